This design comes from an exercise in tuning for small area and few clock cycles on the open sky130 flow, not from production work.
Only simulation tests tie the RTL to the original design; equivalence was not proved.
Runs are listed by start time; runs that overlapped did not see each other's results, and the first one shown may already differ from the original design.
Not every run is shown, and edits may drop behaviour that the tests do not exercise. The clock port is modelled as an ideal driver; clocking choices that lean on that would not hold on a real chip.

[run.sh]
#!/bin/bash
# synth_recipe.tcl (not shown) runs the flow's synth.tcl, then flattens the netlist and writes it again
# the make line also repeats each setting of config.mk as NAME=value (left out here)
make -C /OpenROAD-flow-scripts/flow DESIGN_CONFIG=/design/flow/config.mk WORK_HOME=/design/flow/orfs CLKGATE_MAP_FILE= SYNTH_SCRIPT=/design/flow/synth_recipe.tcl finish
[config.mk]
export PLATFORM = sky130hd
export DESIGN_NAME = switch_ingress
export DESIGN_NICKNAME = switch_ingress
export VERILOG_FILES = /design/flow/design.v
export SDC_FILE = /design/flow/constraint.sdc
export NUM_CORES = 4
export LEC_CHECK = 0
export CAP_MARGIN = 20
export CORE_MARGIN = 2
export CORE_UTILIZATION = 40
export PLACE_DENSITY = 0.6
export SLEW_MARGIN = 20
[constraint.sdc]
create_clock -name core_clock -period 7.5 [get_ports {clk}]
set_input_delay 1.5000 -clock core_clock [delete_from_list [all_inputs] [get_ports {clk}]]
set_output_delay 1.5000 -clock core_clock [all_outputs]
set_load 0.01 [all_outputs]
[design.v]
`default_nettype none
package switch_pkg;
    localparam int DATA_W  = 32;
    localparam int DEST_W  = 2;
    localparam int PRIO_W  = 2;
    localparam int LEN_W   = 5;
    localparam int LEN_MAX = 16;
    localparam int CRC_W   = 16;
    localparam logic [CRC_W-1:0] CRC_POLY = 16'h1021;
    localparam logic [CRC_W-1:0] CRC_INIT = 16'hFFFF;
    localparam int HDR_LEN_LSB  = 0;
    localparam int HDR_PRIO_LSB = 5;
    localparam int HDR_DEST_LSB = 7;
    localparam int DSC_CRC_LSB  = 0;
    localparam int DSC_LEN_LSB  = 16;
    localparam int DSC_PRIO_LSB = 21;
    localparam int DSC_DEST_LSB = 23;
    typedef struct packed {
        logic              vld;
        logic              sop;
        logic              eop;
        logic [DATA_W-1:0] data;
    } wr_beat_t;
    typedef struct packed {
        logic              vld;
        logic              sop;
        logic              eop;
        logic              src;
        logic [DEST_W-1:0] dest;
        logic [DATA_W-1:0] data;
    } out_beat_t;
    typedef struct packed {
        logic              error;
        logic [CRC_W-1:0]  crc;
        logic [DEST_W-1:0] dest;
        logic [PRIO_W-1:0] prio;
        logic [LEN_W-1:0]  len;    
    } pkt_desc_t;
    typedef enum logic [1:0] {WR_IDLE, WR_DATA, WR_SEND} wr_state_t;
    typedef enum logic [1:0] {RD_IDLE, RD_DESC, RD_DATA, RD_DROP} rd_state_t;
    typedef enum logic [1:0] {ARB_IDLE, ARB_PORT0, ARB_PORT1} arb_state_t;
endpackage
`default_nettype wire
`timescale 1ns/1ns
`default_nettype none
import switch_pkg::*;
module crc16_word
(
    input  logic              clk,
    input  logic              rst_n,
    input  logic              clr,
    input  logic              en,
    input  logic [DATA_W-1:0] data_in,
    output logic [CRC_W-1:0]  crc
);
    logic [CRC_W-1:0] crc_nxt;
    logic             fb;
    always_comb begin
        crc_nxt = crc;
        fb = 1'b0;
        for (int i = DATA_W - 1; i >= 0; i--) begin
            fb = crc_nxt[CRC_W-1] ^ data_in[i];
            crc_nxt = {crc_nxt[CRC_W-2:0], 1'b0} ^ (fb ? CRC_POLY : '0);
        end
    end
    always_ff @(posedge clk) begin
        if (!rst_n) begin
            crc <= CRC_INIT;
        end else if (clr) begin
            crc <= CRC_INIT;
        end else if (en) begin
            crc <= crc_nxt;
        end
    end
endmodule
`default_nettype wire
`timescale 1ns/1ns
`default_nettype none
import switch_pkg::*;
module dc_fifo
#(
    parameter int FIFO_DEPTH = 64
)
(
    input  logic              rst_n,
    input  logic              wr_clk,
    input  logic              wr_en,
    input  logic [DATA_W-1:0] wr_data,
    input  logic              rd_clk,
    input  logic              rd_en,
    output logic [DATA_W-1:0] rd_data,
    output logic              almost_full
);
    localparam int AW = $clog2(FIFO_DEPTH);
    logic [DATA_W-1:0] mem [FIFO_DEPTH];
    logic [AW:0]       wr_bin, wr_bin_nxt, wr_gray;
    logic [AW:0]       rd_bin, rd_bin_nxt, rd_gray;
    logic [AW:0]       rd_gray_s1, rd_gray_s2;
    logic [AW:0]       wr_gray_s1, wr_gray_s2;
    logic [AW:0]       used;
    logic              rd_go;
    function automatic logic [AW:0] gray2bin(input logic [AW:0] g);
        logic [AW:0] b;
        b[AW] = g[AW];
        for (int i = AW - 1; i >= 0; i--) begin
            b[i] = b[i+1] ^ g[i];
        end
        gray2bin = b;
    endfunction
    assign wr_bin_nxt = wr_bin + 1'b1;
    assign rd_bin_nxt = rd_bin + 1'b1;
    always_ff @(posedge wr_clk) begin
        if (wr_en) begin
            mem[wr_bin[AW-1:0]] <= wr_data;
        end
    end
    always_ff @(posedge wr_clk) begin
        if (!rst_n) begin
            wr_bin     <= '0;
            wr_gray    <= '0;
            rd_gray_s1 <= '0;
            rd_gray_s2 <= '0;
        end else begin
            rd_gray_s1 <= rd_gray;
            rd_gray_s2 <= rd_gray_s1;
            if (wr_en) begin
                wr_bin  <= wr_bin_nxt;
                wr_gray <= wr_bin_nxt ^ (wr_bin_nxt >> 1);
            end
        end
    end
    assign used        = wr_bin - gray2bin(rd_gray_s2);
    assign almost_full = used > (AW+1)'(FIFO_DEPTH - LEN_MAX);
    assign rd_go   = rd_en & (rd_gray != wr_gray_s2);    
    assign rd_data = mem[rd_bin[AW-1:0]];                 
    always_ff @(posedge rd_clk) begin
        if (!rst_n) begin
            rd_bin     <= '0;
            rd_gray    <= '0;
            wr_gray_s1 <= '0;
            wr_gray_s2 <= '0;
        end else begin
            wr_gray_s1 <= wr_gray;
            wr_gray_s2 <= wr_gray_s1;
            if (rd_go) begin
                rd_bin  <= rd_bin_nxt;
                rd_gray <= rd_bin_nxt ^ (rd_bin_nxt >> 1);
            end
        end
    end
endmodule
`default_nettype wire
`timescale 1ns/1ns
`default_nettype none
import switch_pkg::*;
module cdc_handshake
(
    input  logic      rst_n,
    input  logic      tx_clk,
    input  logic      rx_clk,
    input  logic      tx_valid,
    input  switch_pkg::pkt_desc_t data_in,
    output logic      tx_ready,
    output logic      rx_valid,
    input  logic      rx_ready,
    output switch_pkg::pkt_desc_t data_out
);
    switch_pkg::pkt_desc_t data_q;
    logic      req, busy, ack_s1, ack_s2;
    logic      ack, req_s1, req_s2;
    always_ff @(posedge tx_clk) begin
        if (tx_valid && !busy) begin
            data_q <= data_in;
        end
    end
    always_ff @(posedge tx_clk) begin
        if (!rst_n) begin
            req    <= 1'b0;
            busy   <= 1'b0;
            ack_s1 <= 1'b0;
            ack_s2 <= 1'b0;
        end else begin
            ack_s1 <= ack;
            ack_s2 <= ack_s1;
            if (tx_valid && !busy) begin
                req  <= ~req;
                busy <= 1'b1;
            end else if (busy && ack_s2 == req) begin
                busy <= 1'b0;
            end
        end
    end
    assign tx_ready = ~busy;
    always_ff @(posedge rx_clk) begin
        if (!rst_n) begin
            req_s1 <= 1'b0;
            req_s2 <= 1'b0;
            ack    <= 1'b0;
        end else begin
            req_s1 <= req;
            req_s2 <= req_s1;
            if (rx_ready) begin
                ack <= req_s2;
            end
        end
    end
    assign rx_valid = req_s2 ^ ack;
    assign data_out = data_q;
endmodule
`default_nettype wire
`timescale 1ns/1ns
`default_nettype none
import switch_pkg::*;
module in_wr_ctrl
(
    input  logic             external_clk,
    input  logic             rst_n,
    input  switch_pkg::wr_beat_t         wr_in,
    input  logic             fifo_almost_full,
    input  logic             hs_ready,
    input  logic [CRC_W-1:0] crc,
    output logic             crc_clr,
    output logic             crc_en,
    output logic             fifo_wr_en,
    output switch_pkg::pkt_desc_t        desc,
    output logic             desc_valid,
    output logic             in_ready
);
    switch_pkg::wr_state_t         state;
    logic [LEN_W-1:0]  hdr_len, cnt;
    logic [PRIO_W-1:0] hdr_prio;
    logic [DEST_W-1:0] hdr_dest;
    logic              over, live;
    logic              take_hdr, take_data;
    assign in_ready  = live & (state == WR_IDLE) & hs_ready & ~fifo_almost_full;
    assign take_hdr  = in_ready & wr_in.vld & wr_in.sop;
    assign take_data = (state == WR_DATA) & wr_in.vld;
    always_ff @(posedge external_clk) begin
        if (take_hdr) begin
            hdr_len  <= wr_in.data[HDR_LEN_LSB +: LEN_W];
            hdr_prio <= wr_in.data[HDR_PRIO_LSB +: PRIO_W];
            hdr_dest <= wr_in.data[HDR_DEST_LSB +: DEST_W];
        end
    end
    always_ff @(posedge external_clk) begin
        if (!rst_n) begin
            state <= WR_IDLE;
            live  <= 1'b0;
            cnt   <= '0;
            over  <= 1'b0;
        end else begin
            live <= 1'b1;
            case (state)
                WR_IDLE: begin
                    if (take_hdr) begin
                        cnt   <= '0;
                        over  <= 1'b0;
                        state <= wr_in.eop ? WR_SEND : WR_DATA;
                    end
                end
                WR_DATA: begin
                    if (take_data) begin
                        if (cnt == LEN_W'(LEN_MAX)) begin
                            over <= 1'b1;    
                        end else begin
                            cnt <= cnt + 1'b1;
                        end
                        if (wr_in.eop) begin
                            state <= WR_SEND;
                        end
                    end
                end
                default: state <= WR_IDLE;
            endcase
        end
    end
    assign fifo_wr_en = take_data & (cnt != LEN_W'(LEN_MAX));
    assign crc_en     = fifo_wr_en;
    assign crc_clr    = take_hdr;
    assign desc_valid = (state == WR_SEND);    
    assign desc.error = over | (cnt != hdr_len);
    assign desc.crc   = crc;
    assign desc.dest  = hdr_dest;
    assign desc.prio  = hdr_prio;
    assign desc.len   = cnt;
endmodule
`default_nettype wire
`timescale 1ns/1ns
`default_nettype none
import switch_pkg::*;
module in_rd_ctrl
(
    input  logic              internal_clk,
    input  logic              rst_n,
    input  switch_pkg::pkt_desc_t         desc,
    input  logic              desc_valid,
    output logic              desc_ready,
    input  logic [DATA_W-1:0] fifo_rd_data,
    output logic              fifo_rd_en,
    input  logic              grant,
    input  logic              ready,
    output switch_pkg::out_beat_t         beat,
    output logic              head
);
    switch_pkg::rd_state_t         state;
    switch_pkg::pkt_desc_t         d_q;
    logic [LEN_W-1:0]  cnt;
    logic [DATA_W-1:0] desc_word;
    logic              xfer;
    assign desc_ready = (state == RD_IDLE) & desc_valid;
    assign head       = (state == RD_DESC);
    assign xfer       = beat.vld & ready;
    assign fifo_rd_en = (state == RD_DROP) | ((state == RD_DATA) & xfer);
    always_ff @(posedge internal_clk) begin
        if (desc_ready) begin
            d_q <= desc;
        end
    end
    always_ff @(posedge internal_clk) begin
        if (!rst_n) begin
            state <= RD_IDLE;
            cnt   <= '0;
        end else begin
            case (state)
                RD_IDLE: begin
                    if (desc_valid) begin
                        cnt <= desc.len;
                        if (!desc.error) begin
                            state <= RD_DESC;
                        end else if (desc.len != '0) begin
                            state <= RD_DROP;
                        end
                    end
                end
                RD_DESC: begin
                    if (xfer) begin
                        state <= (cnt == '0) ? RD_IDLE : RD_DATA;
                    end
                end
                RD_DATA: begin
                    if (xfer) begin
                        cnt <= cnt - 1'b1;
                        if (cnt == LEN_W'(1)) begin
                            state <= RD_IDLE;
                        end
                    end
                end
                RD_DROP: begin
                    cnt <= cnt - 1'b1;
                    if (cnt == LEN_W'(1)) begin
                        state <= RD_IDLE;
                    end
                end
                default: state <= RD_IDLE;
            endcase
        end
    end
    always_comb begin
        desc_word = '0;
        desc_word[DSC_CRC_LSB +: CRC_W]   = d_q.crc;
        desc_word[DSC_LEN_LSB +: LEN_W]   = d_q.len;
        desc_word[DSC_PRIO_LSB +: PRIO_W] = d_q.prio;
        desc_word[DSC_DEST_LSB +: DEST_W] = d_q.dest;
        beat      = '0;
        beat.vld  = grant & (state == RD_DESC || state == RD_DATA);
        beat.sop  = (state == RD_DESC);
        beat.eop  = ((state == RD_DESC) & (cnt == '0)) |
                    ((state == RD_DATA) & (cnt == LEN_W'(1)));
        beat.dest = d_q.dest;
        beat.data = (state == RD_DESC) ? desc_word : fifo_rd_data;   
    end
endmodule
`default_nettype wire
`timescale 1ns/1ns
`default_nettype none
import switch_pkg::*;
module in_port
#(
    parameter int FIFO_DEPTH = 64
)
(
    input  logic      external_clk,
    input  logic      internal_clk,
    input  logic      rst_n,
    input  switch_pkg::wr_beat_t  wr_in,
    output logic      in_ready,
    output switch_pkg::out_beat_t beat,
    output logic      head,
    input  logic      grant,
    input  logic      ready
);
    logic [CRC_W-1:0]  crc;
    logic              crc_clr, crc_en;
    logic              fifo_wr_en, fifo_rd_en, almost_full;
    logic [DATA_W-1:0] fifo_rd_data;
    switch_pkg::pkt_desc_t         wr_desc, rd_desc;
    logic              wr_desc_valid, tx_ready, hs_ready;
    logic              rd_desc_valid, rd_desc_ready;
    assign hs_ready = tx_ready & ~wr_desc_valid;
    crc16_word crc16 (
        .clk     (external_clk),
        .rst_n   (rst_n),
        .clr     (crc_clr),
        .en      (crc_en),
        .data_in (wr_in.data),
        .crc     (crc)
    );
    dc_fifo #(
        .FIFO_DEPTH (FIFO_DEPTH)
    ) fifo (
        .rst_n       (rst_n),
        .wr_clk      (external_clk),
        .wr_en       (fifo_wr_en),
        .wr_data     (wr_in.data),
        .rd_clk      (internal_clk),
        .rd_en       (fifo_rd_en),
        .rd_data     (fifo_rd_data),
        .almost_full (almost_full)
    );
    cdc_handshake handshake (
        .rst_n    (rst_n),
        .tx_clk   (external_clk),
        .rx_clk   (internal_clk),
        .tx_valid (wr_desc_valid),
        .data_in  (wr_desc),
        .tx_ready (tx_ready),
        .rx_valid (rd_desc_valid),
        .rx_ready (rd_desc_ready),
        .data_out (rd_desc)
    );
    in_wr_ctrl wr_ctrl (
        .external_clk     (external_clk),
        .rst_n            (rst_n),
        .wr_in            (wr_in),
        .fifo_almost_full (almost_full),
        .hs_ready         (hs_ready),
        .crc              (crc),
        .crc_clr          (crc_clr),
        .crc_en           (crc_en),
        .fifo_wr_en       (fifo_wr_en),
        .desc             (wr_desc),
        .desc_valid       (wr_desc_valid),
        .in_ready         (in_ready)
    );
    in_rd_ctrl rd_ctrl (
        .internal_clk (internal_clk),
        .rst_n        (rst_n),
        .desc         (rd_desc),
        .desc_valid   (rd_desc_valid),
        .desc_ready   (rd_desc_ready),
        .fifo_rd_data (fifo_rd_data),
        .fifo_rd_en   (fifo_rd_en),
        .grant        (grant),
        .ready        (ready),
        .beat         (beat),
        .head         (head)
    );
endmodule
`default_nettype wire
`timescale 1ns/1ns
`default_nettype none
import switch_pkg::*;
module port_arbiter
(
    input  logic      internal_clk,
    input  logic      rst_n,
    input  switch_pkg::out_beat_t beat0,
    input  switch_pkg::out_beat_t beat1,
    input  logic      head0,
    input  logic      head1,
    input  logic      out_ready,
    output logic      grant0,
    output logic      grant1,
    output logic      ready0,
    output logic      ready1,
    output switch_pkg::out_beat_t pkt_out
);
    switch_pkg::arb_state_t        state;
    logic              last;
    logic [PRIO_W-1:0] prio0, prio1;
    logic              pick1;
    assign prio0 = beat0.data[DSC_PRIO_LSB +: PRIO_W];
    assign prio1 = beat1.data[DSC_PRIO_LSB +: PRIO_W];
    assign pick1 = head1 & (~head0 | (prio1 > prio0) | ((prio1 == prio0) & ~last));
    always_ff @(posedge internal_clk) begin
        if (!rst_n) begin
            state <= ARB_IDLE;
            last  <= 1'b1;
        end else begin
            case (state)
                ARB_IDLE: begin
                    if (out_ready && (head0 || head1)) begin
                        state <= pick1 ? ARB_PORT1 : ARB_PORT0;
                        last  <= pick1;
                    end
                end
                default: begin
                    if (pkt_out.vld && pkt_out.eop && out_ready) begin
                        state <= ARB_IDLE;    
                    end
                end
            endcase
        end
    end
    assign grant0 = (state == ARB_PORT0);
    assign grant1 = (state == ARB_PORT1);
    assign ready0 = grant0 & out_ready;
    assign ready1 = grant1 & out_ready;
    always_comb begin
        pkt_out = '0;
        if (grant0) begin
            pkt_out     = beat0;
            pkt_out.src = 1'b0;
        end else if (grant1) begin
            pkt_out     = beat1;
            pkt_out.src = 1'b1;
        end
    end
endmodule
`default_nettype wire
`timescale 1ns/1ns
`default_nettype none
import switch_pkg::*;
module switch_ingress
#(
    parameter int FIFO_DEPTH = 32
)
(
    input  logic              clk,
    input  logic              rst_n,
    input  logic              in0_vld,
    input  logic              in0_sop,
    input  logic              in0_eop,
    input  logic [DATA_W-1:0] in0_data,
    input  logic              in1_vld,
    input  logic              in1_sop,
    input  logic              in1_eop,
    input  logic [DATA_W-1:0] in1_data,
    output logic              in_ready0,
    output logic              in_ready1,
    output logic              out_vld,
    output logic              out_sop,
    output logic              out_eop,
    output logic              out_src,
    output logic [DEST_W-1:0] out_dest,
    output logic [DATA_W-1:0] out_data,
    input  logic              out_ready
);
    switch_pkg::wr_beat_t  wr_in0, wr_in1;
    switch_pkg::out_beat_t pkt_out;
    switch_pkg::out_beat_t beat0, beat1;
    logic      head0, head1;
    logic      grant0, grant1;
    logic      ready0, ready1;
    assign wr_in0 = {in0_vld, in0_sop, in0_eop, in0_data};
    assign wr_in1 = {in1_vld, in1_sop, in1_eop, in1_data};
    assign out_vld  = pkt_out.vld;
    assign out_sop  = pkt_out.sop;
    assign out_eop  = pkt_out.eop;
    assign out_src  = pkt_out.src;
    assign out_dest = pkt_out.dest;
    assign out_data = pkt_out.data;
    in_port #(
        .FIFO_DEPTH (FIFO_DEPTH)
    ) port0 (
        .external_clk (clk),
        .internal_clk (clk),
        .rst_n        (rst_n),
        .wr_in        (wr_in0),
        .in_ready     (in_ready0),
        .beat         (beat0),
        .head         (head0),
        .grant        (grant0),
        .ready        (ready0)
    );
    in_port #(
        .FIFO_DEPTH (FIFO_DEPTH)
    ) port1 (
        .external_clk (clk),
        .internal_clk (clk),
        .rst_n        (rst_n),
        .wr_in        (wr_in1),
        .in_ready     (in_ready1),
        .beat         (beat1),
        .head         (head1),
        .grant        (grant1),
        .ready        (ready1)
    );
    port_arbiter arbiter (
        .internal_clk (clk),
        .rst_n        (rst_n),
        .beat0        (beat0),
        .beat1        (beat1),
        .head0        (head0),
        .head1        (head1),
        .out_ready    (out_ready),
        .grant0       (grant0),
        .grant1       (grant1),
        .ready0       (ready0),
        .ready1       (ready1),
        .pkt_out      (pkt_out)
    );
endmodule
`default_nettype wire
==> flow_summary.json, run 1 <==
{
  "status": "timing/DRC/antenna clean",
  "cts_tree": "built",
  "synth_seq_area_share_pct": 74.8,
  "grt_pass1_vias": 45100,
  "crit_slowest_cell": "dfxtp_4",
  "clkLatencyLatePin_ns": 0.89,
  "htree_levels": 4,
  "critPathMaxFanout": 37,
  "synthesis.area_mm2": 0.0919,
  "drive_gt1_share_pct": 26.8,
  "synth_ff_type": "edfxtp_1",
  "period_needed_ns": 6.70,
  "vias_per_cell": 5.73,
  "fmax_ghz": 0.149,
  "cts_buffers": 225,
  "drc": 0,
  "endpoint_kind": "output pin",
  "io_pins": 113,
  "r2r_setup_slack_ns": 2.88,
  "final_antenna_net_count": 0,
  "crit_top_cell": "mux4_2",
  "nNetsFinal": 4718,
  "skew_ns": 0.0446,
  "synth_nets": 4380,
  "max_stage_delay_ns": 0.92,
  "grt.total_usage_pct": 20.4,
  "place_congestion": 0.805,
  "fin_tns_setup_ns": 0,
  "post_cts_buffers": 0,
  "synthCells": 4267,
  "die_y_um": 483,
  "die_w_um": 483,
  "placedCellCount": 7384,
  "io_buffers": 112,
  "grt_antenna_before_repair": 9,
  "clkSinkCount": 2350,
  "grt_max_degree": 72,
  "drt-initial-drc-count": 5207,
  "hold_path.class": "flop to flop",
  "fin_crit_sh_pct": 89.3,
  "max_slew.worst_pin.slew_ns": 1.18,
  "grt_pass1_wl_mm": 340,
  "relSlewSlack_pct": 18.9,
  "dr.pass1.iters": 6,
  "reg2reg_depth": 14,
  "core-area_mm2": 0.228,
  "cp-endpoint": "out_data[10]",
  "cts_buffer_depth": 3,
  "cp_num_cells": 6,
  "synth_edf_count": 2168,
  "r2r-end": "port0.wr_ctrl.hdr_len[0]$_DFFE_PP_",
  "via_count": 44700,
  "async_flop_share_pct": 0,
  "timing.rr.start": "port0.fifo.rd_gray_s2[5]$_SDFF_PN0_",
  "rows": 175,
  "cts_resized": 0,
  "overflow": 0,
  "start_kind": "flop",
  "worstPathRequired_ns": 6.00,
  "crit_buf_inv": 2,
  "wl_per_cell_um": 30.9,
  "synth_cell_types": 54,
  "root_buffer": "clkbuf_16",
  "worstSetupPathType": "flop to output pin",
  "floorplan.initialDensity_pct": 40.3,
  "ctsHoldBuffers": 0,
  "cp_cell_sequence": "buf_4, mux4_2, mux4_2, mux2i_1, o221ai_1, clkdlybuf4s50_1",
  "area_growth_pct": 14.8,
  "rsz0062_at_grt": "no",
  "finalSetupViolations": 0,
  "slew_violations": 0,
  "clk_pin_slew_ns": 0.06,
  "layout.cells.non_filler": 7810,
  "cp.arrival_ns": 5.20,
  "ys_seq_elements": 2350,
  "yosysWarnings": 6,
  "avgSynthCellArea_um2": 21.5,
  "critical_path.top_delay_family": "multiplexers",
  "drv_cap": 0,
  "die_area_mm2": 0.234,
  "dp_hpwl_mm": 139,
  "routed_wl_mm": 241,
  "hold_violations": 0
}
[flip-flops by register name, summed over array words and instances (netlist names), 16 cells and up, named ones only]
name and cells:
port0.crc16.crc 16, port0.fifo.mem 1024, port0.handshake.data_q 26, port0.rd_ctrl.d_q 25, port1.crc16.crc 16, port1.fifo.mem 1024, port1.handshake.data_q 26, port1.rd_ctrl.d_q 25
[worst min path at each step]
| stage | start | end | slack [ns] | depth (start not counted) |
|---|---|---|---|---|
| final | port1.handshake.data_q[9]$_DFFE_PP_ | port1.rd_ctrl.d_q[9]$_DFFE_PP_ | 0.39 | 0 |
| after global routing | port1.handshake.data_q[14]$_DFFE_PP_ | port1.rd_ctrl.d_q[14]$_DFFE_PP_ | 0.40 | 0 |
| after CTS | port1.handshake.data_q[9]$_DFFE_PP_ | port1.rd_ctrl.d_q[9]$_DFFE_PP_ | 0.40 | 0 |
| after detailed placement | port0.handshake.data_q[11]$_DFFE_PP_ | port0.rd_ctrl.d_q[11]$_DFFE_PP_ | 0.40 | 0 |
| after global placement | port0.handshake.data_q[6]$_DFFE_PP_ | port0.rd_ctrl.d_q[6]$_DFFE_PP_ | 0.40 | 0 |
| after floorplan | port0.wr_ctrl.hdr_prio[0]$_DFFE_PP_ | port0.handshake.data_q[5]$_DFFE_PP_ | 0.40 | 0 |
[layout by cell type, fill, tap and decap left out, types with 11 or more instances in the layout]
| cell | count |
|---|---|
| ha_1 | 38 |
| o21ai_0 | 49 |
| xnor2_1 | 143 |
| nor2_4 | 56 |
| a22oi_1 | 30 |
| clkdlybuf4s50_1 | 106 |
| nand2_1 | 91 |
| xor2_1 | 66 |
| a21oi_1 | 50 |
| nand3_1 | 26 |
| bufinv_16 | 17 |
| xnor3_1 | 31 |
| clkinv_2 | 47 |
| buf_4 | 190 |
| and2_1 | 61 |
| buf_12 | 15 |
| nor3_1 | 11 |
| inv_1 | 23 |
| or3_1 | 12 |
| clkbuf_16 | 225 |
| mux4_2 | 640 |
| nor2_1 | 107 |
| clkbuf_1 | 52 |
| clkinv_1 | 48 |
| dfxtp_1 | 172 |
| o211ai_1 | 18 |
| a211oi_1 | 14 |
| o221ai_1 | 23 |
| mux2i_1 | 77 |
| edfxtp_1 | 2168 |
[per-stage QoR]
step / utilization [%] / hold WS [ns] / instance area (um2) / setup WS, ns
after CTS: 46.3 / 0.398 / 106000 / 0.728
after floorplan: - / 0.400 / 91900 / 2.54
after global routing: 46.3 / 0.400 / 106000 / 0.642
final: 46.3 / 0.385 / 106000 / 0.802
after global placement: 43.1 / 0.402 / 98200 / 1.71
after detailed placement: 43.1 / 0.405 / 98300 / 1.68
[layout make-up]
class	instances	area, um2
Fill cell	18600	122000
Sequential cell	2350	68800
Multi-Input combinational cell	1684	22800
Clock buffer	280	5870
Tap cell	3009	3760
Timing Repair Buffer	319	2870
Clock inverter	140	1380
Inverter	25	93.8
Antenna cell	3	7.51
[per-layer routing]
layer | vias up | GRT usage, % | routed length (um) | share of wire (%)
met5 | - | 0 | 27 | 0.011
met4 | 4 | 6.43 | 7570 | 3.1
met3 | 324 | 3.47 | 18100 | 7.5
met2 | 1946 | 31.6 | 113000 | 47
met1 | 24200 | 29.7 | 103000 | 43
li1 | 18300 | - | - | -
[synth_stat cells, drive strengths merged (11+ instances only)]
library cell / count / area share (%)
edfxtp: 2168 / 71
mux4: 640 / 16
dfxtp: 182 / 4.0
nor2: 164 / 0.67
xnor2: 147 / 1.4
clkbuf: 146 / 0.60
nand2: 91 / 0.37
mux2i: 79 / 0.86
xor2: 70 / 0.70
buf: 62 / 0.28
and2: 61 / 0.42
o21ai: 51 / 0.28
a21oi: 50 / 0.27
xnor3: 40 / 0.99
ha: 38 / 0.52
a22oi: 30 / 0.24
nand3: 26 / 0.14
inv: 23 / 0.094
o221ai: 23 / 0.22
nor3: 21 / 0.11
o211ai: 19 / 0.16
a211oi: 14 / 0.11
or3: 12 / 0.082
nand2b: 11 / 0.075
[logic make-up after synthesis]
kind of cell               Yosys count  synth area share [%]
AOI/OAI and AO/OA                  235                  1.68
xor gates and xnor gates           263                  3.28
and+or+nand+nor                    427                  2.18
adders and majority gates           40                 0.561
muxes                              719                  16.5
buffers and inverters              233                 0.976
DFF                               2350                  74.8
Testbench counts, summed over its fixed seeds: cycles 17,554.
Power of run 1 is not shown: the default activity estimate is doubtful for this run.
==> run 2: changes to the inputs <==
==> design.v (replaced) <==
`timescale 1ns/1ns
`default_nettype none
module crc16_word
(
    input  logic [15:0] crc_in,
    input  logic [31:0] data_in,
    output logic [15:0] crc_out
);
    logic fb;
    always_comb begin
        crc_out = crc_in;
        fb = 1'b0;
        for (int i = 31; i >= 0; i--) begin
            fb = crc_out[15] ^ data_in[i];
            crc_out = {crc_out[14:0], 1'b0} ^ (fb ? 16'h1021 : 16'h0000);
        end
    end
endmodule
`default_nettype wire
`timescale 1ns/1ns
`default_nettype none
module in_port
#(
    parameter int DEPTH = 17
)
(
    input  logic        clk,
    input  logic        rst_n,
    input  logic        vld,
    input  logic        sop,
    input  logic        eop,
    input  logic [31:0] data,
    output logic        in_ready,
    output logic [31:0] rd_data,    
    output logic        avail,      
    input  logic        rd_adv,     
    input  logic        rd_pkt      
);
    localparam int AW = $clog2(DEPTH);
    logic [31:0]   mem [DEPTH];
    logic [AW-1:0] wcur, dptr, rptr;
    logic [AW:0]   used, npk;
    logic          recv, bad, dpend;
    logic [4:0]    len, cnt;
    logic [1:0]    prio, dest;
    logic [15:0]   crc, crc_nxt;
    logic [4:0]    hlen;
    logic          fits, take_hdr, take_dat, word_ok, good_end, wen;
    logic [AW-1:0] waddr;
    logic [31:0]   wdata;
    logic [AW:0]   add, sub;
    function automatic logic [AW-1:0] inc(input logic [AW-1:0] p);
        inc = (p == AW'(DEPTH - 1)) ? '0 : p + 1'b1;
    endfunction
    crc16_word crc16 (
        .crc_in  (crc),
        .data_in (data),
        .crc_out (crc_nxt)
    );
    assign hlen = data[4:0];
    assign fits     = hlen > 5'd16 || (used + hlen + 1'b1) <= (AW+1)'(DEPTH);
    assign in_ready = ~recv & fits;
    assign take_hdr = in_ready & vld & sop;
    assign take_dat = recv & vld;
    assign word_ok  = ~bad & (cnt != len);
    assign good_end = take_dat & eop & word_ok & (cnt + 1'b1 == len);
    assign wen   = dpend | (take_dat & word_ok);
    assign waddr = dpend ? dptr : wcur;
    assign wdata = dpend ? {7'd0, dest, prio, len, crc} : data;
    always_ff @(posedge clk) begin
        if (wen) begin
            mem[waddr] <= wdata;
        end
    end
    assign rd_data = mem[rptr];
    assign avail   = (npk != '0);
    always_ff @(posedge clk) begin
        if (take_hdr) begin
            len  <= hlen;
            prio <= data[6:5];
            dest <= data[8:7];
        end
    end
    always_ff @(posedge clk) begin
        if (take_hdr) begin
            crc <= 16'hFFFF;
            cnt <= '0;
            bad <= hlen > 5'd16;
            dptr <= wcur;
        end else if (take_dat) begin
            if (word_ok) begin
                crc <= crc_nxt;
                cnt <= cnt + 1'b1;
            end else begin
                bad <= 1'b1;
            end
        end
    end
    assign add = good_end ? (AW+1)'(len) + 1'b1 :
                 (take_hdr & eop & (hlen == '0)) ? (AW+1)'(1) : '0;
    assign sub = rd_adv ? (AW+1)'(1) : '0;
    always_ff @(posedge clk) begin
        if (!rst_n) begin
            recv  <= 1'b0;
            dpend <= 1'b0;
            wcur  <= '0;
            rptr  <= '0;
            used  <= '0;
            npk   <= '0;
        end else begin
            used  <= used + add - sub;
            npk   <= npk + (dpend ? 1'b1 : 1'b0) - (rd_pkt ? 1'b1 : 1'b0);
            dpend <= 1'b0;
            if (rd_adv) begin
                rptr <= inc(rptr);
            end
            if (take_hdr) begin
                recv <= ~eop;
                if (hlen == '0 || (~eop && hlen <= 5'd16)) begin
                    wcur <= inc(wcur);        
                end
                dpend <= eop & (hlen == '0);
            end else if (take_dat) begin
                if (word_ok) begin
                    wcur <= inc(wcur);
                end
                if (eop) begin
                    recv  <= 1'b0;
                    dpend <= good_end;
                    if (!good_end) begin
                        wcur <= dptr;         
                    end
                end
            end
        end
    end
endmodule
`default_nettype wire
`timescale 1ns/1ns
`default_nettype none
module switch_ingress
#(
    parameter int DEPTH = 17
)
(
    input  logic        clk,
    input  logic        rst_n,
    input  logic        in0_vld,
    input  logic        in0_sop,
    input  logic        in0_eop,
    input  logic [31:0] in0_data,
    input  logic        in1_vld,
    input  logic        in1_sop,
    input  logic        in1_eop,
    input  logic [31:0] in1_data,
    output logic        in_ready0,
    output logic        in_ready1,
    output logic        out_vld,
    output logic        out_sop,
    output logic        out_eop,
    output logic        out_src,
    output logic [1:0]  out_dest,
    output logic [31:0] out_data,
    input  logic        out_ready
);
    logic [31:0] rd0, rd1, rd;
    logic        av0, av1;
    logic        busy, src, insop, last, ready_q;
    logic [4:0]  rem;
    logic [1:0]  dest_q;
    logic        pick1, start, cur, xfer;
    in_port #(.DEPTH(DEPTH)) port0 (
        .clk      (clk),
        .rst_n    (rst_n),
        .vld      (in0_vld),
        .sop      (in0_sop),
        .eop      (in0_eop),
        .data     (in0_data),
        .in_ready (in_ready0),
        .rd_data  (rd0),
        .avail    (av0),
        .rd_adv   (xfer & ~cur),
        .rd_pkt   (xfer & ~cur & out_sop)
    );
    in_port #(.DEPTH(DEPTH)) port1 (
        .clk      (clk),
        .rst_n    (rst_n),
        .vld      (in1_vld),
        .sop      (in1_sop),
        .eop      (in1_eop),
        .data     (in1_data),
        .in_ready (in_ready1),
        .rd_data  (rd1),
        .avail    (av1),
        .rd_adv   (xfer & cur),
        .rd_pkt   (xfer & cur & out_sop)
    );
    assign pick1 = av1 & (~av0 | (rd1[22:21] > rd0[22:21]) |
                          ((rd1[22:21] == rd0[22:21]) & ~last));
    assign start = ~busy & (av0 | av1) & ready_q;
    assign cur   = busy ? src : pick1;
    assign rd    = cur ? rd1 : rd0;
    assign out_vld  = busy | start;
    assign out_sop  = ~busy | insop;
    assign out_eop  = out_sop ? (rd[20:16] == '0) : (rem == 5'd1);
    assign out_src  = cur;
    assign out_dest = out_sop ? rd[24:23] : dest_q;
    assign out_data = rd;
    assign xfer     = out_vld & out_ready;
    always_ff @(posedge clk) begin
        if (xfer & out_sop) begin
            dest_q <= rd[24:23];
        end
        if (xfer) begin
            rem <= out_sop ? rd[20:16] : rem - 1'b1;
        end
        if (~busy) begin
            src <= pick1;
        end
    end
    always_ff @(posedge clk) begin
        if (!rst_n) begin
            busy    <= 1'b0;
            insop   <= 1'b1;
            last    <= 1'b1;
            ready_q <= 1'b0;
        end else begin
            ready_q <= out_ready;
            if (start) begin
                last <= pick1;
            end
            if (xfer & out_eop) begin
                busy  <= 1'b0;
                insop <= 1'b1;
            end else if (out_vld) begin
                busy  <= 1'b1;
                insop <= out_sop & ~xfer;
            end
        end
    end
endmodule
`default_nettype wire
==> run 2 against run 1 <==
Sequential share of layout area down 4.5 points. Die area fell by 44%. Synthesized area decreased by 44%. Routed wire length decreased by 47%. Count of clock-buffer cells in the layout shrank 120. Flip-flop and latch count shrank 1120. Largest cell class unchanged.
==> flow_summary.json, run 2 <==
{
  "synth_edf_count": 1125,
  "htree_levels": 4,
  "cts_tree": "built",
  "floorplan.initialDensity_pct": 40.4,
  "fin_tns_setup_ns": 0,
  "vias_per_cell": 5.58,
  "holdPathStages": 2,
  "synth_nets": 2891,
  "avgSynthCellArea_um2": 18.8,
  "async_flop_share_pct": 0,
  "die_area_mm2": 0.132,
  "skew_ns": 0.0248,
  "drive_gt1_share_pct": 23.8,
  "drv_cap": 0,
  "relSlewSlack_pct": 21.9,
  "die_w_um": 363,
  "clk_pin_slew_ns": 0.06,
  "ctsHoldBuffers": 0,
  "r2r-end": "port1.used[5]$_SDFF_PN0_",
  "dr.pass1.iters": 5,
  "hp-start": "port1.crc[10]$_SDFFE_PP1P_",
  "place_congestion": 0.810,
  "n_antenna_cell": 0,
  "drc": 0,
  "grt.total_usage_pct": 19.6,
  "finalSetupViolations": 0,
  "root_buffer": "clkbuf_16",
  "fin_crit_sh_pct": 94.6,
  "via_count": 26300,
  "netlist_top_cells_count": "edfxtp_1 (1,125), mux4_2 (319), xnor2_1 (130)",
  "post_cts_buffers": 0,
  "mostFrequentLayoutCells": "edfxtp_1 (1,125), mux4_2 (319), clkbuf_16 (132)",
  "grt_pass1_wl_mm": 188,
  "r2r_setup_slack_ns": 1.82,
  "final_antenna_net_count": 0,
  "cts_buffer_depth": 3,
  "synth_ff_type": "edfxtp_1",
  "critPathMaxFanout": 46,
  "synth_cell_types": 64,
  "rows": 131,
  "dp_hpwl_mm": 79.8,
  "synth_seq_area_share_pct": 69.6,
  "fillerInstances": 10600,
  "cts_buffers": 131,
  "max_slew.worst_pin.slew_ns": 1.14,
  "yosysWarnings": 3,
  "worstPathRequired_ns": 6.00,
  "wl_per_cell_um": 27.3,
  "cts_resized": 0,
  "io_pins": 113,
  "nNetsFinal": 3074,
  "drt-initial-drc-count": 2855,
  "start_kind": "flop",
  "slew_violations": 0,
  "yosysMostFrequentCell": "edfxtp_1",
  "yosys.area.top_type_share_pct": 65.5,
  "clkLatencyLatePin_ns": 0.74,
  "io_buffers": 112,
  "reg2reg_depth": 22,
  "fmax_ghz": 0.141,
  "cp.arrival_ns": 5.60,
  "mostFrequentLayoutCell": "edfxtp_1",
  "yosysTopAreaCell": "edfxtp_1",
  "grt_max_degree": 115,
  "endpoint_kind": "output pin",
  "routed_wl_mm": 129,
  "status": "timing/DRC/antenna clean",
  "worstSetupPathType": "flop to output pin",
  "area_growth_pct": 14.8,
  "clkSinkCount": 1230,
  "hold_path.class": "flop to flop",
  "synthCells": 2750,
  "rsz0062_at_grt": "no",
  "synthesis.area_mm2": 0.0516,
  "pre_cts_slack_ns": 1.14,
  "core-area_mm2": 0.128,
  "worstHoldEndpoint": "port1.crc[10]$_SDFFE_PP1P_",
  "synthTopCellsByArea": "edfxtp_1 (65%), mux4_2 (14%), dfxtp_1 (4.1%)",
  "ys_seq_elements": 1230,
  "grt_pass1_vias": 27300,
  "die_y_um": 363,
  "grt_antenna_before_repair": 3,
  "overflow": 0,
  "hold_violations": 0,
  "worst_slack_ns": 0.402,
  "period_needed_ns": 7.10
}
==> run 2: how the worst max path moves through the flow <==
stage / from / end / slack, ns / cells after the start
after CTS: flop / out_data[2] / 0.31 / 13
after global placement: flop / out_data[2] / 1.23 / 13
after floorplan: flop / out_data[22] / 0.60 / 15
final: flop / out_data[2] / 0.40 / 13
after global routing: flop / out_data[2] / 0.12 / 13
after detailed placement: flop / out_data[2] / 1.14 / 13
==> run 2: metrics by stage <==
step	cells	hold slack (ns)	util [%]	instance area, um2
after floorplan	2750	0.406	-	51600
after global placement	4459	0.486	43.1	55100
after detailed placement	4460	0.505	43.1	55100
after CTS	4700	0.513	46.3	59200
after global routing	4702	0.527	46.4	59200
final	4702	0.510	46.4	59200
==> run 2: critical path, cell delays in order (launching register included) <==
cell	delay (ns)
dfxtp_4	0.55
mux4_2	0.56
mux4_2	0.48
mux2_2	0.29
ha_1	0.30
nand2b_1	0.11
a21oi_1	0.07
a31oi_1	0.15
nor2_1	0.10
o31ai_4	0.55
buf_4	0.60
a211oi_1	0.13
a21oi_1	0.33
clkdlybuf4s50_1	0.60
==> run 2: layout make-up <==
| class | instances | area (um2) | area share, % |
|---|---|---|---|
| multi-input combinational | 1307 | 15200 | 25.6 |
| inverter | 87 | 327 | 0.551 |
| clock inverter | 80 | 704 | 1.19 |
| clock buffer | 160 | 3410 | 5.75 |
| tap | 1662 | 2080 | 3.51 |
| timing repair buffer | 176 | 1640 | 2.77 |
| sequential | 1230 | 35900 | 60.6 |
==> run 2: metal layers <==
metal	vias to the layer above	GRT usage, %	routed length, um	part of all wire, %
met3	153	3.09	7800	6.1
met5	-	0	0	0
li1	11300	-	-	-
met4	0	4.82	2310	1.8
met1	13900	27.4	55400	43
met2	850	32.3	63000	49
==> run 2: kinds of logic (layout without fill, tap and decap cells) <==
group	Yosys count	count (layout)	synth area share, %
mux	417	417	16.0
xor+xnor	252	252	5.09
fa+ha+maj	68	68	1.74
flops	1230	1230	69.6
compound gates	223	223	2.82
buf+inv	213	503	1.56
simple gates	347	347	3.26
Testbench counts for the RTL of run 2, summed over its fixed seeds: cycles 15,832.
Power of run 2 is not shown: the default activity estimate is doubtful for this run.
==> run 3: changes to the inputs <==
==> design.v (replaced) <==
`timescale 1ns/1ns
`default_nettype none
module crc16_word
(
    input  logic [15:0] crc_in,
    input  logic [31:0] data_in,
    output logic [15:0] crc_out
);
    logic fb;
    always_comb begin
        crc_out = crc_in;
        fb = 1'b0;
        for (int i = 31; i >= 0; i--) begin
            fb = crc_out[15] ^ data_in[i];
            crc_out = {crc_out[14:0], 1'b0} ^ (fb ? 16'h1021 : 16'h0000);
        end
    end
endmodule
`default_nettype wire
`timescale 1ns/1ns
`default_nettype none
module in_port
(
    input  logic        clk,
    input  logic        rst_n,
    input  logic        vld,
    input  logic        sop,
    input  logic        eop,
    input  logic [31:0] data,
    output logic        in_ready,
    input  logic        rd_sel,     
    input  logic        dsc_sel,    
    output logic [31:0] rd_data,    
    output logic [1:0]  dsc_prio,   
    output logic        avail,      
    input  logic        rd_adv,     
    input  logic        rd_pkt      
);
    logic [31:0] mem [16];
    logic [4:0]  wptr, wbase, rptr;
    logic        recv, drop, bad, full;
    logic [4:0]  len, cnt;
    logic [1:0]  prio, dest;
    logic [15:0] crc, crc_nxt;
    logic [4:0]  hlen, used;
    logic        nowr, fits, take_hdr, take_wr, word_ok, good_end;
    crc16_word crc16 (
        .crc_in  (crc),
        .data_in (data),
        .crc_out (crc_nxt)
    );
    assign hlen = data[4:0];
    assign nowr     = (hlen > 5'd16) | (eop != (hlen == '0));
    assign used     = wbase - rptr;
    assign fits     = ({1'b0, used} + hlen) <= 6'd16;
    assign in_ready = ~recv & ~drop & (nowr | (~full & fits));
    assign take_hdr = in_ready & vld & sop;
    assign take_wr  = take_hdr & ~nowr;
    assign word_ok  = recv & vld & ~bad & (cnt != len);
    assign good_end = word_ok & eop & (cnt + 1'b1 == len);
    always_ff @(posedge clk) begin
        if (word_ok) begin
            mem[wptr[3:0]] <= data;
        end
    end
    always_comb begin
        rd_data = dsc_sel ? {7'd0, dest, prio, len, crc} : 32'd0;
        for (int i = 0; i < 16; i++) begin
            rd_data = rd_data | ((rd_sel && rptr[3:0] == 4'(i)) ? mem[i] : 32'd0);
        end
    end
    assign dsc_prio = prio;
    assign avail   = full;
    always_ff @(posedge clk) begin
        if (take_wr) begin
            len  <= hlen;
            prio <= data[6:5];
            dest <= data[8:7];
            crc  <= 16'hFFFF;
            cnt  <= '0;
            bad  <= 1'b0;
        end else if (recv & vld) begin
            if (word_ok) begin
                crc <= crc_nxt;
                cnt <= cnt + 1'b1;
            end else begin
                bad <= 1'b1;
            end
        end
    end
    always_ff @(posedge clk) begin
        if (!rst_n) begin
            recv  <= 1'b0;
            drop  <= 1'b0;
            full  <= 1'b0;
            wptr  <= '0;
            wbase <= '0;
            rptr  <= '0;
        end else begin
            if (rd_adv) begin
                rptr <= rptr + 1'b1;
            end
            if (rd_pkt) begin
                full <= 1'b0;
            end
            if (take_hdr & nowr) begin
                drop <= ~eop;
            end else if (drop & vld & eop) begin
                drop <= 1'b0;
            end
            if (take_wr) begin
                recv <= ~eop;
                full <= eop;              
            end else if (recv & vld) begin
                if (word_ok) begin
                    wptr <= wptr + 1'b1;
                end
                if (eop) begin
                    recv <= 1'b0;
                    if (good_end) begin
                        full  <= 1'b1;
                        wbase <= wptr + 1'b1;
                    end else begin
                        wptr <= wbase;    
                    end
                end
            end
        end
    end
endmodule
`default_nettype wire
`timescale 1ns/1ns
`default_nettype none
module switch_ingress
(
    input  logic        clk,
    input  logic        rst_n,
    input  logic        in0_vld,
    input  logic        in0_sop,
    input  logic        in0_eop,
    input  logic [31:0] in0_data,
    input  logic        in1_vld,
    input  logic        in1_sop,
    input  logic        in1_eop,
    input  logic [31:0] in1_data,
    output logic        in_ready0,
    output logic        in_ready1,
    output logic        out_vld,
    output logic        out_sop,
    output logic        out_eop,
    output logic        out_src,
    output logic [1:0]  out_dest,
    output logic [31:0] out_data,
    input  logic        out_ready
);
    logic [31:0] rd0, rd1, rd;
    logic [1:0]  pr0, pr1;
    logic        av0, av1;
    logic        busy, src, insop, last, ready_q;
    logic [4:0]  rem;
    logic [1:0]  dest_q;
    logic        pick1, start, cur, xfer;
    in_port port0 (
        .clk      (clk),
        .rst_n    (rst_n),
        .vld      (in0_vld),
        .sop      (in0_sop),
        .eop      (in0_eop),
        .data     (in0_data),
        .in_ready (in_ready0),
        .rd_sel   (~cur & ~out_sop),
        .dsc_sel  (~cur & out_sop),
        .rd_data  (rd0),
        .dsc_prio (pr0),
        .avail    (av0),
        .rd_adv   (xfer & ~cur & ~out_sop),
        .rd_pkt   (xfer & ~cur & out_sop)
    );
    in_port port1 (
        .clk      (clk),
        .rst_n    (rst_n),
        .vld      (in1_vld),
        .sop      (in1_sop),
        .eop      (in1_eop),
        .data     (in1_data),
        .in_ready (in_ready1),
        .rd_sel   (cur & ~out_sop),
        .dsc_sel  (cur & out_sop),
        .rd_data  (rd1),
        .dsc_prio (pr1),
        .avail    (av1),
        .rd_adv   (xfer & cur & ~out_sop),
        .rd_pkt   (xfer & cur & out_sop)
    );
    assign pick1 = av1 & (~av0 | (pr1 > pr0) | ((pr1 == pr0) & ~last));
    assign start = ~busy & (av0 | av1) & ready_q;
    assign cur   = busy ? src : pick1;
    assign rd    = rd0 | rd1;
    assign out_vld  = busy | start;
    assign out_sop  = ~busy | insop;
    assign out_eop  = out_sop ? (rd[20:16] == '0) : (rem == 5'd1);
    assign out_src  = cur;
    assign out_dest = out_sop ? rd[24:23] : dest_q;
    assign out_data = rd;
    assign xfer     = out_vld & out_ready;
    always_ff @(posedge clk) begin
        if (xfer & out_sop) begin
            dest_q <= rd[24:23];
        end
        if (xfer) begin
            rem <= out_sop ? rd[20:16] : rem - 1'b1;
        end
        if (~busy) begin
            src <= pick1;
        end
    end
    always_ff @(posedge clk) begin
        if (!rst_n) begin
            busy    <= 1'b0;
            insop   <= 1'b1;
            last    <= 1'b1;
            ready_q <= 1'b0;
        end else begin
            ready_q <= out_ready;
            if (start) begin
                last <= pick1;
            end
            if (xfer & out_eop) begin
                busy  <= 1'b0;
                insop <= 1'b1;
            end else if (out_vld) begin
                busy  <= 1'b1;
                insop <= out_sop & ~xfer;
            end
        end
    end
endmodule
`default_nettype wire
==> run 3 against run 2 <==
Still clean on timing, DRC and antenna. Core utilization rose by 0.47 points. Sequential share of layout area grew 2.4 points. Critical path depth decreased by 3. Routed wire length is 30% higher. Hold slack got worse by 0.054 ns. Register-to-register slack gained 1.2 ns. Fmax is 5.1% higher. Non-clock buffer count grew 60. Synthesized cell count increased by 3.8%. Global-route usage rose by 8.6 points. Critical endpoint is now out_dest[0]. Highest routed layer is now met5.
==> flow_summary.json, run 3 <==
{
  "status": "timing/DRC/antenna clean",
  "drv_cap": 0,
  "synth_ff_type": "edfxtp_1",
  "grt_pass1_wl_mm": 228,
  "via_count": 29600,
  "cp.arrival_ns": 5.25,
  "overflow": 0,
  "clk_pin_slew_ns": 0.07,
  "grtUsageMet2_pct": 45.5,
  "routed_wl_mm": 167,
  "hold_violations": 0,
  "ctsHoldBuffers": 0,
  "cts_tree": "built",
  "fin_crit_sh_pct": 90.0,
  "die_y_um": 341,
  "critPathMaxFanout": 22,
  "crit_top_cell": "nand2_1",
  "nNetsFinal": 3177,
  "cts_buffer_depth": 3,
  "yosysWarnings": 3,
  "synth_edf_count": 1049,
  "final_antenna_net_count": 0,
  "htree_levels": 3,
  "root_buffer": "clkbuf_16",
  "worstPathRequired_ns": 6.00,
  "grt.total_usage_pct": 28.2,
  "die_area_mm2": 0.116,
  "grt_max_degree": 33,
  "slew_violations": 0,
  "io_buffers": 112,
  "drc": 0,
  "hold_path.class": "flop to flop",
  "skew_ns": 0.0350,
  "period_needed_ns": 6.75,
  "avgSynthCellArea_um2": 15.9,
  "ys_seq_elements": 1134,
  "floorplan.initialDensity_pct": 40.3,
  "grt_busiest_layer": "met2",
  "synthesis.area_mm2": 0.0454,
  "reg2reg_depth": 11,
  "synth_cell_types": 71,
  "cts_resized": 0,
  "mostFrequentLayoutCells": "edfxtp_1 (1,049), a22oi_1 (436), nand2_1 (172)",
  "clkSinkCount": 1134,
  "post_cts_buffers": 0,
  "place_congestion": 0.926,
  "io_pins": 113,
  "dr.pass1.iters": 9,
  "holdPathStages": 2,
  "synth_nets": 2971,
  "clkLatencyLatePin_ns": 0.73,
  "yosysMostFrequentCell": "edfxtp_1",
  "grtUsageMet1_pct": 37.6,
  "wl_per_cell_um": 35.9,
  "die_w_um": 341,
  "drt-initial-drc-count": 5420,
  "critical_path.top_delay_family": "simple AND/OR/NAND/NOR gates",
  "fin_tns_setup_ns": 0,
  "dp_hpwl_mm": 99.8,
  "grt_antenna_before_repair": 8,
  "crit_buf_inv": 2,
  "rsz0062_at_grt": "no",
  "fmax_ghz": 0.148,
  "async_flop_share_pct": 0,
  "worstSetupPathType": "flop to output pin",
  "mostFrequentLayoutCell": "edfxtp_1",
  "relSlewSlack_pct": 16.8,
  "max_slew.worst_pin.slew_ns": 1.24,
  "rows": 123,
  "start_kind": "flop",
  "netlist_top_cells_count": "edfxtp_1 (1,049), a22oi_1 (436), nand2_1 (172)",
  "synth_seq_area_share_pct": 73.2,
  "yosys.area.top_type_share_pct": 69.4,
  "vias_per_cell": 6.36,
  "crit_slowest_cell": "nor3_4",
  "synthTopCellsByArea": "edfxtp_1 (69%), a22oi_1 (7.2%), dfxtp_1 (3.8%)",
  "cp_cell_sequence": "nand4b_1, nor3_4, buf_4, a22oi_1, nand2_1, nor4_1, nand2_1, a221o_1, mux2_2, clkdlybuf4s50_1",
  "area_growth_pct": 16.2,
  "finalSetupViolations": 0,
  "drive_gt1_share_pct": 12.7,
  "synthCells": 2854,
  "cp_num_cells": 10,
  "cts_buffers": 110,
  "grt_pass1_vias": 28600,
  "core-area_mm2": 0.112,
  "max_stage_delay_ns": 1.02,
  "endpoint_kind": "output pin",
  "gr-usage-met3_pct": 6.36,
  "yosysTopAreaCell": "edfxtp_1"
}
run 3: changes by cell type after synthesis, sizes merged, moves of 41 or more:
cell and change:
nor2b -42, nand2 +77, inv -48, mux4 -319, mux2 -41, edfxtp -76, a22oi +420, nand4 +63
run 3: kinds of logic (layout without fill, tap and decap cells):
group           after synthesis  in the layout  share of synthesized area (%)
compound gates              642            642                           10.7
fa+ha+maj                    44             44                           1.28
other cells                   0              2                              0
simple gates                592            592                           6.39
xor+xnor                    240            240                           6.42
buf+inv                     181            482                           1.55
flops                      1134           1134                           73.2
mux                          21             21                          0.491
run 3: area by class of cell:
class / count / area (um2)
Antenna cell: 2 / 5.00
Timing Repair Buffer: 236 / 2090
Clock inverter: 69 / 583
Sequential cell: 1134 / 33200
Fill cell: 9483 / 59800
Multi-Input combinational cell: 1539 / 11900
Tap cell: 1500 / 1880
Inverter: 39 / 146
Clock buffer: 138 / 2950
run 3: worst register-to-register path: cells and delay by family, from the launching register on:
kind,cells,cell delay [ns]
adders and majority gates,3,0.94
and+or+nand+nor,1,0.94
xor gates and xnor gates,2,0.46
DFF,1,0.48
buffers and inverters,2,0.58
AOI/OAI and AO/OA,3,0.72
run 3: per-layer routing:
| layer | share of wire, % | routed length (um) |
|---|---|---|
| met1 | 37 | 61400 |
| met2 | 47 | 78400 |
| met3 | 13 | 21100 |
| met4 | 3.8 | 6420 |
| met5 | 0.016 | 27 |
run 3: metrics by stage:
step                area [um2]  setup slack, ns  std cells  hold slack (ns)  utilization (%)
global placement         49100             1.64       4445            0.442             43.7
floorplan                45400             2.03       2854            0.426                -
CTS                      52700            0.852       4655            0.458             46.9
detailed placement       49200             1.64       4448            0.443             43.7
global route             52700            0.695       4655            0.476             46.9
finish                   52700            0.749       4657            0.457             46.9
run 3: final timing paths:
check                                           startpoint                      end  slack (ns)
worst min register to register      port1.bad$_SDFFE_PP0P_   port1.bad$_SDFFE_PP0P_        0.46
worst max-delay path                     busy$_SDFFE_PP0N_              out_dest[0]        0.75
worst max register to register  port0.rptr[0]$_SDFFE_PN0P_  port0.prio[1]$_DFFE_PP_        3.04
worst min-delay path                port1.bad$_SDFFE_PP0P_   port1.bad$_SDFFE_PP0P_        0.46
Testbench counts for the RTL of run 3, summed over its fixed seeds: cycles 16,115.
Power of run 3 is not shown: the default activity estimate is doubtful for this run.
==> run 4: changes to the inputs <==
--- a/config.mk
+++ b/config.mk
@@ -8,5 +8,6 @@
 export CAP_MARGIN = 20
 export CORE_MARGIN = 2
 export CORE_UTILIZATION = 40
+export CTS_BUF_LIST = sky130_fd_sc_hd__clkbuf_4
 export PLACE_DENSITY = 0.6
 export SLEW_MARGIN = 20
==> run 4 against run 3 <==
Clock skew grew 0.084 ns. Routed wire length rose by 0.86%. Non-clock buffer count unchanged. Still clean.
==> flow_summary.json, run 4 <==
{
  "worstSetupPathType": "flop to output pin",
  "fmax_ghz": 0.139,
  "routed_wl_mm": 169,
  "rows": 123,
  "yosysTopAreaCell": "edfxtp_1",
  "cts_buffer_depth": 4,
  "overflow": 0,
  "cp.arrival_ns": 5.67,
  "skew_ns": 0.119,
  "synth_nets": 2971,
  "endpoint_kind": "output pin",
  "grt_pass1_vias": 30300,
  "netlist_top_cells_count": "edfxtp_1 (1,049), a22oi_1 (436), nand2_1 (172)",
  "io_buffers": 112,
  "drt-initial-drc-count": 5216,
  "avgSynthCellArea_um2": 15.9,
  "synthTopCellsByArea": "edfxtp_1 (69%), a22oi_1 (7.2%), dfxtp_1 (3.8%)",
  "finalSetupViolations": 0,
  "die_y_um": 341,
  "fin_tns_setup_ns": 0,
  "critPathMaxFanout": 22,
  "core-area_mm2": 0.112,
  "grt_pass1_wl_mm": 231,
  "synthCells": 2854,
  "regArea_mm2": 0.0332,
  "post_cts_buffers": 0,
  "ctsHoldBuffers": 0,
  "cp_cell_sequence": "nand4b_1, nor3_4, buf_4, a22oi_1, nand2_1, nor4_1, nand2_1, a221o_1, mux2_2, clkdlybuf4s50_1",
  "drc": 0,
  "rsz0062_at_grt": "no",
  "max_stage_delay_ns": 1.04,
  "cts_tree": "built",
  "fillerInstances": 9646,
  "fin_util_pct": 46.9,
  "yosysWarnings": 3,
  "period_needed_ns": 7.17,
  "hold_violations": 0,
  "start_kind": "flop",
  "synthesis.area_mm2": 0.0454,
  "crit_slowest_cell": "nor3_4",
  "synth_edf_count": 1049,
  "slew_violations": 0,
  "nNetsFinal": 3366,
  "synth_cell_types": 71,
  "place_congestion": 0.926,
  "worstPathRequired_ns": 6.00,
  "drive_gt1_share_pct": 19.7,
  "grt_antenna_before_repair": 10,
  "multi_input_area_mm2": 0.0119,
  "clk_pin_slew_ns": 0.06,
  "yosysMostFrequentCell": "edfxtp_1",
  "synth_seq_area_share_pct": 73.2,
  "wl_per_cell_um": 34.1,
  "mostFrequentLayoutCells": "edfxtp_1 (1,049), a22oi_1 (436), clkbuf_4 (414)",
  "drv_cap": 0,
  "clkLatencyLatePin_ns": 1.19,
  "die_area_mm2": 0.116,
  "relSlewSlack_pct": 18.5,
  "floorplan.initialDensity_pct": 40.3,
  "io_pins": 113,
  "via_count": 30700,
  "status": "timing/DRC/antenna clean",
  "cts_resized": 0,
  "synth_ff_type": "edfxtp_1",
  "die_w_um": 341,
  "cts_buffers": 299,
  "clkSinkCount": 1134,
  "htree_levels": 5,
  "mostFrequentLayoutCell": "edfxtp_1",
  "async_flop_share_pct": 0,
  "fin_crit_sh_pct": 95.6,
  "yosys.area.top_type_share_pct": 69.4,
  "crit_top_cell": "nand2_1",
  "vias_per_cell": 6.21,
  "root_buffer": "clkbuf_4",
  "dp_hpwl_mm": 99.8,
  "dr.pass1.iters": 9,
  "final_antenna_net_count": 0,
  "max_slew.worst_pin.slew_ns": 1.22,
  "grt.total_usage_pct": 28.6,
  "area_growth_pct": 16.2,
  "ys_seq_elements": 1134,
  "grt_max_degree": 33,
  "hold_path.class": "flop to flop"
}
run 4: kinds of logic after synthesis:
logic type,count (synthesis),share of synthesized area [%]
DFF,1134,73.2
AOI/OAI and AO/OA,642,10.7
and+or+nand+nor,592,6.39
xor gates and xnor gates,240,6.42
buffers and inverters,181,1.55
adders and majority gates,44,1.28
muxes,21,0.491
run 4: critical path, delay by kind of cell, from the launching register on:
kind                   cells  cell delay [ns]
AO/OA/AOI/OAI              2             0.41
flip-flops                 1             0.77
AND/OR/NAND/NOR            5             2.25
multiplexers               1             0.19
buffers and inverters      2             0.95
run 4: area by class of cell:
cell class                      count  share of cell area, %
Multi-Input combinational cell   1539                   22.5
Timing Repair Buffer              236                   3.97
Tap cell                         1500                   3.56
Clock inverter                     75                  0.771
Inverter                           39                  0.278
Sequential cell                  1134                   63.0
Clock buffer                      414                   5.90
Antenna cell                        5                 0.0237
run 4: per-stage QoR:
step | cells | hold WS (ns) | setup slack (ns) | cell area [um2]
floorplan | 2854 | 0.426 | 2.03 | 45400
global placement | 4445 | 0.442 | 1.64 | 49100
detailed placement | 4448 | 0.443 | 1.64 | 49200
CTS | 4937 | 0.458 | 0.380 | 52700
global route | 4938 | 0.477 | 0.286 | 52700
finish | 4942 | 0.456 | 0.331 | 52700
run 4: per-layer routing:
layer / vias to the layer above / share of wire, % / track usage, %
li1: 12300 / - / -
met1: 15500 / 36 / 37.4
met2: 2487 / 47 / 46.0
met3: 359 / 13 / 7.22
met4: 0 / 3.7 / 10.9
met5: - / 0 / 0
run 4: worst paths after layout:
path                                                 start  slack, ns  cells after the start                      end
worst max register to register  port0.rptr[0]$_SDFFE_PN0P_       3.04                     11  port0.prio[1]$_DFFE_PP_
worst min register to register      port1.bad$_SDFFE_PP0P_       0.46                      2   port1.bad$_SDFFE_PP0P_
worst max-delay path                     busy$_SDFFE_PP0N_       0.33                     10              out_dest[0]
worst min-delay path                port1.bad$_SDFFE_PP0P_       0.46                      2   port1.bad$_SDFFE_PP0P_
Power of run 4 is not shown: the default activity estimate is doubtful for this run.
==> run 5: changes to the inputs <==
--- a/design.v
+++ b/design.v
@@ -32,6 +32,7 @@
     input  logic        dsc_sel,    
     output logic [31:0] rd_data,    
     output logic [1:0]  dsc_prio,   
+    output logic [4:0]  dsc_len,    
     output logic        avail,      
     input  logic        rd_adv,     
     input  logic        rd_pkt      
@@ -53,7 +54,7 @@
     assign nowr     = (hlen > 5'd16) | (eop != (hlen == '0));
     assign used     = wbase - rptr;
     assign fits     = ({1'b0, used} + hlen) <= 6'd16;
-    assign in_ready = ~recv & ~drop & (nowr | (~full & fits));
+    assign in_ready = ~recv & ~drop & (nowr | ((~full | rd_pkt) & fits));
     assign take_hdr = in_ready & vld & sop;
     assign take_wr  = take_hdr & ~nowr;
     assign word_ok  = recv & vld & ~bad & (cnt != len);
@@ -70,6 +71,7 @@
         end
     end
     assign dsc_prio = prio;
+    assign dsc_len  = len;
     assign avail   = full;
     always_ff @(posedge clk) begin
         if (take_wr) begin
@@ -155,6 +157,9 @@
 );
     logic [31:0] rd0, rd1, rd;
     logic [1:0]  pr0, pr1;
+    logic [4:0]  ln0, ln1;
+    logic [3:0]  lowcnt;
+    logic        pmode, prio1;
     logic        av0, av1;
     logic        busy, src, insop, last, ready_q;
     logic [4:0]  rem;
@@ -172,6 +177,7 @@
         .dsc_sel  (~cur & out_sop),
         .rd_data  (rd0),
         .dsc_prio (pr0),
+        .dsc_len  (ln0),
         .avail    (av0),
         .rd_adv   (xfer & ~cur & ~out_sop),
         .rd_pkt   (xfer & ~cur & out_sop)
@@ -188,11 +194,14 @@
         .dsc_sel  (cur & out_sop),
         .rd_data  (rd1),
         .dsc_prio (pr1),
+        .dsc_len  (ln1),
         .avail    (av1),
         .rd_adv   (xfer & cur & ~out_sop),
         .rd_pkt   (xfer & cur & out_sop)
     );
-    assign pick1 = av1 & (~av0 | (pr1 > pr0) | ((pr1 == pr0) & ~last));
+    assign prio1 = (pr1 > pr0) | ((pr1 == pr0) & ~last);
+    assign pick1 = av1 & (~av0 | (pmode ? prio1 :
+                                  ((ln1 < ln0) | ((ln1 == ln0) & prio1))));
     assign start = ~busy & (av0 | av1) & ready_q;
     assign cur   = busy ? src : pick1;
     assign rd    = rd0 | rd1;
@@ -220,8 +229,16 @@
             insop   <= 1'b1;
             last    <= 1'b1;
             ready_q <= 1'b0;
+            lowcnt  <= 4'd0;
+            pmode   <= 1'b1;
         end else begin
             ready_q <= out_ready;
+            lowcnt  <= out_ready ? 4'd0 : lowcnt + (lowcnt != 4'd15);
+            if (lowcnt == 4'd15) begin
+                pmode <= 1'b1;
+            end else if (start) begin
+                pmode <= 1'b0;
+            end
             if (start) begin
                 last <= pick1;
             end
--- a/config.mk
+++ b/config.mk
@@ -8,6 +8,5 @@
 export CAP_MARGIN = 20
 export CORE_MARGIN = 2
 export CORE_UTILIZATION = 40
-export CTS_BUF_LIST = sky130_fd_sc_hd__clkbuf_4
 export PLACE_DENSITY = 0.6
 export SLEW_MARGIN = 20
==> run 5 against run 4 <==
Register-to-register slack got worse by 0.90 ns. Clock skew is 0.070 ns lower. Via count shrank 3.3%. Setup slack improved by 0.12 ns.
==> flow_summary.json, run 5 <==
{
  "synth_comb_area_leader": "compound AO/OA/AOI/OAI gates",
  "io_pins": 113,
  "drv_cap": 0,
  "crit_buf_inv": 3,
  "worstSetupPathType": "flop to output pin",
  "grt_max_degree": 33,
  "io_buffers": 112,
  "fmax_ghz": 0.142,
  "grt_pass1_wl_mm": 232,
  "cp_cell_sequence": "inv_1, ha_1, and3_1, a31oi_1, a311oi_1, o21ai_0, o21a_1, buf_4, a2111oi_1, nand2_1, clkdlybuf4s50_1",
  "via_count": 29700,
  "r2r-end": "port1.len[0]$_DFFE_PP_",
  "max_stage_delay_ns": 0.89,
  "synth_nets": 2899,
  "die_y_um": 340,
  "avgSynthCellArea_um2": 16.3,
  "clkLatencyLatePin_ns": 0.72,
  "htree_levels": 3,
  "status": "timing/DRC/antenna clean",
  "synth_seq_area_share_pct": 73.7,
  "floorplan.initialDensity_pct": 40.3,
  "pre_cts_slack_ns": 1.16,
  "yosysTopAreaCell": "edfxtp_1",
  "area_growth_pct": 16.6,
  "hold_path.class": "flop to flop",
  "synthesis.area_mm2": 0.0452,
  "dr.pass1.iters": 6,
  "yosys.area_share.adder_pct": 1.48,
  "muxShareOfSynthArea_pct": 0.208,
  "fin_crit_sh_pct": 93.9,
  "r2r_setup_slack_ns": 2.14,
  "worstPathRequired_ns": 6.00,
  "fin_tns_setup_ns": 0,
  "grt_antenna_before_repair": 3,
  "async_flop_share_pct": 0,
  "synth_xor_area_share_pct": 6.18,
  "wl_per_cell_um": 37.3,
  "yosys.area_share.simple_pct": 5.34,
  "synth_compound_area_share_pct": 11.5,
  "synthTopCellsByArea": "edfxtp_1 (70%), a22oi_1 (4.5%), dfxtp_1 (4.0%)",
  "clkSinkCount": 1139,
  "drc": 0,
  "drive_gt1_share_pct": 12.3,
  "dp_hpwl_mm": 99.2,
  "ctsHoldBuffers": 0,
  "timing.rr.start": "port0.len[2]$_DFFE_PP_",
  "final_antenna_net_count": 0,
  "grt_pass1_vias": 28400,
  "netlist_top_cells_count": "edfxtp_1 (1,049), a22oi_1 (270), xnor2_1 (129)",
  "post_cts_buffers": 0,
  "critPathMaxFanout": 14,
  "vias_per_cell": 6.49,
  "cp.arrival_ns": 5.55,
  "crit_path_start": "port0.len[2]$_DFFE_PP_",
  "drt-initial-drc-count": 5080,
  "critical_path.top_delay_family": "compound AO/OA/AOI/OAI gates",
  "die_w_um": 340,
  "routed_wl_mm": 171,
  "reg2reg_depth": 10,
  "yosysMostFrequentCell": "edfxtp_1",
  "synth_edf_count": 1049,
  "overflow": 0,
  "clk_pin_slew_ns": 0.06,
  "rows": 123,
  "hold_violations": 0,
  "synthCells": 2775,
  "cts_buffers": 113,
  "finalSetupViolations": 0,
  "die_area_mm2": 0.116,
  "max_slew.worst_pin.slew_ns": 1.25,
  "ys_seq_elements": 1139,
  "yosys.area.top_type_share_pct": 69.8,
  "skew_ns": 0.0496,
  "slew_violations": 0,
  "worstHoldEndpoint": "port1.wbase[0]$_SDFFE_PN0P_",
  "root_buffer": "clkbuf_16",
  "crit_slowest_cell": "a2111oi_1",
  "worst_slack_ns": 0.454,
  "synth_cell_types": 70,
  "cts_resized": 0,
  "nNetsFinal": 3099,
  "grt.total_usage_pct": 28.9,
  "mostFrequentLayoutCell": "edfxtp_1",
  "mostFrequentLayoutCells": "edfxtp_1 (1,049), a22oi_1 (270), xnor2_1 (129)",
  "start_kind": "flop",
  "period_needed_ns": 7.05,
  "synth_ff_type": "edfxtp_1",
  "endpoint_kind": "output pin",
  "hp-start": "port1.wbase[0]$_SDFFE_PN0P_",
  "cts_buffer_depth": 3,
  "relSlewSlack_pct": 16.2,
  "yosysWarnings": 3,
  "core-area_mm2": 0.112,
  "rsz0062_at_grt": "no",
  "cts_tree": "built",
  "place_congestion": 0.920,
  "holdPathStages": 2
}
run 5: changes by cell type after synthesis, moves of 22 or more:
cell | before | now
a221oi_1 | 3 | 118
a22o_1 | 38 | 117
a22oi_1 | 436 | 270
and3_1 | 46 | 21
nand2_1 | 172 | 104
nor4_1 | 28 | 6
run 5: worst max-delay path by stage:
stage / end / slack, ns / depth (start not counted)
final: out_data[4] / 0.45 / 11
after detailed placement: out_data[4] / 1.16 / 11
after global routing: out_data[4] / 0.44 / 11
after CTS: out_data[4] / 0.40 / 11
after global placement: out_data[4] / 1.17 / 11
after floorplan: port1.mem[1][0]$_DFFE_PP_ / 2.03 / 5
run 5: final cells by class:
cell class                      count  area, um2
Fill cell                        9465      59600
Sequential cell                  1139      33300
Multi-Input combinational cell   1451      11500
Clock buffer                      140       2990
Timing Repair Buffer              230       2050
Tap cell                         1500       1880
Clock inverter                     65        778
Inverter                           40        150
Antenna cell                        3       7.51
run 5: per-layer routing:
metal  up-vias  share of wire (%)  track usage, %
li1      11600                  -               -
met1     15200                 37            39.3
met2      2446                 46            45.3
met3       450                 12            5.76
met4         6                4.8            12.6
met5         -              0.035               0
run 5: cell families (layout without fill, tap and decap cells):
family,Yosys count,after routing
AOI/OAI and AO/OA,667,667
xor gates and xnor gates,240,240
buffers and inverters,185,475
adders and majority gates,51,51
and+or+nand+nor,484,484
DFF,1139,1139
muxes,9,9
other,0,3
run 5: metrics by stage:
step | util [%] | area [um2] | cells | hold slack (ns)
after floorplan | - | 45200 | 2775 | 0.445
after global placement | 43.5 | 48800 | 4357 | 0.482
after detailed placement | 43.5 | 48900 | 4360 | 0.497
after CTS | 46.9 | 52600 | 4565 | 0.500
after global routing | 46.9 | 52600 | 4566 | 0.539
final | 46.9 | 52600 | 4568 | 0.505
run 5: worst register-to-register path: cells and delay by family, from the launching register on:
kind                       cells  cell delay [ns]
AOI/OAI and AO/OA              5             1.94
and+or+nand+nor                2             1.21
buffers and inverters          2             0.99
DFF                            1             0.52
adders and majority gates      1             0.28
Testbench counts for the RTL of run 5, summed over its fixed seeds: cycles 15,698.
Power of run 5 is not shown: the default activity estimate is doubtful for this run.
==> run 6: changes to the inputs <==
==> flow/run.sh (new file) <==
#!/bin/bash
set -euo pipefail
export BUFFER_PORTS_ARGS="-buffer_cell sky130_fd_sc_hd__buf_1"
export CTS_ARGS="-sink_clustering_enable -repair_clock_nets -dont_use_dummy_load"
bash standard.sh > standard_flow.log 2>&1
==> standard.sh (new file) <==
#!/bin/bash
# synth_recipe.tcl (not shown) runs the flow's synth.tcl, then flattens the netlist and writes it again
# the make line also repeats each setting of config.mk as NAME=value (left out here)
make -C /OpenROAD-flow-scripts/flow DESIGN_CONFIG=/design/flow/config.mk WORK_HOME=/design/flow/orfs CLKGATE_MAP_FILE= SYNTH_SCRIPT=/design/flow/synth_recipe.tcl "${@:-finish}"
removed: run.sh
==> run 6 against run 5 <==
Still clean. Fmax rose by 9.6%. Register-to-register slack better by 0.67 ns. Design area decreased by 3.3%. Critical path depth did not move. Via count fell by 1.9%. First-iteration DRC count is 7.5% lower. Clock skew is 0.040 ns higher. Synthesized area stayed put. Global-route usage down 0.72 points. Count of clock-buffer cells in the layout down 32. Setup slack gained 0.61 ns. Non-clock buffer count increased by 8. Highest routed layer unchanged.
==> flow_summary.json, run 6 <==
{
  "status": "timing/DRC/antenna clean",
  "ctsHoldBuffers": 0,
  "timing.rr.start": "port0.len[2]$_DFFE_PP_",
  "grt_antenna_before_repair": 9,
  "clkLatencyLatePin_ns": 0.72,
  "cp_cell_sequence": "inv_1, ha_1, and3_1, a31oi_1, a311oi_1, o21ai_0, o21a_1, buf_4, a2111oi_0, nand2_1, buf_1",
  "crit_buf_inv": 3,
  "drv_cap": 0,
  "area_growth_pct": 12.7,
  "floorplan.initialDensity_pct": 40.3,
  "die_w_um": 340,
  "dr.pass1.iters": 6,
  "drt-initial-drc-count": 4699,
  "r2r-end": "port0.full$_SDFF_PN0_",
  "synthTopCellsByArea": "edfxtp_1 (70%), a22oi_1 (4.5%), dfxtp_1 (4.0%)",
  "clk_pin_slew_ns": 0.05,
  "critPathMaxFanout": 20,
  "worstSetupPathType": "flop to output pin",
  "crit_path_start": "port0.len[2]$_DFFE_PP_",
  "overflow": 0,
  "avgSynthCellArea_um2": 16.3,
  "fin_util_pct": 45.3,
  "fmax_ghz": 0.155,
  "yosys.area.top_type_share_pct": 69.8,
  "cts_buffers": 108,
  "fin_crit_sh_pct": 85.8,
  "grt_pass1_wl_mm": 226,
  "synth_ff_type": "edfxtp_1",
  "worstHoldEndpoint": "port1.bad$_SDFFE_PP0P_",
  "async_flop_share_pct": 0,
  "io_buffers": 112,
  "grt_max_degree": 34,
  "post_cts_buffers": 0,
  "max_stage_delay_ns": 0.99,
  "place_congestion": 0.936,
  "start_kind": "flop",
  "hp-start": "port1.bad$_SDFFE_PP0P_",
  "dp_hpwl_mm": 94.0,
  "synthCells": 2775,
  "place_area_mm2": 0.0482,
  "mostFrequentLayoutCell": "edfxtp_1",
  "hold_path.class": "flop to flop",
  "grt_pass1_vias": 28000,
  "relSlewSlack_pct": 16.5,
  "drive_gt1_share_pct": 11.2,
  "vias_per_cell": 6.50,
  "crit_slowest_cell": "a2111oi_0",
  "cts_tree": "built",
  "slew_violations": 0,
  "cts_resized": 0,
  "drc": 0,
  "period_needed_ns": 6.43,
  "fillerInstances": 9597,
  "yosysMostFrequentCell": "edfxtp_1",
  "grt.total_usage_pct": 28.2,
  "synth_cell_types": 70,
  "synth_seq_area_share_pct": 73.7,
  "rsz0062_at_grt": "no",
  "io_pins": 113,
  "core-area_mm2": 0.112,
  "finalSetupViolations": 0,
  "die_y_um": 340,
  "regArea_mm2": 0.0333,
  "synth_nets": 2899,
  "max_slew.worst_pin.slew_ns": 1.25,
  "worstPathRequired_ns": 6.00,
  "holdPathStages": 2,
  "htree_levels": 3,
  "r2r_setup_slack_ns": 2.81,
  "final_antenna_net_count": 0,
  "mostFrequentLayoutCells": "edfxtp_1 (1,049), a22oi_1 (270), xnor2_1 (129)",
  "wl_per_cell_um": 37.2,
  "yosysTopAreaCell": "edfxtp_1",
  "die_area_mm2": 0.116,
  "cts_buffer_depth": 3,
  "ys_seq_elements": 1139,
  "yosysWarnings": 3,
  "final_area_mm2": 0.0509,
  "critical_path.top_delay_family": "compound AO/OA/AOI/OAI gates",
  "synth_edf_count": 1049,
  "netlist_top_cells_count": "edfxtp_1 (1,049), a22oi_1 (270), xnor2_1 (129)",
  "multi_input_area_mm2": 0.0115,
  "via_count": 29100,
  "routed_wl_mm": 166,
  "hold_violations": 0,
  "reg2reg_depth": 12,
  "cp.arrival_ns": 4.93,
  "root_buffer": "clkbuf_16",
  "synthesis.area_mm2": 0.0452,
  "endpoint_kind": "output pin",
  "rows": 123,
  "nNetsFinal": 3102,
  "clkSinkCount": 1139,
  "fin_tns_setup_ns": 0,
  "skew_ns": 0.0896
}
## run 6: cell counts after synthesis
No cell type changed its count.
## run 6: metrics by stage
step / setup slack [ns] / hold slack, ns / instances
floorplan: 2.03 / 0.445 / 2775
global placement: 1.64 / 0.477 / 4368
detailed placement: 1.67 / 0.496 / 4368
CTS: 0.972 / 0.506 / 4476
global route: 0.876 / 0.540 / 4478
finish: 1.07 / 0.507 / 4478
## run 6: worst max-delay path by stage
| stage | end | slack, ns | cells after the start |
|---|---|---|---|
| 6_report | out_data[3] | 1.07 | 11 |
| 5_1_grt | out_dest[1] | 0.88 | 10 |
| 3_3_place_gp | out_data[9] | 1.64 | 11 |
| 2_1_floorplan | port1.mem[1][0]$_DFFE_PP_ | 2.03 | 5 |
| 3_5_place_dp | out_data[9] | 1.67 | 11 |
| 4_1_cts | out_data[9] | 0.97 | 11 |
## run 6: area by class of cell
class,instances,area share (%)
flip-flops and latches,1139,65.5
multi-input cells,1451,22.5
clock buffers,108,5.31
well taps,1500,3.69
repair buffers,238,2.69
inverters,40,0.295
diodes,2,0.00984
## run 6: worst register-to-register path: stages, from the launching register on
cell and delay, ns:
edfxtp_1 0.51, inv_1 0.09, ha_1 0.29, and3_1 0.19, a31oi_1 0.30, a311oi_1 0.15
o21ai_0 0.59, o211ai_1 0.27, a21oi_1 0.35, nand2_1 0.63, inv_1 0.90, nand2_1 0.12
a31oi_1 0.18
## run 6: cell families after synthesis
kind of cell,count (synthesis),synth area share (%)
AOI/OAI and AO/OA,667,11.5
DFF,1139,73.7
xor gates and xnor gates,240,6.18
adders and majority gates,51,1.48
and+or+nand+nor,484,5.34
buffers and inverters,185,1.56
muxes,9,0.208
## run 6: metal layers
layer,track usage [%],vias up,wire [um]
met5,0,-,36
met4,12.0,6,7880
met2,44.7,2303,76800
met1,37.4,14900,61300
met3,6.50,413,20300
li1,-,11500,-
Power of run 6 is not shown: the default activity estimate is doubtful for this run.
==> run 7: changes to the inputs <==
==> run.sh (new file) <==
#!/bin/bash
# synth_recipe.tcl (not shown) runs the flow's synth.tcl, then flattens the netlist and writes it again
# the make line also repeats each setting of config.mk as NAME=value (left out here)
make -C /OpenROAD-flow-scripts/flow DESIGN_CONFIG=/design/flow/config.mk WORK_HOME=/design/flow/orfs CLKGATE_MAP_FILE= SYNTH_SCRIPT=/design/flow/synth_recipe.tcl finish
--- a/config.mk
+++ b/config.mk
@@ -8,5 +8,7 @@
 export CAP_MARGIN = 20
 export CORE_MARGIN = 2
 export CORE_UTILIZATION = 40
+export CTS_CLUSTER_DIAMETER = 120
+export CTS_CLUSTER_SIZE = 24
 export PLACE_DENSITY = 0.6
 export SLEW_MARGIN = 20
removed: flow/run.sh
removed: standard.sh
==> run 7 against run 6 <==
Still clean on timing, DRC and antenna. Setup slack got worse by 0.49 ns. Design area is 0.92% lower. Critical endpoint is now out_data[4]. Routed wire length up 1.6%. Core utilization shrank 0.42 points. Synthesized cell count unchanged. Final cell count fell by 0.36%. First-iteration DRC count is 6.5% higher. Register-to-register slack worse by 0.52 ns.
==> flow_summary.json, run 7 <==
{
  "synthCells": 2775,
  "ys_seq_elements": 1139,
  "fmax_ghz": 0.144,
  "avgSynthCellArea_um2": 16.3,
  "r2r-end": "port1.prio[1]$_DFFE_PP_",
  "overflow": 0,
  "cts_tree": "built",
  "critPathMaxFanout": 14,
  "mostFrequentLayoutCells": "edfxtp_1 (1,049), a22oi_1 (270), xnor2_1 (129)",
  "clkLatencyLatePin_ns": 0.69,
  "clkSinkCount": 1139,
  "ctsHoldBuffers": 0,
  "vias_per_cell": 6.51,
  "routed_wl_mm": 169,
  "worstPathRequired_ns": 6.00,
  "slew_violations": 0,
  "grt_pass1_wl_mm": 229,
  "cts_resized": 0,
  "async_flop_share_pct": 0,
  "area_growth_pct": 11.6,
  "worstSetupPathType": "flop to output pin",
  "holdWs_ns": 0.513,
  "dp_hpwl_mm": 99.2,
  "drc": 0,
  "floorplan.initialDensity_pct": 40.3,
  "finalSetupViolations": 0,
  "r2r_setup_slack_ns": 2.29,
  "die_y_um": 340,
  "synthTopCellsByArea": "edfxtp_1 (70%), a22oi_1 (4.5%), dfxtp_1 (4.0%)",
  "synthesis.area_mm2": 0.0452,
  "max_slew.worst_pin.slew_ns": 1.26,
  "clk_pin_slew_ns": 0.10,
  "htree_levels": 2,
  "cts_buffers": 53,
  "yosysTopAreaCell": "edfxtp_1",
  "relSlewSlack_pct": 15.7,
  "yosysMostFrequentCell": "edfxtp_1",
  "fin_crit_sh_pct": 92.3,
  "period_needed_ns": 6.92,
  "synth_seq_area_share_pct": 73.7,
  "reg2reg_depth": 10,
  "hold_path.class": "flop to flop",
  "timing.rr.start": "port0.len[3]$_DFFE_PP_",
  "start_kind": "flop",
  "synth_ff_type": "edfxtp_1",
  "grt_pass1_vias": 27700,
  "io_pins": 113,
  "hold_violations": 0,
  "synth_nets": 2899,
  "drt-initial-drc-count": 5003,
  "endpoint_kind": "output pin",
  "root_buffer": "clkbuf_16",
  "fin_tns_setup_ns": 0,
  "grt.total_usage_pct": 28.6,
  "rows": 123,
  "synth_cell_types": 70,
  "synth_edf_count": 1049,
  "drv_cap": 0,
  "yosys.area.top_type_share_pct": 69.8,
  "die_area_mm2": 0.116,
  "core-area_mm2": 0.112,
  "netlist_top_cells_count": "edfxtp_1 (1,049), a22oi_1 (270), xnor2_1 (129)",
  "via_count": 29100,
  "grt_max_degree": 33,
  "wl_per_cell_um": 37.9,
  "post_cts_buffers": 0,
  "die_w_um": 340,
  "grt_antenna_before_repair": 3,
  "cp-endpoint": "out_data[4]",
  "io_buffers": 112,
  "dr.pass1.iters": 6,
  "nNetsFinal": 3039,
  "cp.arrival_ns": 5.42,
  "drive_gt1_share_pct": 9.19,
  "place_congestion": 0.920,
  "rsz0062_at_grt": "no",
  "final_antenna_net_count": 0,
  "yosysWarnings": 3,
  "skew_ns": 0.0339,
  "crit_path_start": "port0.len[3]$_DFFE_PP_",
  "cts_buffer_depth": 3,
  "mostFrequentLayoutCell": "edfxtp_1",
  "status": "timing/DRC/antenna clean"
}
[run 7: cell count changes in the layout (fill, tap and decap cells not counted), sizes merged]
cell / before / now
buf: 238 / 118
clkinv: 2 / 5
clkbuf: 108 / 96
clkdlybuf4s50: 0 / 112
inv: 38 / 39
[run 7: layout make-up]
class | instances | area (um2)
Antenna cell | 2 | 5.00
Sequential cell | 1139 | 33300
Tap cell | 1500 | 1880
Inverter | 40 | 150
Fill cell | 9681 | 61800
Multi-Input combinational cell | 1451 | 11500
Clock inverter | 4 | 57.6
Timing Repair Buffer | 230 | 2050
Clock buffer | 96 | 1490
[run 7: metal layers]
layer	share of wire, %	routed length (um)	vias up	GRT usage, %
met3	12	20500	400	5.69
met1	37	63400	14900	39.1
met2	46	77800	2385	45.4
met4	4.4	7440	0	10.6
met5	0	0	-	0
li1	-	-	11400	-
[run 7: cells by family (layout without fill, tap and decap cells)]
family / count (synthesis) / after routing / share of synthesized area [%]
adders and majority gates: 51 / 51 / 1.48
AOI/OAI and AO/OA: 667 / 667 / 11.5
DFF: 1139 / 1139 / 73.7
other: 0 / 2 / 0
muxes: 9 / 9 / 0.208
buffers and inverters: 185 / 370 / 1.56
and+or+nand+nor: 484 / 484 / 5.34
xor gates and xnor gates: 240 / 240 / 6.18
[run 7: how the worst min path moves through the flow]
| stage | start | to | cells after the start |
|---|---|---|---|
| finish | port1.bad$_SDFFE_PP0P_ | port1.bad$_SDFFE_PP0P_ | 2 |
| global route | port1.bad$_SDFFE_PP0P_ | port1.bad$_SDFFE_PP0P_ | 2 |
| CTS | port1.bad$_SDFFE_PP0P_ | port1.bad$_SDFFE_PP0P_ | 2 |
| detailed placement | port1.bad$_SDFFE_PP0P_ | port1.bad$_SDFFE_PP0P_ | 2 |
| global placement | port1.bad$_SDFFE_PP0P_ | port1.bad$_SDFFE_PP0P_ | 2 |
| floorplan | port1.bad$_SDFFE_PP0P_ | port1.bad$_SDFFE_PP0P_ | 2 |
[run 7: per-stage QoR]
step / std cells / util (%) / setup WS, ns / instance area (um2)
2_1_floorplan: 2775 / - / 2.03 / 45200
3_3_place_gp: 4357 / 43.5 / 1.17 / 48800
3_5_place_dp: 4360 / 43.5 / 1.16 / 48900
4_1_cts: 4460 / 44.9 / 0.417 / 50400
5_1_grt: 4461 / 44.9 / 0.434 / 50400
6_report: 4462 / 44.9 / 0.576 / 50400
[run 7: critical path, stage by stage (launching register included)]
cell	delay, ns
edfxtp_1	0.51
inv_1	0.08
ha_1	0.30
and3_1	0.18
a31oi_1	0.13
a311oi_1	0.41
o21ai_0	0.34
o21a_1	0.57
buf_4	0.43
a2111oi_1	0.86
nand2_1	0.31
clkdlybuf4s50_1	0.59
Power of run 7 is not shown: the default activity estimate is doubtful for this run.
==> run 8: changes to the inputs <==
==> flow/run.sh (new file) <==
#!/bin/bash
set -euo pipefail
export BUFFER_PORTS_ARGS="-buffer_cell sky130_fd_sc_hd__buf_1"
export CTS_ARGS="-sink_clustering_enable -repair_clock_nets -dont_use_dummy_load -sink_clustering_size 24 -sink_clustering_max_diameter 120"
bash standard.sh > standard_flow.log 2>&1
==> standard.sh (new file) <==
#!/bin/bash
# synth_recipe.tcl (not shown) runs the flow's synth.tcl, then flattens the netlist and writes it again
# the make line also repeats each setting of config.mk as NAME=value (left out here)
make -C /OpenROAD-flow-scripts/flow DESIGN_CONFIG=/design/flow/config.mk WORK_HOME=/design/flow/orfs CLKGATE_MAP_FILE= SYNTH_SCRIPT=/design/flow/synth_recipe.tcl "${@:-finish}"
--- a/config.mk
+++ b/config.mk
@@ -5,10 +5,9 @@
 export SDC_FILE = /design/flow/constraint.sdc
 export NUM_CORES = 4
 export LEC_CHECK = 0
+export ABC_AREA = 1
 export CAP_MARGIN = 20
 export CORE_MARGIN = 2
 export CORE_UTILIZATION = 40
-export CTS_CLUSTER_DIAMETER = 120
-export CTS_CLUSTER_SIZE = 24
 export PLACE_DENSITY = 0.6
 export SLEW_MARGIN = 20
removed: run.sh
==> run 8 against run 7 <==
First-iteration DRC count increased by 2.3%. Sequential share of layout area decreased by 2.5 points. Fmax increased by 19%. Critical endpoint is now out_data[29]. Count of clock-buffer cells in the layout decreased by 43. Flip-flop and latch count unchanged. Non-clock buffer count increased by 7. Register-to-register slack improved by 0.94 ns. Hold slack got worse by 0.065 ns. Still clean on timing, DRC and antenna. Die area increased by 6.1%.
==> flow_summary.json, run 8 <==
{
  "fin_util_pct": 44.2,
  "fmax_ghz": 0.172,
  "io_pins": 113,
  "crit_path_start": "port0.rptr[0]$_SDFFE_PN0P_",
  "synthesis.area_mm2": 0.0479,
  "period_needed_ns": 5.82,
  "fillerInstances": 10900,
  "yosys.area.top_type_share_pct": 65.7,
  "clkSinkCount": 1139,
  "area_growth_pct": 9.28,
  "io_buffers": 112,
  "root_buffer": "clkbuf_16",
  "r2r-end": "port0.mem[8][25]$_DFFE_PP_",
  "yosysWarnings": 3,
  "critPathMaxFanout": 18,
  "die_y_um": 350,
  "worstSetupPathType": "flop to output pin",
  "overflow": 0,
  "die_area_mm2": 0.123,
  "synthCells": 3993,
  "max_stage_delay_ns": 1.01,
  "synthTopCellsByArea": "edfxtp_1 (66%), nand2_1 (9.3%), dfxtp_1 (3.8%)",
  "synth_xor_area_share_pct": 1.99,
  "grt_pass1_wl_mm": 235,
  "drive_gt1_share_pct": 9.31,
  "relSlewSlack_pct": 15.7,
  "cp-endpoint": "out_data[29]",
  "final_antenna_net_count": 0,
  "cp.arrival_ns": 4.32,
  "grt.total_usage_pct": 27.3,
  "worstPathRequired_ns": 6.00,
  "floorplan.initialDensity_pct": 40.5,
  "clk_pin_slew_ns": 0.06,
  "post_cts_buffers": 0,
  "cp_cell_sequence": "inv_1, ha_1, inv_1, nor2_1, buf_4, nand2_2, inv_2, buf_4, nand2_1, nand3_1, a221oi_1, nand4_1, a211oi_1, nand3_1, buf_1",
  "drc": 0,
  "drv_cap": 0,
  "via_count": 33400,
  "status": "timing/DRC/antenna clean",
  "synth_ff_type": "edfxtp_1",
  "reg2reg_depth": 8,
  "clkLatencyLatePin_ns": 0.69,
  "async_flop_share_pct": 0,
  "synth_nets": 4117,
  "htree_levels": 2,
  "grt_pass1_vias": 31200,
  "yosys.area_share.simple_pct": 18.2,
  "rows": 126,
  "yosysTopAreaCell": "edfxtp_1",
  "netlist_top_cells_count": "nand2_1 (1,185), edfxtp_1 (1,049), inv_1 (281)",
  "vias_per_cell": 5.80,
  "ctsHoldBuffers": 0,
  "yosys.area_share.adder_pct": 1.39,
  "nNetsFinal": 4285,
  "timing.rr.start": "port0.len[3]$_DFFE_PP_",
  "grt_antenna_before_repair": 5,
  "dr.pass1.iters": 6,
  "synth_seq_area_share_pct": 69.5,
  "finalSetupViolations": 0,
  "fin_tns_setup_ns": 0,
  "cts_resized": 0,
  "drt-initial-drc-count": 5116,
  "synth_edf_count": 1049,
  "start_kind": "flop",
  "synth_compound_area_share_pct": 5.20,
  "mostFrequentLayoutCells": "nand2_1 (1,185), edfxtp_1 (1,049), inv_1 (281)",
  "r2r_setup_slack_ns": 3.23,
  "placedCellCount": 5706,
  "avgSynthCellArea_um2": 12.0,
  "slew_violations": 0,
  "mostFrequentLayoutCell": "nand2_1",
  "cts_buffer_depth": 3,
  "crit_slowest_cell": "a211oi_1",
  "skew_ns": 0.0548,
  "dp_hpwl_mm": 108,
  "yosysMostFrequentCell": "nand2_1",
  "hold_violations": 0,
  "synth_comb_area_leader": "simple AND/OR/NAND/NOR gates",
  "core-area_mm2": 0.118,
  "place_congestion": 0.882,
  "fin_crit_sh_pct": 77.6,
  "muxShareOfSynthArea_pct": 0.0209,
  "cts_buffers": 53,
  "endpoint_kind": "output pin",
  "rsz0062_at_grt": "no",
  "synth_cell_types": 54,
  "die_w_um": 350,
  "max_slew.worst_pin.slew_ns": 1.26,
  "cts_tree": "built",
  "grt_max_degree": 33,
  "layout.cells.non_filler": 5761,
  "hold_path.class": "flop to flop",
  "routed_wl_mm": 170,
  "ys_seq_elements": 1139,
  "wl_per_cell_um": 29.5
}
==> run 8: changes by cell type in the layout (fill, tap and decap cells not counted), moves of 107 or more <==
| cell | previous run | this run |
|---|---|---|
| nand2_1 | 104 | 1185 |
| buf_1 | 0 | 107 |
| a22oi_1 | 270 | 0 |
| clkdlybuf4s50_1 | 112 | 0 |
| nand3_1 | 51 | 246 |
| inv_1 | 38 | 281 |
==> run 8: cell type report <==
class | instances | area (um2) | area share, %
Multi-Input combinational cell | 2434 | 13200 | 25.2
Antenna cell | 2 | 5.00 | 0.00956
Sequential cell | 1139 | 33300 | 63.6
Clock buffer | 53 | 1330 | 2.53
Timing Repair Buffer | 237 | 1430 | 2.74
Tap cell | 1600 | 2000 | 3.82
Inverter | 296 | 1110 | 2.12
==> run 8: stage by stage <==
step	cell area, um2	hold slack [ns]	setup WS [ns]
global route	52400	0.462	1.61
floorplan	47900	0.425	3.00
global placement	50900	0.433	2.31
finish	52400	0.448	1.68
detailed placement	51000	0.439	2.23
CTS	52400	0.452	1.80
==> run 8: worst min path at each step <==
stage | start | endpoint | depth (start not counted)
3_5_place_dp | port1.drop$_SDFFE_PN0P_ | port1.drop$_SDFFE_PN0P_ | 2
4_1_cts | port0.drop$_SDFFE_PN0P_ | port0.drop$_SDFFE_PN0P_ | 2
2_1_floorplan | port0.drop$_SDFFE_PN0P_ | port0.drop$_SDFFE_PN0P_ | 2
5_1_grt | port0.drop$_SDFFE_PN0P_ | port0.drop$_SDFFE_PN0P_ | 2
6_report | port0.drop$_SDFFE_PN0P_ | port0.drop$_SDFFE_PN0P_ | 2
3_3_place_gp | port0.drop$_SDFFE_PN0P_ | port0.drop$_SDFFE_PN0P_ | 2
==> run 8: critical path, delay by kind of cell (launching register included) <==
kind,cells,cell delay [ns]
fa+ha+maj,1,0.26
simple gates,6,0.67
flops,1,0.43
compound gates,2,1.25
buf+inv,6,1.06
==> run 8: kinds of logic after synthesis <==
group | Yosys count
adder cells (fa/ha/maj) | 51
multiplexers | 1
AO/OA/AOI/OAI | 339
XOR/XNOR | 108
buffers and inverters | 420
AND/OR/NAND/NOR | 1935
flip-flops | 1139
==> run 8: layer usage <==
metal  vias up  share of wire [%]  GRT usage, %
met5         -              0.022             0
li1      14400                  -             -
met1     16700                 40          37.8
met2      2016                 45          42.4
met4         6                4.7          11.3
met3       325                 11          4.82
Power of run 8 is not shown: the default activity estimate is doubtful for this run.
==> run 9: changes to the inputs <==
--- a/config.mk
+++ b/config.mk
@@ -5,7 +5,6 @@
 export SDC_FILE = /design/flow/constraint.sdc
 export NUM_CORES = 4
 export LEC_CHECK = 0
-export ABC_AREA = 1
 export CAP_MARGIN = 20
 export CORE_MARGIN = 2
 export CORE_UTILIZATION = 40
==> run 9 against run 8 <==
Non-clock buffer count up 1. Still clean. Global-route usage up 0.70 points. Hold slack better by 0.065 ns.
==> flow_summary.json, run 9 <==
{
  "status": "timing/DRC/antenna clean",
  "clkLatencyLatePin_ns": 0.69,
  "start_kind": "flop",
  "via_count": 28900,
  "finalSetupViolations": 0,
  "worstPathRequired_ns": 6.00,
  "die_y_um": 340,
  "synth_seq_area_share_pct": 73.7,
  "worstSetupPathType": "flop to output pin",
  "period_needed_ns": 6.49,
  "synthCells": 2775,
  "async_flop_share_pct": 0,
  "yosys.area.top_type_share_pct": 69.8,
  "yosysMostFrequentCell": "edfxtp_1",
  "relSlewSlack_pct": 16.6,
  "nNetsFinal": 3047,
  "final_antenna_net_count": 0,
  "routed_wl_mm": 165,
  "max_slew.worst_pin.slew_ns": 1.25,
  "io_buffers": 112,
  "dr.pass1.iters": 6,
  "rows": 123,
  "fin_crit_sh_pct": 86.5,
  "die_w_um": 340,
  "netlist_top_cells_count": "edfxtp_1 (1,049), a22oi_1 (270), xnor2_1 (129)",
  "final_area_mm2": 0.0495,
  "grt_pass1_vias": 27500,
  "io_pins": 113,
  "slew_violations": 0,
  "rsz0062_at_grt": "no",
  "post_cts_buffers": 0,
  "cts_buffer_depth": 3,
  "vias_per_cell": 6.53,
  "synth_cell_types": 70,
  "grt.total_usage_pct": 28.0,
  "drv_cap": 0,
  "avgSynthCellArea_um2": 16.3,
  "cts_tree": "built",
  "grt_max_degree": 34,
  "endpoint_kind": "output pin",
  "yosysTopAreaCell": "edfxtp_1",
  "skew_ns": 0.0497,
  "fillerInstances": 9726,
  "synthesis.area_mm2": 0.0452,
  "drt-initial-drc-count": 5062,
  "fmax_ghz": 0.154,
  "synth_nets": 2899,
  "place_congestion": 0.936,
  "hold_violations": 0,
  "synth_ff_type": "edfxtp_1",
  "die_area_mm2": 0.116,
  "yosysWarnings": 3,
  "area_growth_pct": 9.61,
  "ctsHoldBuffers": 0,
  "floorplan.initialDensity_pct": 40.3,
  "cts_resized": 0,
  "dp_hpwl_mm": 94.0,
  "core-area_mm2": 0.112,
  "critPathMaxFanout": 20,
  "drive_gt1_share_pct": 9.48,
  "cp.arrival_ns": 4.99,
  "drc": 0,
  "root_buffer": "clkbuf_16",
  "htree_levels": 2,
  "cts_buffers": 53,
  "hold_path.class": "flop to flop",
  "fin_tns_setup_ns": 0,
  "grt_antenna_before_repair": 8,
  "holdWs_ns": 0.513,
  "place_area_mm2": 0.0482,
  "clkSinkCount": 1139,
  "clk_pin_slew_ns": 0.09,
  "mostFrequentLayoutCells": "edfxtp_1 (1,049), a22oi_1 (270), xnor2_1 (129)",
  "synth_edf_count": 1049,
  "grt_pass1_wl_mm": 225,
  "synthTopCellsByArea": "edfxtp_1 (70%), a22oi_1 (4.5%), dfxtp_1 (4.0%)",
  "ys_seq_elements": 1139,
  "wl_per_cell_um": 37.4,
  "overflow": 0,
  "mostFrequentLayoutCell": "edfxtp_1"
}
[run 9: cell types whose count changed in the layout (fill, tap and decap cells not counted), sizes merged, moves of 76 or more]
cell	previous run	this run
a22oi	0	270
inv	295	38
nand2	1290	104
nand3	260	51
nand4	155	79
xnor2	44	137
[run 9: per-layer routing]
layer | GRT usage, % | up-vias | part of all wire, %
li1 | - | 11300 | -
met1 | 37.3 | 14800 | 37
met2 | 44.6 | 2312 | 46
met3 | 6.43 | 385 | 12
met4 | 10.7 | 8 | 4.4
met5 | 0 | - | 0.029
[run 9: final timing paths]
kind	from	to	slack (ns)	depth (start not counted)
worst max-delay path	port0.len[2]$_DFFE_PP_	out_data[3]	1.01	11
worst min-delay path	port1.bad$_SDFFE_PP0P_	port1.bad$_SDFFE_PP0P_	0.51	2
worst max register to register	port0.len[2]$_DFFE_PP_	port0.full$_SDFF_PN0_	2.80	12
worst min register to register	port1.bad$_SDFFE_PP0P_	port1.bad$_SDFFE_PP0P_	0.51	2
[run 9: cells by family (layout without fill, tap and decap cells)]
kind of cell,after synthesis,in the layout,synth area share (%)
AND/OR/NAND/NOR,484,484,5.34
buffers and inverters,185,331,1.56
other,0,2,0
flip-flops,1139,1139,73.7
adder cells (fa/ha/maj),51,51,1.48
multiplexers,9,9,0.208
AO/OA/AOI/OAI,667,667,11.5
XOR/XNOR,240,240,6.18
[run 9: layout make-up]
| cell class | count | area (um2) | share of cell area (%) |
|---|---|---|---|
| well taps | 1500 | 1880 | 3.79 |
| clock buffers | 53 | 1330 | 2.68 |
| diodes | 2 | 5.00 | 0.0101 |
| inverters | 40 | 150 | 0.303 |
| flip-flops and latches | 1139 | 33300 | 67.3 |
| multi-input cells | 1451 | 11500 | 23.2 |
| repair buffers | 238 | 1370 | 2.76 |
[run 9: worst max-delay path, stage by stage (launching register included)]
cell	delay, ns
edfxtp_1	0.53
inv_1	0.08
ha_1	0.28
and3_1	0.17
a31oi_1	0.15
a311oi_1	0.49
o21ai_0	0.38
o21a_1	0.34
buf_4	0.29
a2111oi_0	0.99
nand2_1	0.40
buf_1	0.22
[run 9: per-stage QoR]
| stage | setup WS (ns) | std cells | util, % |
|---|---|---|---|
| floorplan | 2.03 | 2775 | - |
| global placement | 1.64 | 4368 | 42.9 |
| detailed placement | 1.67 | 4368 | 42.9 |
| CTS | 0.961 | 4421 | 44.1 |
| global route | 0.858 | 4422 | 44.1 |
| finish | 1.01 | 4423 | 44.1 |
Power of run 9 is not shown: the default activity estimate is doubtful for this run.
==> run 10: changes to the inputs <==
--- a/config.mk
+++ b/config.mk
@@ -5,8 +5,8 @@
 export SDC_FILE = /design/flow/constraint.sdc
 export NUM_CORES = 4
 export LEC_CHECK = 0
-export CAP_MARGIN = 20
+export CAP_MARGIN = 0
 export CORE_MARGIN = 2
 export CORE_UTILIZATION = 40
 export PLACE_DENSITY = 0.6
-export SLEW_MARGIN = 20
+export SLEW_MARGIN = 0
==> run 10 against run 9 <==
Register-to-register slack about the same. Clock skew up 0.0010 ns. Via count down 0.14%.
==> flow_summary.json, run 10 <==
{
  "status": "timing/DRC/antenna clean",
  "grt_antenna_before_repair": 8,
  "multi_input_area_mm2": 0.0115,
  "grt_pass1_vias": 27500,
  "root_buffer": "clkbuf_16",
  "skew_ns": 0.0507,
  "max_slew.worst_pin.slew_ns": 1.28,
  "regArea_mm2": 0.0333,
  "synth_cell_types": 70,
  "io_pins": 113,
  "clkSinkCount": 1139,
  "clkLatencyLatePin_ns": 0.69,
  "drt-initial-drc-count": 5064,
  "synth_ff_type": "edfxtp_1",
  "ys_seq_elements": 1139,
  "cp.arrival_ns": 5.05,
  "mostFrequentLayoutCells": "edfxtp_1 (1,049), a22oi_1 (270), xnor2_1 (129)",
  "synth_seq_area_share_pct": 73.7,
  "synth_edf_count": 1049,
  "worstSetupPathType": "flop to output pin",
  "area_growth_pct": 9.61,
  "yosysMostFrequentCell": "edfxtp_1",
  "fin_tns_setup_ns": 0,
  "rows": 123,
  "yosysTopAreaCell": "edfxtp_1",
  "cts_tree": "built",
  "dp_hpwl_mm": 94.0,
  "post_cts_buffers": 0,
  "htree_levels": 2,
  "netlist_top_cells_count": "edfxtp_1 (1,049), a22oi_1 (270), xnor2_1 (129)",
  "vias_per_cell": 6.52,
  "endpoint_kind": "output pin",
  "overflow": 0,
  "synthesis.area_mm2": 0.0452,
  "grt.total_usage_pct": 28.0,
  "synthTopCellsByArea": "edfxtp_1 (70%), a22oi_1 (4.5%), dfxtp_1 (4.0%)",
  "worstPathRequired_ns": 6.00,
  "cts_buffer_depth": 3,
  "period_needed_ns": 6.55,
  "io_buffers": 112,
  "floorplan.initialDensity_pct": 40.3,
  "synth_nets": 2899,
  "fillerInstances": 9729,
  "grt_max_degree": 34,
  "yosys.area.top_type_share_pct": 69.8,
  "synthCells": 2775,
  "cts_resized": 0,
  "start_kind": "flop",
  "avgSynthCellArea_um2": 16.3,
  "dr.pass1.iters": 5,
  "ctsHoldBuffers": 0,
  "mostFrequentLayoutCell": "edfxtp_1",
  "die_area_mm2": 0.116,
  "wl_per_cell_um": 37.4,
  "place_congestion": 0.936,
  "hold_violations": 0,
  "rsz0062_at_grt": "no",
  "yosysWarnings": 3,
  "fmax_ghz": 0.153,
  "die_y_um": 340,
  "slew_violations": 0,
  "core-area_mm2": 0.112,
  "cts_buffers": 53,
  "relSlewSlack_pct": 14.7,
  "final_antenna_net_count": 0,
  "die_w_um": 340,
  "nNetsFinal": 3047,
  "hold_path.class": "flop to flop",
  "critPathMaxFanout": 20,
  "drv_cap": 0,
  "async_flop_share_pct": 0,
  "via_count": 28800,
  "fin_crit_sh_pct": 87.3,
  "routed_wl_mm": 165,
  "grt_pass1_wl_mm": 225,
  "finalSetupViolations": 0,
  "clk_pin_slew_ns": 0.10,
  "drc": 0,
  "drive_gt1_share_pct": 9.45
}
==> run 10: cell counts after synthesis <==
No cell type changed its count.
==> run 10: cell families after synthesis <==
group / after synthesis / synth area share (%)
buffers and inverters: 185 / 1.56
muxes: 9 / 0.208
and+or+nand+nor: 484 / 5.34
DFF: 1139 / 73.7
AOI/OAI and AO/OA: 667 / 11.5
xor gates and xnor gates: 240 / 6.18
adders and majority gates: 51 / 1.48
==> run 10: final timing paths <==
check / startpoint / end / slack [ns] / cells after the start
max: port0.len[2]$_DFFE_PP_ / out_data[9] / 0.95 / 11
min: port1.bad$_SDFFE_PP0P_ / port1.bad$_SDFFE_PP0P_ / 0.51 / 2
max reg2reg: port0.len[2]$_DFFE_PP_ / port0.full$_SDFF_PN0_ / 2.80 / 12
min reg2reg: port1.bad$_SDFFE_PP0P_ / port1.bad$_SDFFE_PP0P_ / 0.51 / 2
==> run 10: metal layers <==
layer	GRT usage (%)	wire length (um)
met1	37.3	60800
met2	44.6	76600
met3	6.43	20600
met4	10.7	7360
met5	0	52
==> run 10: critical path, stage by stage, from the launching register on <==
cell,delay (ns)
edfxtp_1,0.53
inv_1,0.08
ha_1,0.28
and3_1,0.17
a31oi_1,0.15
a311oi_1,0.48
o21ai_0,0.38
o21a_1,0.34
buf_4,0.29
a2111oi_0,1.03
nand2_1,0.42
buf_1,0.22
==> run 10: final cells by class <==
class | instances | share of cell area, %
Inverter | 40 | 0.303
Sequential cell | 1139 | 67.3
Antenna cell | 2 | 0.0101
Tap cell | 1500 | 3.79
Clock buffer | 53 | 2.68
Multi-Input combinational cell | 1451 | 23.2
Timing Repair Buffer | 238 | 2.76
==> run 10: through the flow <==
step	setup WS, ns	cell area (um2)	util [%]	instances	hold slack, ns
after floorplan	2.03	45200	-	2775	0.445
after CTS	0.961	49500	44.1	4421	0.512
after detailed placement	1.67	48200	42.9	4368	0.496
after global placement	1.64	48200	42.9	4368	0.477
after global routing	0.726	49500	44.1	4422	0.547
final	0.954	49500	44.1	4423	0.513
Power of run 10 is not shown: the default activity estimate is doubtful for this run.
==> run 11: changes to the inputs <==
==> config.mk (replaced) <==
export PLATFORM = sky130hd
export DESIGN_NAME = switch_ingress
export DESIGN_NICKNAME = switch_ingress
export VERILOG_FILES = /design/flow/design.v
export SDC_FILE = /design/flow/constraint.sdc
export NUM_CORES = 4
export LEC_CHECK = 0
export CAP_MARGIN = 20
export CORE_MARGIN = 2
export CORE_UTILIZATION = 60
export PLACE_DENSITY = 0.75
export SLEW_MARGIN = 20
==> run 11 against run 10 <==
Clock skew decreased by 0.00066 ns. Routed wire length decreased by 5.7%. Fmax increased by 0.41%. Flip-flop and latch count unchanged. Global-route usage increased by 12 points. Final cell count decreased by 12%. Setup slack improved by 0.027 ns. Core utilization increased by 21 points. Non-clock buffer count decreased by 10. Die area decreased by 33%. First-iteration DRC count increased by 18%. Synthesized cell count unchanged.
==> flow_summary.json, run 11 <==
{
  "rsz0062_at_grt": "no",
  "worstSetupPathType": "flop to output pin",
  "cts_buffer_depth": 3,
  "via_count": 29400,
  "clk_pin_slew_ns": 0.11,
  "avgSynthCellArea_um2": 16.3,
  "rows": 100,
  "root_buffer": "clkbuf_16",
  "die_w_um": 278,
  "yosysMostFrequentCell": "edfxtp_1",
  "finalSetupViolations": 0,
  "mostFrequentLayoutCell": "edfxtp_1",
  "slew_violations": 0,
  "synth_seq_area_share_pct": 73.7,
  "wl_per_cell_um": 40.2,
  "relSlewSlack_pct": 19.4,
  "start_kind": "flop",
  "endpoint_kind": "output pin",
  "skew_ns": 0.0501,
  "io_buffers": 112,
  "mostFrequentLayoutCells": "edfxtp_1 (1,049), a22oi_1 (270), xnor2_1 (129)",
  "cts_resized": 0,
  "grt_max_degree": 33,
  "critPathMaxFanout": 32,
  "grt_antenna_before_repair": 11,
  "io_pins": 113,
  "core-area_mm2": 0.0744,
  "floorplan.initialDensity_pct": 60.7,
  "yosysWarnings": 3,
  "synthesis.area_mm2": 0.0452,
  "ctsHoldBuffers": 0,
  "yosys.area.top_type_share_pct": 69.8,
  "grt_pass1_vias": 27700,
  "netlist_top_cells_count": "edfxtp_1 (1,049), a22oi_1 (270), xnor2_1 (129)",
  "final_antenna_net_count": 0,
  "nNetsFinal": 3037,
  "htree_levels": 2,
  "cts_buffers": 53,
  "cts_tree": "built",
  "die_area_mm2": 0.0775,
  "place_congestion": 0.962,
  "clkSinkCount": 1139,
  "hold_violations": 0,
  "overflow": 0,
  "synthTopCellsByArea": "edfxtp_1 (70%), a22oi_1 (4.5%), dfxtp_1 (4.0%)",
  "routed_wl_mm": 156,
  "fillerInstances": 4968,
  "multi_input_area_mm2": 0.0115,
  "vias_per_cell": 7.58,
  "grt.total_usage_pct": 39.9,
  "synth_cell_types": 70,
  "synth_ff_type": "edfxtp_1",
  "drv_cap": 0,
  "clkLatencyLatePin_ns": 0.68,
  "synth_edf_count": 1049,
  "status": "timing/DRC/antenna clean",
  "cp.arrival_ns": 5.02,
  "drt-initial-drc-count": 6000,
  "async_flop_share_pct": 0,
  "dr.pass1.iters": 8,
  "die_y_um": 278,
  "synthCells": 2775,
  "worstPathRequired_ns": 6.00,
  "fin_crit_sh_pct": 86.9,
  "drive_gt1_share_pct": 9.24,
  "ys_seq_elements": 1139,
  "grt_pass1_wl_mm": 213,
  "dp_hpwl_mm": 88.6,
  "regArea_mm2": 0.0333,
  "area_growth_pct": 8.09,
  "yosysTopAreaCell": "edfxtp_1",
  "drc": 0,
  "fmax_ghz": 0.153,
  "hold_path.class": "flop to flop",
  "max_slew.worst_pin.slew_ns": 1.21,
  "fin_tns_setup_ns": 0,
  "post_cts_buffers": 0,
  "period_needed_ns": 6.52,
  "synth_nets": 2899
}
[run 11: cell type report]
type | instances | share of cell area (%)
inverters | 40 | 0.308
well taps | 969 | 2.48
repair buffers | 228 | 2.74
diodes | 4 | 0.0205
clock buffers | 53 | 2.72
multi-input cells | 1451 | 23.5
flip-flops and latches | 1139 | 68.2
[run 11: kinds of logic (layout without fill, tap and decap cells)]
logic type                 count (synthesis)  after routing  share of synthesized area (%)
AOI/OAI and AO/OA                        667            667                           11.5
xor gates and xnor gates                 240            240                           6.18
adders and majority gates                 51             51                           1.48
buffers and inverters                    185            321                           1.56
DFF                                     1139           1139                           73.7
muxes                                      9              9                          0.208
other                                      0              4                              0
and+or+nand+nor                          484            484                           5.34
[run 11: worst paths after layout]
kind                                from                     endpoint  slack [ns]  cells after the start
max                    busy$_SDFFE_PP0N_                      out_eop        0.98                     11
min          port1.wbase[0]$_SDFFE_PN0P_  port1.wbase[0]$_SDFFE_PN0P_        0.51                      2
min reg2reg  port1.wbase[0]$_SDFFE_PN0P_  port1.wbase[0]$_SDFFE_PN0P_        0.51                      2
max reg2reg       port0.len[2]$_DFFE_PP_      port1.dest[1]$_DFFE_PP_        2.87                     10
[run 11: per-layer routing]
layer  track usage [%]  vias to the layer above  share of wire (%)
li1                  -                    11300                  -
met1              53.6                    14300                 33
met2              59.7                     3101                 44
met3              11.7                      656                 17
met4              21.1                       16                6.6
met5                 0                        -              0.071
[run 11: stage by stage]
stage | util, % | setup slack, ns | instances | cell area, um2 | hold WS [ns]
floorplan | - | 2.03 | 2775 | 45200 | 0.445
global placement | 63.7 | 2.17 | 3826 | 47400 | 0.482
detailed placement | 63.8 | 1.93 | 3827 | 47500 | 0.497
CTS | 65.5 | 1.18 | 3880 | 48800 | 0.514
global route | 65.6 | 0.901 | 3880 | 48800 | 0.532
finish | 65.6 | 0.981 | 3884 | 48800 | 0.511
[run 11: worst max-delay path, stage by stage, from the launching register on]
cell and delay [ns]:
dfxtp_1 0.69, nor2b_1 0.76, clkinv_1 0.61, nor3_2 0.30
buf_4 0.72, a22oi_1 0.21, nand4_1 0.17, or4_1 0.19
a221oi_1 0.08, and2_1 0.23, a21bo_2 0.26, buf_1 0.14
Power of run 11 is not shown: the default activity estimate is doubtful for this run.
==> run 12: changes to the inputs <==
==> flow/run.sh (replaced) <==
#!/bin/bash
set -euo pipefail
export BUFFER_PORTS_ARGS="-buffer_cell sky130_fd_sc_hd__buf_1"
export CTS_ARGS="-sink_clustering_enable -repair_clock_nets -dont_use_dummy_load -sink_clustering_size 32 -sink_clustering_max_diameter 100"
bash standard.sh > standard_flow.log 2>&1
--- a/config.mk
+++ b/config.mk
@@ -7,6 +7,6 @@
 export LEC_CHECK = 0
 export CAP_MARGIN = 20
 export CORE_MARGIN = 2
-export CORE_UTILIZATION = 60
-export PLACE_DENSITY = 0.75
+export CORE_UTILIZATION = 40
+export PLACE_DENSITY = 0.6
 export SLEW_MARGIN = 20
==> run 12 against run 11 <==
Critical path depth unchanged. Largest cell class unchanged. Routed wire length increased by 5.8%. Core utilization decreased by 22 points. Count of clock-buffer cells in the layout decreased by 11. Final cell count increased by 14%. Still clean on timing, DRC and antenna. Non-clock buffer count increased by 10.
==> flow_summary.json, run 12 <==
{
  "finalSetupViolations": 0,
  "yosysMostFrequentCell": "edfxtp_1",
  "critPathMaxFanout": 20,
  "dp_hpwl_mm": 94.0,
  "fin_crit_sh_pct": 86.2,
  "clk_pin_slew_ns": 0.12,
  "hold_path.class": "flop to flop",
  "final_area_mm2": 0.0492,
  "grt_pass1_wl_mm": 224,
  "fmax_ghz": 0.155,
  "yosysWarnings": 3,
  "grt.total_usage_pct": 27.9,
  "netlist_top_cells_count": "edfxtp_1 (1,049), a22oi_1 (270), xnor2_1 (129)",
  "place_congestion": 0.936,
  "ctsHoldBuffers": 0,
  "dr.pass1.iters": 6,
  "cts_resized": 0,
  "rows": 123,
  "drt-initial-drc-count": 4959,
  "synthCells": 2775,
  "die_w_um": 340,
  "cts_tree": "built",
  "via_count": 28700,
  "place_area_mm2": 0.0482,
  "worstPathRequired_ns": 6.00,
  "layout.cells.non_filler": 4411,
  "worst_slack_ns": 1.04,
  "mostFrequentLayoutCells": "edfxtp_1 (1,049), a22oi_1 (270), xnor2_1 (129)",
  "overflow": 0,
  "worstSetupPathType": "flop to output pin",
  "die_area_mm2": 0.116,
  "ys_seq_elements": 1139,
  "grt_pass1_vias": 27400,
  "status": "timing/DRC/antenna clean",
  "clkSinkCount": 1139,
  "synth_edf_count": 1049,
  "fillerInstances": 9736,
  "drc": 0,
  "yosys.area.top_type_share_pct": 69.8,
  "routed_wl_mm": 165,
  "synthesis.area_mm2": 0.0452,
  "yosysTopAreaCell": "edfxtp_1",
  "cts_buffers": 42,
  "pre_cts_slack_ns": 1.67,
  "avgSynthCellArea_um2": 16.3,
  "grt_max_degree": 34,
  "async_flop_share_pct": 0,
  "io_pins": 113,
  "synth_cell_types": 70,
  "synthTopCellsByArea": "edfxtp_1 (70%), a22oi_1 (4.5%), dfxtp_1 (4.0%)",
  "cts_buffer_depth": 3,
  "start_kind": "flop",
  "synth_ff_type": "edfxtp_1",
  "endpoint_kind": "output pin",
  "rsz0062_at_grt": "no",
  "io_buffers": 112,
  "area_growth_pct": 9.00,
  "floorplan.initialDensity_pct": 40.3,
  "grt_antenna_before_repair": 7,
  "placedCellCount": 4368,
  "nNetsFinal": 3036,
  "root_buffer": "clkbuf_16",
  "max_slew.worst_pin.slew_ns": 1.25,
  "post_cts_buffers": 0,
  "htree_levels": 2,
  "relSlewSlack_pct": 16.8,
  "clkLatencyLatePin_ns": 0.67,
  "drv_cap": 0,
  "synth_nets": 2899,
  "period_needed_ns": 6.46,
  "slew_violations": 0,
  "die_y_um": 340,
  "fin_tns_setup_ns": 0,
  "cp.arrival_ns": 4.96,
  "vias_per_cell": 6.51,
  "wl_per_cell_um": 37.4,
  "mostFrequentLayoutCell": "edfxtp_1",
  "core-area_mm2": 0.112,
  "drive_gt1_share_pct": 9.14,
  "synth_seq_area_share_pct": 73.7,
  "skew_ns": 0.0902,
  "final_antenna_net_count": 0,
  "hold_violations": 0
}
[run 12: cell count changes in the layout (fill, tap and decap cells not counted), moves of 2 or more]
cell       previous run  this run
buf_4               113       126
clkbuf_16            53        42
diode_2               4         1
buf_12                2         0
clkbuf_2              2         0
[run 12: worst max-delay path, cell delays in order, from the launching register on]
cell and delay (ns):
edfxtp_1 0.55, inv_1 0.09, ha_1 0.28, and3_1 0.17, a31oi_1 0.15, a311oi_1 0.52, o21ai_0 0.41, o21a_1 0.34
buf_4 0.30, a2111oi_0 0.93, nand2_1 0.38, buf_1 0.21
[run 12: layout make-up]
class	instances	area, um2	share of cell area (%)
repair buffers	238	1370	2.78
well taps	1500	1880	3.81
clock buffers	42	1050	2.14
flip-flops and latches	1139	33300	67.7
inverters	40	150	0.305
diodes	1	2.50	0.00508
multi-input cells	1451	11500	23.3
[run 12: stage by stage]
stage	util (%)	hold WS (ns)
after floorplan	-	0.445
after global placement	42.9	0.477
after detailed placement	42.9	0.496
after CTS	43.9	0.515
after global routing	43.9	0.549
final	43.9	0.516
[run 12: path summary, 6_finish.rpt]
check | from | endpoint | slack, ns | cells after the start
setup / recovery | port0.len[2]$_DFFE_PP_ | out_data[3] | 1.04 | 11
hold / removal | port1.bad$_SDFFE_PP0P_ | port1.bad$_SDFFE_PP0P_ | 0.52 | 2
setup reg to reg | port0.len[2]$_DFFE_PP_ | port1.prio[1]$_DFFE_PP_ | 2.80 | 10
hold reg to reg | port1.bad$_SDFFE_PP0P_ | port1.bad$_SDFFE_PP0P_ | 0.52 | 2
[run 12: kinds of logic after synthesis]
| family | after synthesis | share of synthesized area [%] |
|---|---|---|
| adders and majority gates | 51 | 1.48 |
| AOI/OAI and AO/OA | 667 | 11.5 |
| muxes | 9 | 0.208 |
| buffers and inverters | 185 | 1.56 |
| xor gates and xnor gates | 240 | 6.18 |
| DFF | 1139 | 73.7 |
| and+or+nand+nor | 484 | 5.34 |
[run 12: layer usage]
layer | up-vias | track usage [%] | part of all wire [%]
met1 | 14800 | 37.3 | 37
met3 | 366 | 6.13 | 12
li1 | 11300 | - | -
met4 | 4 | 10.3 | 4.3
met2 | 2230 | 44.7 | 46
met5 | - | 0 | 0.016
Power of run 12 is not shown: the default activity estimate is doubtful for this run.
==> run 13: changes to the inputs <==
--- a/design.v
+++ b/design.v
@@ -39,11 +39,11 @@
 );
     logic [31:0] mem [16];
     logic [4:0]  wptr, wbase, rptr;
-    logic        recv, drop, bad, full;
-    logic [4:0]  len, cnt;
+    logic        recv, bad, full;
+    logic [4:0]  len;
     logic [1:0]  prio, dest;
     logic [15:0] crc, crc_nxt;
-    logic [4:0]  hlen, used;
+    logic [4:0]  hlen, used, cnt;
     logic        nowr, fits, take_hdr, take_wr, word_ok, good_end;
     crc16_word crc16 (
         .crc_in  (crc),
@@ -54,9 +54,10 @@
     assign nowr     = (hlen > 5'd16) | (eop != (hlen == '0));
     assign used     = wbase - rptr;
     assign fits     = ({1'b0, used} + hlen) <= 6'd16;
-    assign in_ready = ~recv & ~drop & (nowr | ((~full | rd_pkt) & fits));
+    assign in_ready = ~recv & (nowr | ((~full | rd_pkt) & fits));
     assign take_hdr = in_ready & vld & sop;
     assign take_wr  = take_hdr & ~nowr;
+    assign cnt      = wptr - wbase;       
     assign word_ok  = recv & vld & ~bad & (cnt != len);
     assign good_end = word_ok & eop & (cnt + 1'b1 == len);
     always_ff @(posedge clk) begin
@@ -72,28 +73,21 @@
     end
     assign dsc_prio = prio;
     assign dsc_len  = len;
-    assign avail   = full;
+    assign avail    = full;
     always_ff @(posedge clk) begin
         if (take_wr) begin
             len  <= hlen;
             prio <= data[6:5];
             dest <= data[8:7];
             crc  <= 16'hFFFF;
-            cnt  <= '0;
-            bad  <= 1'b0;
-        end else if (recv & vld) begin
-            if (word_ok) begin
-                crc <= crc_nxt;
-                cnt <= cnt + 1'b1;
-            end else begin
-                bad <= 1'b1;
-            end
+        end else if (word_ok) begin
+            crc  <= crc_nxt;
         end
     end
     always_ff @(posedge clk) begin
         if (!rst_n) begin
             recv  <= 1'b0;
-            drop  <= 1'b0;
+            bad   <= 1'b0;
             full  <= 1'b0;
             wptr  <= '0;
             wbase <= '0;
@@ -105,17 +99,17 @@
             if (rd_pkt) begin
                 full <= 1'b0;
             end
-            if (take_hdr & nowr) begin
-                drop <= ~eop;
-            end else if (drop & vld & eop) begin
-                drop <= 1'b0;
-            end
-            if (take_wr) begin
+            if (take_hdr) begin
                 recv <= ~eop;
-                full <= eop;              
+                bad  <= nowr;
+                if (!nowr) begin
+                    full <= eop;          
+                end
             end else if (recv & vld) begin
                 if (word_ok) begin
                     wptr <= wptr + 1'b1;
+                end else begin
+                    bad  <= 1'b1;
                 end
                 if (eop) begin
                     recv <= 1'b0;
@@ -158,7 +152,7 @@
     logic [31:0] rd0, rd1, rd;
     logic [1:0]  pr0, pr1;
     logic [4:0]  ln0, ln1;
-    logic [3:0]  lowcnt;
+    logic [2:0]  lowcnt;
     logic        pmode, prio1;
     logic        av0, av1;
     logic        busy, src, insop, last, ready_q;
@@ -229,12 +223,12 @@
             insop   <= 1'b1;
             last    <= 1'b1;
             ready_q <= 1'b0;
-            lowcnt  <= 4'd0;
+            lowcnt  <= 3'd0;
             pmode   <= 1'b1;
         end else begin
             ready_q <= out_ready;
-            lowcnt  <= out_ready ? 4'd0 : lowcnt + (lowcnt != 4'd15);
-            if (lowcnt == 4'd15) begin
+            lowcnt  <= out_ready ? 3'd0 : lowcnt + (lowcnt != 3'd7);
+            if (lowcnt == 3'd7) begin
                 pmode <= 1'b1;
             end else if (start) begin
                 pmode <= 1'b0;
==> flow/run.sh (replaced) <==
#!/bin/bash
set -euo pipefail
export BUFFER_PORTS_ARGS="-buffer_cell sky130_fd_sc_hd__buf_1"
export CTS_ARGS="-sink_clustering_enable -repair_clock_nets -dont_use_dummy_load -sink_clustering_size 24 -sink_clustering_max_diameter 120"
bash standard.sh > standard_flow.log 2>&1
==> run 13 against run 12 <==
Design area increased by 0.56%. Flip-flop and latch count decreased by 13. Hold slack got worse by 0.0041 ns. Critical endpoint is now out_eop. Largest cell class unchanged.
==> flow_summary.json, run 13 <==
{
  "die_w_um": 339,
  "clkLatencyLatePin_ns": 0.68,
  "fillerInstances": 9888,
  "via_count": 28800,
  "status": "timing/DRC/antenna clean",
  "fin_crit_sh_pct": 86.0,
  "holdPathStages": 2,
  "dp_hpwl_mm": 97.6,
  "post_cts_buffers": 0,
  "synth_ff_type": "edfxtp_1",
  "skew_ns": 0.0544,
  "drv_cap": 0,
  "grt.total_usage_pct": 27.5,
  "period_needed_ns": 6.45,
  "netlist_top_cells_count": "edfxtp_1 (1,049), a22oi_1 (327), xnor2_1 (132)",
  "start_kind": "flop",
  "yosysMostFrequentCell": "edfxtp_1",
  "htree_levels": 2,
  "mostFrequentLayoutCell": "edfxtp_1",
  "floorplan.initialDensity_pct": 40.1,
  "final_area_mm2": 0.0495,
  "io_pins": 113,
  "area_growth_pct": 10.1,
  "grt_antenna_before_repair": 8,
  "mostFrequentLayoutCells": "edfxtp_1 (1,049), a22oi_1 (327), buf_4 (138)",
  "multi_input_area_mm2": 0.0115,
  "cts_resized": 0,
  "max_slew.worst_pin.slew_ns": 1.30,
  "cts_tree": "built",
  "grt_pass1_wl_mm": 221,
  "cp.arrival_ns": 4.95,
  "place_congestion": 0.961,
  "regArea_mm2": 0.0330,
  "dr.pass1.iters": 8,
  "rsz0062_at_grt": "no",
  "avgSynthCellArea_um2": 16.0,
  "finalSetupViolations": 0,
  "synth_edf_count": 1049,
  "vias_per_cell": 6.43,
  "fin_tns_setup_ns": 0,
  "endpoint_kind": "output pin",
  "fmax_ghz": 0.155,
  "slew_violations": 0,
  "place_area_mm2": 0.0481,
  "r2r_setup_slack_ns": 2.43,
  "worstPathRequired_ns": 6.00,
  "grt_pass1_vias": 27500,
  "clk_pin_slew_ns": 0.10,
  "async_flop_share_pct": 0,
  "nNetsFinal": 3108,
  "synthCells": 2805,
  "drt-initial-drc-count": 5015,
  "synthesis.area_mm2": 0.0450,
  "yosysWarnings": 3,
  "reg2reg_depth": 12,
  "yosysTopAreaCell": "edfxtp_1",
  "die_area_mm2": 0.115,
  "hold_violations": 0,
  "drive_gt1_share_pct": 10.5,
  "synth_nets": 2939,
  "critPathMaxFanout": 19,
  "worstSetupPathType": "flop to output pin",
  "cts_buffers": 53,
  "ys_seq_elements": 1126,
  "overflow": 0,
  "synth_seq_area_share_pct": 73.5,
  "routed_wl_mm": 163,
  "ctsHoldBuffers": 0,
  "grt_max_degree": 33,
  "die_y_um": 339,
  "final_antenna_net_count": 0,
  "root_buffer": "clkbuf_16",
  "core-area_mm2": 0.112,
  "clkSinkCount": 1126,
  "relSlewSlack_pct": 13.6,
  "hold_path.class": "flop to flop",
  "cts_buffer_depth": 3,
  "synth_cell_types": 69,
  "drc": 0,
  "yosys.area.top_type_share_pct": 70.1,
  "rows": 123,
  "io_buffers": 112,
  "wl_per_cell_um": 36.4,
  "synthTopCellsByArea": "edfxtp_1 (70%), a22oi_1 (5.5%), dfxtp_1 (3.4%)"
}
run 13: cell count changes in the layout (fill, tap and decap cells not counted), moves of 12 or more:
cell / change
a221oi_1: -25
a22o_1: -27
a22oi_1: +57
and3_1: +44
buf_4: +12
dfxtp_1: -13
inv_1: +23
nand3_1: +26
nand4_1: -21
nor2_1: -28
o21ai_0: -13
xnor2_2: +28
xnor3_1: -21
run 13: through the flow:
step	hold WS [ns]	util, %	setup slack (ns)	instances
5_1_grt	0.528	44.2	1.04	4473
3_5_place_dp	0.495	43.0	1.84	4418
3_3_place_gp	0.492	42.9	1.75	4415
6_report	0.512	44.2	1.05	4473
4_1_cts	0.508	44.2	1.13	4471
2_1_floorplan	0.447	-	1.96	2805
run 13: cell families after synthesis:
logic type,count (synthesis),synth area share [%]
AO/OA/AOI/OAI,655,11.3
XOR/XNOR,239,5.54
adder cells (fa/ha/maj),61,1.80
buffers and inverters,201,1.68
flip-flops,1126,73.5
multiplexers,14,0.317
AND/OR/NAND/NOR,509,5.90
run 13: final timing paths:
check                               endpoint                       start
setup / recovery                     out_eop  port1.rptr[0]$_SDFFE_PN0P_
hold / removal            pmode$_SDFFE_PP1P_          pmode$_SDFFE_PP1P_
setup reg to reg  port1.mem[10][7]$_DFFE_PP_  port1.wptr[0]$_SDFFE_PN0P_
hold reg to reg           pmode$_SDFFE_PP1P_          pmode$_SDFFE_PP1P_
run 13: metal layers:
| layer | part of all wire, % | global-route usage, % |
|---|---|---|
| met1 | 37 | 37.0 |
| met2 | 46 | 44.1 |
| met3 | 12 | 5.83 |
| met4 | 4.4 | 10.1 |
| met5 | 0.029 | 0 |
run 13: final cells by class:
type,instances,share of cell area [%]
flip-flops and latches,1126,66.8
well taps,1500,3.79
repair buffers,254,3.15
inverters,61,0.463
multi-input cells,1478,23.2
diodes,1,0.00506
clock buffers,53,2.68
run 13: worst max-delay path, cell delays in order, from the launching register on:
cell,delay (ns)
dfxtp_1,0.47
inv_1,0.10
ha_1,0.27
and3_2,0.50
a2111oi_0,1.06
nand3_1,0.25
or4_1,0.59
a221oi_1,0.47
nand4_1,0.15
o21ai_1,0.26
buf_1,0.19
Testbench counts for the RTL of run 13, summed over its fixed seeds: cycles 15,698.
Power of run 13 is not shown: the default activity estimate is doubtful for this run.
==> run 14: changes to the inputs <==
==> flow/run.sh (replaced) <==
#!/bin/bash
set -euo pipefail
export BUFFER_PORTS_ARGS="-buffer_cell sky130_fd_sc_hd__buf_1"
export CTS_ARGS="-sink_clustering_enable -repair_clock_nets -dont_use_dummy_load -sink_clustering_size 28 -sink_clustering_max_diameter 90"
bash standard.sh > standard_flow.log 2>&1
==> run 14 against run 13 <==
Core utilization is 0.051 points lower. Non-clock buffer count is 1 higher. Hold slack better by 0.0014 ns. Via count is 0.42% lower. Routed wire length is 0.28% lower. Fmax is 0.42% higher. Critical path type unchanged. Critical endpoint unchanged. Largest cell class unchanged.
==> flow_summary.json, run 14 <==
{
  "synth_cell_types": 69,
  "routed_wl_mm": 162,
  "drv_cap": 0,
  "synth_nets": 2939,
  "mostFrequentLayoutCells": "edfxtp_1 (1,049), a22oi_1 (327), buf_4 (138)",
  "dp_hpwl_mm": 97.6,
  "crit_slowest_cell": "a2111oi_0",
  "worstSetupPathType": "flop to output pin",
  "yosys.area.top_type_share_pct": 70.1,
  "async_flop_share_pct": 0,
  "endpoint_kind": "output pin",
  "cts_buffer_depth": 3,
  "core-area_mm2": 0.112,
  "clk_pin_slew_ns": 0.08,
  "drt-initial-drc-count": 4836,
  "yosysWarnings": 3,
  "post_cts_buffers": 0,
  "max_stage_delay_ns": 1.03,
  "floorplan.initialDensity_pct": 40.1,
  "synth_ff_type": "edfxtp_1",
  "relSlewSlack_pct": 16.2,
  "place_congestion": 0.961,
  "start_kind": "flop",
  "nNetsFinal": 3106,
  "grt_max_degree": 33,
  "yosysTopAreaCell": "edfxtp_1",
  "grt_antenna_before_repair": 6,
  "synth_edf_count": 1049,
  "avgSynthCellArea_um2": 16.0,
  "die_area_mm2": 0.115,
  "finalSetupViolations": 0,
  "ys_seq_elements": 1126,
  "drive_gt1_share_pct": 10.4,
  "synthCells": 2805,
  "worstPathRequired_ns": 6.00,
  "mostFrequentLayoutCell": "edfxtp_1",
  "via_count": 28700,
  "period_needed_ns": 6.43,
  "area_growth_pct": 9.94,
  "cp.arrival_ns": 4.93,
  "synthesis.area_mm2": 0.0450,
  "vias_per_cell": 6.41,
  "netlist_top_cells_count": "edfxtp_1 (1,049), a22oi_1 (327), xnor2_1 (132)",
  "root_buffer": "clkbuf_16",
  "die_y_um": 339,
  "yosysMostFrequentCell": "edfxtp_1",
  "cts_resized": 0,
  "io_buffers": 112,
  "hold_path.class": "flop to flop",
  "status": "timing/DRC/antenna clean",
  "critPathMaxFanout": 19,
  "wl_per_cell_um": 36.3,
  "drc": 0,
  "grt_pass1_vias": 27400,
  "cts_tree": "built",
  "synth_seq_area_share_pct": 73.5,
  "io_pins": 113,
  "rsz0062_at_grt": "no",
  "overflow": 0,
  "clkLatencyLatePin_ns": 0.65,
  "crit_buf_inv": 2,
  "grt.total_usage_pct": 27.4,
  "cp_cell_sequence": "inv_1, ha_1, and3_2, a2111oi_0, nand3_1, or4_1, a221oi_1, nand4_1, o21ai_1, buf_1",
  "skew_ns": 0.0435,
  "ctsHoldBuffers": 0,
  "hold_violations": 0,
  "fin_crit_sh_pct": 85.7,
  "final_antenna_net_count": 0,
  "synthTopCellsByArea": "edfxtp_1 (70%), a22oi_1 (5.5%), dfxtp_1 (3.4%)",
  "grt_pass1_wl_mm": 221,
  "critical_path.top_delay_family": "compound AO/OA/AOI/OAI gates",
  "fin_tns_setup_ns": 0,
  "fmax_ghz": 0.156,
  "dr.pass1.iters": 5,
  "max_slew.worst_pin.slew_ns": 1.26,
  "die_w_um": 339,
  "cts_buffers": 50,
  "htree_levels": 2,
  "slew_violations": 0,
  "clkSinkCount": 1126,
  "rows": 123
}
==> run 14: changes by cell type in the layout (fill, tap and decap cells not counted) <==
| cell | previous run | this run |
|---|---|---|
| diode_2 | 1 | 2 |
| clkbuf_16 | 53 | 50 |
| buf_8 | 0 | 1 |
==> run 14: final timing paths <==
check | from | end | slack, ns | depth (start not counted)
max | port1.rptr[0]$_SDFFE_PN0P_ | out_eop | 1.07 | 10
min | pmode$_SDFFE_PP1P_ | pmode$_SDFFE_PP1P_ | 0.51 | 2
max reg2reg | port1.wptr[0]$_SDFFE_PN0P_ | port1.mem[4][10]$_DFFE_PP_ | 2.41 | 12
min reg2reg | pmode$_SDFFE_PP1P_ | pmode$_SDFFE_PP1P_ | 0.51 | 2
==> run 14: worst min-delay path, stage by stage, from the launching register on <==
cell and delay [ns]:
dfxtp_1 0.33, nand2_1 0.06, nand3_1 0.07
==> run 14: cells by family (layout without fill, tap and decap cells) <==
kind of cell	count (synthesis)	count (layout)	share of synthesized area [%]
other	0	2	0
flip-flops	1126	1126	73.5
multiplexers	14	14	0.317
adder cells (fa/ha/maj)	61	61	1.80
AO/OA/AOI/OAI	655	655	11.3
XOR/XNOR	239	239	5.54
AND/OR/NAND/NOR	509	509	5.90
buffers and inverters	201	366	1.68
==> run 14: area by class of cell <==
type	count	area, um2
Sequential cell	1126	33000
Antenna cell	2	5.00
Multi-Input combinational cell	1478	11500
Clock buffer	50	1250
Timing Repair Buffer	255	1570
Tap cell	1500	1880
Inverter	61	229
Fill cell	9886	62600
==> run 14: per-layer routing <==
metal | vias to the layer above | share of wire, % | track usage, %
li1 | 11400 | - | -
met1 | 14700 | 38 | 37.1
met2 | 2137 | 46 | 43.7
met3 | 348 | 12 | 5.52
met4 | 6 | 4.2 | 10.5
met5 | - | 0.022 | 0
==> run 14: stage by stage <==
step / utilization (%) / instances / setup slack, ns / hold WS (ns) / cell area [um2]
after floorplan: - / 2805 / 1.96 / 0.447 / 45000
after global placement: 42.9 / 4415 / 1.75 / 0.492 / 48100
after detailed placement: 43.0 / 4418 / 1.84 / 0.495 / 48100
after CTS: 44.1 / 4468 / 1.15 / 0.505 / 49400
after global routing: 44.1 / 4472 / 1.05 / 0.524 / 49400
final: 44.1 / 4472 / 1.07 / 0.513 / 49400
Power of run 14 is not shown: the default activity estimate is doubtful for this run.
==> run 15: changes to the inputs <==
==> flow/run.sh (replaced) <==
#!/bin/bash
set -euo pipefail
export BUFFER_PORTS_ARGS="-buffer_cell sky130_fd_sc_hd__buf_1"
export CTS_ARGS="-sink_clustering_enable -repair_clock_nets -dont_use_dummy_load -sink_clustering_size 14 -sink_clustering_max_diameter 60 -buf_list sky130_fd_sc_hd__clkbuf_8"
bash standard.sh > standard_flow.log 2>&1
==> run 15 against run 14 <==
Setup slack lost 0.13 ns. Critical path depth unchanged. Via count rose by 1.3%. Critical endpoint unchanged. Still clean. Synthesized cell count is the same. Design area is 0.30% higher. Critical path type unchanged. Core utilization is 0.13 points higher. Largest cell class unchanged. Highest routed layer unchanged.
==> flow_summary.json, run 15 <==
{
  "status": "timing/DRC/antenna clean",
  "floorplan.initialDensity_pct": 40.1,
  "yosys.area_share.simple_pct": 5.90,
  "r2r-end": "port1.mem[4][27]$_DFFE_PP_",
  "hp-start": "pmode$_SDFFE_PP1P_",
  "rows": 123,
  "worstSetupPathType": "flop to output pin",
  "period_needed_ns": 6.56,
  "fin_util_pct": 44.3,
  "cp_num_cells": 10,
  "yosysTopAreaCell": "edfxtp_1",
  "post_cts_buffers": 0,
  "yosys.area_share.adder_pct": 1.80,
  "drive_gt1_share_pct": 11.9,
  "synth_xor_area_share_pct": 5.54,
  "root_buffer": "clkbuf_8",
  "endpoint_kind": "output pin",
  "nNetsFinal": 3157,
  "clk_pin_slew_ns": 0.06,
  "cp_cell_sequence": "inv_1, ha_1, and3_2, a2111oi_0, nand3_1, or4_1, a221oi_1, nand4_1, o21ai_1, buf_1",
  "timing.rr.start": "port1.wptr[0]$_SDFFE_PN0P_",
  "avgSynthCellArea_um2": 16.0,
  "synth_cell_types": 69,
  "yosysMostFrequentCell": "edfxtp_1",
  "rsz0062_at_grt": "no",
  "clkSinkCount": 1126,
  "hold_path.class": "flop to flop",
  "cts_tree": "built",
  "ctsHoldBuffers": 0,
  "max_stage_delay_ns": 1.05,
  "wl_per_cell_um": 36.2,
  "synth_comb_area_leader": "compound AO/OA/AOI/OAI gates",
  "slew_violations": 0,
  "worst_slack_ns": 0.944,
  "drv_cap": 0,
  "htree_levels": 3,
  "die_y_um": 339,
  "mostFrequentLayoutCell": "edfxtp_1",
  "vias_per_cell": 6.41,
  "overflow": 0,
  "grt_antenna_before_repair": 7,
  "fmax_ghz": 0.153,
  "reg2reg_depth": 12,
  "r2r_setup_slack_ns": 2.40,
  "cts_resized": 0,
  "worstHoldEndpoint": "pmode$_SDFFE_PP1P_",
  "cp.arrival_ns": 5.06,
  "hold_violations": 0,
  "synth_seq_area_share_pct": 73.5,
  "io_pins": 113,
  "holdPathStages": 2,
  "fin_crit_sh_pct": 87.4,
  "yosysWarnings": 3,
  "place_congestion": 0.961,
  "synthTopCellsByArea": "edfxtp_1 (70%), a22oi_1 (5.5%), dfxtp_1 (3.4%)",
  "start_kind": "flop",
  "via_count": 29000,
  "skew_ns": 0.0834,
  "yosys.area.top_type_share_pct": 70.1,
  "max_slew.worst_pin.slew_ns": 1.26,
  "drt-initial-drc-count": 4927,
  "final_antenna_net_count": 0,
  "finalSetupViolations": 0,
  "critPathMaxFanout": 19,
  "synth_ff_type": "edfxtp_1",
  "die_area_mm2": 0.115,
  "crit_buf_inv": 2,
  "routed_wl_mm": 164,
  "synth_compound_area_share_pct": 11.3,
  "synthesis.area_mm2": 0.0450,
  "mostFrequentLayoutCells": "edfxtp_1 (1,049), a22oi_1 (327), buf_4 (138)",
  "pre_cts_slack_ns": 1.84,
  "synth_edf_count": 1049,
  "grt_pass1_wl_mm": 223,
  "core-area_mm2": 0.112,
  "ys_seq_elements": 1126,
  "area_growth_pct": 10.3,
  "grt_pass1_vias": 27900,
  "io_buffers": 112,
  "drc": 0,
  "worstPathRequired_ns": 6.00,
  "clkLatencyLatePin_ns": 0.80,
  "die_w_um": 339,
  "synth_nets": 2939,
  "muxShareOfSynthArea_pct": 0.317,
  "relSlewSlack_pct": 15.7,
  "cts_buffers": 101,
  "holdWs_ns": 0.510,
  "fin_tns_setup_ns": 0,
  "grt.total_usage_pct": 27.7,
  "synthCells": 2805,
  "dp_hpwl_mm": 97.6,
  "critical_path.top_delay_family": "compound AO/OA/AOI/OAI gates",
  "crit_slowest_cell": "a2111oi_0",
  "cts_buffer_depth": 3,
  "netlist_top_cells_count": "edfxtp_1 (1,049), a22oi_1 (327), xnor2_1 (132)",
  "grt_max_degree": 33,
  "dr.pass1.iters": 6,
  "async_flop_share_pct": 0
}
-- run 15: cell counts after synthesis --
Identical to the previous run, type by type.
-- run 15: through the flow --
step / cell area [um2] / std cells
after floorplan: 45000 / 2805
after CTS: 49500 / 4519
after global routing: 49600 / 4525
final: 49600 / 4525
after detailed placement: 48100 / 4418
after global placement: 48100 / 4415
-- run 15: final cells by class --
cell class / instances / area [um2]
multi-input cells: 1478 / 11500
clock buffers: 101 / 1390
inverters: 61 / 229
fillers: 9890 / 62500
repair buffers: 255 / 1580
well taps: 1500 / 1880
flip-flops and latches: 1126 / 33000
diodes: 4 / 10.0
-- run 15: cells by family after synthesis --
family	Yosys count
compound gates	655
xor+xnor	239
fa+ha+maj	61
buf+inv	201
flops	1126
mux	14
simple gates	509
-- run 15: worst max-delay path by stage --
stage                               startpoint                   endpoint  slack [ns]
finish              port1.rptr[0]$_SDFFE_PN0P_                    out_eop        0.94
floorplan                              in0_vld  port0.mem[1][0]$_DFFE_PP_        1.96
global route        port1.rptr[0]$_SDFFE_PN0P_                    out_eop        0.91
CTS                 port1.rptr[0]$_SDFFE_PN0P_                    out_eop         1.0
global placement                   in0_data[0]                  in_ready0        1.75
detailed placement  port1.rptr[0]$_SDFFE_PN0P_                    out_eop        1.84
-- run 15: worst min-delay path, cell delays in order, from the launching register on --
cell	delay, ns
dfxtp_1	0.33
nand2_1	0.06
nand3_1	0.07
-- run 15: metal layers --
| metal | up-vias | part of all wire (%) | track usage (%) | routed length (um) |
|---|---|---|---|---|
| met1 | 14900 | 37 | 37.1 | 61300 |
| met2 | 2188 | 46 | 43.8 | 75800 |
| met5 | - | 0.018 | 0 | 30 |
| met3 | 399 | 12 | 6.42 | 19800 |
| li1 | 11500 | - | - | - |
| met4 | 6 | 4.3 | 11.2 | 7020 |
Power of run 15 is not shown: the default activity estimate is doubtful for this run.
==> run 16: changes to the inputs <==
==> flow/run.sh (replaced) <==
#!/bin/bash
set -euo pipefail
export BUFFER_PORTS_ARGS="-buffer_cell sky130_fd_sc_hd__buf_2"
export CTS_ARGS="-sink_clustering_enable -repair_clock_nets -dont_use_dummy_load -sink_clustering_size 24 -sink_clustering_max_diameter 120"
bash standard.sh > standard_flow.log 2>&1
==> run 16 against run 15 <==
Synthesized area did not move. Die area is the same. Sequential share of layout area is 0.62 points higher. Design area decreased by 0.92%. Critical path type unchanged. Highest routed layer unchanged.
==> flow_summary.json, run 16 <==
{
  "die_area_mm2": 0.115,
  "max_stage_delay_ns": 0.98,
  "worstPathRequired_ns": 6.00,
  "yosysWarnings": 3,
  "yosys.area.top_type_share_pct": 70.1,
  "ys_seq_elements": 1126,
  "r2r_setup_slack_ns": 2.51,
  "grtUsageMet2_pct": 44.4,
  "final_area_mm2": 0.0491,
  "holdWs_ns": 0.519,
  "cts_tree": "built",
  "grtUsageMet1_pct": 37.2,
  "synth_ff_type": "edfxtp_1",
  "start_kind": "flop",
  "grt_antenna_before_repair": 14,
  "cts_buffer_depth": 3,
  "nNetsFinal": 3045,
  "grt_pass1_wl_mm": 225,
  "mostFrequentLayoutCell": "edfxtp_1",
  "max_slew.worst_pin.slew_ns": 1.17,
  "grt_max_degree": 37,
  "finalSetupViolations": 0,
  "core-area_mm2": 0.112,
  "synthesis.area_mm2": 0.0450,
  "place_area_mm2": 0.0478,
  "drc": 0,
  "rows": 123,
  "critPathMaxFanout": 21,
  "hold_violations": 0,
  "wl_per_cell_um": 37.5,
  "period_needed_ns": 6.37,
  "die_y_um": 339,
  "netlist_top_cells_count": "edfxtp_1 (1,049), a22oi_1 (327), xnor2_1 (132)",
  "ctsHoldBuffers": 0,
  "synth_cell_types": 69,
  "final_antenna_net_count": 0,
  "vias_per_cell": 6.54,
  "routed_wl_mm": 165,
  "synth_edf_count": 1049,
  "fin_tns_setup_ns": 0,
  "clkSinkCount": 1126,
  "slew_violations": 0,
  "fmax_ghz": 0.157,
  "cts_buffers": 52,
  "fin_crit_sh_pct": 85.0,
  "synthCells": 2805,
  "async_flop_share_pct": 0,
  "clkLatencyLatePin_ns": 0.67,
  "gr-usage-met3_pct": 6.01,
  "io_buffers": 112,
  "fillerInstances": 9923,
  "drive_gt1_share_pct": 12.4,
  "cp_cell_sequence": "ha_1, nor4bb_1, buf_4, and2_2, a2111oi_0, and3_1, nand4_1, a221oi_1, nand2_1, o21ai_1, buf_2",
  "post_cts_buffers": 0,
  "worstSetupPathType": "flop to output pin",
  "via_count": 28900,
  "synthTopCellsByArea": "edfxtp_1 (70%), a22oi_1 (5.5%), dfxtp_1 (3.4%)",
  "regArea_mm2": 0.0330,
  "grt_pass1_vias": 27600,
  "io_pins": 113,
  "dr.pass1.iters": 7,
  "avgSynthCellArea_um2": 16.0,
  "root_buffer": "clkbuf_16",
  "drt-initial-drc-count": 5491,
  "floorplan.initialDensity_pct": 40.1,
  "synth_nets": 2939,
  "grt_busiest_layer": "met2",
  "multi_input_area_mm2": 0.0115,
  "mostFrequentLayoutCells": "edfxtp_1 (1,049), a22oi_1 (327), xnor2_1 (132)",
  "cts_resized": 0,
  "yosysTopAreaCell": "edfxtp_1",
  "rsz0062_at_grt": "no",
  "synth_seq_area_share_pct": 73.5,
  "status": "timing/DRC/antenna clean",
  "clk_pin_slew_ns": 0.10,
  "htree_levels": 2,
  "overflow": 0,
  "grt.total_usage_pct": 27.9,
  "crit_slowest_cell": "a2111oi_0",
  "skew_ns": 0.0469,
  "endpoint_kind": "output pin",
  "area_growth_pct": 9.26,
  "place_congestion": 0.919,
  "hold_path.class": "flop to flop",
  "cp.arrival_ns": 4.87,
  "die_w_um": 339,
  "relSlewSlack_pct": 21.7,
  "dp_hpwl_mm": 97.3,
  "yosysMostFrequentCell": "edfxtp_1",
  "drv_cap": 0
}
[run 16: cell counts after synthesis]
No cell type changed its count.
[run 16: kinds of logic after synthesis]
logic type | after synthesis | synth area share [%]
and+or+nand+nor | 509 | 5.90
AOI/OAI and AO/OA | 655 | 11.3
adders and majority gates | 61 | 1.80
buffers and inverters | 201 | 1.68
xor gates and xnor gates | 239 | 5.54
DFF | 1126 | 73.5
muxes | 14 | 0.317
[run 16: final timing paths]
path                                            startpoint                         end  depth (start not counted)
worst max-delay path            port0.rptr[0]$_SDFFE_PN0P_                     out_eop                         11
worst min-delay path                     last$_SDFFE_PN1P_           last$_SDFFE_PN1P_                          2
worst min register to register           last$_SDFFE_PN1P_           last$_SDFFE_PN1P_                          2
worst max register to register  port1.wptr[0]$_SDFFE_PN0P_  port1.mem[6][17]$_DFFE_PP_                         12
[run 16: critical path, delay by kind of cell, from the launching register on]
kind | cells | cell delay [ns]
AOI/OAI and AO/OA | 3 | 1.72
and+or+nand+nor | 5 | 1.47
DFF | 1 | 0.39
buffers and inverters | 2 | 0.39
adders and majority gates | 1 | 0.26
[run 16: metal layers]
| layer | part of all wire, % | vias to the layer above |
|---|---|---|
| met5 | 0.030 | - |
| met4 | 5.0 | 8 |
| met3 | 12 | 436 |
| met2 | 46 | 2285 |
| met1 | 37 | 14800 |
| li1 | - | 11300 |
[run 16: cell type report]
cell class | count | area share, %
Clock buffer | 52 | 2.65
Antenna cell | 4 | 0.0204
Inverter | 61 | 0.466
Sequential cell | 1126 | 67.3
Timing Repair Buffer | 192 | 2.46
Multi-Input combinational cell | 1478 | 23.3
Tap cell | 1500 | 3.82
[run 16: stage by stage]
step	util (%)	std cells	setup WS, ns
CTS	43.8	4409	1.18
global route	43.8	4409	1.09
finish	43.9	4413	1.13
global placement	42.6	4355	1.85
detailed placement	42.7	4357	1.89
floorplan	-	2805	1.96
Power of run 16 is not shown: the default activity estimate is doubtful for this run.
==> run 17: changes to the inputs <==
==> flow/run.sh (replaced) <==
#!/bin/bash
set -euo pipefail
export BUFFER_PORTS_ARGS="-buffer_cell sky130_fd_sc_hd__buf_2"
export CTS_ARGS="-sink_clustering_enable -repair_clock_nets -dont_use_dummy_load -sink_clustering_size 32 -sink_clustering_max_diameter 80"
bash standard.sh > standard_flow.log 2>&1
--- a/config.mk
+++ b/config.mk
@@ -7,6 +7,6 @@
 export LEC_CHECK = 0
 export CAP_MARGIN = 20
 export CORE_MARGIN = 2
-export CORE_UTILIZATION = 40
-export PLACE_DENSITY = 0.6
+export CORE_UTILIZATION = 60
+export PLACE_DENSITY = 0.8
 export SLEW_MARGIN = 20
==> run 17 against run 16 <==
Still clean on timing, DRC and antenna. Critical path depth is 1 higher. Final cell count is 12% lower. Core utilization is 21 points higher. Global-route usage is 11 points higher. Critical endpoint unchanged.
==> flow_summary.json, run 17 <==
{
  "hold_violations": 0,
  "relSlewSlack_pct": 15.1,
  "final_antenna_net_count": 0,
  "cts_buffer_depth": 3,
  "worstSetupPathType": "flop to output pin",
  "post_cts_buffers": 0,
  "yosysWarnings": 3,
  "cts_tree": "built",
  "io_pins": 113,
  "synth_cell_types": 69,
  "via_count": 29800,
  "grt_busiest_layer": "met2",
  "root_buffer": "clkbuf_16",
  "mostFrequentLayoutCells": "edfxtp_1 (1,049), a22oi_1 (327), xnor2_1 (132)",
  "clk_pin_slew_ns": 0.08,
  "crit_slowest_cell": "or4_1",
  "synthTopCellsByArea": "edfxtp_1 (70%), a22oi_1 (5.5%), dfxtp_1 (3.4%)",
  "grt_max_degree": 34,
  "hold_path.class": "flop to flop",
  "synthesis.area_mm2": 0.0450,
  "avgSynthCellArea_um2": 16.0,
  "synth_edf_count": 1049,
  "drive_gt1_share_pct": 12.4,
  "vias_per_cell": 7.67,
  "endpoint_kind": "output pin",
  "ctsHoldBuffers": 0,
  "cts_resized": 0,
  "cts_buffers": 46,
  "grt_pass1_vias": 28200,
  "htree_levels": 2,
  "synth_ff_type": "edfxtp_1",
  "mostFrequentLayoutCell": "edfxtp_1",
  "die_y_um": 278,
  "cp_cell_sequence": "inv_1, ha_1, and2_0, and2_2, buf_4, a22oi_1, nand3_1, or4_1, a221oi_1, nand4_1, o21ai_1, buf_2",
  "critical_path.top_delay_family": "simple AND/OR/NAND/NOR gates",
  "fin_crit_sh_pct": 82.4,
  "fin_tns_setup_ns": 0,
  "wl_per_cell_um": 39.2,
  "yosysMostFrequentCell": "edfxtp_1",
  "critPathMaxFanout": 18,
  "skew_ns": 0.0864,
  "clkLatencyLatePin_ns": 0.66,
  "cp.arrival_ns": 4.68,
  "routed_wl_mm": 152,
  "nNetsFinal": 3043,
  "async_flop_share_pct": 0,
  "period_needed_ns": 6.18,
  "yosys.area.top_type_share_pct": 70.1,
  "dp_hpwl_mm": 89.9,
  "netlist_top_cells_count": "edfxtp_1 (1,049), a22oi_1 (327), xnor2_1 (132)",
  "yosysTopAreaCell": "edfxtp_1",
  "grtUsageMet2_pct": 59.4,
  "status": "timing/DRC/antenna clean",
  "max_stage_delay_ns": 0.70,
  "grt_pass1_wl_mm": 210,
  "max_slew.worst_pin.slew_ns": 1.27,
  "grt_antenna_before_repair": 6,
  "synthCells": 2805,
  "overflow": 0,
  "io_buffers": 112,
  "fmax_ghz": 0.162,
  "fillerInstances": 5012,
  "rows": 100,
  "die_area_mm2": 0.0772,
  "clkSinkCount": 1126,
  "synth_nets": 2939,
  "core-area_mm2": 0.0743,
  "dr.pass1.iters": 6,
  "finalSetupViolations": 0,
  "ys_seq_elements": 1126,
  "crit_buf_inv": 3,
  "synth_seq_area_share_pct": 73.5,
  "grt.total_usage_pct": 39.0,
  "worstPathRequired_ns": 6.00,
  "rsz0062_at_grt": "no",
  "die_w_um": 278,
  "drt-initial-drc-count": 6330,
  "grtUsageMet1_pct": 50.0,
  "slew_violations": 0,
  "drv_cap": 0,
  "place_congestion": 0.982,
  "floorplan.initialDensity_pct": 60.5,
  "drc": 0,
  "gr-usage-met3_pct": 11.9,
  "area_growth_pct": 7.52,
  "start_kind": "flop"
}
[run 17: cell counts after synthesis]
Identical to the previous run, type by type.
[run 17: stage by stage]
| stage | util (%) | hold slack [ns] | area (um2) | std cells | setup slack (ns) |
|---|---|---|---|---|---|
| 6_report | 65.1 | 0.518 | 48400 | 3880 | 1.32 |
| 5_1_grt | 65.0 | 0.543 | 48300 | 3877 | 1.13 |
| 4_1_cts | 65.0 | 0.520 | 48300 | 3875 | 1.40 |
| 3_5_place_dp | 63.5 | 0.505 | 47200 | 3829 | 2.02 |
| 3_3_place_gp | 63.4 | 0.507 | 47100 | 3827 | 1.94 |
| 2_1_floorplan | - | 0.447 | 45000 | 2805 | 1.96 |
[run 17: cell type report]
| cell class | count | area [um2] | area share (%) |
|---|---|---|---|
| clock buffer | 46 | 1150 | 2.38 |
| antenna | 4 | 10.0 | 0.0207 |
| multi-input combinational | 1478 | 11500 | 23.7 |
| inverter | 61 | 229 | 0.474 |
| timing repair buffer | 196 | 1240 | 2.56 |
| tap | 969 | 1210 | 2.51 |
| sequential | 1126 | 33000 | 68.3 |
[run 17: per-layer routing]
| metal | vias to the layer above | wire length [um] |
|---|---|---|
| met5 | - | 52 |
| met4 | 8 | 11600 |
| met3 | 716 | 25600 |
| met2 | 3353 | 66900 |
| met1 | 14400 | 47900 |
| li1 | 11300 | - |
[run 17: cell families (layout without fill, tap and decap cells)]
| kind of cell | count (synthesis) | count (layout) | share of synthesized area [%] |
|---|---|---|---|
| flops | 1126 | 1126 | 73.5 |
| compound gates | 655 | 655 | 11.3 |
| simple gates | 509 | 509 | 5.90 |
| xor+xnor | 239 | 239 | 5.54 |
| buf+inv | 201 | 303 | 1.68 |
| fa+ha+maj | 61 | 61 | 1.80 |
| mux | 14 | 14 | 0.317 |
| other cells | 0 | 4 | 0 |
[run 17: worst paths after layout]
path | start | end | slack [ns] | depth (start not counted)
worst min register to register | port1.bad$_SDFFE_PN0P_ | port1.bad$_SDFFE_PN0P_ | 0.52 | 1
worst max-delay path | port1.rptr[0]$_SDFFE_PN0P_ | out_eop | 1.32 | 12
worst max register to register | port1.len[1]$_DFFE_PP_ | port1.len[3]$_DFFE_PP_ | 2.72 | 10
worst min-delay path | port1.bad$_SDFFE_PN0P_ | port1.bad$_SDFFE_PN0P_ | 0.52 | 1
Power of run 17 is not shown: the default activity estimate is doubtful for this run.
==> run 18: changes to the inputs <==
--- a/design.v
+++ b/design.v
@@ -53,7 +53,7 @@
     assign hlen = data[4:0];
     assign nowr     = (hlen > 5'd16) | (eop != (hlen == '0));
     assign used     = wbase - rptr;
-    assign fits     = ({1'b0, used} + hlen) <= 6'd16;
+    assign fits     = ({1'b0, used} + hlen) <= (rd_adv ? 6'd17 : 6'd16);
     assign in_ready = ~recv & (nowr | ((~full | rd_pkt) & fits));
     assign take_hdr = in_ready & vld & sop;
     assign take_wr  = take_hdr & ~nowr;
@@ -66,14 +66,14 @@
         end
     end
     always_comb begin
-        rd_data = dsc_sel ? {7'd0, dest, prio, len, crc} : 32'd0;
+        rd_data = dsc_sel ? {7'd0, dest, prio, len, (good_end ? crc_nxt : crc)} : 32'd0;
         for (int i = 0; i < 16; i++) begin
             rd_data = rd_data | ((rd_sel && rptr[3:0] == 4'(i)) ? mem[i] : 32'd0);
         end
     end
     assign dsc_prio = prio;
     assign dsc_len  = len;
-    assign avail    = full;
+    assign avail    = full | good_end;
     always_ff @(posedge clk) begin
         if (take_wr) begin
             len  <= hlen;
@@ -114,7 +114,7 @@
                 if (eop) begin
                     recv <= 1'b0;
                     if (good_end) begin
-                        full  <= 1'b1;
+                        full  <= ~rd_pkt;
                         wbase <= wptr + 1'b1;
                     end else begin
                         wptr <= wbase;    
==> flow/run.sh (replaced) <==
#!/bin/bash
set -euo pipefail
export BUFFER_PORTS_ARGS="-buffer_cell sky130_fd_sc_hd__buf_2"
export CTS_ARGS="-sink_clustering_enable -repair_clock_nets -dont_use_dummy_load -sink_clustering_size 24 -sink_clustering_max_diameter 120"
bash standard.sh > standard_flow.log 2>&1
--- a/config.mk
+++ b/config.mk
@@ -7,6 +7,6 @@
 export LEC_CHECK = 0
 export CAP_MARGIN = 20
 export CORE_MARGIN = 2
-export CORE_UTILIZATION = 60
-export PLACE_DENSITY = 0.8
+export CORE_UTILIZATION = 40
+export PLACE_DENSITY = 0.6
 export SLEW_MARGIN = 20
==> run 18 against run 17 <==
First-iteration DRC count down 15%. Via count down 0.42%. Largest cell class unchanged. Core utilization down 21 points. Critical endpoint is now out_data[14]. Clock skew down 0.032 ns. Count of clock-buffer cells in the layout up 7. Sequential share of layout area down 2.5 points. Still clean on timing, DRC and antenna. Non-clock buffer count up 17. Setup slack worse by 1.0 ns. Synthesized cell count up 1.9%. Register-to-register slack worse by 0.74 ns.
==> flow_summary.json, run 18 <==
{
  "regArea_mm2": 0.0330,
  "io_pins": 113,
  "dp_hpwl_mm": 101,
  "slew_violations": 0,
  "drt-initial-drc-count": 5392,
  "start_kind": "input pin",
  "rows": 123,
  "ys_seq_elements": 1126,
  "clk_pin_slew_ns": 0.10,
  "via_count": 29600,
  "netlist_top_cells_count": "edfxtp_1 (1,049), a22oi_1 (337), xnor2_1 (138)",
  "die_y_um": 342,
  "multi_input_area_mm2": 0.0122,
  "synth_seq_area_share_pct": 72.5,
  "synth_ff_type": "edfxtp_1",
  "wl_per_cell_um": 38.1,
  "skew_ns": 0.0546,
  "synthTopCellsByArea": "edfxtp_1 (69%), a22oi_1 (5.5%), dfxtp_1 (3.4%)",
  "place_area_mm2": 0.0488,
  "place_congestion": 0.952,
  "grt_pass1_wl_mm": 230,
  "clkSinkCount": 1126,
  "hold_path.class": "flop to flop",
  "grt_pass1_vias": 27300,
  "nNetsFinal": 3126,
  "cts_buffers": 53,
  "clkLatencyLatePin_ns": 0.71,
  "synth_cell_types": 79,
  "overflow": 0,
  "grt.total_usage_pct": 28.7,
  "final_area_mm2": 0.0502,
  "grt_antenna_before_repair": 11,
  "die_w_um": 342,
  "fillerInstances": 9880,
  "drv_cap": 0,
  "relSlewSlack_pct": 18.4,
  "async_flop_share_pct": 0,
  "drc": 0,
  "max_slew.worst_pin.slew_ns": 1.22,
  "cts_tree": "built",
  "yosysMostFrequentCell": "edfxtp_1",
  "mostFrequentLayoutCells": "edfxtp_1 (1,049), a22oi_1 (337), xnor2_1 (138)",
  "yosys.area.top_type_share_pct": 69.1,
  "io_buffers": 112,
  "ctsHoldBuffers": 0,
  "fin_tns_setup_ns": 0,
  "floorplan.initialDensity_pct": 40.4,
  "fin_crit_sh_pct": 95.8,
  "status": "timing/DRC/antenna clean",
  "avgSynthCellArea_um2": 16.0,
  "final_antenna_net_count": 0,
  "endpoint_kind": "output pin",
  "cts_resized": 0,
  "worstSetupPathType": "input pin to output pin",
  "htree_levels": 2,
  "fmax_ghz": 0.139,
  "period_needed_ns": 7.19,
  "area_growth_pct": 10.1,
  "synthCells": 2857,
  "finalSetupViolations": 0,
  "hold_violations": 0,
  "mostFrequentLayoutCell": "edfxtp_1",
  "rsz0062_at_grt": "no",
  "die_area_mm2": 0.117,
  "routed_wl_mm": 171,
  "synth_nets": 2993,
  "vias_per_cell": 6.60,
  "critPathMaxFanout": 17,
  "cts_buffer_depth": 3,
  "worstPathRequired_ns": 6.00,
  "synthesis.area_mm2": 0.0456,
  "post_cts_buffers": 0,
  "root_buffer": "clkbuf_16",
  "grt_max_degree": 33,
  "core-area_mm2": 0.113,
  "yosysTopAreaCell": "edfxtp_1",
  "dr.pass1.iters": 8,
  "drive_gt1_share_pct": 13.1,
  "cp.arrival_ns": 5.69,
  "yosysWarnings": 3,
  "synth_edf_count": 1049
}
-- run 18: final cells by class --
| type | instances | area share, % |
|---|---|---|
| diodes | 3 | 0.0150 |
| clock buffers | 53 | 2.64 |
| inverters | 74 | 0.553 |
| multi-input cells | 1522 | 24.4 |
| flip-flops and latches | 1126 | 65.8 |
| well taps | 1500 | 3.74 |
| repair buffers | 213 | 2.85 |
-- run 18: cell families after synthesis --
group / share of synthesized area, %
adder cells (fa/ha/maj): 1.83
AO/OA/AOI/OAI: 11.9
AND/OR/NAND/NOR: 5.36
flip-flops: 72.5
multiplexers: 0.648
XOR/XNOR: 6.10
buffers and inverters: 1.73
-- run 18: critical path, stage by stage --
cell and delay (ns):
buf_2 0.21, xnor2_1 0.56, xnor3_1 0.62, xnor2_2 0.31
xnor3_2 0.57, xnor2_4 0.19, xnor2_1 0.44, xnor2_1 0.18
nand2_1 0.09, o21ai_0 0.09, o221ai_1 0.56, buf_4 0.23
buf_2 0.13
-- run 18: routing by layer --
layer	vias up	global-route usage [%]	part of all wire, %
met3	381	6.20	13
met2	2337	43.2	44
met1	15300	40.9	39
met4	10	10.6	4.3
met5	-	0	0.040
li1	11600	-	-
-- run 18: worst paths after layout --
| path | startpoint | endpoint | slack, ns | cells after the start |
|---|---|---|---|---|
| min | port1.crc[2]$_SDFFE_PP1P_ | port1.crc[2]$_SDFFE_PP1P_ | 0.51 | 2 |
| max reg2reg | port1.wptr[0]$_SDFFE_PN0P_ | port1.len[1]$_DFFE_PP_ | 1.98 | 15 |
| max | in1_data[26] | out_data[14] | 0.31 | 13 |
| min reg2reg | port1.crc[2]$_SDFFE_PP1P_ | port1.crc[2]$_SDFFE_PP1P_ | 0.51 | 2 |
-- run 18: per-stage QoR --
stage          hold slack, ns  instances  utilization [%]  worst slack [ns]
2_1_floorplan           0.441       2857                -              1.82
3_3_place_gp            0.484       4432             43.2             0.471
3_5_place_dp            0.494       4434             43.3             0.405
4_1_cts                 0.507       4487             44.5             0.395
5_1_grt                 0.531       4488             44.5             0.213
6_report                0.506       4491             44.5             0.312
Testbench counts for the RTL of run 18, summed over its fixed seeds: cycles 15,421.
Power of run 18 is not shown: the default activity estimate is doubtful for this run.
==> run 19: changes to the inputs <==
--- a/design.v
+++ b/design.v
@@ -66,14 +66,14 @@
         end
     end
     always_comb begin
-        rd_data = dsc_sel ? {7'd0, dest, prio, len, (good_end ? crc_nxt : crc)} : 32'd0;
+        rd_data = dsc_sel ? {7'd0, dest, prio, len, crc} : 32'd0;
         for (int i = 0; i < 16; i++) begin
             rd_data = rd_data | ((rd_sel && rptr[3:0] == 4'(i)) ? mem[i] : 32'd0);
         end
     end
     assign dsc_prio = prio;
     assign dsc_len  = len;
-    assign avail    = full | good_end;
+    assign avail    = full;
     always_ff @(posedge clk) begin
         if (take_wr) begin
             len  <= hlen;
@@ -114,7 +114,7 @@
                 if (eop) begin
                     recv <= 1'b0;
                     if (good_end) begin
-                        full  <= ~rd_pkt;
+                        full  <= 1'b1;
                         wbase <= wptr + 1'b1;
                     end else begin
                         wptr <= wbase;    
==> run 19 against run 18 <==
Clock skew grew 0.015 ns. Still clean on timing, DRC and antenna. Synthesized cell count increased by 1.4%. Synthesized area about the same. Highest routed layer unchanged. Critical endpoint is now in_ready0.
==> flow_summary.json, run 19 <==
{
  "synthesis.area_mm2": 0.0456,
  "dr.pass1.iters": 5,
  "grt_busiest_layer": "met2",
  "grtUsageMet1_pct": 37.7,
  "fmax_ghz": 0.148,
  "drc": 0,
  "place_congestion": 0.938,
  "worst_slack_ns": 0.734,
  "start_kind": "flop",
  "grt_pass1_wl_mm": 225,
  "avgSynthCellArea_um2": 15.7,
  "slew_violations": 0,
  "drv_cap": 0,
  "htree_levels": 2,
  "max_slew.worst_pin.slew_ns": 1.23,
  "mostFrequentLayoutCells": "edfxtp_1 (1,049), a22oi_1 (353), xnor2_1 (135)",
  "clkSinkCount": 1126,
  "post_cts_buffers": 0,
  "cts_buffer_depth": 3,
  "dp_hpwl_mm": 102,
  "die_area_mm2": 0.117,
  "drive_gt1_share_pct": 13.1,
  "die_w_um": 342,
  "core-area_mm2": 0.113,
  "pre_cts_slack_ns": 1.48,
  "netlist_top_cells_count": "edfxtp_1 (1,049), a22oi_1 (353), xnor2_1 (135)",
  "cts_tree": "built",
  "hold_path.class": "flop to flop",
  "io_buffers": 112,
  "grt.total_usage_pct": 27.8,
  "grt_pass1_vias": 27200,
  "synthCells": 2896,
  "skew_ns": 0.0694,
  "yosysMostFrequentCell": "edfxtp_1",
  "grtUsageMet2_pct": 44.6,
  "fin_crit_sh_pct": 90.2,
  "synth_nets": 3032,
  "vias_per_cell": 6.40,
  "drt-initial-drc-count": 4782,
  "synth_ff_type": "edfxtp_1",
  "root_buffer": "clkbuf_16",
  "ctsHoldBuffers": 0,
  "period_needed_ns": 6.77,
  "yosysTopAreaCell": "edfxtp_1",
  "via_count": 29000,
  "async_flop_share_pct": 0,
  "nNetsFinal": 3169,
  "synth_seq_area_share_pct": 72.5,
  "ys_seq_elements": 1126,
  "synthTopCellsByArea": "edfxtp_1 (69%), a22oi_1 (5.8%), dfxtp_1 (3.4%)",
  "final_antenna_net_count": 0,
  "grt_antenna_before_repair": 10,
  "yosys.area.top_type_share_pct": 69.1,
  "rows": 123,
  "fin_tns_setup_ns": 0,
  "yosysWarnings": 3,
  "worstSetupPathType": "flop to output pin",
  "finalSetupViolations": 0,
  "relSlewSlack_pct": 18.1,
  "rsz0062_at_grt": "no",
  "cp.arrival_ns": 5.27,
  "grt_max_degree": 35,
  "status": "timing/DRC/antenna clean",
  "wl_per_cell_um": 36.6,
  "gr-usage-met3_pct": 5.80,
  "mostFrequentLayoutCell": "edfxtp_1",
  "clk_pin_slew_ns": 0.10,
  "worstPathRequired_ns": 6.00,
  "synth_edf_count": 1049,
  "cts_buffers": 52,
  "io_pins": 113,
  "synth_cell_types": 77,
  "hold_violations": 0,
  "overflow": 0,
  "endpoint_kind": "output pin",
  "cts_resized": 0,
  "critPathMaxFanout": 22,
  "area_growth_pct": 10.3,
  "clkLatencyLatePin_ns": 0.68,
  "die_y_um": 342,
  "floorplan.initialDensity_pct": 40.4,
  "routed_wl_mm": 166
}
==> run 19: changes by cell type in the layout (fill, tap and decap cells not counted), sizes merged, moves of 15 or more <==
cell / delta
a221oi: -16
a22o: -17
a22oi: +16
nand3: -15
nand4: -18
nor2: +16
o211ai: -18
o21ai: +23
==> run 19: layer usage <==
| layer | part of all wire, % | up-vias |
|---|---|---|
| li1 | - | 11700 |
| met1 | 37 | 14900 |
| met2 | 47 | 2081 |
| met3 | 12 | 327 |
| met4 | 3.8 | 6 |
| met5 | 0.029 | - |
==> run 19: final timing paths <==
check	from	to	slack, ns	depth (start not counted)
setup reg to reg	port1.len[3]$_DFFE_PP_	port0.len[4]$_DFFE_PP_	1.65	13
hold reg to reg	port1.crc[2]$_SDFFE_PP1P_	port1.crc[2]$_SDFFE_PP1P_	0.51	2
hold / removal	port1.crc[2]$_SDFFE_PP1P_	port1.crc[2]$_SDFFE_PP1P_	0.51	2
setup / recovery	port1.len[3]$_DFFE_PP_	in_ready0	0.73	14
==> run 19: through the flow <==
stage | cells | hold slack [ns] | utilization (%) | instance area (um2)
after floorplan | 2896 | 0.459 | - | 45600
after global placement | 4472 | 0.485 | 43.2 | 48800
after detailed placement | 4478 | 0.488 | 43.4 | 48900
after CTS | 4530 | 0.507 | 44.5 | 50200
after global routing | 4533 | 0.525 | 44.6 | 50300
final | 4535 | 0.508 | 44.6 | 50300
==> run 19: cells by family (layout without fill, tap and decap cells) <==
group | count (synthesis) | after routing | synth area share, %
other cells | 0 | 4 | 0
mux | 46 | 46 | 1.03
buf+inv | 215 | 350 | 1.78
fa+ha+maj | 63 | 63 | 1.83
xor+xnor | 239 | 239 | 5.89
simple gates | 543 | 543 | 5.97
compound gates | 664 | 664 | 11.0
flops | 1126 | 1126 | 72.5
==> run 19: layout make-up <==
| cell class | instances | area (um2) |
|---|---|---|
| inverter | 75 | 282 |
| timing repair buffer | 223 | 1600 |
| sequential | 1126 | 33000 |
| multi-input combinational | 1555 | 12100 |
| tap | 1500 | 1880 |
| fill | 9890 | 62500 |
| clock buffer | 52 | 1300 |
| antenna | 4 | 10.0 |
==> run 19: worst max-delay path: stages (launching register included) <==
cell	delay, ns
edfxtp_1	0.51
ha_1	0.33
and3_1	0.19
a31oi_1	0.18
a311oi_1	0.08
o311ai_1	0.52
and2_1	0.34
inv_2	0.33
nor3_1	0.97
ha_1	0.29
o2111ai_1	0.11
a2111o_1	0.43
nor2b_1	0.15
nor2_1	0.09
buf_2	0.13
Testbench counts for the RTL of run 19, summed over its fixed seeds: cycles 15,565.
Power of run 19 is not shown: the default activity estimate is doubtful for this run.
==> run 20: changes to the inputs <==
--- a/design.v
+++ b/design.v
@@ -53,7 +53,7 @@
     assign hlen = data[4:0];
     assign nowr     = (hlen > 5'd16) | (eop != (hlen == '0));
     assign used     = wbase - rptr;
-    assign fits     = ({1'b0, used} + hlen) <= (rd_adv ? 6'd17 : 6'd16);
+    assign fits     = ({1'b0, used} + hlen) <= 6'd16;
     assign in_ready = ~recv & (nowr | ((~full | rd_pkt) & fits));
     assign take_hdr = in_ready & vld & sop;
     assign take_wr  = take_hdr & ~nowr;
==> flow/run.sh (replaced) <==
#!/bin/bash
set -euo pipefail
export BUFFER_PORTS_ARGS="-buffer_cell sky130_fd_sc_hd__buf_4"
export CTS_ARGS="-sink_clustering_enable -repair_clock_nets -dont_use_dummy_load -sink_clustering_size 24 -sink_clustering_max_diameter 120"
bash standard.sh > standard_flow.log 2>&1
==> run 20 against run 19 <==
Still clean. Design area fell by 1.7%. Non-clock buffer count down 30. Routed wire length down 1.5%. Via count fell by 0.93%. Core utilization fell by 0.44 points. Hold slack gained 0.012 ns. Flip-flop and latch count is the same. Final cell count down 2.7%. Critical path depth is 2 lower. Register-to-register slack improved by 0.69 ns.
==> flow_summary.json, run 20 <==
{
  "relSlewSlack_pct": 20.5,
  "synth_compound_area_share_pct": 11.3,
  "grt_max_degree": 33,
  "grt.total_usage_pct": 27.6,
  "rsz0062_at_grt": "no",
  "slew_violations": 0,
  "fmax_ghz": 0.158,
  "period_needed_ns": 6.32,
  "root_buffer": "clkbuf_16",
  "drt-initial-drc-count": 5449,
  "muxShareOfSynthArea_pct": 0.317,
  "r2r_setup_slack_ns": 2.34,
  "worstPathRequired_ns": 6.00,
  "overflow": 0,
  "mostFrequentLayoutCells": "edfxtp_1 (1,049), a22oi_1 (327), buf_4 (190)",
  "synthTopCellsByArea": "edfxtp_1 (70%), a22oi_1 (5.5%), dfxtp_1 (3.4%)",
  "wl_met1_mm": 61.3,
  "clkSinkCount": 1126,
  "drc": 0,
  "place_congestion": 0.918,
  "clk_pin_slew_ns": 0.10,
  "yosys.area_share.adder_pct": 1.80,
  "place_area_mm2": 0.0481,
  "cp_cell_sequence": "inv_1, ha_1, nor4bb_1, buf_4, and2_2, buf_4, a22oi_1, nand4_1, nor4_1, nand2_1, mux2_2, buf_4",
  "finalSetupViolations": 0,
  "via_count": 28800,
  "hold_path.class": "flop to flop",
  "synth_edf_count": 1049,
  "die_area_mm2": 0.115,
  "cp.arrival_ns": 4.82,
  "clkLatencyLatePin_ns": 0.66,
  "cts_buffer_depth": 3,
  "max_slew.worst_pin.slew_ns": 1.19,
  "final_area_mm2": 0.0494,
  "vias_per_cell": 6.52,
  "worstHoldEndpoint": "port1.crc[4]$_SDFFE_PP1P_",
  "wl_per_cell_um": 37.0,
  "synth_seq_area_share_pct": 73.5,
  "floorplan.initialDensity_pct": 40.1,
  "grt_pass1_vias": 27700,
  "crit_buf_inv": 4,
  "start_kind": "flop",
  "async_flop_share_pct": 0,
  "avgSynthCellArea_um2": 16.0,
  "post_cts_buffers": 0,
  "crit_top_cell": "buf_4",
  "mostFrequentLayoutCell": "edfxtp_1",
  "highest_layer": "met5",
  "synthesis.area_mm2": 0.0450,
  "met2_length_mm": 74.4,
  "dr.pass1.iters": 6,
  "core-area_mm2": 0.112,
  "synth_cell_types": 69,
  "dp_hpwl_mm": 97.1,
  "holdPathStages": 2,
  "yosysWarnings": 3,
  "met3_length_mm": 20.2,
  "cts_buffers": 52,
  "netlist_top_cells_count": "edfxtp_1 (1,049), a22oi_1 (327), xnor2_1 (132)",
  "nNetsFinal": 3046,
  "die_w_um": 339,
  "io_pins": 113,
  "synthCells": 2805,
  "critPathMaxFanout": 17,
  "hp-start": "port1.crc[4]$_SDFFE_PP1P_",
  "cts_resized": 0,
  "status": "timing/DRC/antenna clean",
  "hold_violations": 0,
  "drv_cap": 0,
  "yosysMostFrequentCell": "edfxtp_1",
  "final_antenna_net_count": 0,
  "routed_wl_mm": 163,
  "grt_pass1_wl_mm": 223,
  "timing.rr.start": "port1.wptr[0]$_SDFFE_PN0P_",
  "synth_xor_area_share_pct": 5.54,
  "skew_ns": 0.0264,
  "crit_slowest_cell": "nor4_1",
  "synth_ff_type": "edfxtp_1",
  "reg2reg_depth": 12,
  "yosys.area_share.simple_pct": 5.90,
  "grt_antenna_before_repair": 8,
  "cts_tree": "built",
  "max_stage_delay_ns": 1.01,
  "ys_seq_elements": 1126,
  "endpoint_kind": "output pin",
  "area_growth_pct": 9.92,
  "yosys.area.top_type_share_pct": 70.1,
  "htree_levels": 2,
  "synth_nets": 2939,
  "holdWs_ns": 0.521,
  "rows": 123,
  "critical_path.top_delay_family": "simple AND/OR/NAND/NOR gates",
  "die_y_um": 339,
  "worstSetupPathType": "flop to output pin",
  "r2r-end": "port1.mem[8][30]$_DFFE_PP_",
  "ctsHoldBuffers": 0,
  "drive_gt1_share_pct": 12.5,
  "yosysTopAreaCell": "edfxtp_1",
  "synth_comb_area_leader": "compound AO/OA/AOI/OAI gates",
  "io_buffers": 112,
  "fin_crit_sh_pct": 84.2,
  "fin_tns_setup_ns": 0
}
[run 20: cell types whose count changed after synthesis, sizes merged, moves of 22 or more]
cell and change:
o21ai -31, and3 +39, mux2i -27, nand2 -33, a221oi +23, nor2 -22
a22oi -26
[run 20: worst max-delay path by stage]
| stage | from | end | cells after the start |
|---|---|---|---|
| 5_1_grt | port0.rptr[1]$_SDFFE_PN0P_ | out_eop | 13 |
| 3_3_place_gp | port0.rptr[0]$_SDFFE_PN0P_ | out_dest[0] | 12 |
| 4_1_cts | busy$_SDFFE_PP0N_ | out_eop | 10 |
| 6_report | port0.rptr[0]$_SDFFE_PN0P_ | out_dest[0] | 12 |
| 2_1_floorplan | in0_vld | port0.mem[1][0]$_DFFE_PP_ | 5 |
| 3_5_place_dp | port0.rptr[0]$_SDFFE_PN0P_ | out_dest[0] | 12 |
[run 20: logic make-up (layout without fill, tap and decap cells)]
family / after synthesis / in the layout
buf+inv: 201 / 306
other cells: 0 / 2
flops: 1126 / 1126
mux: 14 / 14
fa+ha+maj: 61 / 61
compound gates: 655 / 655
simple gates: 509 / 509
xor+xnor: 239 / 239
[run 20: cell type report]
| cell class | count | area (um2) |
|---|---|---|
| Antenna cell | 2 | 5.00 |
| Fill cell | 9854 | 62600 |
| Multi-Input combinational cell | 1478 | 11500 |
| Sequential cell | 1126 | 33000 |
| Clock buffer | 52 | 1300 |
| Inverter | 61 | 229 |
| Timing Repair Buffer | 193 | 1500 |
| Tap cell | 1500 | 1880 |
[run 20: metrics by stage]
stage               setup WS, ns  util, %  std cells
floorplan                   1.96        -       2805
global placement            1.88     42.9       4355
detailed placement          2.02     42.9       4356
CTS                         1.30     44.1       4408
global route                1.12     44.1       4411
finish                      1.18     44.1       4412
[run 20: routing by layer]
layer / vias to the layer above / global-route usage, %
li1: 11300 / -
met1: 14700 / 37.6
met2: 2301 / 43.3
met3: 387 / 5.71
met4: 10 / 10.9
met5: - / 0.408
[run 20: worst min-delay path: stages (launching register included)]
cell and delay [ns]:
dfxtp_1 0.34, nand2_1 0.06, o211ai_1 0.07
Testbench counts for the RTL of run 20, summed over its fixed seeds: cycles 15,698.
Power of run 20 is not shown: the default activity estimate is doubtful for this run.
==> run 21: changes to the inputs <==
==> flow/run.sh (replaced) <==
#!/bin/bash
set -euo pipefail
export BUFFER_PORTS_ARGS="-buffer_cell sky130_fd_sc_hd__buf_2"
export CTS_ARGS="-sink_clustering_enable -repair_clock_nets -dont_use_dummy_load -sink_clustering_size 24 -sink_clustering_max_diameter 120"
bash standard.sh > standard_flow.log 2>&1
==> run 21 against run 20 <==
Die area is the same. Design area shrank 0.60%. Critical path depth shrank 1.
==> flow_summary.json, run 21 <==
{
  "status": "timing/DRC/antenna clean",
  "yosys.area.top_type_share_pct": 70.1,
  "synthTopCellsByArea": "edfxtp_1 (70%), a22oi_1 (5.5%), dfxtp_1 (3.4%)",
  "nNetsFinal": 3045,
  "cp.arrival_ns": 4.87,
  "yosys.area_share.adder_pct": 1.80,
  "crit_path_start": "port0.rptr[0]$_SDFFE_PN0P_",
  "fillerInstances": 9923,
  "floorplan.initialDensity_pct": 40.1,
  "synth_comb_area_leader": "compound AO/OA/AOI/OAI gates",
  "root_buffer": "clkbuf_16",
  "dp_hpwl_mm": 97.3,
  "grt_pass1_wl_mm": 225,
  "grt_pass1_vias": 27600,
  "final_area_mm2": 0.0491,
  "worstHoldEndpoint": "last$_SDFFE_PN1P_",
  "overflow": 0,
  "r2r_setup_slack_ns": 2.51,
  "finalSetupViolations": 0,
  "period_needed_ns": 6.37,
  "die_y_um": 339,
  "synthCells": 2805,
  "clkLatencyLatePin_ns": 0.67,
  "drc": 0,
  "start_kind": "flop",
  "synth_ff_type": "edfxtp_1",
  "yosysTopAreaCell": "edfxtp_1",
  "vias_per_cell": 6.54,
  "synth_cell_types": 69,
  "mostFrequentLayoutCell": "edfxtp_1",
  "area_growth_pct": 9.26,
  "dr.pass1.iters": 7,
  "synth_xor_area_share_pct": 5.54,
  "io_buffers": 112,
  "relSlewSlack_pct": 21.7,
  "holdWs_ns": 0.519,
  "grt.total_usage_pct": 27.9,
  "yosys.area_share.simple_pct": 5.90,
  "drt-initial-drc-count": 5491,
  "synth_seq_area_share_pct": 73.5,
  "yosysMostFrequentCell": "edfxtp_1",
  "netlist_top_cells_count": "edfxtp_1 (1,049), a22oi_1 (327), xnor2_1 (132)",
  "place_congestion": 0.919,
  "routed_wl_mm": 165,
  "htree_levels": 2,
  "hp-start": "last$_SDFFE_PN1P_",
  "place_area_mm2": 0.0478,
  "ctsHoldBuffers": 0,
  "endpoint_kind": "output pin",
  "synthesis.area_mm2": 0.0450,
  "r2r-end": "port1.mem[6][17]$_DFFE_PP_",
  "timing.rr.start": "port1.wptr[0]$_SDFFE_PN0P_",
  "via_count": 28900,
  "placedCellCount": 4357,
  "fmax_ghz": 0.157,
  "skew_ns": 0.0469,
  "clkSinkCount": 1126,
  "muxShareOfSynthArea_pct": 0.317,
  "critPathMaxFanout": 21,
  "reg2reg_depth": 12,
  "synth_nets": 2939,
  "hold_path.class": "flop to flop",
  "holdPathStages": 2,
  "layout.cells.non_filler": 4413,
  "cts_buffers": 52,
  "worstSetupPathType": "flop to output pin",
  "die_w_um": 339,
  "clk_pin_slew_ns": 0.10,
  "die_area_mm2": 0.115,
  "grt_antenna_before_repair": 14,
  "final_antenna_net_count": 0,
  "fin_tns_setup_ns": 0,
  "async_flop_share_pct": 0,
  "cts_tree": "built",
  "fin_crit_sh_pct": 85.0,
  "wl_per_cell_um": 37.5,
  "worstPathRequired_ns": 6.00,
  "post_cts_buffers": 0,
  "mostFrequentLayoutCells": "edfxtp_1 (1,049), a22oi_1 (327), xnor2_1 (132)",
  "drive_gt1_share_pct": 12.4,
  "io_pins": 113,
  "ys_seq_elements": 1126,
  "hold_violations": 0,
  "yosysWarnings": 3,
  "max_slew.worst_pin.slew_ns": 1.17,
  "grt_max_degree": 37,
  "drv_cap": 0,
  "cts_resized": 0,
  "avgSynthCellArea_um2": 16.0,
  "cts_buffer_depth": 3,
  "rows": 123,
  "rsz0062_at_grt": "no",
  "core-area_mm2": 0.112,
  "slew_violations": 0,
  "synth_edf_count": 1049,
  "synth_compound_area_share_pct": 11.3
}
## run 21: cell types whose count changed in the layout (fill, tap and decap cells not counted)
cell	change
buf_12	+1
buf_16	-1
buf_2	+112
buf_4	-113
diode_2	+2
nor3_2	+1
nor3_4	-1
## run 21: layout make-up
cell class	count	area, um2	share of cell area, %
Clock buffer	52	1300	2.65
Timing Repair Buffer	192	1210	2.46
Inverter	61	229	0.466
Antenna cell	4	10.0	0.0204
Tap cell	1500	1880	3.82
Multi-Input combinational cell	1478	11500	23.3
Sequential cell	1126	33000	67.3
## run 21: cell families (layout without fill, tap and decap cells)
logic type      after synthesis  after routing
fa+ha+maj                    61             61
simple gates                509            509
xor+xnor                    239            239
mux                          14             14
flops                      1126           1126
other cells                   0              4
compound gates              655            655
buf+inv                     201            305
## run 21: through the flow
step | util [%] | setup slack, ns
2_1_floorplan | - | 1.96
3_5_place_dp | 42.7 | 1.89
5_1_grt | 43.8 | 1.09
4_1_cts | 43.8 | 1.18
6_report | 43.9 | 1.13
3_3_place_gp | 42.6 | 1.85
## run 21: how the worst max path moves through the flow
stage | end | slack, ns | depth (start not counted)
after floorplan | port0.mem[1][0]$_DFFE_PP_ | 1.96 | 5
after global placement | out_dest[0] | 1.85 | 12
after detailed placement | out_eop | 1.89 | 11
after CTS | out_eop | 1.18 | 11
after global routing | out_eop | 1.09 | 12
final | out_eop | 1.13 | 11
## run 21: layer usage
metal  vias to the layer above  routed length [um]  global-route usage, %
met5                         -                  49                      0
met2                      2285               75700                   44.4
met4                         8                8350                   11.6
li1                      11300                   -                      -
met3                       436               20200                   6.01
met1                     14800               61000                   37.2
## run 21: worst max-delay path, cell delays in order, from the launching register on
cell and delay [ns]:
dfxtp_1 0.39, ha_1 0.26, nor4bb_1 0.14, buf_4 0.21
and2_2 0.55, a2111oi_0 0.98, and3_1 0.28, nand4_1 0.36
a221oi_1 0.48, nand2_1 0.14, o21ai_1 0.26, buf_2 0.18
Power of run 21 is not shown: the default activity estimate is doubtful for this run.
==> run 22: changes to the inputs <==
--- a/design.v
+++ b/design.v
@@ -13,6 +13,28 @@
         for (int i = 31; i >= 0; i--) begin
             fb = crc_out[15] ^ data_in[i];
             crc_out = {crc_out[14:0], 1'b0} ^ (fb ? 16'h1021 : 16'h0000);
+        end
+    end
+endmodule
+`default_nettype wire
+`timescale 1ns/1ns
+`default_nettype none
+module rd_mux
+(
+    input  logic [15:0][31:0] mem0,
+    input  logic [15:0][31:0] mem1,
+    input  logic [15:0] sel0,
+    input  logic [15:0] sel1,
+    input  logic [24:0] dsc0,
+    input  logic [24:0] dsc1,
+    input  logic        dsel0,
+    input  logic        dsel1,
+    output logic [31:0] q
+);
+    always_comb begin
+        q = (dsel0 ? {7'd0, dsc0} : 32'd0) | (dsel1 ? {7'd0, dsc1} : 32'd0);
+        for (int i = 0; i < 16; i++) begin
+            q = q | (sel0[i] ? mem0[i] : 32'd0) | (sel1[i] ? mem1[i] : 32'd0);
         end
     end
 endmodule
@@ -29,15 +51,15 @@
     input  logic [31:0] data,
     output logic        in_ready,
     input  logic        rd_sel,     
-    input  logic        dsc_sel,    
-    output logic [31:0] rd_data,    
+    output logic [15:0] wen,        
+    output logic [15:0] rsel,       
+    output logic [24:0] desc,       
     output logic [1:0]  dsc_prio,   
     output logic [4:0]  dsc_len,    
     output logic        avail,      
     input  logic        rd_adv,     
     input  logic        rd_pkt      
 );
-    logic [31:0] mem [16];
     logic [4:0]  wptr, wbase, rptr;
     logic        recv, bad, full;
     logic [4:0]  len;
@@ -53,24 +75,20 @@
     assign hlen = data[4:0];
     assign nowr     = (hlen > 5'd16) | (eop != (hlen == '0));
     assign used     = wbase - rptr;
-    assign fits     = ({1'b0, used} + hlen) <= 6'd16;
+    assign fits     = ({1'b0, used} + hlen) <= (rd_adv ? 6'd17 : 6'd16);
     assign in_ready = ~recv & (nowr | ((~full | rd_pkt) & fits));
     assign take_hdr = in_ready & vld & sop;
     assign take_wr  = take_hdr & ~nowr;
     assign cnt      = wptr - wbase;       
     assign word_ok  = recv & vld & ~bad & (cnt != len);
     assign good_end = word_ok & eop & (cnt + 1'b1 == len);
-    always_ff @(posedge clk) begin
-        if (word_ok) begin
-            mem[wptr[3:0]] <= data;
-        end
-    end
     always_comb begin
-        rd_data = dsc_sel ? {7'd0, dest, prio, len, crc} : 32'd0;
         for (int i = 0; i < 16; i++) begin
-            rd_data = rd_data | ((rd_sel && rptr[3:0] == 4'(i)) ? mem[i] : 32'd0);
-        end
-    end
+            wen[i]  = word_ok && wptr[3:0] == 4'(i);
+            rsel[i] = rd_sel && rptr[3:0] == 4'(i);
+        end
+    end
+    assign desc = {dest, prio, len, crc};
     assign dsc_prio = prio;
     assign dsc_len  = len;
     assign avail    = full;
@@ -149,7 +167,11 @@
     output logic [31:0] out_data,
     input  logic        out_ready
 );
-    logic [31:0] rd0, rd1, rd;
+    logic [31:0] rd;
+    logic [15:0][31:0] mem0;
+    logic [15:0][31:0] mem1;
+    logic [15:0] wen0, wen1, rsel0, rsel1;
+    logic [24:0] dsc0, dsc1;
     logic [1:0]  pr0, pr1;
     logic [4:0]  ln0, ln1;
     logic [2:0]  lowcnt;
@@ -168,8 +190,9 @@
         .data     (in0_data),
         .in_ready (in_ready0),
         .rd_sel   (~cur & ~out_sop),
-        .dsc_sel  (~cur & out_sop),
-        .rd_data  (rd0),
+        .wen      (wen0),
+        .rsel     (rsel0),
+        .desc     (dsc0),
         .dsc_prio (pr0),
         .dsc_len  (ln0),
         .avail    (av0),
@@ -185,8 +208,9 @@
         .data     (in1_data),
         .in_ready (in_ready1),
         .rd_sel   (cur & ~out_sop),
-        .dsc_sel  (cur & out_sop),
-        .rd_data  (rd1),
+        .wen      (wen1),
+        .rsel     (rsel1),
+        .desc     (dsc1),
         .dsc_prio (pr1),
         .dsc_len  (ln1),
         .avail    (av1),
@@ -198,7 +222,27 @@
                                   ((ln1 < ln0) | ((ln1 == ln0) & prio1))));
     assign start = ~busy & (av0 | av1) & ready_q;
     assign cur   = busy ? src : pick1;
-    assign rd    = rd0 | rd1;
+    always_ff @(posedge clk) begin
+        for (int i = 0; i < 16; i++) begin
+            if (wen0[i]) begin
+                mem0[i] <= in0_data;
+            end
+            if (wen1[i]) begin
+                mem1[i] <= in1_data;
+            end
+        end
+    end
+    rd_mux rdm (
+        .mem0  (mem0),
+        .mem1  (mem1),
+        .sel0  (rsel0),
+        .sel1  (rsel1),
+        .dsc0  (dsc0),
+        .dsc1  (dsc1),
+        .dsel0 (~cur & out_sop),
+        .dsel1 (cur & out_sop),
+        .q     (rd)
+    );
     assign out_vld  = busy | start;
     assign out_sop  = ~busy | insop;
     assign out_eop  = out_sop ? (rd[20:16] == '0) : (rem == 5'd1);
--- a/config.mk
+++ b/config.mk
@@ -10,3 +10,5 @@
 export CORE_UTILIZATION = 40
 export PLACE_DENSITY = 0.6
 export SLEW_MARGIN = 20
+export SYNTH_HIERARCHICAL = 1
+export SYNTH_MINIMUM_KEEP_SIZE = 2000
==> run 22 against run 21 <==
Still clean on timing, DRC and antenna. Sequential share of layout area decreased by 0.34 points. Routed wire length increased by 1.2%. Synthesized cell count decreased by 1.1%. First-iteration DRC count decreased by 15%. Highest routed layer unchanged.
==> flow_summary.json, run 22 <==
{
  "status": "timing/DRC/antenna clean",
  "endpoint_kind": "output pin",
  "die_y_um": 340,
  "vias_per_cell": 6.54,
  "wl_per_cell_um": 38.0,
  "rows": 123,
  "grt.total_usage_pct": 28.3,
  "die_area_mm2": 0.115,
  "cts_buffer_depth": 3,
  "synth_edf_count": 1049,
  "overflow": 0,
  "reg2reg_depth": 17,
  "fin_tns_setup_ns": 0,
  "grt_antenna_before_repair": 15,
  "area_growth_pct": 9.52,
  "io_pins": 113,
  "worstSetupPathType": "flop to output pin",
  "cts_tree": "built",
  "place_congestion": 0.929,
  "post_cts_buffers": 0,
  "avgSynthCellArea_um2": 16.3,
  "clk_pin_slew_ns": 0.11,
  "netlist_top_cells_count": "edfxtp_1 (1,049), a22oi_1 (542), nand4_1 (134)",
  "final_antenna_net_count": 0,
  "max_slew.worst_pin.slew_ns": 1.30,
  "worstPathRequired_ns": 6.00,
  "hp-start": "port1.crc[4]$_SDFFE_PP1P_",
  "cts_buffers": 53,
  "multi_input_area_mm2": 0.0116,
  "fmax_ghz": 0.137,
  "timing.rr.start": "port0.len[1]$_DFFE_PP_",
  "layout.cells.non_filler": 4403,
  "crit_path_start": "port0.len[1]$_DFFE_PP_",
  "floorplan.initialDensity_pct": 40.2,
  "htree_levels": 2,
  "period_needed_ns": 7.30,
  "io_buffers": 112,
  "die_w_um": 340,
  "holdPathStages": 2,
  "drc": 0,
  "dr.pass1.iters": 7,
  "yosysWarnings": 10,
  "cts_resized": 0,
  "drt-initial-drc-count": 4650,
  "relSlewSlack_pct": 13.4,
  "drive_gt1_share_pct": 12.7,
  "synthTopCellsByArea": "edfxtp_1 (70%), a22oi_1 (9.0%), dfxtp_1 (3.4%)",
  "rsz0062_at_grt": "no",
  "core-area_mm2": 0.112,
  "synthCells": 2774,
  "drv_cap": 0,
  "routed_wl_mm": 167,
  "start_kind": "flop",
  "hold_violations": 0,
  "regArea_mm2": 0.0330,
  "critPathMaxFanout": 25,
  "placedCellCount": 4343,
  "synth_seq_area_share_pct": 73.3,
  "synth_cell_types": 67,
  "cp.arrival_ns": 5.80,
  "slew_violations": 0,
  "fillerInstances": 9778,
  "async_flop_share_pct": 0,
  "yosysTopAreaCell": "edfxtp_1",
  "mostFrequentLayoutCell": "edfxtp_1",
  "root_buffer": "clkbuf_16",
  "clkSinkCount": 1126,
  "synth_ff_type": "edfxtp_1",
  "synthesis.area_mm2": 0.0451,
  "fin_crit_sh_pct": 97.4,
  "ctsHoldBuffers": 0,
  "skew_ns": 0.0669,
  "hold_path.class": "flop to flop",
  "ys_seq_elements": 1126,
  "finalSetupViolations": 0,
  "grt_max_degree": 33,
  "via_count": 28800,
  "mostFrequentLayoutCells": "edfxtp_1 (1,049), a22oi_1 (542), nand4_1 (134)",
  "grt_pass1_wl_mm": 227,
  "grt_pass1_vias": 27600,
  "clkLatencyLatePin_ns": 0.69,
  "yosys.area.top_type_share_pct": 69.9,
  "synth_nets": 2910,
  "yosysMostFrequentCell": "edfxtp_1",
  "nNetsFinal": 3036,
  "dp_hpwl_mm": 99.1
}
[run 22: changes by cell type in the layout (fill, tap and decap cells not counted), moves of 17 or more]
cell	change
nor2_4	+21
a221oi_1	-92
a22o_1	-89
and3_1	-56
a22oi_1	+215
and2_2	-27
a2111oi_0	-18
nor4_1	+17
nand3_1	-54
nand4_1	+76
[run 22: cell families (layout without fill, tap and decap cells)]
kind of cell	count (synthesis)	in the layout	synth area share, %
AND/OR/NAND/NOR	482	482	5.42
other	0	5	0
multiplexers	7	7	0.158
XOR/XNOR	239	239	6.35
AO/OA/AOI/OAI	672	672	11.0
buffers and inverters	185	309	1.94
adder cells (fa/ha/maj)	63	63	1.85
flip-flops	1126	1126	73.3
[run 22: layer usage]
metal | up-vias | global-route usage (%) | share of wire (%)
li1 | 11300 | - | -
met1 | 14800 | 37.3 | 36
met2 | 2325 | 46.0 | 47
met3 | 410 | 5.52 | 12
met4 | 8 | 11.4 | 5.0
met5 | - | 0 | 0.028
[run 22: area by class of cell]
cell class | instances | area share [%]
Antenna cell | 5 | 0.0253
Clock buffer | 53 | 2.69
Inverter | 56 | 0.426
Multi-Input combinational cell | 1463 | 23.5
Sequential cell | 1126 | 66.9
Tap cell | 1500 | 3.80
Timing Repair Buffer | 200 | 2.65
[run 22: worst paths after layout]
path	end	slack (ns)
setup / recovery	out_eop	0.20
hold / removal	port1.crc[4]$_SDFFE_PP1P_	0.51
setup reg to reg	insop$_SDFFE_PP1N_	2.28
hold reg to reg	port1.crc[4]$_SDFFE_PP1P_	0.51
[run 22: per-stage QoR]
stage                     util, %  setup slack, ns  hold WS [ns]  cell area (um2)
final                        44.0            0.197         0.514            49400
after global routing         44.0           0.0258         0.553            49400
after CTS                    44.0            0.362         0.518            49300
after detailed placement     42.8             1.06         0.500            48000
after global placement       42.7             1.22         0.491            47900
after floorplan                 -             2.05         0.447            45100
[run 22: modules after synthesis (local to each module, per instance)]
module | flops+latches | cells inside
switch_ingress | 1126 | 1950
rd_mux | 0 | 824
[run 22: worst max-delay path, cell delays in order, from the launching register on]
cell,delay [ns]
edfxtp_1,0.48
inv_1,0.07
ha_1,0.30
nor2b_1,0.13
o21a_1,0.16
a2111oi_0,0.70
o21ai_0,0.30
nand2_1,0.21
nor2_2,0.06
buf_4,0.29
a22oi_1,0.25
nand4_1,0.12
nor4_1,0.25
nand4_1,0.32
or3_1,0.46
o41ai_1,0.75
buf_2,0.27
Testbench counts for the RTL of run 22, summed over its fixed seeds: cycles 15,565.
Power of run 22 is not shown: the default activity estimate is doubtful for this run.
==> run 23: changes to the inputs <==
--- a/design.v
+++ b/design.v
@@ -173,7 +173,7 @@
     logic [15:0] wen0, wen1, rsel0, rsel1;
     logic [24:0] dsc0, dsc1;
     logic [1:0]  pr0, pr1;
-    logic [4:0]  ln0, ln1;
+    logic [4:0]  ln0, ln1, lnc;
     logic [2:0]  lowcnt;
     logic        pmode, prio1;
     logic        av0, av1;
@@ -245,7 +245,8 @@
     );
     assign out_vld  = busy | start;
     assign out_sop  = ~busy | insop;
-    assign out_eop  = out_sop ? (rd[20:16] == '0) : (rem == 5'd1);
+    assign lnc      = cur ? ln1 : ln0;
+    assign out_eop  = out_sop ? (lnc == '0) : (rem == 5'd1);
     assign out_src  = cur;
     assign out_dest = out_sop ? rd[24:23] : dest_q;
     assign out_data = rd;
@@ -255,7 +256,7 @@
             dest_q <= rd[24:23];
         end
         if (xfer) begin
-            rem <= out_sop ? rd[20:16] : rem - 1'b1;
+            rem <= out_sop ? lnc : rem - 1'b1;
         end
         if (~busy) begin
             src <= pick1;
==> run 23 against run 22 <==
Critical path depth is 2 lower. Largest cell class unchanged. Critical endpoint is now in_ready0. Register-to-register slack worse by 0.14 ns. Critical path type unchanged. Global-route usage decreased by 0.30 points. Still clean.
==> flow_summary.json, run 23 <==
{
  "drive_gt1_share_pct": 13.3,
  "floorplan.initialDensity_pct": 40.3,
  "cp_cell_sequence": "inv_1, ha_1, and3_1, a31oi_1, o32ai_1, o211ai_1, nand2_1, nor3_1, ha_1, o2111ai_1, a2111oi_0, nor2_1, nor2_1, buf_2",
  "routed_wl_mm": 165,
  "max_slew.worst_pin.slew_ns": 1.30,
  "fmax_ghz": 0.150,
  "grt_antenna_before_repair": 9,
  "grt_pass1_wl_mm": 225,
  "grt_pass1_vias": 27600,
  "endpoint_kind": "output pin",
  "synth_seq_area_share_pct": 73.0,
  "start_kind": "flop",
  "fin_crit_sh_pct": 88.6,
  "io_pins": 113,
  "place_congestion": 0.940,
  "drt-initial-drc-count": 4428,
  "dr.pass1.iters": 5,
  "holdPathStages": 2,
  "post_cts_buffers": 0,
  "clk_pin_slew_ns": 0.11,
  "cts_tree": "built",
  "yosys.area.top_type_share_pct": 69.6,
  "grt_max_degree": 33,
  "netlist_top_cells_count": "edfxtp_1 (1,049), a22oi_1 (543), nor2_1 (136)",
  "crit_slowest_cell": "nor3_1",
  "clkLatencyLatePin_ns": 0.70,
  "finalSetupViolations": 0,
  "synth_nets": 2929,
  "synthCells": 2793,
  "r2r_setup_slack_ns": 2.14,
  "mostFrequentLayoutCell": "edfxtp_1",
  "r2r-end": "port0.len[4]$_DFFE_PP_",
  "overflow": 0,
  "fin_tns_setup_ns": 0,
  "synthesis.area_mm2": 0.0453,
  "grt.total_usage_pct": 28.0,
  "yosysMostFrequentCell": "edfxtp_1",
  "yosysWarnings": 10,
  "synth_cell_types": 70,
  "nNetsFinal": 3061,
  "worstPathRequired_ns": 6.00,
  "rows": 123,
  "fillerInstances": 9884,
  "htree_levels": 2,
  "period_needed_ns": 6.65,
  "ys_seq_elements": 1126,
  "clkSinkCount": 1126,
  "final_antenna_net_count": 0,
  "worstSetupPathType": "flop to output pin",
  "hold_path.class": "flop to flop",
  "drc": 0,
  "status": "timing/DRC/antenna clean",
  "timing.rr.start": "port0.len[2]$_DFFE_PP_",
  "slew_violations": 0,
  "die_y_um": 340,
  "relSlewSlack_pct": 13.2,
  "hold_violations": 0,
  "critPathMaxFanout": 13,
  "io_buffers": 112,
  "yosysTopAreaCell": "edfxtp_1",
  "cts_resized": 0,
  "crit_buf_inv": 2,
  "die_w_um": 340,
  "synth_ff_type": "edfxtp_1",
  "cts_buffer_depth": 3,
  "hp-start": "port0.rptr[4]$_SDFFE_PN0N_",
  "synth_edf_count": 1049,
  "via_count": 28700,
  "vias_per_cell": 6.48,
  "core-area_mm2": 0.112,
  "critical_path.top_delay_family": "simple AND/OR/NAND/NOR gates",
  "avgSynthCellArea_um2": 16.2,
  "drv_cap": 0,
  "root_buffer": "clkbuf_16",
  "worstHoldEndpoint": "port0.rptr[4]$_SDFFE_PN0N_",
  "reg2reg_depth": 14,
  "skew_ns": 0.0475,
  "cts_buffers": 53,
  "dp_hpwl_mm": 98.8,
  "die_area_mm2": 0.116,
  "async_flop_share_pct": 0,
  "ctsHoldBuffers": 0,
  "cp.arrival_ns": 5.15,
  "synthTopCellsByArea": "edfxtp_1 (70%), a22oi_1 (9.0%), dfxtp_1 (3.4%)",
  "max_stage_delay_ns": 0.79,
  "rsz0062_at_grt": "no",
  "mostFrequentLayoutCells": "edfxtp_1 (1,049), a22oi_1 (543), nand4_1 (131)",
  "wl_per_cell_um": 37.3,
  "area_growth_pct": 9.78
}
[run 23: cell types whose count changed after synthesis, moves of 4 or more]
cell	previous run	this run
nor2_1	116	136
xnor2_1	126	118
nand2_1	99	93
xor2_1	48	54
o211ai_1	12	17
inv_1	56	60
nor2b_1	12	8
xnor2_4	4	8
[run 23: logic make-up after synthesis]
kind of cell             after synthesis  share of synthesized area [%]
multiplexers                          11                          0.252
AND/OR/NAND/NOR                      481                           5.31
flip-flops                          1126                           73.0
buffers and inverters                191                           1.98
AO/OA/AOI/OAI                        682                           11.1
XOR/XNOR                             239                           6.50
adder cells (fa/ha/maj)               63                           1.84
[run 23: area by class of cell]
cell class / count / area [um2] / share of cell area (%)
well taps: 1500 / 1880 / 3.78
flip-flops and latches: 1126 / 33000 / 66.5
repair buffers: 208 / 1430 / 2.88
inverters: 60 / 225 / 0.453
multi-input cells: 1476 / 11800 / 23.7
diodes: 3 / 7.51 / 0.0151
clock buffers: 53 / 1330 / 2.67
[run 23: routing by layer]
metal | share of wire, % | vias to the layer above | global-route usage (%)
li1 | - | 11400 | -
met1 | 38 | 15000 | 37.1
met2 | 47 | 1999 | 44.9
met3 | 11 | 377 | 5.33
met4 | 4.9 | 4 | 12.5
met5 | 0.012 | - | 0
[run 23: stage by stage]
stage	std cells	utilization (%)	setup slack [ns]	cell area, um2	hold slack [ns]
final	4426	44.2	0.852	49700	0.514
after global routing	4426	44.2	0.452	49700	0.546
after CTS	4419	44.1	0.796	49600	0.516
after detailed placement	4366	43.0	1.54	48300	0.502
after global placement	4360	42.8	1.42	48100	0.489
after floorplan	2793	-	2.40	45300	0.470
[run 23: per-module statistics from Yosys (local to each module, per instance)]
module | flops+latches | cells | cell area [um2]
switch_ingress | 1126 | 1969 | 39500
rd_mux | 0 | 824 | 5730
[run 23: worst max path at each step]
stage	start	end	slack [ns]	cells past startpoint
final	port0.len[2]$_DFFE_PP_	in_ready0	0.85	14
after global routing	port0.len[2]$_DFFE_PP_	in_ready0	0.45	14
after CTS	port0.len[2]$_DFFE_PP_	in_ready0	0.80	14
after detailed placement	port0.len[2]$_DFFE_PP_	in_ready0	1.54	14
after global placement	port0.len[3]$_DFFE_PP_	in_ready0	1.42	14
after floorplan	in1_vld	mem1[0]$_DFFE_PP_	2.40	6
[run 23: worst reg2reg max path: cells and delay by family (launching register included)]
family | cells | cell delay [ns]
compound gates | 5 | 1.52
fa+ha+maj | 2 | 0.53
buf+inv | 3 | 0.99
flops | 1 | 0.49
simple gates | 4 | 1.42
Testbench counts for the RTL of run 23, summed over its fixed seeds: cycles 15,565.
Power of run 23 is not shown: the default activity estimate is doubtful for this run.

## port drivers added, routing unchanged
The flow's constraints put no driver on any port. The routed layouts listed below were extracted and timed again, unchanged, in two steps.
Step 1 assumes that a clkbuf_16 drives the clock port and a buf_2 every other input.
Step 2 moves the port delays by t, midway between the first and last clock arrival at a register: inputs arrive t later, outputs are due t later. That takes back most of the time a late clock gives input paths.
a / b / c = ideal ports / drivers / drivers and shift; a / b = the first two.
run	shift t [ns]	slack for setup (ns)	worst hold slack (ns)	latest minus earliest clock arrival (ns)
run 1	0.956	0.802 / 0.708 / 1.664	0.385 / 0.385 / 0.385	0.065 / 0.064
run 2	0.798	0.402 / 0.336 / 1.134	0.510 / 0.510 / 0.510	0.032 / 0.032
run 3	0.786	0.749 / 0.671 / 1.458	0.457 / 0.457 / 0.457	0.037 / 0.037
run 4	1.196	0.331 / 0.260 / 1.456	0.456 / 0.456 / 0.456	0.129 / 0.129
run 5	0.768	0.454 / 0.379 / 1.147	0.505 / 0.505 / 0.505	0.052 / 0.052
run 6	0.750	1.068 / 0.992 / 1.742	0.507 / 0.507 / 0.507	0.092 / 0.091
run 7	0.750	0.576 / 0.500 / 1.250	0.513 / 0.513 / 0.513	0.035 / 0.035
run 8	0.734	1.677 / 1.607 / 2.185	0.448 / 0.448 / 0.448	0.057 / 0.056
run 9	0.732	1.010 / 0.933 / 1.665	0.513 / 0.513 / 0.513	0.069 / 0.068
run 10	0.732	0.954 / 0.877 / 1.609	0.513 / 0.513 / 0.513	0.072 / 0.072
run 11	0.718	0.981 / 0.916 / 1.633	0.511 / 0.511 / 0.511	0.055 / 0.055
run 12	0.704	1.037 / 0.959 / 1.663	0.516 / 0.516 / 0.516	0.091 / 0.091
run 13	0.709	1.048 / 0.979 / 1.688	0.512 / 0.512 / 0.512	0.074 / 0.074
run 14	0.702	1.074 / 1.006 / 1.708	0.513 / 0.513 / 0.513	0.046 / 0.046
run 15	0.827	0.944 / 0.878 / 1.705	0.510 / 0.510 / 0.510	0.086 / 0.086
run 16	0.714	1.126 / 1.058 / 1.771	0.519 / 0.519 / 0.519	0.055 / 0.055
run 17	0.686	1.319 / 1.252 / 1.935	0.518 / 0.518 / 0.518	0.086 / 0.087
run 18	0.756	0.312 / 0.293 / 0.293	0.506 / 0.506 / 0.506	0.055 / 0.055
run 19	0.711	0.734 / 0.660 / 1.371	0.508 / 0.508 / 0.508	0.076 / 0.076
run 20	0.714	1.185 / 1.117 / 1.831	0.521 / 0.521 / 0.521	0.028 / 0.028
run 21	0.714	1.126 / 1.058 / 1.771	0.519 / 0.519 / 0.519	0.055 / 0.055
run 22	0.717	0.197 / 0.123 / 0.840	0.514 / 0.514 / 0.514	0.092 / 0.092
run 23	0.742	0.852 / 0.783 / 1.525	0.514 / 0.514 / 0.514	0.053 / 0.054
After both steps every run listed still meets setup and hold. The setup slack of run 18, which loses most, moves by -0.019 ns with the drivers and by -0.019 ns with both steps.
